This is an optimization exercise on Yosys and OpenROAD, whose aim is small area, a short achievable clock period and few clock cycles per item, not a production implementation.
Only simulation tests tie the RTL to the original design; equivalence was not proved.
Runs are listed by start time; runs that overlapped did not see each other's results, and the first one shown may already differ from the original design.
The series may have gaps, and a smaller design here may also do less where the tests do not look.
Power figures rest on the tool's default switching activity, not on a simulated workload.

<file path="flow/constraint.sdc">
create_clock -name core_clock -period 5.0 [get_ports {clk}]
set_input_delay 1.0000 -clock core_clock [delete_from_list [all_inputs] [get_ports {clk}]]
set_output_delay 1.0000 -clock core_clock [all_outputs]
set_load 0.01 [all_outputs]
</file>
<file path="flow/design.v">
module act_lut_pipe #(
  parameter int ADDR_W = 8,
  parameter int DATA_W = 16,
  parameter int FRAC_W = 12
) (
  input  logic              clk,
  input  logic              rst_n,
  input  logic              load_start_i,
  input  logic              load_valid_i,
  input  logic [DATA_W-1:0] load_data_i,
  output logic              load_done_o,
  input  logic              in_valid_i,
  output logic              in_ready_o,
  input  logic [ADDR_W-1:0] in_addr_i,
  output logic              out_valid_o,
  input  logic              out_ready_i,
  output logic [DATA_W-1:0] out_data_o
);
  localparam int IDX_W = ADDR_W;
  localparam int TD = 1 << IDX_W;
  if (FRAC_W >= DATA_W) begin : g_bad_frac
    $error("act_lut_pipe: FRAC_W must be smaller than DATA_W");
  end
  typedef enum logic [1:0] {S_EMPTY, S_LOAD, S_RUN, S_DRAIN} state_t;
  state_t             state_q;
  logic [IDX_W-1:0]   wptr_q;
  logic               load_done_q;
  logic               s1_valid_q, out_valid_q;
  logic [DATA_W-1:0]  rd_q, out_data_q, post;
  logic [IDX_W-1:0]   rd_idx;
  logic               adv, accept, wr_en;
  logic [DATA_W-1:0]  mem [TD];
  assign adv        = !out_valid_q | out_ready_i;
  assign in_ready_o = (state_q == S_RUN) & adv;
  assign accept     = in_valid_i & in_ready_o;
  assign wr_en      = (state_q == S_LOAD) & load_valid_i & !load_start_i;
  always_ff @(posedge clk or negedge rst_n) begin
    if (!rst_n) begin
      state_q     <= S_EMPTY;
      wptr_q      <= '0;
      load_done_q <= 1'b0;
    end else begin
      load_done_q <= 1'b0;
      case (state_q)
        S_EMPTY: if (load_start_i) begin
          state_q <= S_LOAD;
          wptr_q  <= '0;
        end
        S_LOAD: begin
          if (load_start_i) wptr_q <= '0;
          else if (load_valid_i) begin
            wptr_q <= wptr_q + 1'b1;
            if (&wptr_q) begin
              state_q     <= S_RUN;
              load_done_q <= 1'b1;
            end
          end
        end
        S_RUN: if (load_start_i) state_q <= S_DRAIN;
        S_DRAIN: if (!s1_valid_q && !out_valid_q) begin
          state_q <= S_LOAD;
          wptr_q  <= '0;
        end
        default: state_q <= S_EMPTY;
      endcase
    end
  end
  always_ff @(posedge clk) begin
    if (wr_en)                mem[wptr_q] <= load_data_i;
    else if (accept && adv)   rd_q        <= mem[rd_idx];
  end
  assign rd_idx = in_addr_i;
  assign post   = rd_q;
  always_ff @(posedge clk or negedge rst_n) begin
    if (!rst_n) begin
      s1_valid_q  <= 1'b0;
      out_valid_q <= 1'b0;
      out_data_q  <= '0;
    end else if (adv) begin
      s1_valid_q  <= accept;
      out_valid_q <= s1_valid_q;
      if (s1_valid_q) out_data_q <= post;
    end
  end
  assign load_done_o = load_done_q;
  assign out_valid_o = out_valid_q;
  assign out_data_o  = out_data_q;
endmodule
</file>
<file path="flow/config.mk">
export PLATFORM = sky130hd
export DESIGN_NAME = act_lut_pipe
export DESIGN_NICKNAME = act_lut_pipe
export VERILOG_FILES = /design/flow/design.v
export SDC_FILE = /design/flow/constraint.sdc
export NUM_CORES = 4
export LEC_CHECK = 0
export CAP_MARGIN = 20
export CORE_MARGIN = 2
export CORE_UTILIZATION = 40
export SLEW_MARGIN = 20
export SYNTH_MEMORY_MAX_BITS = 8192
</file>
<file path="flow/run.sh">
#!/bin/bash
# synth_recipe.tcl (not shown) runs the flow's synth.tcl, then flattens the netlist and writes it again
# the make line also repeats each setting of config.mk as NAME=value (left out here)
make -C /OpenROAD-flow-scripts/flow DESIGN_CONFIG=/design/flow/config.mk WORK_HOME=/design/flow/orfs CLKGATE_MAP_FILE= SYNTH_SCRIPT=/design/flow/synth_recipe.tcl finish
</file>
==> results of run 1 <==
-- stage by stage --
step | worst slack (ps) | power (mW) | util, % | instance area, µm² | hold slack [ps]
after CTS | 823.1 | 73.78 | 45.99 | 183700 | 176.5
after global placement | -203.3 | 43.13 | 42.63 | 170300 | 478.1
after floorplan | 1588 | 41.19 | - | 160600 | 453.7
final | 698.9 | 73.32 | 46.01 | 183800 | 2.221
after global routing | 727.5 | 75.30 | 46.01 | 183800 | 12.05
after detailed placement | -182.7 | 43.21 | 42.64 | 170300 | 487.9
-- logic make-up (layout without fill, tap and decap cells) --
kind of cell    after synthesis  in the layout  share of synthesized area (%)
flops                      4141           4141                          77.36
mux                        1432           1432                          15.40
compound gates              804            804                          3.571
simple gates                600            600                          1.721
buf+inv                     469           1399                          1.880
fa+ha+maj                     9              9                        0.07014
other cells                   0             12                              0
-- state kept, by name (all words and copies together), names as in the netlist --
| name | count |
|---|---|
| load_done_q | 1 |
| mem | 4096 |
| out_data_q | 16 |
| out_valid_q | 1 |
| rd_q | 16 |
| s1_valid_q | 1 |
| state_q | 2 |
| wptr_q | 8 |
-- how the worst min path moves through the flow --
stage | cells after the start | to | slack [ps]
after global placement | 2 | out_valid_q | 480
after CTS | 1 | load_done_q | 180
after floorplan | 2 | out_valid_q | 450
after detailed placement | 2 | out_valid_q | 490
final | 1 | load_done_q | 2
after global routing | 1 | load_done_q | 10
-- critical path, cell delays in order --
cell and delay, ps:
buf_8 390, nand2b_4 480, buf_4 390, o221ai_1 560
a21oi_1 270, nor4_1 890, nand3_1 590, nor4_2 390
-- per-layer routing --
layer	track usage, %	vias to the layer above
met2	33.65	3728
li1	-	32840
met5	0	-
met4	5.995	8
met1	29.29	43230
met3	3.499	623
-- power breakdown --
group | switching, mW | internal, mW
sequential | 0.130 | 38.3
clock | 13.1 | 17.7
combinational | 2.56 | 1.47
-- final cells by class --
| class | instances | share of cell area, % |
|---|---|---|
| inverters | 11 | 0.02995 |
| well taps | 5265 | 3.584 |
| flip-flops and latches | 4141 | 67.58 |
| clock buffers | 493 | 5.843 |
| multi-input cells | 2845 | 18.27 |
| diodes | 12 | 0.01634 |
| clock inverters | 255 | 1.437 |
| repair buffers | 640 | 3.238 |
-- cells in the final DEF (no fill, tap or decap), types with 17 or more instances in the layout --
master / instances
edfxtp_1: 4112
mux4_2: 825
mux2i_1: 547
buf_4: 520
clkbuf_16: 416
nor2_1: 256
o221ai_1: 248
a21oi_1: 179
o22ai_1: 123
clkinv_1: 95
nor3_1: 78
nand2_1: 76
clkinv_2: 74
clkbuf_1: 73
buf_12: 72
mux2_2: 60
o21ai_0: 58
nand3_1: 54
bufinv_16: 47
a211oi_1: 37
a22o_1: 30
dfrtp_1: 29
clkdlybuf4s50_1: 25
nor2_2: 23
a2111oi_0: 23
and3_1: 21
buf_8: 19
nor4_1: 17
==> reports/results.ini, run 1 <==
[power_and_ir_drop]
power_density_nw_per_um2=398.9
ir_worst_vdd_v=0.0002858
leakage_nw=58.24

[global_route]
antenna_found_initial=25
grt_pass1_vias=80270
grt_max_degree=169
track_usage_pct=20.85
grt_overflow_total=0
grt_pass1_wl_um=610300

[critical_path]
required_ps=5760
timing.rr.end=mem[19][4]
r2r-start=state_q[1]
crit_fanout=39
crit_arrival_ps=5060
end_kind=flip-flop
startpoint_type=primary input
startpoint=in_addr_i[1]
crit_path_end=rd_q[2]
path_class=primary input to flip-flop
ff2ff_path_depth=9
r2r_slack_ps=1520

[detailed_routing]
drtIter0Drc=10360
drt_pass1_iterations=6
dr_wl_met2_um=206700
detail-route-antenna-nets=0
drc=0
top_layer_used=met5
met1Wirelength_um=176000
wl_met3_um=34490
viasPerCell=5.887
wl_per_cell_um=31.51
drt-total-wl_um=430500
vias=80440

[sta]
fmax_mhz=232.5
fin_tns_setup_ps=0
timing.final.crit_share_pct=86.02
hold_violations=0
period_minus_slack_ps=4301
skew_ps=49.45
slew_viol_final=0
rsz0062_at_grt=no
setup_viol=0
slew_headroom_pct=24.36
tightest_slew_ps=1135

[placed_design]
gp_congestion=0.8477
dp_hpwl_um=261000
dp_cells=12900
io_buffers=48

[die]
core_area_um2=399400
io_pins=49
dieArea_um2=406500
start_util_pct=40.20
row_count=232
die_w_um=637.6
die_height_um=637.6

[clocking]
cts_tree=done
path_clk_slew_ps=60
post_cts_resized=0
cts_hold_buf=0
cts_buffer_depth=4
cts_root_buffer=clkbuf_16
cts_buffers=409
h-tree-depth=5
cts.sinks=4141
cts_setup_buffers=0
clock_latency_ps=970

[synth]
ys_ff_latch=4141
synth-seq-area-share_pct=77.36
synth.most_common_cell=edfxtp_1
syn_area_per_cell_um2=21.54
postSynth.asyncResetShare_pct=0.7003
synth-edff-count=4112
netlist_instances=7455
synth_nets=7494
yosysWarnings=1
yosysUniqueCellTypes=64
synth.cell_area_um2=160600
ys.flop_type=edfxtp_1
yosys.area.top_type=edfxtp_1
yosys-top-cells-count=edfxtp_1, mux4_2, mux2i_1
synth.area.top_cells=edfxtp_1, mux4_2, mux2i_1
netlist.area_leader.share_pct=76.90

[status]
outcome=finished clean

[final_layout]
seq_area_um2=124200
instances_no_fill=13660
layout-drive-gt1-share_pct=25.63
multiInputGateArea_um2=33580
num-fill-cells=33070
area_growth_pct=14.47
nets=8087

[worst_hold_path]
hp-class=primary input to asynchronous set/reset pin

[job]
maxCapViolations=0

Testbench counts, summed over its fixed seeds: cycles 18,456, items 16,384.
==> inputs of run 2 (changes only) <==
==> flow/design.v (replaced) <==
module act_lut_pipe #(
  parameter int ADDR_W = 8,
  parameter int DATA_W = 16,
  parameter int FRAC_W = 12
) (
  input  logic              clk,
  input  logic              rst_n,
  input  logic              load_start_i,
  input  logic              load_valid_i,
  input  logic [DATA_W-1:0] load_data_i,
  output logic              load_done_o,
  input  logic              in_valid_i,
  output logic              in_ready_o,
  input  logic [ADDR_W-1:0] in_addr_i,
  output logic              out_valid_o,
  input  logic              out_ready_i,
  output logic [DATA_W-1:0] out_data_o
);
  localparam int TD    = 1 << ADDR_W;     
  localparam int SP_W  = 3;
  localparam int SP    = 1 << SP_W;       
  localparam int NINS  = TD / SP;         
  localparam int LO_W  = 6;               
  localparam int NLO   = 1 << LO_W;
  localparam int NHI   = TD / NLO;        
  localparam int NBUF  = 5;               
  localparam int NF    = NBUF - 1;
  if (FRAC_W >= DATA_W) begin : g_bad_frac
    $error("act_lut_pipe: FRAC_W must be smaller than DATA_W");
  end
  typedef enum logic [1:0] {S_EMPTY, S_LOAD, S_RUN, S_DRAIN} state_t;
  state_t             state_q;
  logic [ADDR_W-1:0]  wptr_q;
  logic               load_done_q;
  logic [ADDR_W-1:0]  rot_q;              
  logic [ADDR_W-1:0]  ins_q;              
  logic [2:0]         cnt_q;              
  logic               rdy_q;
  logic               wr_en, restart, accept, take;
  logic [2:0]         cnt_d;
  state_t             state_d;
  logic [DATA_W-1:0]  dl_q [SP];
  logic [SP-1:0]      dlv_q, dlv_d, oldest;
  logic               ins_now;
  logic [DATA_W-1:0]  ins_data;
  logic [ADDR_W-1:0]  ins_d;
  assign wr_en   = (state_q == S_LOAD) & load_valid_i & ~load_start_i;
  assign restart = ((state_q == S_EMPTY) | (state_q == S_LOAD)) & load_start_i
                 | (state_q == S_DRAIN) & (cnt_q == '0);
  assign accept  = in_valid_i & rdy_q;
  assign take    = out_valid_o & out_ready_i;
  assign cnt_d   = cnt_q + {2'b0, accept} - {2'b0, take};
  always_comb begin
    state_d = state_q;
    case (state_q)
      S_EMPTY: if (load_start_i) state_d = S_LOAD;
      S_LOAD:  if (wr_en && (&wptr_q)) state_d = S_RUN;
      S_RUN:   if (load_start_i) state_d = S_DRAIN;
      S_DRAIN: if (cnt_q == '0) state_d = S_LOAD;
      default: state_d = S_EMPTY;
    endcase
  end
  always_comb begin
    oldest = '0;
    for (int m = SP - 1; m >= 0; m--)
      if (dlv_q[m] && oldest == '0) oldest[m] = 1'b1;
  end
  assign ins_now = (|dlv_q) & (ins_q[SP_W-1:0] == '0);
  always_comb begin
    ins_data = '0;
    for (int m = 0; m < SP; m++)
      ins_data = ins_data | ({DATA_W{oldest[m]}} & dl_q[m]);
  end
  always_comb begin
    dlv_d = '0;
    if (!restart) begin
      dlv_d[0] = wr_en;
      for (int m = 1; m < SP; m++)
        dlv_d[m] = dlv_q[m-1] & ~(ins_now & oldest[m-1]);
    end
  end
  assign ins_d = restart ? ADDR_W'(1) : (ins_now ? ins_q : ins_q - 1'b1);
  logic pend_d;
  assign pend_d = (|dlv_d[SP-1:1]) | (dlv_d[0] & (ins_d[SP_W-1:0] != '0));
  always_ff @(posedge clk or negedge rst_n) begin
    if (!rst_n) begin
      state_q     <= S_EMPTY;
      wptr_q      <= '0;
      load_done_q <= 1'b0;
      rot_q       <= '0;
      ins_q       <= '0;
      cnt_q       <= '0;
      rdy_q       <= 1'b0;
      dlv_q       <= '0;
    end else begin
      state_q     <= state_d;
      load_done_q <= (state_q == S_LOAD) & wr_en & (&wptr_q);
      if (restart)    wptr_q <= '0;
      else if (wr_en) wptr_q <= wptr_q + 1'b1;
      rot_q       <= restart ? ADDR_W'(1) : rot_q - 1'b1;
      ins_q       <= ins_d;
      cnt_q       <= cnt_d;
      rdy_q       <= (state_d == S_RUN) & ~pend_d & (cnt_d < 3'(NBUF));
      dlv_q       <= dlv_d;
    end
  end
  always_ff @(posedge clk) begin
    dl_q[0] <= load_data_i;
    for (int m = 1; m < SP; m++) dl_q[m] <= dl_q[m-1];
  end
  logic [TD-1:0][DATA_W-1:0] ring_q;
  logic [TD-1:0][DATA_W-1:0] ring_d;
  always_comb begin
    ring_d = {ring_q[0], ring_q[TD-1:1]};
    for (int k = 0; k < NINS; k++)
      if (ins_now && ins_q[ADDR_W-1:SP_W] == k) ring_d[k*SP] = ins_data;
  end
  always_ff @(posedge clk) ring_q <= ring_d;
  logic              v1_q, v2_q, v3_q;
  logic [ADDR_W-1:0] a1_q, pos;
  logic [NLO-1:0]    oh2_q;
  logic [1:0]        hi2_q, hi3_q;
  logic [DATA_W-1:0] m3_q [NHI];
  logic [DATA_W-1:0] m3_d [NHI];
  logic [DATA_W-1:0] res;
  assign pos = a1_q + rot_q;
  always_ff @(posedge clk or negedge rst_n) begin
    if (!rst_n) begin
      v1_q <= 1'b0;
      v2_q <= 1'b0;
      v3_q <= 1'b0;
    end else begin
      v1_q <= accept;
      v2_q <= v1_q;
      v3_q <= v2_q;
    end
  end
  always_ff @(posedge clk) begin
    a1_q  <= in_addr_i;
    for (int k = 0; k < NLO; k++) oh2_q[k] <= (pos[LO_W-1:0] == k);
    hi2_q <= pos[ADDR_W-1:LO_W];
    hi3_q <= hi2_q;
    for (int j = 0; j < NHI; j++) m3_q[j] <= m3_d[j];
  end
  always_comb begin
    for (int j = 0; j < NHI; j++) begin
      m3_d[j] = '0;
      for (int k = 0; k < NLO; k++)
        m3_d[j] = m3_d[j] | ({DATA_W{oh2_q[k]}} & ring_q[j*NLO + k]);
    end
  end
  assign res = m3_q[hi3_q];
  logic              out_valid_q;
  logic [DATA_W-1:0] out_q;
  logic [DATA_W-1:0] fifo_q [NF];
  logic [1:0]        frd_q, fwr_q;
  logic [2:0]        fn_q;
  logic              out_free, pop, push;
  assign out_free = ~out_valid_q | out_ready_i;
  assign pop      = out_free & (fn_q != '0);
  assign push     = v3_q & ~(out_free & (fn_q == '0));
  always_ff @(posedge clk or negedge rst_n) begin
    if (!rst_n) begin
      out_valid_q <= 1'b0;
      frd_q       <= '0;
      fwr_q       <= '0;
      fn_q        <= '0;
    end else begin
      if (out_free) out_valid_q <= (fn_q != '0) | v3_q;
      if (pop)  frd_q <= frd_q + 1'b1;
      if (push) fwr_q <= fwr_q + 1'b1;
      fn_q <= fn_q + {2'b0, push} - {2'b0, pop};
    end
  end
  always_ff @(posedge clk) begin
    if (out_free) out_q <= (fn_q != '0) ? fifo_q[frd_q] : res;
    if (push) fifo_q[fwr_q] <= res;
  end
  assign load_done_o = load_done_q;
  assign in_ready_o  = rdy_q;
  assign out_valid_o = out_valid_q;
  assign out_data_o  = out_q;
endmodule
==> reports/results.ini, run 2 <==
[die]
row_count=202  ; -13%
dieArea_um2=308700  ; -24%
die_height_um=555.6  ; -13%
core_area_um2=302800  ; -24%
die_w_um=555.6  ; -13%
io_pins=49  ; unchanged
start_util_pct=40.20  ; about the same

[detailed_routing]
wl_per_cell_um=37.41  ; +19%
drc=0  ; unchanged
drtIter0Drc=14550  ; +40%
vias=87050  ; +8.2%
drt-total-wl_um=501100  ; +16%
viasPerCell=6.500  ; +10%
drt_pass1_iterations=7  ; +1
detail-route-antenna-nets=0  ; unchanged

[sta]
rsz0062_at_grt=no
hold_violations=0  ; unchanged
slew_headroom_pct=14.05  ; -10 points
timing.final.crit_share_pct=72.28  ; -14 points
fin_tns_setup_ps=0  ; unchanged
tightest_slew_ps=1289  ; +154.5 ps
setup_viol=0  ; unchanged
fmax_mhz=276.7  ; +19%
skew_ps=83.69  ; +34.24 ps
slew_viol_final=0  ; unchanged
period_minus_slack_ps=3614  ; -687.3 ps

[clocking]
cts.sinks=4494  ; +8.5%
clock_latency_ps=960  ; about the same
cts_root_buffer=clkbuf_16
post_cts_resized=0  ; unchanged
cts_buffer_depth=4  ; unchanged
cts_setup_buffers=0  ; unchanged
cts_tree=done
cts_hold_buf=0  ; unchanged
cts_buffers=425  ; +3.9%
path_clk_slew_ps=60  ; about the same
h-tree-depth=5  ; unchanged

[synth]
synth.cell_area_um2=121700  ; -24%
yosysUniqueCellTypes=58  ; -9.4%
synth-edff-count=80  ; -98%
yosys.area.top_type=dfxtp_1
synth_nets=9066  ; +21%
syn_area_per_cell_um2=13.50  ; -37%
netlist.area_leader.share_pct=71.78  ; -5.1 points
postSynth.asyncResetShare_pct=1.113  ; +0.41 points
synth.area.top_cells=dfxtp_1, a221oi_1, a22o_1
ys.flop_type=dfxtp_1
yosys-top-cells-count=dfxtp_1, a221oi_1, a22o_1
synth-seq-area-share_pct=74.78  ; -2.6 points
ys_ff_latch=4494  ; +8.5%
synth.most_common_cell=dfxtp_1
netlist_instances=9014  ; +21%
yosysWarnings=4  ; +3

[power_and_ir_drop]
ir_worst_vdd_v=0.0003366  ; +18%
leakage_nw=53.89  ; -7.5%
power_density_nw_per_um2=564.3  ; +41%

[critical_path]
end_kind=flip-flop
startpoint_type=flip-flop
required_ps=5730  ; -30 ps
crit_fanout=23  ; -41%
r2r_slack_ps=1390  ; -130 ps
crit_arrival_ps=4340  ; -720 ps
path_class=flip-flop to flip-flop

[global_route]
grt_overflow_total=0  ; unchanged
grt_pass1_wl_um=676000  ; +11%
antenna_found_initial=26  ; +4.0%
grt_pass1_vias=84290  ; +5.0%
track_usage_pct=31.18  ; +10 points
grt_max_degree=56  ; -67%

[final_layout]
fin_util_pct=46.88  ; +0.87 points
nets=9108  ; +13%
num-fill-cells=26110  ; -21%
top_register=ring_q
top_regs=ring_q x4096, dl_q x128
layout_common_cells=dfxtp_1, a221oi_1, a22o_1
largest_reg_flops=4096  ; unchanged
final_common_cell=dfxtp_1
layout-drive-gt1-share_pct=11.23  ; -14 points
area_growth_pct=16.63

[status]
outcome=finished clean

[job]
maxCapViolations=0  ; unchanged

[placed_design]
dp_hpwl_um=275700  ; +5.6%
gp_congestion=0.9125  ; +7.6%
io_buffers=48  ; unchanged

[worst_hold_path]
hp-class=primary input to asynchronous set/reset pin

[run 2: changes by cell type after synthesis, sizes merged, moves of 321 or more]
cell,before,now
a22o,30,1024
mux4,825,32
edfxtp,4112,80
nor2,280,617
a21oi,179,500
dfxtp,0,4364
a221oi,14,1025
mux2i,547,5
[run 2: metal layers]
layer | GRT usage (%) | routed length, µm
met1 | 40.15 | 185200
met2 | 46.47 | 211900
met3 | 8.468 | 67520
met4 | 19.23 | 36270
met5 | 0 | 177
[run 2: critical path: stages, from the launching register on]
cell      delay (ps)
dfrtp_1          960
nor4_1           170
nand2b_1         690
o221ai_1         310
nor2b_4          860
buf_4            320
a21oi_1          100
[run 2: worst paths after layout]
| check | start | to | cells past startpoint |
|---|---|---|---|
| min | rst_n | rot_q[1] | 2 |
| max | dlv_q[6] | ring_q[1927] | 6 |
| min reg2reg | ring_q[3574] | ring_q[3558] | 0 |
| min in group core_clock | ring_q[3574] | ring_q[3558] | 0 |
| max reg2reg | dlv_q[6] | ring_q[1927] | 6 |
| max in group asynchronous | rst_n | frd_q[0] | 2 |
[run 2: cells by family after synthesis]
family | synth area share (%)
flip-flops | 74.78
XOR/XNOR | 0.2447
multiplexers | 0.7906
adder cells (fa/ha/maj) | 0.2529
AO/OA/AOI/OAI | 17.53
AND/OR/NAND/NOR | 4.328
buffers and inverters | 2.070
[run 2: cell type report]
type	instances	area (µm²)	area share, %
flip-flops and latches	4494	91260	64.29
inverters	21	78.83	0.05553
repair buffers	249	2560	1.803
well taps	3978	4977	3.506
clock buffers	621	12550	8.839
clock inverters	150	1967	1.386
diodes	15	37.54	0.02644
multi-input cells	3865	28520	20.09
[run 2: stage by stage]
step | worst slack [ps] | instance area, µm² | power [mW] | std cells | hold slack, ps
2_1_floorplan | 1838 | 121700 | 43.34 | 9014 | 309.6
3_3_place_gp | 1117 | 127400 | 47.05 | 12610 | 311.0
3_5_place_dp | 1222 | 127400 | 47.10 | 12610 | 312.7
4_1_cts | 1510 | 141900 | 79.61 | 13380 | 215.4
5_1_grt | 1318 | 141900 | 81.63 | 13380 | 268.1
6_report | 1386 | 142000 | 80.11 | 13390 | 207.4
[run 2: power by group]
part / total (mW) / internal [mW] / switching, mW
clock: 33.3 / 19.2 / 14.1
sequential: 42.4 / 39.2 / 3.18
combinational: 4.49 / 1.25 / 3.23
total: 80.1 / 59.6 / 20.5
Testbench counts for the RTL of run 2, summed over its fixed seeds: cycles 18,472, items 16,384.
==> inputs of run 3 (changes only) <==
--- a/flow/config.mk
+++ b/flow/config.mk
@@ -7,6 +7,9 @@
 export LEC_CHECK = 0
 export CAP_MARGIN = 20
 export CORE_MARGIN = 2
-export CORE_UTILIZATION = 40
+export CORE_UTILIZATION = 55
+export CTS_CLUSTER_DIAMETER = 100
+export CTS_CLUSTER_SIZE = 30
+export SETUP_SLACK_MARGIN = 2.8
 export SLEW_MARGIN = 20
 export SYNTH_MEMORY_MAX_BITS = 8192
==> reports/results.ini, run 3 <==
[global_route]
grt.met2_usage_pct=68.70  ; +22 points
track_usage_pct=52.23  ; +21 points
grtUsageMet3_pct=25.57  ; +17 points
grt_pass1_wl_um=783900  ; +16%
grtUsageMet1_pct=63.79  ; +24 points
grt_overflow_total=0  ; unchanged
grt_pass1_vias=86170  ; +2.2%
grt-busiest-layer=met2
grt_max_degree=65  ; +16%
antenna_found_initial=79  ; +200%

[synth]
netlist_instances=9014  ; unchanged
netlist.area_leader.share_pct=71.78  ; unchanged
yosysWarnings=4  ; unchanged
yosys.area.top_type=dfxtp_1
yosys-top-cells-count=dfxtp_1, a221oi_1, a22o_1
synth-edff-count=80  ; unchanged
synth-seq-area-share_pct=74.78  ; unchanged
synth.most_common_cell=dfxtp_1
syn_area_per_cell_um2=13.50  ; unchanged
ys.flop_type=dfxtp_1
synth.cell_area_um2=121700  ; unchanged
yosysUniqueCellTypes=58  ; unchanged
synth.area.top_cells=dfxtp_1, a221oi_1, a22o_1
postSynth.asyncResetShare_pct=1.113  ; unchanged
ys_ff_latch=4494  ; unchanged
synth_nets=9066  ; unchanged

[final_layout]
layout_common_cells=dfxtp_1, a22o_1, a221oi_1
fin_util_pct=67.84  ; +21 points
nets=9501  ; +4.3%
largest_reg_flops=4096  ; unchanged
top_regs=ring_q x4096, dl_q x128
layout-drive-gt1-share_pct=24.35  ; +13 points
final_common_cell=dfxtp_1
top_register=ring_q
area_growth_pct=22.47

[die]
core_area_um2=219700  ; -27%
start_util_pct=55.39  ; +15 points
row_count=172  ; -15%
dieArea_um2=225100  ; -27%
die_w_um=474.4  ; -15%
die_height_um=474.4  ; -15%
io_pins=49  ; unchanged

[sta]
fin_tns_setup_ps=0  ; unchanged
slew_headroom_pct=36.63  ; +23 points
rsz0062_at_grt=yes
setup_viol=0  ; unchanged
timing.final.crit_share_pct=52.91  ; -19 points
skew_ps=48.14  ; -35.55 ps
period_minus_slack_ps=2645  ; -968.4 ps
tightest_slew_ps=950.6  ; -338.6 ps
fmax_mhz=378.0  ; +37%
slew_viol_final=0  ; unchanged
hold_violations=0  ; unchanged

[detailed_routing]
detail-route-antenna-nets=0  ; unchanged
viasPerCell=7.864  ; +21%
drt_pass1_iterations=13  ; +6
wl_per_cell_um=50.90  ; +36%
vias=98710  ; +13%
drc=0  ; unchanged
drtIter0Drc=20800  ; +43%
drt-total-wl_um=639000  ; +28%

[critical_path]
ff2ff_path_depth=9  ; +3
crit_fanout=32  ; +39%
required_ps=5790  ; +60 ps
r2r_slack_ps=2350  ; +970 ps
end_kind=flip-flop
path_class=flip-flop to flip-flop
crit_arrival_ps=3440  ; -900 ps
startpoint_type=flip-flop

[power_and_ir_drop]
leakage_nw=56.25  ; +4.4%
ir_worst_vdd_v=0.0003857  ; +15%
total_power_mw=68.40  ; -15%
power_density_nw_per_um2=458.9  ; -19%

[clocking]
cts_buffer_depth=3  ; -1
cts_root_buffer=clkbuf_16
cts.sinks=4494  ; unchanged
path_clk_slew_ps=110  ; +50 ps
h-tree-depth=4  ; -1
clock_latency_ps=940  ; -20 ps
cts_tree=done
cts_buffers=168  ; -60%

[placed_design]
dp_hpwl_um=273900  ; -0.63%
gp_congestion=0.9228  ; +1.1%
io_buffers=48  ; unchanged

[status]
outcome=finished clean

[job]
maxCapViolations=0  ; unchanged

[worst_hold_path]
hp-class=primary input to asynchronous set/reset pin

==> run 3: cell counts after synthesis <==
No cell type changed its count.
==> run 3: metal layers <==
metal,up-vias,wire length [µm]
met5,-,1562
met3,3777,116500
met4,58,72050
met1,48230,210300
met2,11930,238600
li1,34720,-
==> run 3: final cells by class <==
type / instances / area (µm²)
clock buffers: 192 / 4486
fillers: 15090 / 70670
inverters: 21 / 87.58
repair buffers: 892 / 14420
well taps: 2958 / 3701
clock inverters: 10 / 116.4
multi-input cells: 3872 / 34680
flip-flops and latches: 4494 / 91290
diodes: 114 / 285.3
==> run 3: where the power goes <==
group | switching (mW) | leakage, nW | internal, mW | total [mW]
Sequential | 2.94 | 36.6 | 39.2 | 42.1
Clock | 11.1 | 2.26 | 6.48 | 17.6
Combinational | 5.75 | 17.3 | 3.01 | 8.75
Total | 19.8 | 56.3 | 48.6 | 68.4
==> run 3: cell families (layout without fill, tap and decap cells) <==
| family | after synthesis | in the layout | synth area share [%] |
|---|---|---|---|
| other cells | 0 | 114 | 0 |
| xor+xnor | 34 | 34 | 0.2447 |
| compound gates | 2659 | 2659 | 17.53 |
| flops | 4494 | 4494 | 74.78 |
| mux | 54 | 54 | 0.7906 |
| simple gates | 1095 | 1102 | 4.328 |
| buf+inv | 655 | 1115 | 2.070 |
| fa+ha+maj | 23 | 23 | 0.2529 |
==> run 3: what timing repair did <==
action,4_1_cts,5_1_grt
hold buffers,0,0
endpoints found under the setup margin,712,663
gates cloned,106,56
pin swaps,103,125
hold endpoints to repair,0,0
gates resized for setup,1310,909
setup buffers,381,111
==> run 3: critical path: stages (launching register included) <==
cell,delay [ps]
dfrtp_4,510
or4_4,610
buf_4,190
o31ai_4,220
buf_12,170
buf_4,120
nor4_4,40
buf_12,170
nor2_4,210
a21oi_2,50
==> run 3: final timing paths <==
kind / startpoint / endpoint
min: rst_n / rot_q[3]
max in group asynchronous: rst_n / dlv_q[6]
min reg2reg: ring_q[4041] / ring_q[4025]
min in group core_clock: ring_q[4041] / ring_q[4025]
max: dlv_q[6] / ring_q[1293]
max reg2reg: dlv_q[6] / ring_q[1293]
==> run 3: metrics by stage <==
step                      cell area (µm²)  instances  setup WS (ps)  hold slack [ps]
final                              149100      12550           2355            229.0
after global routing               148800      12450           2368            294.4
after CTS                          142600      12270           2498            268.2
after detailed placement           126200      11580           1526            321.1
after global placement             126100      11580           1577            318.7
after floorplan                    121800       9014           2288            309.6
==> inputs of run 4 (changes only) <==
--- a/flow/design.v
+++ b/flow/design.v
@@ -23,7 +23,7 @@
   localparam int LO_W  = 6;               
   localparam int NLO   = 1 << LO_W;
   localparam int NHI   = TD / NLO;        
-  localparam int NBUF  = 5;               
+  localparam int NBUF  = 4;               
   localparam int NF    = NBUF - 1;
   if (FRAC_W >= DATA_W) begin : g_bad_frac
     $error("act_lut_pipe: FRAC_W must be smaller than DATA_W");
@@ -40,7 +40,7 @@
   logic [2:0]         cnt_d;
   state_t             state_d;
   logic [DATA_W-1:0]  dl_q [SP];
-  logic [SP-1:0]      dlv_q, dlv_d, oldest;
+  logic [SP-1:0]      dlv_q, dlv_d;
   logic               ins_now;
   logic [DATA_W-1:0]  ins_data;
   logic [ADDR_W-1:0]  ins_d;
@@ -60,28 +60,35 @@
       default: state_d = S_EMPTY;
     endcase
   end
-  always_comb begin
-    oldest = '0;
-    for (int m = SP - 1; m >= 0; m--)
-      if (dlv_q[m] && oldest == '0) oldest[m] = 1'b1;
-  end
-  assign ins_now = (|dlv_q) & (ins_q[SP_W-1:0] == '0);
+  logic [SP-1:0]   old_q, old_d;
+  logic [NINS-1:0] isel_q, isel_d;
+  logic            ins_now_d;
+  assign ins_now = |isel_q;
   always_comb begin
     ins_data = '0;
     for (int m = 0; m < SP; m++)
-      ins_data = ins_data | ({DATA_W{oldest[m]}} & dl_q[m]);
+      ins_data = ins_data | ({DATA_W{old_q[m]}} & dl_q[m]);
   end
   always_comb begin
     dlv_d = '0;
     if (!restart) begin
       dlv_d[0] = wr_en;
       for (int m = 1; m < SP; m++)
-        dlv_d[m] = dlv_q[m-1] & ~(ins_now & oldest[m-1]);
+        dlv_d[m] = dlv_q[m-1] & ~(ins_now & old_q[m-1]);
     end
   end
   assign ins_d = restart ? ADDR_W'(1) : (ins_now ? ins_q : ins_q - 1'b1);
+  always_comb begin
+    old_d = '0;
+    for (int m = SP - 1; m >= 0; m--)
+      if (dlv_d[m] && old_d == '0) old_d[m] = 1'b1;
+  end
+  assign ins_now_d = (|dlv_d) & (ins_d[SP_W-1:0] == '0);
+  always_comb
+    for (int k = 0; k < NINS; k++)
+      isel_d[k] = ins_now_d & (ins_d[ADDR_W-1:SP_W] == k);
   logic pend_d;
-  assign pend_d = (|dlv_d[SP-1:1]) | (dlv_d[0] & (ins_d[SP_W-1:0] != '0));
+  assign pend_d = (|dlv_d[SP-1:1]) | (dlv_d[0] & ~ins_now_d);
   always_ff @(posedge clk or negedge rst_n) begin
     if (!rst_n) begin
       state_q     <= S_EMPTY;
@@ -92,6 +99,7 @@
       cnt_q       <= '0;
       rdy_q       <= 1'b0;
       dlv_q       <= '0;
+      isel_q      <= '0;
     end else begin
       state_q     <= state_d;
       load_done_q <= (state_q == S_LOAD) & wr_en & (&wptr_q);
@@ -102,9 +110,11 @@
       cnt_q       <= cnt_d;
       rdy_q       <= (state_d == S_RUN) & ~pend_d & (cnt_d < 3'(NBUF));
       dlv_q       <= dlv_d;
+      isel_q      <= isel_d;
     end
   end
   always_ff @(posedge clk) begin
+    old_q   <= old_d;
     dl_q[0] <= load_data_i;
     for (int m = 1; m < SP; m++) dl_q[m] <= dl_q[m-1];
   end
@@ -113,43 +123,40 @@
   always_comb begin
     ring_d = {ring_q[0], ring_q[TD-1:1]};
     for (int k = 0; k < NINS; k++)
-      if (ins_now && ins_q[ADDR_W-1:SP_W] == k) ring_d[k*SP] = ins_data;
+      if (isel_q[k]) ring_d[k*SP] = ins_data;
   end
   always_ff @(posedge clk) ring_q <= ring_d;
-  logic              v1_q, v2_q, v3_q;
-  logic [ADDR_W-1:0] a1_q, pos;
-  logic [NLO-1:0]    oh2_q;
-  logic [1:0]        hi2_q, hi3_q;
-  logic [DATA_W-1:0] m3_q [NHI];
-  logic [DATA_W-1:0] m3_d [NHI];
+  logic              v1_q, v2_q;
+  logic [ADDR_W-1:0] pos;
+  logic [NLO-1:0]    oh1_q;
+  logic [1:0]        hi1_q, hi2_q;
+  logic [DATA_W-1:0] m2_q [NHI];
+  logic [DATA_W-1:0] m2_d [NHI];
   logic [DATA_W-1:0] res;
-  assign pos = a1_q + rot_q;
+  assign pos = in_addr_i + rot_q;
   always_ff @(posedge clk or negedge rst_n) begin
     if (!rst_n) begin
       v1_q <= 1'b0;
       v2_q <= 1'b0;
-      v3_q <= 1'b0;
     end else begin
       v1_q <= accept;
       v2_q <= v1_q;
-      v3_q <= v2_q;
     end
   end
   always_ff @(posedge clk) begin
-    a1_q  <= in_addr_i;
-    for (int k = 0; k < NLO; k++) oh2_q[k] <= (pos[LO_W-1:0] == k);
-    hi2_q <= pos[ADDR_W-1:LO_W];
-    hi3_q <= hi2_q;
-    for (int j = 0; j < NHI; j++) m3_q[j] <= m3_d[j];
+    for (int k = 0; k < NLO; k++) oh1_q[k] <= (pos[LO_W-1:0] == k);
+    hi1_q <= pos[ADDR_W-1:LO_W];
+    hi2_q <= hi1_q;
+    for (int j = 0; j < NHI; j++) m2_q[j] <= m2_d[j];
   end
   always_comb begin
     for (int j = 0; j < NHI; j++) begin
-      m3_d[j] = '0;
+      m2_d[j] = '0;
       for (int k = 0; k < NLO; k++)
-        m3_d[j] = m3_d[j] | ({DATA_W{oh2_q[k]}} & ring_q[j*NLO + k]);
+        m2_d[j] = m2_d[j] | ({DATA_W{oh1_q[k]}} & ring_q[j*NLO + k]);
     end
   end
-  assign res = m3_q[hi3_q];
+  assign res = m2_q[hi2_q];
   logic              out_valid_q;
   logic [DATA_W-1:0] out_q;
   logic [DATA_W-1:0] fifo_q [NF];
@@ -158,7 +165,7 @@
   logic              out_free, pop, push;
   assign out_free = ~out_valid_q | out_ready_i;
   assign pop      = out_free & (fn_q != '0);
-  assign push     = v3_q & ~(out_free & (fn_q == '0));
+  assign push     = v2_q & ~(out_free & (fn_q == '0));
   always_ff @(posedge clk or negedge rst_n) begin
     if (!rst_n) begin
       out_valid_q <= 1'b0;
@@ -166,9 +173,9 @@
       fwr_q       <= '0;
       fn_q        <= '0;
     end else begin
-      if (out_free) out_valid_q <= (fn_q != '0) | v3_q;
-      if (pop)  frd_q <= frd_q + 1'b1;
-      if (push) fwr_q <= fwr_q + 1'b1;
+      if (out_free) out_valid_q <= (fn_q != '0) | v2_q;
+      if (pop)  frd_q <= (frd_q == 2'(NF - 1)) ? '0 : frd_q + 1'b1;
+      if (push) fwr_q <= (fwr_q == 2'(NF - 1)) ? '0 : fwr_q + 1'b1;
       fn_q <= fn_q + {2'b0, push} - {2'b0, pop};
     end
   end
--- a/flow/config.mk
+++ b/flow/config.mk
@@ -7,9 +7,9 @@
 export LEC_CHECK = 0
 export CAP_MARGIN = 20
 export CORE_MARGIN = 2
-export CORE_UTILIZATION = 55
-export CTS_CLUSTER_DIAMETER = 100
-export CTS_CLUSTER_SIZE = 30
-export SETUP_SLACK_MARGIN = 2.8
+export CORE_UTILIZATION = 45
+export CTS_CLUSTER_DIAMETER = 80
+export CTS_CLUSTER_SIZE = 20
+export SETUP_SLACK_MARGIN = 2.5
 export SLEW_MARGIN = 20
 export SYNTH_MEMORY_MAX_BITS = 8192
==> reports/results.ini, run 4 <==
[status]
outcome=finished clean

[final_layout]
final_common_cell=dfxtp_1
layout-drive-gt1-share_pct=9.225  ; -15 points
postLayoutCellArea_um2=136200  ; -8.7%
largest_reg_flops=4096  ; unchanged
area_growth_pct=11.54
layout_common_cells=dfxtp_1, a22o_1, a221oi_1
top_register=ring_q
num-fill-cells=22740  ; +51%
top_regs=ring_q x4096, dl_q x128
nets=9113  ; -4.1%

[critical_path]
end_kind=flip-flop
r2r_slack_ps=2130  ; -220 ps
crit_arrival_ps=3710  ; +270 ps
timing.rr.end=isel_q[11]
crit_fanout=9  ; -72%
startpoint_type=flip-flop
r2r-start=isel_q[24]
ff2ff_path_depth=10  ; +1
path_class=flip-flop to flip-flop
required_ps=5850  ; +60 ps

[worst_hold_path]
hp-start=hi1_q[1]
hold_depth=0
hp-class=flip-flop to flip-flop
min_to=hi2_q[1]

[clocking]
cts_root_buffer=clkbuf_16
h-tree-depth=5  ; +1
cts_tree=done
cts_buffer_depth=4  ; +1
clock_latency_ps=970  ; +30 ps
cts_buffers=276  ; +64%
path_clk_slew_ps=90  ; -20 ps
cts.sinks=4508  ; +0.31%

[sta]
hold_violations=0  ; unchanged
slew_viol_final=0  ; unchanged
skew_ps=46.79  ; -1.347 ps
timing.final.crit_share_pct=57.32  ; +4.4 points
tightest_slew_ps=1212  ; +261.3 ps
period_minus_slack_ps=2866  ; +220.8 ps
setup_ws_ps=2134  ; -220.8 ps
slew_headroom_pct=19.21  ; -17 points
rsz0062_at_grt=yes
fmax_mhz=348.9  ; -7.7%
setup_viol=0  ; unchanged
fin_tns_setup_ps=0  ; unchanged

[placed_design]
gp_congestion=0.9154  ; -0.80%
dp_hpwl_um=270900  ; -1.1%
pre_cts_slack_ps=1545  ; +18.73 ps
detailed_place.area_um2=126800  ; +0.47%
io_buffers=48  ; unchanged

[global_route]
antenna_found_initial=46  ; -42%
grt_pass1_vias=82820  ; -3.9%
grt_pass1_wl_um=679400  ; -13%
grt_overflow_total=0  ; unchanged
track_usage_pct=35.23  ; -17 points
grt_max_degree=81  ; +25%

[synth]
netlist_instances=9148  ; +1.5%
netlist.area_leader.share_pct=71.57  ; -0.21 points
yosysWarnings=4  ; unchanged
synth_nets=9195  ; +1.4%
yosysUniqueCellTypes=57  ; -1.7%
syn_area_per_cell_um2=13.34  ; -1.2%
yosys-top-cells-count=dfxtp_1, a221oi_1, a22o_1
synth-edff-count=64  ; -20%
postSynth.asyncResetShare_pct=1.775  ; +0.66 points
ys.flop_type=dfxtp_1
yosys.area.top_type=dfxtp_1
synth.area.top_cells=dfxtp_1, a221oi_1, a22o_1
synth.cell_area_um2=122100  ; +0.30%
ys_ff_latch=4508  ; +0.31%
synth-seq-area-share_pct=74.79  ; about the same
synth.most_common_cell=dfxtp_1

[detailed_routing]
viasPerCell=6.929  ; -12%
drt_pass1_iterations=7  ; -6
detail-route-antenna-nets=0  ; unchanged
drtIter0Drc=16960  ; -18%
drc=0  ; unchanged
drt-total-wl_um=519800  ; -19%
vias=88110  ; -11%
wl_per_cell_um=40.88  ; -20%

[power_and_ir_drop]
internal-power_mw=50.13  ; +3.1%
clockPowerShare_pct=32.4  ; +6.7 points
total_power_mw=67.54  ; -1.3%
ir_worst_vdd_v=0.0003099  ; -20%
switching_power_mw=17.41  ; -12%
pwr-share-seq_pct=61.1  ; -0.4 points
leakage_nw=51.25  ; -8.9%
swShare_pct=25.77  ; -3.1 points
pwr-share-comb_pct=6.5  ; -6.3 points
power_density_nw_per_um2=496.0  ; +8.1%

[die]
die_height_um=524.8  ; +11%
die_w_um=524.8  ; +11%
io_pins=49  ; unchanged
start_util_pct=45.16  ; -10 points
row_count=191  ; +11%
core_area_um2=270300  ; +23%
dieArea_um2=275400  ; +22%

[job]
maxCapViolations=0  ; unchanged

-- run 4: cell count changes after synthesis, moves of 17 or more --
cell | previous run | this run
nand2_1 | 48 | 74
buf_1 | 222 | 204
nor4_1 | 6 | 31
buf_2 | 40 | 6
nor2b_1 | 23 | 3
o221ai_1 | 17 | 0
a22oi_1 | 32 | 64
clkbuf_1 | 370 | 474
a21oi_1 | 500 | 546
dfrtp_1 | 50 | 80
-- run 4: stage by stage --
stage | hold WS (ps) | utilization [%] | instances
after CTS | 216.2 | 49.96 | 12630
after global placement | 315.6 | 46.90 | 12260
after global routing | 338.0 | 50.33 | 12670
after floorplan | 309.6 | - | 9148
after detailed placement | 314.2 | 46.90 | 12260
final | 322.2 | 50.37 | 12720
-- run 4: logic make-up after synthesis --
logic type,after synthesis,share of synthesized area [%]
multiplexers,38,0.4787
XOR/XNOR,32,0.2296
AO/OA/AOI/OAI,2704,17.60
adder cells (fa/ha/maj),17,0.1927
flip-flops,4508,74.79
AND/OR/NAND/NOR,1142,4.530
buffers and inverters,707,2.188
-- run 4: metal layers --
| layer | wire length [µm] | global-route usage [%] | vias up |
|---|---|---|---|
| li1 | - | - | 33880 |
| met1 | 190500 | 45.84 | 43900 |
| met2 | 214700 | 51.16 | 8261 |
| met3 | 77000 | 11.08 | 2047 |
| met4 | 37200 | 21.06 | 28 |
| met5 | 412 | 0.3636 | - |
-- run 4: layout make-up --
class / instances / area [µm²] / area share [%]
inverters: 20 / 75.07 / 0.05514
clock buffers: 300 / 7167 / 5.264
diodes: 51 / 127.6 / 0.09373
well taps: 3570 / 4467 / 3.281
repair buffers: 325 / 3719 / 2.731
clock inverters: 7 / 72.57 / 0.05330
multi-input cells: 3935 / 28950 / 21.26
flip-flops and latches: 4508 / 91570 / 67.26
-- run 4: what timing repair did --
item	4_1_cts	5_1_grt
hold buffers	0	1
hold endpoints to repair	0	20
setup buffers	56	30
pin swaps	23	13
gates cloned	2	7
endpoints found under the setup margin	110	127
gates resized for setup	167	71
-- run 4: worst max path at each step --
stage | startpoint | end | slack, ps | cells after the start
after floorplan | isel_q[6] | isel_q[3] | 2290 | 9
after global placement | load_start_i | isel_q[31] | 1580 | 9
after detailed placement | load_start_i | isel_q[25] | 1540 | 9
after CTS | isel_q[7] | isel_q[3] | 2300 | 7
after global routing | isel_q[24] | isel_q[11] | 2040 | 10
final | isel_q[24] | isel_q[11] | 2130 | 10
-- run 4: critical path, cell delays in order, from the launching register on --
cell     delay, ps
dfrtp_2        430
nor4_4         280
nand2_2        110
buf_4          170
nor4_4         430
buf_6          210
mux2i_1        340
nand4_1        230
buf_6          210
buf_6          140
nor4_2         180
-- run 4: power by group through the flow --
| stage | clock (mW) | sequential (mW) | combinational (mW) |
|---|---|---|---|
| detailed placement | 0 | 41.9 | 3.44 |
| floorplan | 0 | 40.4 | 2.09 |
| global placement | 0 | 41.9 | 3.40 |
| global route | 23.1 | 41.3 | 4.38 |
| finish | 21.9 | 41.3 | 4.37 |
| CTS | 21.8 | 41.1 | 3.83 |
Testbench counts for the RTL of run 4, summed over its fixed seeds: cycles 18,464, items 16,384.
==> inputs of run 5 (changes only) <==
--- a/flow/config.mk
+++ b/flow/config.mk
@@ -10,6 +10,6 @@
 export CORE_UTILIZATION = 45
 export CTS_CLUSTER_DIAMETER = 80
 export CTS_CLUSTER_SIZE = 20
-export SETUP_SLACK_MARGIN = 2.5
+export SETUP_SLACK_MARGIN = 2.0
 export SLEW_MARGIN = 20
 export SYNTH_MEMORY_MAX_BITS = 8192
==> reports/results.ini, run 5 <==
[global_route]
grt_pass1_vias=81440  ; -1.7%
antenna_found_initial=26  ; -43%
track_usage_pct=33.90  ; -1.3 points
grt_overflow_total=0  ; unchanged
grt_max_degree=81  ; unchanged
grt_pass1_wl_um=656500  ; -3.4%

[sta]
period_minus_slack_ps=3028  ; +161.6 ps
timing.final.crit_share_pct=60.55  ; +3.2 points
rsz0062_at_grt=yes
hold_violations=0  ; unchanged
slew_headroom_pct=16.94  ; -2.3 points
slew_viol_final=0  ; unchanged
fin_tns_setup_ps=0  ; unchanged
fmax_mhz=330.3  ; -5.3%
tightest_slew_ps=1246  ; +34.02 ps
setup_viol=0  ; unchanged
skew_ps=44.34  ; -2.453 ps

[final_layout]
top_regs=ring_q x4096, dl_q x128
area_growth_pct=9.736
instances_no_fill=12570  ; -1.1%
layout-drive-gt1-share_pct=6.966  ; -2.3 points
nets=9002  ; -1.2%
top_register=ring_q
layout_common_cells=dfxtp_1, a22o_1, a221oi_1
postLayoutCellArea_um2=134000  ; -1.6%
final_common_cell=dfxtp_1
largest_reg_flops=4096  ; unchanged

[die]
dieArea_um2=275400  ; unchanged
core_area_um2=270300  ; unchanged
die_w_um=524.8  ; unchanged
row_count=191  ; unchanged
io_pins=49  ; unchanged
die_height_um=524.8  ; unchanged
start_util_pct=45.16  ; unchanged

[job]
maxCapViolations=0  ; unchanged

[synth]
yosys.area.top_type=dfxtp_1
syn_area_per_cell_um2=13.34  ; unchanged
netlist_instances=9148  ; unchanged
netlist.area_leader.share_pct=71.57  ; unchanged
synth.area.top_cells=dfxtp_1, a221oi_1, a22o_1
ys_ff_latch=4508  ; unchanged
yosysUniqueCellTypes=57  ; unchanged
ys.flop_type=dfxtp_1
yosysWarnings=4  ; unchanged
synth.cell_area_um2=122100  ; unchanged
synth.most_common_cell=dfxtp_1
postSynth.asyncResetShare_pct=1.775  ; unchanged
synth-seq-area-share_pct=74.79  ; unchanged
synth_nets=9195  ; unchanged
synth-edff-count=64  ; unchanged
yosys-top-cells-count=dfxtp_1, a221oi_1, a22o_1

[placed_design]
dp_cells=12230  ; -0.24%
detailed_place.area_um2=126400  ; -0.30%
gp_congestion=0.9074  ; -0.87%
io_buffers=48  ; unchanged
dp_hpwl_um=259800  ; -4.1%

[detailed_routing]
drt-total-wl_um=488100  ; -6.1%
detail-route-antenna-nets=0  ; unchanged
vias=85210  ; -3.3%
viasPerCell=6.778  ; -2.2%
wl_per_cell_um=38.83  ; -5.0%
drt_pass1_iterations=8  ; +1
drtIter0Drc=14700  ; -13%
drc=0  ; unchanged

[clocking]
cts_buffer_depth=4  ; unchanged
cts.sinks=4508  ; unchanged
cts_root_buffer=clkbuf_16
h-tree-depth=5  ; unchanged
path_clk_slew_ps=80  ; about the same
cts_tree=done
clock_latency_ps=980  ; about the same
cts_buffers=276  ; unchanged

[critical_path]
crit_arrival_ps=3920  ; +210 ps
end_kind=flip-flop
path_class=flip-flop to flip-flop
startpoint_type=flip-flop
r2r-start=oh1_q[15]
crit_fanout=28  ; +19
startpoint=oh1_q[15]
required_ps=5890  ; +40 ps

[power_and_ir_drop]
leakage_nw=50.34  ; -1.8%
ir_worst_vdd_v=0.0002722  ; -12%
power_density_nw_per_um2=498.4  ; +0.48%
total_power_mw=66.76  ; -1.1%

[status]
outcome=finished clean

[worst_hold_path]
hp-start=ring_q[3080]
hp-class=flip-flop to flip-flop

run 5: cell counts after synthesis:
No cell type changed its count.
run 5: metrics by stage:
| stage | worst slack, ps | util [%] | hold slack [ps] |
|---|---|---|---|
| detailed placement | 1342 | 46.76 | 322.8 |
| global placement | 1348 | 46.76 | 314.2 |
| finish | 1972 | 49.56 | 323.2 |
| global route | 1947 | 49.55 | 336.1 |
| CTS | 2001 | 49.48 | 222.0 |
| floorplan | 1945 | - | 309.6 |
run 5: kinds of logic (layout without fill, tap and decap cells):
kind of cell    count (synthesis)  count (layout)  share of synthesized area [%]
xor+xnor                       32              32                         0.2296
flops                        4508            4508                          74.79
fa+ha+maj                      17              17                         0.1927
mux                            38              38                         0.4787
other cells                     0              14                              0
compound gates               2704            2704                          17.60
simple gates                 1142            1144                          4.530
buf+inv                       707             544                          2.188
run 5: worst paths after layout:
check	to	slack, ps	cells after the start
hold reg to reg	ring_q[3064]	320	0
hold / removal	ring_q[3064]	320	0
setup reg to reg	m2_q[1][2]	1970	6
min in group asynchronous	wptr_q[2]	510	2
setup / recovery	m2_q[1][2]	1970	6
max in group asynchronous	isel_q[10]	3890	3
run 5: repair_timing:
action	in CTS	in global routing
hold buffers	0	1
endpoints found under the setup margin	36	32
endpoints found under the hold margin	0	28
setup buffers	4	7
gates resized for setup	4	17
pin swaps	2	5
cloned	1	1
run 5: where the power goes:
part	switching [mW]	leakage (nW)	internal, mW	total, mW
sequential	2.63	37.0	38.6	41.3
combinational	2.58	9.79	0.977	3.56
clock	11.7	3.58	10.2	21.9
total	16.9	50.3	49.9	66.8
run 5: worst max-delay path: stages, from the launching register on:
cell and delay, ps:
dfxtp_4 1060, buf_4 790, buf_4 490, a22o_1 230, a221oi_1 50, nand4_1 110
or4_1 110
run 5: layout make-up:
class / count / area, µm²
antenna: 14 / 35.03
clock buffer: 303 / 7199
clock inverter: 7 / 80.08
fill: 23030 / 136300
inverter: 20 / 75.07
multi-input combinational: 3935 / 28270
sequential: 4508 / 91570
tap: 3570 / 4467
timing repair buffer: 214 / 2247
run 5: layer usage:
layer / GRT usage (%) / routed length, µm
met2: 49.90 / 205800
met4: 17.82 / 29260
met5: 0 / 124
met3: 9.739 / 65230
met1: 45.14 / 187700
==> inputs of run 6 (changes only) <==
--- a/flow/design.v
+++ b/flow/design.v
@@ -62,8 +62,9 @@
   end
   logic [SP-1:0]   old_q, old_d;
   logic [NINS-1:0] isel_q, isel_d;
-  logic            ins_now_d;
-  assign ins_now = |isel_q;
+  logic            ins_now_q, ins_now_d;
+  logic [ADDR_W-1:0] insm_q, insm_d;      
+  assign ins_now = ins_now_q;
   always_comb begin
     ins_data = '0;
     for (int m = 0; m < SP; m++)
@@ -77,7 +78,8 @@
         dlv_d[m] = dlv_q[m-1] & ~(ins_now & old_q[m-1]);
     end
   end
-  assign ins_d = restart ? ADDR_W'(1) : (ins_now ? ins_q : ins_q - 1'b1);
+  assign ins_d  = restart ? ADDR_W'(1) : (ins_now ? ins_q : insm_q);
+  assign insm_d = restart ? ADDR_W'(0) : (ins_now ? insm_q : insm_q - 1'b1);
   always_comb begin
     old_d = '0;
     for (int m = SP - 1; m >= 0; m--)
@@ -100,6 +102,8 @@
       rdy_q       <= 1'b0;
       dlv_q       <= '0;
       isel_q      <= '0;
+      ins_now_q   <= 1'b0;
+      insm_q      <= '0;
     end else begin
       state_q     <= state_d;
       load_done_q <= (state_q == S_LOAD) & wr_en & (&wptr_q);
@@ -111,6 +115,8 @@
       rdy_q       <= (state_d == S_RUN) & ~pend_d & (cnt_d < 3'(NBUF));
       dlv_q       <= dlv_d;
       isel_q      <= isel_d;
+      ins_now_q   <= ins_now_d;
+      insm_q      <= insm_d;
     end
   end
   always_ff @(posedge clk) begin
--- a/flow/config.mk
+++ b/flow/config.mk
@@ -10,6 +10,6 @@
 export CORE_UTILIZATION = 45
 export CTS_CLUSTER_DIAMETER = 80
 export CTS_CLUSTER_SIZE = 20
-export SETUP_SLACK_MARGIN = 2.0
+export SETUP_SLACK_MARGIN = 2.6
 export SLEW_MARGIN = 20
 export SYNTH_MEMORY_MAX_BITS = 8192
==> reports/results.ini, run 6 <==
[status]
outcome=finished clean

[global_route]
grt_max_degree=64  ; -21%
grt_overflow_total=0  ; unchanged
grt_pass1_wl_um=680400  ; +3.6%
antenna_found_initial=38  ; +46%
grt_pass1_vias=82990  ; +1.9%
track_usage_pct=35.12  ; +1.2 points

[synth]
syn_area_per_cell_um2=13.44  ; +0.72%
ys.flop_type=dfxtp_1
synthMuxAreaShare_pct=0.6207  ; +0.14 points
synth-compound-area-share_pct=17.71  ; +0.11 points
synth_comb_area_leader=compound AO/OA/AOI/OAI gates
synth-edff-count=64  ; unchanged
synth_xor_area_share_pct=0.2255  ; -0.0041 points
synthSimpleGateAreaFrac_pct=4.417  ; -0.11 points
synth_nets=9212  ; +0.18%
synth-seq-area-share_pct=74.30  ; -0.49 points
netlist.area_leader.share_pct=70.93  ; -0.64 points
synth.area.top_cells=dfxtp_1, a221oi_1, a22o_1
yosysUniqueCellTypes=63  ; +11%
netlist_instances=9165  ; +0.19%
yosys.area.top_type=dfxtp_1
synthAdderAreaFrac_pct=0.1910  ; -0.0017 points
yosysWarnings=4  ; unchanged
synth.cell_area_um2=123200  ; +0.90%
yosys-top-cells-count=dfxtp_1, a221oi_1, a22o_1
ys_ff_latch=4517  ; +0.20%
postSynth.asyncResetShare_pct=1.970  ; +0.20 points
synth.most_common_cell=dfxtp_1

[detailed_routing]
detail-route-antenna-nets=0  ; unchanged
vias=87840  ; +3.1%
top_layer_used=met5
drc=0  ; unchanged
viasPerCell=6.897  ; +1.8%
drt-total-wl_um=520700  ; +6.7%
drtIter0Drc=15590  ; +6.0%
dr_wl_met2_um=217900  ; +5.9%
wl_per_cell_um=40.88  ; +5.3%
met1Wirelength_um=189900  ; +1.2%
wl_met3_um=74920  ; +15%
drt_pass1_iterations=9  ; +1

[power_and_ir_drop]
pwr-share-seq_pct=61.2  ; -0.6 points
leakage_nw=51.46  ; +2.2%
total_power_mw=67.72  ; +1.4%
clockPowerShare_pct=32.4  ; -0.5 points
switching_power_mw=17.38  ; +2.8%
pwr-share-comb_pct=6.3  ; +1.0 points
internal-power_mw=50.34  ; +0.97%
power_density_nw_per_um2=495.1  ; -0.65%
swShare_pct=25.67  ; +0.34 points
ir_worst_vdd_v=0.0004139  ; +52%

[sta]
timing.final.crit_share_pct=50.75  ; -9.8 points
fmax_mhz=394.1  ; +19%
tightest_slew_ps=1216  ; -29.64 ps
slew_headroom_pct=18.92  ; +2.0 points
setup_viol=0  ; unchanged
hold_violations=0  ; unchanged
slew_viol_final=0  ; unchanged
skew_ps=67.32  ; +22.98 ps
rsz0062_at_grt=yes
fin_tns_setup_ps=0  ; unchanged
period_minus_slack_ps=2538  ; -490.1 ps

[clocking]
clock_latency_ps=1010  ; +30 ps
cts.sinks=4517  ; +0.20%
cts_root_buffer=clkbuf_16
path_clk_slew_ps=90  ; about the same
cts_buffer_depth=4  ; unchanged
h-tree-depth=5  ; unchanged
cts_tree=done
cts_buffers=276  ; unchanged

[die]
io_pins=49  ; unchanged
core_area_um2=272900  ; +0.97%
die_height_um=527.2  ; +0.45%
die_w_um=527.2  ; +0.45%
start_util_pct=45.13  ; about the same
row_count=192  ; +0.52%
dieArea_um2=277900  ; +0.90%

[critical_path]
crit_family=flip-flops
crit_arrival_ps=1540  ; -2380 ps
r2r-start=oh1_q[5]
crit_fanout=1  ; -96%
path_cells=buf_2
crit_slowest_cell=edfxtp_1
cp_slowest_stage_delay_ps=410  ; -650 ps
ff2ff_path_depth=5  ; -1
required_ps=4000  ; -1890 ps
r2r_slack_ps=2540  ; +570 ps
path_buf_inv=1  ; -1
startpoint_type=flip-flop
timing.rr.end=m2_q[2][14]
path_class=flip-flop to output port
end_kind=output port

[final_layout]
area_growth_pct=11.05
top_register=ring_q
top_regs=ring_q x4096, dl_q x128
nets=9137  ; +1.5%
layout_common_cells=dfxtp_1, a221oi_1, a22o_1
layout-drive-gt1-share_pct=8.848  ; +1.9 points
final_common_cell=dfxtp_1
largest_reg_flops=4096  ; unchanged

[job]
maxCapViolations=0  ; unchanged

[placed_design]
dp_hpwl_um=271300  ; +4.4%
io_buffers=48  ; unchanged
gp_congestion=0.9316  ; +2.7%

[worst_hold_path]
hp-class=primary input to asynchronous set/reset pin

[run 6: cell types whose count changed in the layout (fill, tap and decap cells not counted), sizes merged, moves of 9 or more]
cell           previous run  this run
buf                     166       279
nor3                     15        82
nor2                    631       571
a211oi                    3        34
nor4                     35         5
nand2                    74        45
clkdlybuf4s50            47        28
mux2i                    19        37
diode                    14        26
clkbuf                  303       314
and3                      3        12
dfrtp                    80        89
[run 6: through the flow]
| stage | std cells | cell area (µm²) | worst slack [ps] | hold WS [ps] | util [%] |
|---|---|---|---|---|---|
| 6_report | 12740 | 136800 | 2462 | 77.58 | 50.12 |
| 5_1_grt | 12710 | 136700 | 2420 | 97.57 | 50.10 |
| 4_1_cts | 12640 | 135600 | 2429 | 79.50 | 49.67 |
| 3_5_place_dp | 12310 | 127700 | 1507 | 335.9 | 46.79 |
| 3_3_place_gp | 12310 | 127700 | 1516 | 331.7 | 46.79 |
| 2_1_floorplan | 9165 | 123600 | 2471 | 309.6 | - |
[run 6: final cells by class]
type | count | area [µm²]
timing repair buffer | 318 | 3985
clock buffer | 306 | 7221
sequential | 4517 | 91800
inverter | 21 | 78.83
tap | 3589 | 4491
fill | 23180 | 136100
multi-input combinational | 3956 | 29100
clock inverter | 3 | 31.28
antenna | 26 | 65.06
[run 6: power groups by stage]
stage	sequential, mW	clock (mW)	combinational [mW]
2_1_floorplan	40.7	0	2.14
3_3_place_gp	42.2	0	3.54
3_5_place_dp	42.2	0	3.56
4_1_cts	41.4	21.8	3.76
5_1_grt	41.6	23.2	4.30
6_report	41.5	22.0	4.30
[run 6: worst max-delay path by stage]
stage	startpoint	end	slack [ps]	cells past startpoint
final	out_q[6]	out_data_o[6]	2460	1
after global placement	in_addr_i[1]	oh1_q[20]	1520	6
after detailed placement	in_addr_i[3]	oh1_q[17]	1510	6
after global routing	out_q[8]	out_data_o[8]	2420	1
after floorplan	in_addr_i[3]	oh1_q[37]	2470	7
after CTS	out_q[6]	out_data_o[6]	2430	1
[run 6: cells by family (layout without fill, tap and decap cells)]
group	count (synthesis)	in the layout
flip-flops	4517	4517
AO/OA/AOI/OAI	2745	2745
AND/OR/NAND/NOR	1106	1106
buffers and inverters	694	648
multiplexers	56	56
XOR/XNOR	30	32
adder cells (fa/ha/maj)	17	17
other	0	26
[run 6: routing by layer]
metal / up-vias / GRT usage [%]
met5: - / 0
met4: 34 / 20.94
met3: 1909 / 10.01
met2: 7880 / 51.77
met1: 43970 / 45.77
li1: 34050 / -
[run 6: timing repair]
item                                    CTS  global route
cloned                                    5             8
endpoints found under the setup margin  179           127
setup buffers                            21            58
hold buffers                              0             0
gates resized for setup                 118            46
pin swaps                                 3             5
Testbench counts for the RTL of run 6, summed over its fixed seeds: cycles 18,464, items 16,384.
==> inputs of run 7 (changes only) <==
--- a/flow/config.mk
+++ b/flow/config.mk
@@ -7,9 +7,9 @@
 export LEC_CHECK = 0
 export CAP_MARGIN = 20
 export CORE_MARGIN = 2
-export CORE_UTILIZATION = 45
-export CTS_CLUSTER_DIAMETER = 80
-export CTS_CLUSTER_SIZE = 20
+export CORE_UTILIZATION = 50
+export CTS_CLUSTER_DIAMETER = 90
+export CTS_CLUSTER_SIZE = 25
 export SETUP_SLACK_MARGIN = 2.6
 export SLEW_MARGIN = 20
 export SYNTH_MEMORY_MAX_BITS = 8192
==> reports/results.ini, run 7 <==
[synth]
postSynth.asyncResetShare_pct=1.970  ; unchanged
yosysWarnings=4  ; unchanged
ys_ff_latch=4517  ; unchanged
netlist_instances=9165  ; unchanged
yosysUniqueCellTypes=63  ; unchanged
yosys-top-cells-count=dfxtp_1, a221oi_1, a22o_1
netlist.area_leader.share_pct=70.93  ; unchanged
synth.most_common_cell=dfxtp_1
ys.flop_type=dfxtp_1
synth-edff-count=64  ; unchanged
synth.cell_area_um2=123200  ; unchanged
synth_nets=9212  ; unchanged
yosys.area.top_type=dfxtp_1
syn_area_per_cell_um2=13.44  ; unchanged
synth-seq-area-share_pct=74.30  ; unchanged
synth.area.top_cells=dfxtp_1, a221oi_1, a22o_1

[power_and_ir_drop]
leakage_nw=50.99  ; -0.91%
ir_worst_vdd_v=0.0003849  ; -7.0%
power_density_nw_per_um2=477.8  ; -3.5%
total_power_mw=64.59  ; -4.6%

[placed_design]
gp_congestion=0.9267  ; -0.53%
dp_hpwl_um=271600  ; +0.11%
io_buffers=48  ; unchanged

[sta]
rsz0062_at_grt=yes
skew_ps=43.18  ; -24.14 ps
fmax_mhz=388.2  ; -1.5%
hold_violations=0  ; unchanged
period_minus_slack_ps=2576  ; +38.40 ps
slew_viol_final=0  ; unchanged
tightest_slew_ps=1236  ; +19.69 ps
fin_tns_setup_ps=0  ; unchanged
setup_viol=0  ; unchanged
slew_headroom_pct=17.60  ; -1.3 points
timing.final.crit_share_pct=51.52  ; +0.77 points

[critical_path]
r2r-start=oh1_q[60]
crit_fanout=49  ; +48
r2r_slack_ps=2420  ; -120 ps
path_class=flip-flop to flip-flop
required_ps=5740  ; +1740 ps
timing.rr.end=m2_q[3][11]
startpoint_type=flip-flop
end_kind=flip-flop
ff2ff_path_depth=5  ; unchanged
crit_arrival_ps=3310  ; +1770 ps

[worst_hold_path]
hp-class=primary input to asynchronous set/reset pin

[detailed_routing]
drc=0  ; unchanged
drt-total-wl_um=523500  ; +0.54%
vias=87740  ; -0.12%
drtIter0Drc=16540  ; +6.1%
drt_pass1_iterations=8  ; -1
wl_per_cell_um=42.36  ; +3.6%
detail-route-antenna-nets=0  ; unchanged
viasPerCell=7.099  ; +2.9%

[die]
core_area_um2=245500  ; -10%
die_height_um=500.3  ; -5.1%
start_util_pct=50.17  ; +5.0 points
dieArea_um2=250300  ; -9.9%
die_w_um=500.3  ; -5.1%
row_count=182  ; -5.2%
io_pins=49  ; unchanged

[clocking]
cts_buffers=200  ; -28%
cts_buffer_depth=3  ; -1
cts_tree=done
cts.sinks=4517  ; unchanged
cts_root_buffer=clkbuf_16
h-tree-depth=4  ; -1
clock_latency_ps=920  ; -90 ps
path_clk_slew_ps=100  ; about the same
cts_hold_buf=0  ; unchanged

[global_route]
grt_pass1_wl_um=686300  ; +0.87%
antenna_found_initial=40  ; +5.3%
grt_max_degree=65  ; +1.6%
grt_pass1_vias=81530  ; -1.8%
grt_overflow_total=0  ; unchanged
track_usage_pct=39.72  ; +4.6 points

[final_layout]
final_common_cell=dfxtp_1
top_regs=ring_q x4096, dl_q x128
layout-drive-gt1-share_pct=8.780  ; -0.068 points
layout_common_cells=dfxtp_1, a22o_1, a221oi_1
num-fill-cells=20020  ; -14%
nets=9124  ; -0.14%
area_growth_pct=9.744
largest_reg_flops=4096  ; unchanged
top_register=ring_q

[job]
maxCapViolations=0  ; unchanged

[status]
outcome=finished clean

## run 7: worst max path at each step
stage	start	to	slack, ps	cells after the start
finish	oh1_q[60]	m2_q[3][11]	2420	5
CTS	out_valid_q	out_valid_o	2430	1
floorplan	in_addr_i[3]	oh1_q[37]	2470	7
global route	out_q[9]	out_data_o[9]	2500	1
global placement	in_addr_i[4]	oh1_q[26]	1470	6
detailed placement	in_addr_i[4]	oh1_q[7]	1450	6
## run 7: worst max-delay path, cell delays in order (launching register included)
cell      delay, ps
dfxtp_4         380
buf_12          180
a22o_1          470
a221oi_1        210
nand4_1         120
or4_1           620
## run 7: power by group
part           internal (mW)  switching (mW)
Sequential              38.9            2.49
Clock                   7.51            11.2
Combinational           1.25            3.19
## run 7: layer usage
| metal | track usage [%] | share of wire [%] | vias up |
|---|---|---|---|
| li1 | - | - | 33970 |
| met1 | 53.23 | 37 | 44040 |
| met2 | 57.29 | 41 | 8000 |
| met3 | 11.84 | 15 | 1707 |
| met4 | 22.17 | 6.7 | 24 |
| met5 | 0.5788 | 0.064 | - |
## run 7: logic make-up (layout without fill, tap and decap cells)
family                   Yosys count  in the layout  share of synthesized area [%]
flip-flops                      4517           4517                          74.30
adder cells (fa/ha/maj)           17             17                         0.1910
buffers and inverters            694            639                          2.538
other                              0             28                              0
multiplexers                      56             56                         0.6207
AO/OA/AOI/OAI                   2745           2745                          17.71
AND/OR/NAND/NOR                 1106           1106                          4.417
XOR/XNOR                          30             32                         0.2255
## run 7: timing repair
item,CTS,global route
setup buffers,48,86
pin swaps,2,6
setup endpoints to repair,183,187
cloned,11,4
resized for setup,129,54
## run 7: cell type report
| class | count | area [µm²] | area share (%) |
|---|---|---|---|
| Clock inverter | 12 | 160.2 | 0.1185 |
| Inverter | 21 | 78.83 | 0.05832 |
| Tap cell | 3220 | 4029 | 2.981 |
| Multi-Input combinational cell | 3956 | 29090 | 21.52 |
| Timing Repair Buffer | 381 | 4684 | 3.466 |
| Clock buffer | 225 | 5258 | 3.890 |
| Antenna cell | 28 | 70.07 | 0.05184 |
| Sequential cell | 4517 | 91810 | 67.92 |
## run 7: through the flow
| step | hold slack, ps | setup WS [ps] | std cells | instance area (µm²) | utilization [%] |
|---|---|---|---|---|---|
| after floorplan | 309.6 | 2471 | 9165 | 123600 | - |
| after global placement | 331.8 | 1472 | 11950 | 127200 | 51.80 |
| after detailed placement | 336.0 | 1452 | 11950 | 127200 | 51.81 |
| after CTS | 87.21 | 2431 | 12240 | 133900 | 54.55 |
| after global routing | 133.7 | 2498 | 12340 | 135100 | 55.04 |
| final | 104.7 | 2424 | 12360 | 135200 | 55.06 |
==> inputs of run 8 (changes only) <==
--- a/flow/design.v
+++ b/flow/design.v
@@ -134,7 +134,7 @@
   always_ff @(posedge clk) ring_q <= ring_d;
   logic              v1_q, v2_q;
   logic [ADDR_W-1:0] pos;
-  logic [NLO-1:0]    oh1_q;
+  logic [NLO-1:0]    oh1_q [2];           
   logic [1:0]        hi1_q, hi2_q;
   logic [DATA_W-1:0] m2_q [NHI];
   logic [DATA_W-1:0] m2_d [NHI];
@@ -150,7 +150,9 @@
     end
   end
   always_ff @(posedge clk) begin
-    for (int k = 0; k < NLO; k++) oh1_q[k] <= (pos[LO_W-1:0] == k);
+    for (int h = 0; h < 2; h++)
+      for (int k = 0; k < NLO; k++)
+        oh1_q[h][k] <= (pos[LO_W-1:0] == k) && (pos[ADDR_W-1] == h);
     hi1_q <= pos[ADDR_W-1:LO_W];
     hi2_q <= hi1_q;
     for (int j = 0; j < NHI; j++) m2_q[j] <= m2_d[j];
@@ -159,7 +161,7 @@
     for (int j = 0; j < NHI; j++) begin
       m2_d[j] = '0;
       for (int k = 0; k < NLO; k++)
-        m2_d[j] = m2_d[j] | ({DATA_W{oh1_q[k]}} & ring_q[j*NLO + k]);
+        m2_d[j] = m2_d[j] | ({DATA_W{oh1_q[j/2][k]}} & ring_q[j*NLO + k]);
     end
   end
   assign res = m2_q[hi2_q];
--- a/flow/config.mk
+++ b/flow/config.mk
@@ -7,9 +7,9 @@
 export LEC_CHECK = 0
 export CAP_MARGIN = 20
 export CORE_MARGIN = 2
-export CORE_UTILIZATION = 50
-export CTS_CLUSTER_DIAMETER = 90
-export CTS_CLUSTER_SIZE = 25
+export CORE_UTILIZATION = 45
+export CTS_CLUSTER_DIAMETER = 80
+export CTS_CLUSTER_SIZE = 20
 export SETUP_SLACK_MARGIN = 2.6
 export SLEW_MARGIN = 20
 export SYNTH_MEMORY_MAX_BITS = 8192
==> reports/results.ini, run 8 <==
[status]
outcome=finished clean

[sta]
fin_tns_setup_ps=0  ; unchanged
slew_viol_final=0  ; unchanged
fmax_mhz=397.8  ; +2.5%
period_minus_slack_ps=2514  ; -62.27 ps
timing.final.crit_share_pct=50.27  ; -1.2 points
tightest_slew_ps=1287  ; +50.80 ps
rsz0062_at_grt=yes
slew_headroom_pct=14.22  ; -3.4 points
whs_ps=89.83  ; -14.84 ps
skew_ps=45.25  ; +2.075 ps
hold_violations=0  ; unchanged
setup_viol=0  ; unchanged

[clocking]
cts_root_buffer=clkbuf_16
h-tree-depth=5  ; +1
cts_buffer_depth=4  ; +1
cts.sinks=4581  ; +1.4%
cts_buffers=276  ; +38%
clock_latency_ps=910  ; about the same
path_clk_slew_ps=80  ; -20 ps
cts_tree=done

[synth]
netlist.area_leader.share_pct=71.75  ; +0.82 points
netlist_instances=9201  ; +0.39%
yosys.area.top_type=dfxtp_1
synth-edff-count=64  ; unchanged
synth.most_common_cell=dfxtp_1
synth_comb_area_leader=compound AO/OA/AOI/OAI gates
synth-seq-area-share_pct=75.11  ; +0.81 points
synthSimpleGateAreaFrac_pct=4.619  ; +0.20 points
yosysWarnings=5  ; +1
synth.cell_area_um2=123500  ; +0.31%
synth_xor_area_share_pct=0.1914  ; -0.034 points
synthMuxAreaShare_pct=0.5347  ; -0.086 points
synthAdderAreaFrac_pct=0.1904  ; -0.00059 points
yosysUniqueCellTypes=58  ; -7.9%
synth.area.top_cells=dfxtp_1, a22o_1, a221oi_1
synth-compound-area-share_pct=17.49  ; -0.22 points
postSynth.asyncResetShare_pct=1.943  ; -0.028 points
ys_ff_latch=4581  ; +1.4%
ys.flop_type=dfxtp_1
syn_area_per_cell_um2=13.43  ; about the same
yosys-top-cells-count=dfxtp_1, a22o_1, a221oi_1
synth_nets=9248  ; +0.39%

[critical_path]
crit_fanout=1  ; -98%
startpoint_type=flip-flop
required_ps=4000  ; -1740 ps
ff2ff_path_depth=5  ; unchanged
crit_slowest_cell=edfxtp_1
path_class=flip-flop to output port
r2r_slack_ps=2530  ; +110 ps
r2r-start=oh1_q[0][38]
cp_slowest_stage_delay_ps=460  ; -160 ps
path_cells=buf_2
path_buf_inv=1  ; unchanged
end_kind=output port
crit_family=flip-flops
timing.rr.end=m2_q[1][2]
crit_arrival_ps=1510  ; -1800 ps

[die]
io_pins=49  ; unchanged
row_count=192  ; +5.5%
die_height_um=528.0  ; +5.5%
start_util_pct=45.19  ; -5.0 points
die_w_um=528.0  ; +5.5%
core_area_um2=273400  ; +11%
dieArea_um2=278800  ; +11%

[final_layout]
top_regs=ring_q x4096, dl_q x128, oh1_q x128
top_register=ring_q
area_growth_pct=10.68
layout-drive-gt1-share_pct=9.230  ; +0.45 points
postLayoutCellArea_um2=136800  ; +1.2%
largest_reg_flops=4096  ; unchanged
nets=9191  ; +0.73%
num-fill-cells=23330  ; +17%
final_common_cell=dfxtp_1
instances_no_fill=12790  ; +3.4%
layout_common_cells=dfxtp_1, a22o_1, a221oi_1

[power_and_ir_drop]
leakage_nw=51.51  ; +1.0%
internal-power_mw=50.91  ; +6.7%
power_density_nw_per_um2=495.7  ; +3.8%
swShare_pct=24.91  ; -1.2 points
ir_worst_vdd_v=0.0002627  ; -32%
clockPowerShare_pct=33.2  ; +4.2 points
pwr-share-comb_pct=5.3  ; -1.6 points
switching_power_mw=16.89  ; about the same
pwr-share-seq_pct=61.5  ; -2.6 points

[job]
maxCapViolations=0  ; unchanged

[global_route]
track_usage_pct=33.95  ; -5.8 points
grt_pass1_vias=82240  ; +0.88%
grt_max_degree=45  ; -31%
antenna_found_initial=31  ; -23%
grt_overflow_total=0  ; unchanged
grt_pass1_wl_um=663200  ; -3.4%

[placed_design]
io_buffers=48  ; unchanged
detailed_place.area_um2=128200  ; +0.80%
dp_hpwl_um=271300  ; -0.10%
gp_congestion=0.9108  ; -1.7%
dp_cells=12430  ; +4.0%

[detailed_routing]
wl_per_cell_um=38.45  ; -9.2%
drtIter0Drc=14690  ; -11%
drc=0  ; unchanged
detail-route-antenna-nets=0  ; unchanged
viasPerCell=6.705  ; -5.5%
drt-total-wl_um=491600  ; -6.1%
drt_pass1_iterations=7  ; -1
vias=85720  ; -2.3%

[worst_hold_path]
hp-class=primary input to asynchronous set/reset pin

==> run 8: cell types whose count changed in the layout (fill, tap and decap cells not counted), sizes merged, moves of 7 or more <==
cell	previous run	this run
nor2	571	732
bufbuf	8	0
nand4	260	267
a211oi	34	3
nor3	82	13
o21ai	29	22
diode	28	9
mux2i	37	24
o211ai	0	9
dfxtp	4364	4428
clkbuf	230	299
buf	340	232
xnor2	23	16
==> run 8: cell families after synthesis <==
kind of cell / Yosys count
AOI/OAI and AO/OA: 2712
xor gates and xnor gates: 27
adders and majority gates: 17
buffers and inverters: 613
DFF: 4581
muxes: 45
and+or+nand+nor: 1206
==> run 8: how the worst max path moves through the flow <==
stage / from / end / depth (start not counted)
final: out_q[8] / out_data_o[8] / 1
after global routing: out_q[8] / out_data_o[8] / 1
after CTS: out_q[8] / out_data_o[8] / 1
after detailed placement: in_addr_i[0] / oh1_q[1][9] / 8
after global placement: in_addr_i[0] / oh1_q[0][3] / 8
after floorplan: in_addr_i[0] / oh1_q[1][10] / 7
==> run 8: power groups by stage <==
stage | sequential (mW) | clock (mW) | combinational (mW)
global route | 41.9 | 23.7 | 3.66
finish | 41.7 | 22.5 | 3.58
CTS | 41.6 | 22.5 | 3.34
detailed placement | 42.4 | 0 | 3.26
floorplan | 41.2 | 0 | 1.85
global placement | 42.3 | 0 | 3.23
==> run 8: layout make-up <==
| class | instances | area [µm²] | area share, % |
|---|---|---|---|
| clock buffer | 299 | 7291 | 5.331 |
| inverter | 19 | 71.32 | 0.05215 |
| sequential | 4581 | 93130 | 68.10 |
| multi-input combinational | 4007 | 29040 | 21.24 |
| clock inverter | 22 | 239.0 | 0.1748 |
| timing repair buffer | 259 | 2467 | 1.804 |
| antenna | 9 | 22.52 | 0.01647 |
| tap | 3589 | 4491 | 3.284 |
==> run 8: stage by stage <==
stage               power, mW  utilization [%]  worst slack (ps)
floorplan               43.06                -              2109
global placement        45.58            46.89              1044
detailed placement      45.64            46.89              1022
CTS                     67.38            49.85              2408
global route            69.27            50.01              2409
finish                  67.79            50.02              2486
==> run 8: timing repair <==
action,in CTS,in global routing
hold buffers,0,0
pin swaps,8,8
setup endpoints to repair,265,214
gates cloned,0,1
gates resized for setup,243,101
setup buffers,15,12
==> run 8: per-layer routing <==
metal	vias to the layer above	part of all wire (%)	global-route usage [%]
li1	34120	-	-
met1	42830	38	44.36
met2	7008	42	50.43
met3	1754	13	9.397
met4	10	6.9	19.57
met5	-	0.012	0
==> run 8: worst reg2reg max path: stages, from the launching register on <==
cell and delay [ps]:
dfxtp_2 310, buf_4 410, a22o_1 500, a221oi_1 240
nand4_1 180, or4_1 650
Testbench counts for the RTL of run 8, summed over its fixed seeds: cycles 18,464, items 16,384.
==> inputs of run 9 (changes only) <==
--- a/flow/design.v
+++ b/flow/design.v
@@ -24,7 +24,6 @@
   localparam int NLO   = 1 << LO_W;
   localparam int NHI   = TD / NLO;        
   localparam int NBUF  = 4;               
-  localparam int NF    = NBUF - 1;
   if (FRAC_W >= DATA_W) begin : g_bad_frac
     $error("act_lut_pipe: FRAC_W must be smaller than DATA_W");
   end
@@ -167,13 +166,11 @@
   assign res = m2_q[hi2_q];
   logic              out_valid_q;
   logic [DATA_W-1:0] out_q;
-  logic [DATA_W-1:0] fifo_q [NF];
-  logic [1:0]        frd_q, fwr_q;
-  logic [2:0]        fn_q;
-  logic              out_free, pop, push;
-  assign out_free = ~out_valid_q | out_ready_i;
-  assign pop      = out_free & (fn_q != '0);
-  assign push     = v2_q & ~(out_free & (fn_q == '0));
+  logic [DATA_W-1:0] fifo_q [NBUF];
+  logic [1:0]        frd_q, fwr_q, frd_d;
+  logic [2:0]        fn_q, fn_left;
+  assign frd_d   = frd_q + {1'b0, take};
+  assign fn_left = fn_q - {2'b0, take};
   always_ff @(posedge clk or negedge rst_n) begin
     if (!rst_n) begin
       out_valid_q <= 1'b0;
@@ -181,15 +178,15 @@
       fwr_q       <= '0;
       fn_q        <= '0;
     end else begin
-      if (out_free) out_valid_q <= (fn_q != '0) | v2_q;
-      if (pop)  frd_q <= (frd_q == 2'(NF - 1)) ? '0 : frd_q + 1'b1;
-      if (push) fwr_q <= (fwr_q == 2'(NF - 1)) ? '0 : fwr_q + 1'b1;
-      fn_q <= fn_q + {2'b0, push} - {2'b0, pop};
+      out_valid_q <= (fn_left != '0) | v2_q;
+      frd_q       <= frd_d;
+      fwr_q       <= fwr_q + {1'b0, v2_q};
+      fn_q        <= fn_left + {2'b0, v2_q};
     end
   end
   always_ff @(posedge clk) begin
-    if (out_free) out_q <= (fn_q != '0) ? fifo_q[frd_q] : res;
-    if (push) fifo_q[fwr_q] <= res;
+    out_q <= (fn_left == '0) ? res : fifo_q[frd_d];
+    if (v2_q) fifo_q[fwr_q] <= res;
   end
   assign load_done_o = load_done_q;
   assign in_ready_o  = rdy_q;
--- a/flow/config.mk
+++ b/flow/config.mk
@@ -8,8 +8,8 @@
 export CAP_MARGIN = 20
 export CORE_MARGIN = 2
 export CORE_UTILIZATION = 45
-export CTS_CLUSTER_DIAMETER = 80
-export CTS_CLUSTER_SIZE = 20
-export SETUP_SLACK_MARGIN = 2.6
+export CTS_CLUSTER_DIAMETER = 90
+export CTS_CLUSTER_SIZE = 25
+export SETUP_SLACK_MARGIN = 2.7
 export SLEW_MARGIN = 20
 export SYNTH_MEMORY_MAX_BITS = 8192
==> reports/results.ini, run 9 <==
[status]
outcome=finished clean

[sta]
slew_viol_final=0  ; unchanged
fmax_mhz=402.6  ; +1.2%
timing.final.crit_share_pct=49.68  ; -0.59 points
fin_tns_setup_ps=0  ; unchanged
setup_viol=0  ; unchanged
hold_violations=0  ; unchanged
slew_headroom_pct=22.82  ; +8.6 points
period_minus_slack_ps=2484  ; -29.64 ps
rsz0062_at_grt=yes
skew_ps=72.51  ; +27.26 ps
tightest_slew_ps=1158  ; -129.0 ps

[global_route]
grt_overflow_total=0  ; unchanged
track_usage_pct=34.05  ; +0.098 points
grt_max_degree=52  ; +16%
grt_pass1_wl_um=665700  ; +0.38%
grt_pass1_vias=82910  ; +0.80%
antenna_found_initial=22  ; -29%

[synth]
synthMuxAreaShare_pct=0.7586  ; +0.22 points
synthSimpleGateAreaFrac_pct=4.508  ; -0.11 points
synth-compound-area-share_pct=17.38  ; -0.11 points
synth_comb_area_leader=compound AO/OA/AOI/OAI gates
postSynth.asyncResetShare_pct=1.936  ; -0.0068 points
netlist_instances=9180  ; -0.23%
yosysWarnings=5  ; unchanged
yosysUniqueCellTypes=68  ; +17%
synth-seq-area-share_pct=75.07  ; about the same
yosys.area.top_type=dfxtp_1
synth.area.top_cells=dfxtp_1, a221oi_1, a22o_1
synth_xor_area_share_pct=0.1977  ; +0.0063 points
synth_nets=9230  ; -0.19%
synth.cell_area_um2=124000  ; +0.39%
ys.flop_type=dfxtp_1
netlist.area_leader.share_pct=71.73  ; about the same
syn_area_per_cell_um2=13.51  ; +0.62%
ys_ff_latch=4597  ; +0.35%
yosys-top-cells-count=dfxtp_1, a221oi_1, a22o_1
synth-edff-count=64  ; unchanged
synth.most_common_cell=dfxtp_1
synthAdderAreaFrac_pct=0.2139  ; +0.023 points

[placed_design]
detailed_place.area_um2=128600  ; +0.35%
dp_hpwl_um=263900  ; -2.7%
gp_congestion=0.9027  ; -0.89%
io_buffers=48  ; unchanged

[critical_path]
startpoint_type=flip-flop
crit_arrival_ps=1480  ; -30 ps
path_buf_inv=1  ; unchanged
end_kind=output port
cp_slowest_stage_delay_ps=390  ; -70 ps
crit_family=flip-flops
required_ps=4000  ; about the same
crit_fanout=2  ; +1
path_cells=buf_2
crit_slowest_cell=dfrtp_1
path_class=flip-flop to output port

[clocking]
path_clk_slew_ps=100  ; +20 ps
cts.sinks=4597  ; +0.35%
cts_buffers=213  ; -23%
cts_tree=done
clock_latency_ps=960  ; +50 ps
cts_root_buffer=clkbuf_16
h-tree-depth=4  ; -1
cts_buffer_depth=4  ; unchanged

[power_and_ir_drop]
clockPowerShare_pct=29.2  ; -4.0 points
pwr-share-comb_pct=6.9  ; +1.6 points
power_density_nw_per_um2=480.7  ; -3.0%
leakage_nw=51.25  ; -0.50%
internal-power_mw=48.92  ; -3.9%
swShare_pct=25.53  ; +0.62 points
pwr-share-seq_pct=63.9  ; +2.4 points
ir_worst_vdd_v=0.0003094  ; +18%
total_power_mw=65.70  ; -3.1%
switching_power_mw=16.77  ; -0.67%

[die]
io_pins=49  ; unchanged
row_count=192  ; unchanged
die_height_um=529.0  ; +0.20%
die_w_um=529.0  ; +0.20%
dieArea_um2=279900  ; +0.39%
start_util_pct=45.29  ; +0.098 points
core_area_um2=273900  ; +0.18%

[job]
maxCapViolations=0  ; unchanged

[detailed_routing]
wl_per_cell_um=38.72  ; +0.68%
drt_pass1_iterations=12  ; +5
drc=0  ; unchanged
vias=85590  ; -0.15%
drt-total-wl_um=494400  ; +0.57%
drtIter0Drc=14000  ; -4.7%
viasPerCell=6.702  ; about the same
detail-route-antenna-nets=0  ; unchanged

[final_layout]
top_register=ring_q
num-fill-cells=23310  ; -0.086%
largest_reg_flops=4096  ; unchanged
postLayoutCellArea_um2=136700  ; about the same
layout-drive-gt1-share_pct=9.985  ; +0.75 points
area_growth_pct=10.17
top_regs=ring_q x4096, dl_q x128, oh1_q x128
layout_common_cells=dfxtp_1, a22o_1, a221oi_1
nets=9179  ; -0.13%
final_common_cell=dfxtp_1

[worst_hold_path]
hp-class=primary input to asynchronous set/reset pin

run 9: cell count changes in the layout (fill, tap and decap cells not counted), moves of 15 or more:
cell / before / now
buf_12: 7 / 30
buf_2: 19 / 4
buf_6: 66 / 102
clkbuf_16: 290 / 214
dfxtp_2: 87 / 113
dfxtp_4: 48 / 31
diode_2: 9 / 27
mux2i_1: 23 / 4
mux4_2: 16 / 32
nand2_1: 43 / 26
nor2_1: 721 / 676
nor2_4: 0 / 21
o21ai_0: 19 / 4
run 9: kinds of logic after synthesis:
group                      count (synthesis)
DFF                                     4597
muxes                                     52
and+or+nand+nor                         1173
adders and majority gates                 20
buffers and inverters                    617
AOI/OAI and AO/OA                       2693
xor gates and xnor gates                  28
run 9: worst paths after layout:
| kind | startpoint | to | slack (ps) | cells past startpoint |
|---|---|---|---|---|
| max | rdy_q | in_ready_o | 2520 | 1 |
| min | rst_n | out_valid_q | 30 | 1 |
| max reg2reg | rot_q[0] | oh1_q[0][25] | 2540 | 10 |
| min reg2reg | ring_q[3422] | ring_q[3406] | 300 | 0 |
| max in group asynchronous | rst_n | ins_now_q | 3750 | 2 |
| min in group core_clock | ring_q[3422] | ring_q[3406] | 300 | 0 |
run 9: per-stage QoR:
stage / hold slack (ps) / setup WS, ps / std cells / utilization [%]
4_1_cts: 23.90 / 2444 / 12690 / 49.49
3_5_place_dp: 315.7 / 1034 / 12420 / 46.97
5_1_grt: 53.26 / 2452 / 12760 / 49.89
6_report: 31.48 / 2516 / 12770 / 49.90
2_1_floorplan: 309.6 / 2175 / 9180 / -
3_3_place_gp: 316.5 / 1077 / 12410 / 46.97
run 9: final cells by class:
cell class,count,area (µm²),share of cell area [%]
Tap cell,3589,4491,3.286
Inverter,26,97.59,0.07142
Sequential cell,4597,93420,68.36
Clock inverter,16,227.7,0.1666
Antenna cell,27,67.56,0.04944
Timing Repair Buffer,324,3457,2.530
Clock buffer,224,5393,3.946
Multi-Input combinational cell,3967,29500,21.59
run 9: per-layer routing:
| layer | global-route usage (%) | wire length (µm) | vias up |
|---|---|---|---|
| li1 | - | - | 34070 |
| met1 | 44.33 | 187800 | 42820 |
| met2 | 50.80 | 209300 | 6951 |
| met3 | 9.712 | 63760 | 1734 |
| met4 | 18.98 | 33500 | 13 |
| met5 | 0.1905 | 137 | - |
run 9: timing repair:
item / in CTS / in global routing
gates resized for setup: 365 / 180
setup endpoints to repair: 279 / 199
pin swaps: 19 / 29
setup buffers: 32 / 55
cloned: 0 / 1
hold buffers: 0 / 0
run 9: power by group through the flow:
stage / Combinational (mW) / Sequential, mW / Clock, mW
4_1_cts: 4.06 / 41.8 / 19.2
2_1_floorplan: 2.16 / 41.5 / 0
3_3_place_gp: 3.68 / 42.6 / 0
5_1_grt: 4.61 / 42.1 / 20.5
6_report: 4.52 / 42.0 / 19.2
3_5_place_dp: 3.73 / 42.6 / 0
Testbench counts for the RTL of run 9, summed over its fixed seeds: cycles 18,464, items 16,384.
==> inputs of run 10 (changes only) <==
--- a/flow/design.v
+++ b/flow/design.v
@@ -20,9 +20,10 @@
   localparam int SP_W  = 3;
   localparam int SP    = 1 << SP_W;       
   localparam int NINS  = TD / SP;         
-  localparam int LO_W  = 6;               
+  localparam int LO_W  = 5;               
   localparam int NLO   = 1 << LO_W;
   localparam int NHI   = TD / NLO;        
+  localparam int NOH   = 4;               
   localparam int NBUF  = 4;               
   if (FRAC_W >= DATA_W) begin : g_bad_frac
     $error("act_lut_pipe: FRAC_W must be smaller than DATA_W");
@@ -133,8 +134,8 @@
   always_ff @(posedge clk) ring_q <= ring_d;
   logic              v1_q, v2_q;
   logic [ADDR_W-1:0] pos;
-  logic [NLO-1:0]    oh1_q [2];           
-  logic [1:0]        hi1_q, hi2_q;
+  logic [NLO-1:0]    oh1_q [NOH];         
+  logic [2:0]        hi1_q, hi2_q;
   logic [DATA_W-1:0] m2_q [NHI];
   logic [DATA_W-1:0] m2_d [NHI];
   logic [DATA_W-1:0] res;
@@ -149,9 +150,9 @@
     end
   end
   always_ff @(posedge clk) begin
-    for (int h = 0; h < 2; h++)
+    for (int h = 0; h < NOH; h++)
       for (int k = 0; k < NLO; k++)
-        oh1_q[h][k] <= (pos[LO_W-1:0] == k) && (pos[ADDR_W-1] == h);
+        oh1_q[h][k] <= (pos[LO_W-1:0] == k) && (pos[ADDR_W-1:ADDR_W-2] == h);
     hi1_q <= pos[ADDR_W-1:LO_W];
     hi2_q <= hi1_q;
     for (int j = 0; j < NHI; j++) m2_q[j] <= m2_d[j];
@@ -160,7 +161,7 @@
     for (int j = 0; j < NHI; j++) begin
       m2_d[j] = '0;
       for (int k = 0; k < NLO; k++)
-        m2_d[j] = m2_d[j] | ({DATA_W{oh1_q[j/2][k]}} & ring_q[j*NLO + k]);
+        m2_d[j] = m2_d[j] | ({DATA_W{oh1_q[j/(NHI/NOH)][k]}} & ring_q[j*NLO + k]);
     end
   end
   assign res = m2_q[hi2_q];
==> reports/results.ini, run 10 <==
[synth]
synth_nets=9824  ; +6.4%
synth.area.top_cells=dfxtp_1, a22oi_1, nand4_1
synth-seq-area-share_pct=74.88  ; -0.19 points
yosys.area.top_type=dfxtp_1
ys.flop_type=dfxtp_1
ys_ff_latch=4663  ; +1.4%
netlist_instances=9774  ; +6.5%
synth.most_common_cell=dfxtp_1
yosysWarnings=5  ; unchanged
syn_area_per_cell_um2=12.90  ; -4.5%
yosys-top-cells-count=dfxtp_1, a22oi_1, a21oi_1
postSynth.asyncResetShare_pct=1.909  ; -0.027 points
synth.cell_area_um2=126100  ; +1.7%
netlist.area_leader.share_pct=71.59  ; -0.14 points
yosysUniqueCellTypes=73  ; +7.4%
synth-edff-count=64  ; unchanged

[final_layout]
largest_reg_flops=4096  ; unchanged
layout-drive-gt1-share_pct=9.372  ; -0.61 points
final_common_cell=dfxtp_1
area_growth_pct=9.326
nets=9677  ; +5.4%
top_register=ring_q
instances_no_fill=13410  ; +5.0%
layout_common_cells=dfxtp_1, a22oi_1, nor2_1
num-fill-cells=24140  ; +3.6%

[clocking]
cts.sinks=4663  ; +1.4%
cts_hold_buf=0  ; unchanged
path_clk_slew_ps=100  ; about the same
clock_latency_ps=880  ; -80 ps
cts_tree=done
cts_buffer_depth=3  ; -1
cts_buffers=205  ; -3.8%
h-tree-depth=4  ; unchanged
cts_root_buffer=clkbuf_16

[sta]
fmax_mhz=385.8  ; -4.2%
rsz0062_at_grt=yes
tightest_slew_ps=1074  ; -83.60 ps
slew_headroom_pct=28.39  ; +5.6 points
period_minus_slack_ps=2592  ; +107.8 ps
whs_ps=238.1  ; +206.6 ps
setup_viol=0  ; unchanged
hold_violations=0  ; unchanged
fin_tns_setup_ps=0  ; unchanged
skew_ps=28.62  ; -43.90 ps
slew_viol_final=0  ; unchanged
timing.final.crit_share_pct=51.84  ; +2.2 points

[critical_path]
r2r_slack_ps=2410  ; -130 ps
startpoint=rot_q[0]
startpoint_type=flip-flop
end_kind=flip-flop
ff2ff_path_depth=11  ; +1
path_class=flip-flop to flip-flop
crit_arrival_ps=3400  ; +1920 ps
timing.rr.end=oh1_q[1][9]
crit_fanout=8  ; +6
crit_slowest_cell=dfrtp_2
path_buf_inv=4  ; +3
required_ps=5810  ; +1810 ps
r2r-start=rot_q[0]
crit_family=buffers and inverters
path_cells=ha_4 -> fa_2 -> a21oi_4 -> o22ai_4 -> buf_6 -> nor4b_4 -> buf_4 -> mux2i_4 -> buf_12 -> buf_16 -> a21oi_1
cp_slowest_stage_delay_ps=500  ; +110 ps

[power_and_ir_drop]
pwr-share-seq_pct=64.6  ; +0.7 points
power_density_nw_per_um2=466.9  ; -2.9%
internal-power_mw=48.62  ; -0.62%
switching_power_mw=15.76  ; -6.1%
leakage_nw=50.48  ; -1.5%
clockPowerShare_pct=29.5  ; +0.3 points
ir_worst_vdd_v=0.0003491  ; +13%
pwr-share-comb_pct=5.9  ; -1.0 points
swShare_pct=24.48  ; -1.1 points

[global_route]
grt_max_degree=59  ; +13%
grt_overflow_total=0  ; unchanged
antenna_found_initial=38  ; +73%
track_usage_pct=30.30  ; -3.8 points
grt_pass1_vias=82710  ; -0.23%
grt_pass1_wl_um=623300  ; -6.4%

[placed_design]
gp_congestion=0.9139  ; +1.2%
dp_cells=13080  ; +5.4%
dp_hpwl_um=257100  ; -2.6%
io_buffers=48  ; unchanged

[detailed_routing]
wl_per_cell_um=33.67  ; -13%
viasPerCell=6.354  ; -5.2%
vias=85210  ; -0.45%
drt_pass1_iterations=6  ; -6
drc=0  ; unchanged
detail-route-antenna-nets=0  ; unchanged
drtIter0Drc=12660  ; -9.6%
drt-total-wl_um=451500  ; -8.7%

[die]
row_count=194  ; +1.0%
start_util_pct=45.18  ; -0.11 points
die_height_um=533.4  ; +0.83%
io_pins=49  ; unchanged
dieArea_um2=284500  ; +1.7%
core_area_um2=279100  ; +1.9%
die_w_um=533.4  ; +0.83%

[worst_hold_path]
hp-class=primary input to asynchronous set/reset pin

[status]
outcome=finished clean

[job]
maxCapViolations=0  ; unchanged

run 10: cell count changes after synthesis, sizes merged, moves of 63 or more:
cell | before | now
a21oi | 525 | 669
a221oi | 1025 | 18
a22o | 1024 | 10
a22oi | 64 | 2114
dfxtp | 4444 | 4510
nand4 | 264 | 518
nor2 | 713 | 595
or4 | 65 | 128
run 10: worst max-delay path by stage:
stage | slack (ps) | cells past startpoint | end
2_1_floorplan | 2190 | 8 | oh1_q[2][1]
3_3_place_gp | 990 | 7 | oh1_q[0][1]
3_5_place_dp | 1030 | 7 | oh1_q[3][9]
4_1_cts | 2470 | 11 | oh1_q[1][9]
5_1_grt | 2350 | 11 | oh1_q[1][1]
6_report | 2410 | 11 | oh1_q[1][9]
run 10: what timing repair did:
| action | CTS | global route |
|---|---|---|
| setup buffers | 37 | 9 |
| gates resized for setup | 361 | 51 |
| cloned | 15 | 2 |
| setup endpoints to repair | 547 | 245 |
| pin swaps | 106 | 11 |
run 10: final cells by class:
cell class / count / area (µm²) / share of cell area [%]
Tap cell: 3724 / 4659 / 3.379
Clock buffer: 233 / 5309 / 3.850
Sequential cell: 4663 / 94750 / 68.72
Clock inverter: 14 / 198.9 / 0.1443
Antenna cell: 19 / 47.55 / 0.03448
Inverter: 42 / 157.7 / 0.1143
Multi-Input combinational cell: 4443 / 30190 / 21.90
Timing Repair Buffer: 272 / 2569 / 1.863
run 10: power groups by stage:
| stage | logic [mW] | registers, mW | clock network [mW] |
|---|---|---|---|
| floorplan | 2.08 | 41.2 | 0 |
| detailed placement | 3.04 | 42.2 | 0 |
| global route | 3.96 | 41.7 | 20.3 |
| finish | 3.82 | 41.6 | 19.0 |
| global placement | 3.01 | 42.2 | 0 |
| CTS | 3.67 | 41.4 | 19.0 |
run 10: cells by family after synthesis:
kind of cell             Yosys count  share of synthesized area [%]
multiplexers                      56                         0.6617
flip-flops                      4663                          74.88
adder cells (fa/ha/maj)           20                         0.2103
XOR/XNOR                          30                         0.2143
AND/OR/NAND/NOR                 1445                          6.001
buffers and inverters            676                          2.071
AO/OA/AOI/OAI                   2884                          15.96
run 10: metrics by stage:
step / total power [mW] / utilization [%] / setup slack [ps] / area, µm²
floorplan: 43.28 / - / 2190 / 126300
global placement: 45.21 / 46.74 / 989.8 / 130500
detailed placement: 45.27 / 46.74 / 1026 / 130500
CTS: 64.14 / 49.26 / 2471 / 137500
global route: 65.99 / 49.39 / 2352 / 137900
finish: 64.37 / 49.39 / 2408 / 137900
run 10: per-layer routing:
metal | vias to the layer above | GRT usage (%) | part of all wire (%)
met5 | - | 0 | 0.027
met4 | 18 | 13.83 | 5.3
met3 | 995 | 5.272 | 10
met2 | 5643 | 46.03 | 43
met1 | 43030 | 42.21 | 41
li1 | 35520 | - | -
Testbench counts for the RTL of run 10, summed over its fixed seeds: cycles 18,464, items 16,384.
==> inputs of run 11 (changes only) <==
--- a/flow/design.v
+++ b/flow/design.v
@@ -20,10 +20,9 @@
   localparam int SP_W  = 3;
   localparam int SP    = 1 << SP_W;       
   localparam int NINS  = TD / SP;         
-  localparam int LO_W  = 5;               
+  localparam int LO_W  = 6;               
   localparam int NLO   = 1 << LO_W;
   localparam int NHI   = TD / NLO;        
-  localparam int NOH   = 4;               
   localparam int NBUF  = 4;               
   if (FRAC_W >= DATA_W) begin : g_bad_frac
     $error("act_lut_pipe: FRAC_W must be smaller than DATA_W");
@@ -134,8 +133,8 @@
   always_ff @(posedge clk) ring_q <= ring_d;
   logic              v1_q, v2_q;
   logic [ADDR_W-1:0] pos;
-  logic [NLO-1:0]    oh1_q [NOH];         
-  logic [2:0]        hi1_q, hi2_q;
+  logic [NLO-1:0]    oh1_q [2];           
+  logic [1:0]        hi1_q, hi2_q;
   logic [DATA_W-1:0] m2_q [NHI];
   logic [DATA_W-1:0] m2_d [NHI];
   logic [DATA_W-1:0] res;
@@ -150,9 +149,9 @@
     end
   end
   always_ff @(posedge clk) begin
-    for (int h = 0; h < NOH; h++)
+    for (int h = 0; h < 2; h++)
       for (int k = 0; k < NLO; k++)
-        oh1_q[h][k] <= (pos[LO_W-1:0] == k) && (pos[ADDR_W-1:ADDR_W-2] == h);
+        oh1_q[h][k] <= (pos[LO_W-1:0] == k) && (pos[ADDR_W-1] == h);
     hi1_q <= pos[ADDR_W-1:LO_W];
     hi2_q <= hi1_q;
     for (int j = 0; j < NHI; j++) m2_q[j] <= m2_d[j];
@@ -161,7 +160,7 @@
     for (int j = 0; j < NHI; j++) begin
       m2_d[j] = '0;
       for (int k = 0; k < NLO; k++)
-        m2_d[j] = m2_d[j] | ({DATA_W{oh1_q[j/(NHI/NOH)][k]}} & ring_q[j*NLO + k]);
+        m2_d[j] = m2_d[j] | ({DATA_W{oh1_q[j/2][k]}} & ring_q[j*NLO + k]);
     end
   end
   assign res = m2_q[hi2_q];
--- a/flow/config.mk
+++ b/flow/config.mk
@@ -7,7 +7,7 @@
 export LEC_CHECK = 0
 export CAP_MARGIN = 20
 export CORE_MARGIN = 2
-export CORE_UTILIZATION = 45
+export CORE_UTILIZATION = 55
 export CTS_CLUSTER_DIAMETER = 90
 export CTS_CLUSTER_SIZE = 25
 export SETUP_SLACK_MARGIN = 2.7
==> reports/results.ini, run 11 <==
[status]
outcome=finished clean

[synth]
synth-edff-count=64  ; unchanged
yosys.area.top_type=dfxtp_1
synth.area.top_cells=dfxtp_1, a221oi_1, a22o_1
ys.flop_type=dfxtp_1
netlist_instances=9180  ; -6.1%
synth-seq-area-share_pct=75.07  ; +0.19 points
postSynth.asyncResetShare_pct=1.936  ; +0.027 points
yosys-top-cells-count=dfxtp_1, a221oi_1, a22o_1
yosysWarnings=5  ; unchanged
synth.most_common_cell=dfxtp_1
syn_area_per_cell_um2=13.51  ; +4.7%
yosysUniqueCellTypes=68  ; -6.8%
synth.cell_area_um2=124000  ; -1.7%
netlist.area_leader.share_pct=71.73  ; +0.14 points
synth_nets=9230  ; -6.0%
ys_ff_latch=4597  ; -1.4%

[global_route]
antenna_found_initial=32  ; -16%
grt_max_degree=73  ; +24%
grtUsageMet3_pct=10.78  ; +5.5 points
grt.met2_usage_pct=61.91  ; +16 points
grt_pass1_vias=82180  ; -0.64%
grt_pass1_wl_um=660400  ; +5.9%
track_usage_pct=41.32  ; +11 points
grtUsageMet1_pct=54.46  ; +12 points
grt-busiest-layer=met2
grt_overflow_total=0  ; unchanged

[sta]
fin_tns_setup_ps=0  ; unchanged
skew_ps=34.51  ; +5.899 ps
fmax_mhz=402.1  ; +4.2%
slew_headroom_pct=21.33  ; -7.1 points
timing.final.crit_share_pct=49.74  ; -2.1 points
hold_violations=0  ; unchanged
whs_ps=231.1  ; -7.012 ps
slew_viol_final=0  ; unchanged
tightest_slew_ps=1180  ; +105.9 ps
rsz0062_at_grt=yes
setup_viol=0  ; unchanged
period_minus_slack_ps=2487  ; -104.8 ps

[critical_path]
timing.rr.end=m2_q[0][10]
ff2ff_path_depth=5  ; -6
startpoint_type=flip-flop
r2r-start=oh1_q[0][8]
end_kind=output port
crit_fanout=2  ; -6
crit_slowest_cell=dfrtp_1
cp_slowest_stage_delay_ps=440  ; -60 ps
required_ps=4000  ; -1810 ps
crit_family=flip-flops
crit_arrival_ps=1490  ; -1910 ps
path_class=flip-flop to output port
path_cells=buf_2
r2r_slack_ps=2570  ; +160 ps
path_buf_inv=1  ; -3

[clocking]
h-tree-depth=4  ; unchanged
cts_buffer_depth=3  ; unchanged
clock_latency_ps=900  ; +20 ps
cts_root_buffer=clkbuf_16
cts_tree=done
path_clk_slew_ps=100  ; about the same
cts_hold_buf=0  ; unchanged
cts.sinks=4597  ; -1.4%
cts_buffers=202  ; -1.5%

[power_and_ir_drop]
power_density_nw_per_um2=479.5  ; +2.7%
leakage_nw=51.24  ; +1.5%
total_power_mw=65.13  ; +1.2%
ir_worst_vdd_v=0.0003721  ; +6.6%

[detailed_routing]
detail-route-antenna-nets=0  ; unchanged
vias=85490  ; +0.34%
viasPerCell=7.031  ; +11%
drc=0  ; unchanged
drtIter0Drc=14070  ; +11%
drt_pass1_iterations=8  ; +2
wl_per_cell_um=40.28  ; +20%
drt-total-wl_um=489800  ; +8.5%

[placed_design]
io_buffers=48  ; unchanged
gp_congestion=0.9099  ; -0.44%
dp_hpwl_um=275800  ; +7.3%

[die]
io_pins=49  ; unchanged
dieArea_um2=229300  ; -19%
core_area_um2=224500  ; -20%
die_w_um=478.9  ; -10%
die_height_um=478.9  ; -10%
start_util_pct=55.26  ; +10 points
row_count=174  ; -10%

[final_layout]
top_register=ring_q
layout-drive-gt1-share_pct=9.658  ; +0.29 points
layout_common_cells=dfxtp_1, a22o_1, a221oi_1
largest_reg_flops=4096  ; unchanged
nets=9170  ; -5.2%
area_growth_pct=9.507
top_regs=ring_q x4096, dl_q x128, oh1_q x128
seq_area_um2=93510  ; -1.3%
num-fill-cells=17570  ; -27%
multiInputGateArea_um2=29360  ; -2.8%
final_common_cell=dfxtp_1

[worst_hold_path]
hp-class=primary input to asynchronous set/reset pin

[job]
maxCapViolations=0  ; unchanged

run 11: cell types whose count changed in the layout (fill, tap and decap cells not counted), moves of 34 or more:
cell,change
a22oi_1,-2042
a22o_1,+1014
a221oi_1,+997
nand4_1,-254
a21oi_2,-116
nor2_1,+95
buf_4,-62
or4_1,-59
buf_6,+55
dfxtp_1,-54
buf_8,+40
dfxtp_2,-34
run 11: per-layer routing:
metal / share of wire (%) / vias to the layer above
met2: 43 / 6982
met3: 13 / 1724
met4: 6.9 / 12
li1: - / 34070
met5: 0.067 / -
met1: 38 / 42710
run 11: how the worst max path moves through the flow:
stage                            start            to  cells past startpoint
after global placement     out_ready_i     out_q[10]                      7
after CTS                        rdy_q    in_ready_o                      1
final                            rdy_q    in_ready_o                      1
after floorplan           in_addr_i[0]  oh1_q[0][10]                      7
after detailed placement   out_ready_i      out_q[8]                      7
after global routing             rdy_q    in_ready_o                      1
run 11: kinds of logic (layout without fill, tap and decap cells):
| kind of cell | after synthesis | count (layout) | synth area share, % |
|---|---|---|---|
| AOI/OAI and AO/OA | 2693 | 2693 | 17.38 |
| xor gates and xnor gates | 28 | 28 | 0.1977 |
| adders and majority gates | 20 | 20 | 0.2139 |
| buffers and inverters | 617 | 590 | 1.873 |
| DFF | 4597 | 4597 | 75.07 |
| muxes | 52 | 52 | 0.7586 |
| other | 0 | 14 | 0 |
| and+or+nand+nor | 1173 | 1173 | 4.508 |
run 11: where the power goes:
group / internal (mW) / switching [mW]
Combinational: 1.34 / 2.88
Sequential: 39.7 / 2.43
Clock: 7.59 / 11.2
run 11: cell type report:
class / instances / share of cell area (%)
antenna: 14 / 0.02579
sequential: 4597 / 68.84
clock inverter: 8 / 0.07646
timing repair buffer: 327 / 2.687
multi-input combinational: 3966 / 21.61
tap: 2992 / 2.756
clock buffer: 229 / 3.929
inverter: 26 / 0.07185
run 11: what timing repair did:
item / in CTS / in global routing
cloned: 0 / 0
setup buffers: 49 / 33
endpoints found under the setup margin: 284 / 219
pin swaps: 21 / 13
resized for setup: 402 / 155
run 11: metrics by stage:
stage	setup slack, ps	util [%]	area (µm²)	std cells
after detailed placement	1332	57.00	127900	11830
after global placement	1349	57.00	127900	11830
final	2513	60.51	135800	12160
after global routing	2485	60.50	135800	12150
after CTS	2478	60.12	134900	12110
after floorplan	2175	-	124300	9180
Testbench counts for the RTL of run 11, summed over its fixed seeds: cycles 18,464, items 16,384.
==> inputs of run 12 (changes only) <==
--- a/flow/config.mk
+++ b/flow/config.mk
@@ -7,9 +7,10 @@
 export LEC_CHECK = 0
 export CAP_MARGIN = 20
 export CORE_MARGIN = 2
-export CORE_UTILIZATION = 55
+export CORE_UTILIZATION = 45
 export CTS_CLUSTER_DIAMETER = 90
 export CTS_CLUSTER_SIZE = 25
+export PLACE_DENSITY = 0.75
 export SETUP_SLACK_MARGIN = 2.7
 export SLEW_MARGIN = 20
 export SYNTH_MEMORY_MAX_BITS = 8192
==> reports/results.ini, run 12 <==
[status]
outcome=finished clean

[synth]
synth.cell_area_um2=124000  ; unchanged
synth-seq-area-share_pct=75.07  ; unchanged
yosys.area.top_type=dfxtp_1
synth-edff-count=64  ; unchanged
netlist_instances=9180  ; unchanged
syn_area_per_cell_um2=13.51  ; unchanged
synth_nets=9230  ; unchanged
postSynth.asyncResetShare_pct=1.936  ; unchanged
netlist.area_leader.share_pct=71.73  ; unchanged
ys.flop_type=dfxtp_1
yosys-top-cells-count=dfxtp_1, a221oi_1, a22o_1
ys_ff_latch=4597  ; unchanged
yosysWarnings=5  ; unchanged
yosysUniqueCellTypes=68  ; unchanged
synth.area.top_cells=dfxtp_1, a221oi_1, a22o_1
synth.most_common_cell=dfxtp_1

[clocking]
cts.sinks=4597  ; unchanged
path_clk_slew_ps=100  ; about the same
cts_buffer_depth=3  ; unchanged
cts_hold_buf=0  ; unchanged
cts_root_buffer=clkbuf_16
h-tree-depth=4  ; unchanged
clock_latency_ps=940  ; +40 ps
cts_tree=done
cts_buffers=205  ; +1.5%

[die]
io_pins=49  ; unchanged
dieArea_um2=279900  ; +22%
die_w_um=529.0  ; +10%
start_util_pct=45.29  ; -10 points
row_count=192  ; +10%
die_height_um=529.0  ; +10%
core_area_um2=273900  ; +22%

[final_layout]
postLayoutCellArea_um2=136200  ; +0.25%
layout_common_cells=dfxtp_1, a22o_1, a221oi_1
multiInputGateArea_um2=29500  ; +0.49%
layout-drive-gt1-share_pct=9.386  ; -0.27 points
instances_no_fill=12720  ; +4.6%
nets=9133  ; -0.40%
area_growth_pct=9.783
top_regs=ring_q x4096, dl_q x128, oh1_q x128
final_common_cell=dfxtp_1
num-fill-cells=22530  ; +28%
top_register=ring_q
largest_reg_flops=4096  ; unchanged
seq_area_um2=93430  ; about the same

[sta]
slew_viol_final=0  ; unchanged
timing.final.crit_share_pct=50.09  ; +0.35 points
fin_tns_setup_ps=0  ; unchanged
tightest_slew_ps=1260  ; +79.73 ps
setup_viol=0  ; unchanged
skew_ps=70.01  ; +35.50 ps
whs_ps=166.8  ; -64.26 ps
hold_violations=0  ; unchanged
period_minus_slack_ps=2504  ; +17.34 ps
slew_headroom_pct=16.01  ; -5.3 points
rsz0062_at_grt=yes
fmax_mhz=399.3  ; -0.69%

[global_route]
antenna_found_initial=23  ; -28%
grt_pass1_wl_um=627100  ; -5.0%
track_usage_pct=31.45  ; -9.9 points
grt_pass1_vias=84170  ; +2.4%
grt_overflow_total=0  ; unchanged
grt_max_degree=74  ; +1.4%

[placed_design]
gp_congestion=0.9378  ; +3.1%
dp_hpwl_um=244900  ; -11%
detailed_place.area_um2=128500  ; +0.41%
io_buffers=48  ; unchanged
dp_cells=12390  ; +4.8%

[critical_path]
cp.depth=1  ; unchanged
r2r-start=rot_q[0]
path_class=flip-flop to output port
path_cells=buf_2
cp_slowest_stage_delay_ps=420  ; -20 ps
timing.rr.end=oh1_q[0][47]
end_kind=output port
required_ps=4000  ; about the same
startpoint=rdy_q
r2r_slack_ps=2510  ; -60 ps
crit_fanout=2  ; unchanged
ff2ff_path_depth=9  ; +4
startpoint_type=flip-flop
crit_path_end=in_ready_o
path_buf_inv=1  ; unchanged
crit_slowest_cell=dfrtp_1
crit_family=flip-flops
crit_arrival_ps=1500  ; about the same

[worst_hold_path]
hp-class=primary input to asynchronous set/reset pin

[power_and_ir_drop]
leakage_nw=51.00  ; -0.47%
power_density_nw_per_um2=480.9  ; +0.29%
ir_worst_vdd_v=0.0003494  ; -6.1%

[detailed_routing]
drt-total-wl_um=461000  ; -5.9%
viasPerCell=6.868  ; -2.3%
detail-route-antenna-nets=0  ; unchanged
vias=87370  ; +2.2%
wl_per_cell_um=36.24  ; -10%
drtIter0Drc=17430  ; +24%
drc=0  ; unchanged
drt_pass1_iterations=10  ; +2

[job]
maxCapViolations=0  ; unchanged

## run 12: final cells by class
| cell class | instances | area share [%] |
|---|---|---|
| Sequential cell | 4597 | 68.61 |
| Inverter | 26 | 0.07167 |
| Multi-Input combinational cell | 3969 | 21.66 |
| Tap cell | 3589 | 3.298 |
| Clock inverter | 22 | 0.2894 |
| Antenna cell | 12 | 0.02205 |
| Clock buffer | 222 | 3.861 |
| Timing Repair Buffer | 284 | 2.180 |
## run 12: power by group
part / total, mW / switching, mW / internal (mW)
logic: 4.54 / 3.05 / 1.50
clock network: 19.0 / 11.3 / 7.66
registers: 42.0 / 2.30 / 39.7
total: 65.5 / 16.7 / 48.8
## run 12: how the worst min path moves through the flow
stage	endpoint
after global routing	dlv_q[5]
after detailed placement	hi2_q[0]
final	dlv_q[4]
after global placement	hi2_q[0]
after CTS	dlv_q[4]
after floorplan	hi2_q[0]
## run 12: per-stage QoR
step                total power [mW]  setup slack (ps)  util, %
finish                         65.49              2496    49.72
global route                   66.71              2406    49.71
CTS                            64.52              2459    49.31
detailed placement             46.12              1240    46.91
global placement               45.97              1308    46.91
floorplan                      43.67              2175        -
## run 12: what timing repair did
item	4_1_cts	5_1_grt
gates resized for setup	260	213
setup buffers	33	33
cloned	2	2
pin swaps	28	41
setup endpoints to repair	333	260
## run 12: routing by layer
metal	vias to the layer above	wire length [µm]	part of all wire, %	GRT usage [%]
li1	33970	-	-	-
met1	42270	156900	34	38.32
met2	8611	187900	41	45.21
met3	2492	75130	16	12.60
met4	24	40700	8.8	22.03
met5	-	350	0.076	0.06926
## run 12: cell families after synthesis
| family | Yosys count | share of synthesized area, % |
|---|---|---|
| flops | 4597 | 75.07 |
| compound gates | 2693 | 17.38 |
| simple gates | 1173 | 4.508 |
| buf+inv | 617 | 1.873 |
| mux | 52 | 0.7586 |
| xor+xnor | 28 | 0.1977 |
| fa+ha+maj | 20 | 0.2139 |
==> inputs of run 13 (changes only) <==
--- a/flow/design.v
+++ b/flow/design.v
@@ -23,7 +23,7 @@
   localparam int LO_W  = 6;               
   localparam int NLO   = 1 << LO_W;
   localparam int NHI   = TD / NLO;        
-  localparam int NBUF  = 4;               
+  localparam int NBUF  = 5;               
   if (FRAC_W >= DATA_W) begin : g_bad_frac
     $error("act_lut_pipe: FRAC_W must be smaller than DATA_W");
   end
@@ -131,45 +131,47 @@
       if (isel_q[k]) ring_d[k*SP] = ins_data;
   end
   always_ff @(posedge clk) ring_q <= ring_d;
-  logic              v1_q, v2_q;
-  logic [ADDR_W-1:0] pos;
-  logic [NLO-1:0]    oh1_q [2];           
-  logic [1:0]        hi1_q, hi2_q;
-  logic [DATA_W-1:0] m2_q [NHI];
+  logic              v1_q, v2_q, v3_q;
+  logic [ADDR_W-1:0] pos1_q;
+  logic [NLO-1:0]    oh2_q [2];           
+  logic [1:0]        hi2_q, hi3_q;
+  logic [DATA_W-1:0] m3_q [NHI];
   logic [DATA_W-1:0] m2_d [NHI];
   logic [DATA_W-1:0] res;
-  assign pos = in_addr_i + rot_q;
   always_ff @(posedge clk or negedge rst_n) begin
     if (!rst_n) begin
       v1_q <= 1'b0;
       v2_q <= 1'b0;
+      v3_q <= 1'b0;
     end else begin
       v1_q <= accept;
       v2_q <= v1_q;
+      v3_q <= v2_q;
     end
   end
   always_ff @(posedge clk) begin
+    pos1_q <= in_addr_i + rot_q - 1'b1;
     for (int h = 0; h < 2; h++)
       for (int k = 0; k < NLO; k++)
-        oh1_q[h][k] <= (pos[LO_W-1:0] == k) && (pos[ADDR_W-1] == h);
-    hi1_q <= pos[ADDR_W-1:LO_W];
-    hi2_q <= hi1_q;
-    for (int j = 0; j < NHI; j++) m2_q[j] <= m2_d[j];
+        oh2_q[h][k] <= (pos1_q[LO_W-1:0] == k) && (pos1_q[ADDR_W-1] == h);
+    hi2_q <= pos1_q[ADDR_W-1:LO_W];
+    hi3_q <= hi2_q;
+    for (int j = 0; j < NHI; j++) m3_q[j] <= m2_d[j];
   end
   always_comb begin
     for (int j = 0; j < NHI; j++) begin
       m2_d[j] = '0;
       for (int k = 0; k < NLO; k++)
-        m2_d[j] = m2_d[j] | ({DATA_W{oh1_q[j/2][k]}} & ring_q[j*NLO + k]);
+        m2_d[j] = m2_d[j] | ({DATA_W{oh2_q[j/2][k]}} & ring_q[j*NLO + k]);
     end
   end
-  assign res = m2_q[hi2_q];
+  assign res = m3_q[hi3_q];
   logic              out_valid_q;
   logic [DATA_W-1:0] out_q;
   logic [DATA_W-1:0] fifo_q [NBUF];
-  logic [1:0]        frd_q, fwr_q, frd_d;
+  logic [2:0]        frd_q, fwr_q, frd_d;
   logic [2:0]        fn_q, fn_left;
-  assign frd_d   = frd_q + {1'b0, take};
+  assign frd_d   = (take && frd_q == 3'(NBUF - 1)) ? '0 : frd_q + {2'b0, take};
   assign fn_left = fn_q - {2'b0, take};
   always_ff @(posedge clk or negedge rst_n) begin
     if (!rst_n) begin
@@ -178,15 +180,15 @@
       fwr_q       <= '0;
       fn_q        <= '0;
     end else begin
-      out_valid_q <= (fn_left != '0) | v2_q;
+      out_valid_q <= (fn_left != '0) | v3_q;
       frd_q       <= frd_d;
-      fwr_q       <= fwr_q + {1'b0, v2_q};
-      fn_q        <= fn_left + {2'b0, v2_q};
+      if (v3_q) fwr_q <= (fwr_q == 3'(NBUF - 1)) ? '0 : fwr_q + 1'b1;
+      fn_q        <= fn_left + {2'b0, v3_q};
     end
   end
   always_ff @(posedge clk) begin
     out_q <= (fn_left == '0) ? res : fifo_q[frd_d];
-    if (v2_q) fifo_q[fwr_q] <= res;
+    if (v3_q) fifo_q[fwr_q] <= res;
   end
   assign load_done_o = load_done_q;
   assign in_ready_o  = rdy_q;
--- a/flow/config.mk
+++ b/flow/config.mk
@@ -10,7 +10,6 @@
 export CORE_UTILIZATION = 45
 export CTS_CLUSTER_DIAMETER = 90
 export CTS_CLUSTER_SIZE = 25
-export PLACE_DENSITY = 0.75
 export SETUP_SLACK_MARGIN = 2.7
 export SLEW_MARGIN = 20
 export SYNTH_MEMORY_MAX_BITS = 8192
==> reports/results.ini, run 13 <==
[critical_path]
path_cells=buf_6
cp_slowest_stage_delay_ps=460  ; +40 ps
path_class=flip-flop to output port
crit_slowest_cell=dfrtp_2
required_ps=4000  ; about the same
path_buf_inv=1  ; unchanged
crit_family=flip-flops
crit_arrival_ps=1540  ; +40 ps
end_kind=output port
crit_fanout=2  ; unchanged
startpoint_type=flip-flop

[power_and_ir_drop]
leakage_nw=51.76  ; +1.5%
power_density_nw_per_um2=480.3  ; -0.13%
clockPowerShare_pct=29.4  ; +0.4 points
switching_power_mw=17.00  ; +2.0%
swShare_pct=25.73  ; +0.28 points
pwr-share-seq_pct=63.0  ; -1.1 points
pwr-share-comb_pct=7.6  ; +0.7 points
total_power_mw=66.07  ; +0.89%
internal-power_mw=49.07  ; +0.51%
ir_worst_vdd_v=0.0003209  ; -8.2%

[synth]
yosys.area.top_type=dfxtp_1
syn_area_per_cell_um2=13.35  ; -1.2%
ys.flop_type=dfxtp_1
ys_ff_latch=4624  ; +0.59%
yosysUniqueCellTypes=59  ; -13%
synth-edff-count=80  ; +25%
netlist.area_leader.share_pct=71.04  ; -0.69 points
postSynth.asyncResetShare_pct=1.990  ; +0.054 points
netlist_instances=9400  ; +2.4%
synth_nets=9458  ; +2.5%
synth.most_common_cell=dfxtp_1
synth.area.top_cells=dfxtp_1, a22o_1, a221oi_1
yosysWarnings=5  ; unchanged
synth-seq-area-share_pct=74.79  ; -0.28 points
yosys-top-cells-count=dfxtp_1, a22o_1, a221oi_1
synth.cell_area_um2=125500  ; +1.2%

[detailed_routing]
drtIter0Drc=15220  ; -13%
detail-route-antenna-nets=0  ; unchanged
drc=0  ; unchanged
vias=86590  ; -0.89%
drt-total-wl_um=494300  ; +7.2%
wl_per_cell_um=37.88  ; +4.5%
drt_pass1_iterations=9  ; -1
viasPerCell=6.635  ; -3.4%

[sta]
hold_violations=0  ; unchanged
period_minus_slack_ps=2539  ; +34.36 ps
setup_viol=0  ; unchanged
rsz0062_at_grt=yes
tightest_slew_ps=1110  ; -149.4 ps
setup_ws_ps=2461  ; -34.36 ps
slew_headroom_pct=25.97  ; +10 points
slew_viol_final=0  ; unchanged
fin_tns_setup_ps=0  ; unchanged
skew_ps=80.76  ; +10.75 ps
timing.final.crit_share_pct=50.78  ; +0.69 points
fmax_mhz=393.9  ; -1.4%

[clocking]
cts_buffers=215  ; +4.9%
path_clk_slew_ps=100  ; about the same
cts_tree=done
h-tree-depth=4  ; unchanged
cts.sinks=4624  ; +0.59%
cts_hold_buf=0  ; unchanged
cts_root_buffer=clkbuf_16
clock_latency_ps=950  ; about the same
cts_buffer_depth=4  ; +1

[placed_design]
pre_cts_slack_ps=840.1  ; -400.0 ps
gp_congestion=0.8938  ; -4.7%
io_buffers=48  ; unchanged
dp_hpwl_um=271900  ; +11%

[die]
die_height_um=532.0  ; +0.57%
row_count=193  ; +0.52%
dieArea_um2=283100  ; +1.1%
die_w_um=532.0  ; +0.57%
start_util_pct=45.30  ; about the same
io_pins=49  ; unchanged
core_area_um2=277000  ; +1.1%

[final_layout]
layout_common_cells=dfxtp_1, a22o_1, a221oi_1
num-fill-cells=23730  ; +5.3%
area_growth_pct=9.651
top_regs=ring_q x4096, dl_q x128, oh2_q x128
nets=9363  ; +2.5%
largest_reg_flops=4096  ; unchanged
final_common_cell=dfxtp_1
layout-drive-gt1-share_pct=8.667  ; -0.72 points
top_register=ring_q

[global_route]
grt_overflow_total=0  ; unchanged
antenna_found_initial=29  ; +26%
grt_pass1_vias=82940  ; -1.5%
grt_pass1_wl_um=667100  ; +6.4%
track_usage_pct=33.37  ; +1.9 points
grt_max_degree=50  ; -32%

[job]
maxCapViolations=0  ; unchanged

[worst_hold_path]
hp-class=primary input to asynchronous set/reset pin

[status]
outcome=finished clean

[run 13: changes by cell type after synthesis, sizes merged, moves of 14 or more]
cell / before / now
clkbuf: 550 / 530
nand2: 33 / 54
mux2i: 4 / 25
nand2b: 7 / 21
a21oi: 525 / 567
edfxtp: 64 / 80
buf: 41 / 78
o21ai: 5 / 19
nor3: 20 / 37
mux4: 32 / 16
nand3: 18 / 40
nor2: 713 / 735
inv: 26 / 53
[run 13: timing repair]
action | CTS | global route
setup buffers | 12 | 45
pin swaps | 3 | 29
endpoints found under the hold margin | 0 | 0
gates resized for setup | 335 | 153
endpoints found under the setup margin | 154 | 186
cloned | 0 | 5
[run 13: final cells by class]
type / instances / area [µm²] / share of cell area [%]
Sequential cell: 4624 / 94220 / 68.49
Multi-Input combinational cell: 4116 / 29500 / 21.45
Clock buffer: 230 / 5500 / 3.998
Tap cell: 3705 / 4636 / 3.370
Timing Repair Buffer: 294 / 3254 / 2.366
Inverter: 54 / 244.0 / 0.1773
Clock inverter: 16 / 182.7 / 0.1328
Antenna cell: 12 / 30.03 / 0.02183
[run 13: logic make-up (layout without fill, tap and decap cells)]
kind of cell	Yosys count	count (layout)	synth area share, %
DFF	4624	4624	74.79
AOI/OAI and AO/OA	2735	2735	17.28
and+or+nand+nor	1276	1278	4.857
buffers and inverters	662	594	2.041
muxes	46	46	0.5415
xor gates and xnor gates	29	29	0.2024
adders and majority gates	28	28	0.2912
other	0	12	0
[run 13: per-layer routing]
layer / global-route usage (%) / routed length [µm] / vias to the layer above
met5: 0 / 58 / -
met4: 18.85 / 34080 / 8
met3: 9.279 / 62330 / 1784
met2: 49.96 / 209400 / 6875
met1: 43.37 / 188500 / 43190
li1: - / - / 34740
[run 13: power by group through the flow]
stage,logic (mW),clock network (mW),registers [mW]
after floorplan,2.45,0,41.2
after global placement,4.00,0,42.3
after detailed placement,4.02,0,42.3
after CTS,4.30,19.3,41.5
after global routing,5.15,20.6,41.8
final,5.00,19.4,41.6
[run 13: worst paths after layout]
kind	to	from	cells past startpoint	slack [ps]
max	out_valid_o	out_valid_q	1	2460
min	out_valid_q	rst_n	1	120
max reg2reg	rdy_q	out_valid_q	11	2520
min reg2reg	ring_q[167]	ring_q[183]	0	310
max in group asynchronous	wptr_q[5]	rst_n	2	3640
min in group core_clock	ring_q[167]	ring_q[183]	0	310
[run 13: through the flow]
step	instance area (µm²)	utilization (%)	hold slack (ps)	cells
after global placement	130000	46.93	315.6	12730
final	137600	49.67	115.1	13050
after CTS	136600	49.31	76.74	12990
after detailed placement	130000	46.93	314.3	12730
after floorplan	125600	-	309.6	9400
after global routing	137500	49.66	140.4	13040
Testbench counts for the RTL of run 13, summed over its fixed seeds: cycles 18,472, items 16,384.
==> inputs of run 14 (changes only) <==
--- a/flow/design.v
+++ b/flow/design.v
@@ -133,7 +133,7 @@
   always_ff @(posedge clk) ring_q <= ring_d;
   logic              v1_q, v2_q, v3_q;
   logic [ADDR_W-1:0] pos1_q;
-  logic [NLO-1:0]    oh2_q [2];           
+  logic [NLO-1:0]    oh2_q;               
   logic [1:0]        hi2_q, hi3_q;
   logic [DATA_W-1:0] m3_q [NHI];
   logic [DATA_W-1:0] m2_d [NHI];
@@ -151,9 +151,7 @@
   end
   always_ff @(posedge clk) begin
     pos1_q <= in_addr_i + rot_q - 1'b1;
-    for (int h = 0; h < 2; h++)
-      for (int k = 0; k < NLO; k++)
-        oh2_q[h][k] <= (pos1_q[LO_W-1:0] == k) && (pos1_q[ADDR_W-1] == h);
+    for (int k = 0; k < NLO; k++) oh2_q[k] <= (pos1_q[LO_W-1:0] == k);
     hi2_q <= pos1_q[ADDR_W-1:LO_W];
     hi3_q <= hi2_q;
     for (int j = 0; j < NHI; j++) m3_q[j] <= m2_d[j];
@@ -162,7 +160,7 @@
     for (int j = 0; j < NHI; j++) begin
       m2_d[j] = '0;
       for (int k = 0; k < NLO; k++)
-        m2_d[j] = m2_d[j] | ({DATA_W{oh2_q[j/2][k]}} & ring_q[j*NLO + k]);
+        m2_d[j] = m2_d[j] | ({DATA_W{oh2_q[k]}} & ring_q[j*NLO + k]);
     end
   end
   assign res = m3_q[hi3_q];
==> reports/results.ini, run 14 <==
[global_route]
track_usage_pct=36.38  ; +3.0 points
grt_overflow_total=0  ; unchanged
antenna_found_initial=60  ; +110%
grt_max_degree=60  ; +20%
grt_pass1_vias=83580  ; +0.78%
grt_pass1_wl_um=702500  ; +5.3%

[synth]
synth.area.top_cells=dfxtp_1, a22o_1, a221oi_1
yosys.area.top_type=dfxtp_1
yosysUniqueCellTypes=67  ; +14%
synth-seq-area-share_pct=74.58  ; -0.21 points
synth-edff-count=80  ; unchanged
syn_area_per_cell_um2=13.39  ; +0.30%
netlist.area_leader.share_pct=70.79  ; -0.25 points
yosysWarnings=4  ; -1
synth.cell_area_um2=124100  ; -1.1%
ys_ff_latch=4560  ; -1.4%
postSynth.asyncResetShare_pct=2.018  ; +0.028 points
synth_nets=9328  ; -1.4%
netlist_instances=9270  ; -1.4%
synth.most_common_cell=dfxtp_1
yosys-top-cells-count=dfxtp_1, a22o_1, a221oi_1
ys.flop_type=dfxtp_1

[sta]
skew_ps=65.45  ; -15.32 ps
timing.final.crit_share_pct=49.32  ; -1.5 points
rsz0062_at_grt=yes
tightest_slew_ps=1289  ; +179.0 ps
slew_viol_final=0  ; unchanged
fmax_mhz=405.5  ; +3.0%
setup_viol=0  ; unchanged
fin_tns_setup_ps=0  ; unchanged
hold_violations=0  ; unchanged
slew_headroom_pct=14.04  ; -12 points
period_minus_slack_ps=2466  ; -72.90 ps

[detailed_routing]
detail-route-antenna-nets=0  ; unchanged
drc=0  ; unchanged
drt-total-wl_um=532900  ; +7.8%
vias=89520  ; +3.4%
viasPerCell=6.950  ; +4.8%
drtIter0Drc=17590  ; +16%
drt_pass1_iterations=6  ; -3
wl_per_cell_um=41.37  ; +9.2%

[die]
die_height_um=529.1  ; -0.54%
core_area_um2=273900  ; -1.1%
dieArea_um2=280000  ; -1.1%
die_w_um=529.1  ; -0.54%
io_pins=49  ; unchanged
row_count=192  ; -0.52%
start_util_pct=45.31  ; about the same

[final_layout]
postLayoutCellArea_um2=137300  ; -0.22%
instances_no_fill=12880  ; -1.3%
num-fill-cells=23250  ; -2.0%
final_common_cell=dfxtp_1
top_register=ring_q
largest_reg_flops=4096  ; unchanged
fin_util_pct=50.12  ; +0.46 points
top_regs=ring_q x4096, dl_q x128, fifo_q x80
seq_area_um2=92860  ; -1.4%
multiInputGateArea_um2=28830  ; -2.3%
layout_common_cells=dfxtp_1, a22o_1, a221oi_1
layout-drive-gt1-share_pct=8.802  ; +0.13 points
nets=9278  ; -0.91%
area_growth_pct=10.62

[status]
outcome=finished clean

[critical_path]
required_ps=4000  ; about the same
path_class=flip-flop to output port
end_kind=output port
path_cells=buf_2
startpoint_type=flip-flop
cp_slowest_stage_delay_ps=400  ; -60 ps
timing.rr.end=m3_q[1][7]
crit_arrival_ps=1470  ; -70 ps
crit_fanout=2  ; unchanged
crit_slowest_cell=dfrtp_1
ff2ff_path_depth=5  ; -6
crit_family=flip-flops
r2r_slack_ps=2570  ; +50 ps
path_buf_inv=1  ; unchanged
r2r-start=oh2_q[56]

[power_and_ir_drop]
power_density_nw_per_um2=481.1  ; +0.17%
ir_worst_vdd_v=0.0002996  ; -6.6%
leakage_nw=51.81  ; about the same

[placed_design]
io_buffers=48  ; unchanged
dp_hpwl_um=267900  ; -1.5%
detailed_place.area_um2=128200  ; -1.3%
gp_congestion=0.9047  ; +1.2%
dp_cells=12400  ; -2.6%

[clocking]
cts.sinks=4560  ; -1.4%
cts_root_buffer=clkbuf_16
h-tree-depth=4  ; unchanged
cts_buffer_depth=4  ; unchanged
path_clk_slew_ps=100  ; about the same
cts_tree=done
clock_latency_ps=950  ; about the same
cts_buffers=210  ; -2.3%
cts_hold_buf=0  ; unchanged

[job]
maxCapViolations=0  ; unchanged

[worst_hold_path]
hp-class=primary input to asynchronous set/reset pin

[run 14: what timing repair did]
item                                    4_1_cts  5_1_grt
pin swaps                                     0        5
resized for setup                           215       56
setup buffers                                81       98
endpoints found under the hold margin         0        0
cloned                                       10        6
endpoints found under the setup margin      178      137
[run 14: layer usage]
| layer | up-vias | global-route usage [%] | part of all wire, % |
|---|---|---|---|
| met2 | 8389 | 51.64 | 41 |
| met4 | 47 | 23.14 | 7.4 |
| met1 | 44640 | 47.03 | 37 |
| met5 | - | 0.1039 | 0.079 |
| li1 | 34350 | - | - |
| met3 | 2097 | 12.64 | 15 |
[run 14: through the flow]
stage	total power [mW]	setup WS (ps)	hold slack, ps
2_1_floorplan	43.12	2472	309.6
3_3_place_gp	46.21	1440	315.2
3_5_place_dp	46.26	1415	313.5
4_1_cts	65.03	2497	89.93
5_1_grt	67.21	2503	135.6
6_report	66.04	2534	97.47
[run 14: final cells by class]
class | count | share of cell area (%)
diodes | 43 | 0.07839
clock buffers | 231 | 3.947
clock inverters | 9 | 0.09935
inverters | 51 | 0.1504
multi-input cells | 3997 | 21.00
flip-flops and latches | 4560 | 67.65
well taps | 3589 | 3.271
repair buffers | 400 | 3.807
[run 14: where the power goes]
| part | switching (mW) | internal [mW] | total [mW] | leakage (nW) |
|---|---|---|---|---|
| combinational | 4.21 | 1.60 | 5.80 | 11.6 |
| clock | 11.4 | 7.80 | 19.2 | 2.73 |
| sequential | 2.16 | 38.9 | 41.1 | 37.5 |
[run 14: how the worst max path moves through the flow]
stage | end | start | depth (start not counted)
after detailed placement | out_q[1] | out_ready_i | 8
final | out_valid_o | out_valid_q | 1
after global routing | out_valid_o | out_valid_q | 1
after global placement | out_q[2] | out_ready_i | 8
after floorplan | rdy_q | out_ready_i | 10
after CTS | out_valid_o | out_valid_q | 1
[run 14: kinds of logic after synthesis]
kind of cell / synth area share [%]
DFF: 74.58
adders and majority gates: 0.2944
AOI/OAI and AO/OA: 17.41
muxes: 0.3912
and+or+nand+nor: 4.737
xor gates and xnor gates: 0.1976
buffers and inverters: 2.389
Testbench counts for the RTL of run 14, summed over its fixed seeds: cycles 18,472, items 16,384.
==> inputs of run 15 (changes only) <==
--- a/flow/config.mk
+++ b/flow/config.mk
@@ -10,6 +10,6 @@
 export CORE_UTILIZATION = 45
 export CTS_CLUSTER_DIAMETER = 90
 export CTS_CLUSTER_SIZE = 25
-export SETUP_SLACK_MARGIN = 2.7
+export SETUP_SLACK_MARGIN = 3.0
 export SLEW_MARGIN = 20
 export SYNTH_MEMORY_MAX_BITS = 8192
==> reports/results.ini, run 15 <==
[status]
outcome=finished clean

[sta]
rsz0062_at_grt=yes
timing.final.crit_share_pct=48.78  ; -0.54 points
slew_headroom_pct=19.18  ; +5.1 points
fmax_mhz=410.0  ; +1.1%
tightest_slew_ps=1212  ; -77.04 ps
setup_viol=0  ; unchanged
slew_viol_final=0  ; unchanged
skew_ps=62.59  ; -2.853 ps
period_minus_slack_ps=2439  ; -26.88 ps
fin_tns_setup_ps=0  ; unchanged
hold_violations=0  ; unchanged

[die]
die_w_um=529.1  ; unchanged
io_pins=49  ; unchanged
dieArea_um2=280000  ; unchanged
core_area_um2=273900  ; unchanged
row_count=192  ; unchanged
die_height_um=529.1  ; unchanged
start_util_pct=45.31  ; unchanged

[final_layout]
layout_common_cells=dfxtp_1, a22o_1, nor2_1
top_register=ring_q
final_common_cell=dfxtp_1
num-fill-cells=21540  ; -7.4%
area_growth_pct=21.93
multiInputGateArea_um2=32930  ; +14%
top_regs=ring_q x4096, dl_q x128, fifo_q x80
nets=9801  ; +5.6%
layout-drive-gt1-share_pct=20.05  ; +11 points
seq_area_um2=92850  ; about the same
postLayoutCellArea_um2=151300  ; +10%
largest_reg_flops=4096  ; unchanged

[placed_design]
gp_congestion=0.9087  ; +0.44%
io_buffers=48  ; unchanged
dp_hpwl_um=263000  ; -1.8%
detailed_place.area_um2=128600  ; +0.24%

[synth]
synth-seq-area-share_pct=74.58  ; unchanged
yosysUniqueCellTypes=67  ; unchanged
yosys-top-cells-count=dfxtp_1, a22o_1, a221oi_1
synth.cell_area_um2=124100  ; unchanged
postSynth.asyncResetShare_pct=2.018  ; unchanged
yosysWarnings=4  ; unchanged
ys.flop_type=dfxtp_1
synth-edff-count=80  ; unchanged
synth.area.top_cells=dfxtp_1, a22o_1, a221oi_1
synth_nets=9328  ; unchanged
syn_area_per_cell_um2=13.39  ; unchanged
netlist.area_leader.share_pct=70.79  ; unchanged
synth.most_common_cell=dfxtp_1
netlist_instances=9270  ; unchanged
yosys.area.top_type=dfxtp_1
ys_ff_latch=4560  ; unchanged

[clocking]
path_clk_slew_ps=100  ; about the same
cts_root_buffer=clkbuf_16
cts_buffers=201  ; -4.3%
cts.sinks=4560  ; unchanged
cts_hold_buf=0  ; unchanged
clock_latency_ps=960  ; about the same
cts_tree=done
cts_buffer_depth=3  ; -1
h-tree-depth=4  ; unchanged

[critical_path]
path_buf_inv=1  ; unchanged
cp_slowest_stage_delay_ps=390  ; about the same
path_class=flip-flop to output port
crit_slowest_cell=dfrtp_1
path_cells=buf_2
end_kind=output port
startpoint=out_valid_q
startpoint_type=flip-flop
required_ps=4000  ; about the same
crit_arrival_ps=1440  ; -30 ps
crit_fanout=2  ; unchanged
r2r-start=oh2_q[17]
crit_family=flip-flops

[global_route]
grt_pass1_vias=88240  ; +5.6%
grt_pass1_wl_um=797700  ; +14%
antenna_found_initial=85  ; +42%
grt_overflow_total=0  ; unchanged
track_usage_pct=42.31  ; +5.9 points
grt_max_degree=53  ; -12%

[detailed_routing]
drt_pass1_iterations=9  ; +3
vias=99150  ; +11%
drt-total-wl_um=621800  ; +17%
drtIter0Drc=20620  ; +17%
detail-route-antenna-nets=0  ; unchanged
viasPerCell=7.347  ; +5.7%
wl_per_cell_um=46.08  ; +11%
drc=0  ; unchanged

[power_and_ir_drop]
ir_worst_vdd_v=0.0004635  ; +55%
leakage_nw=57.90  ; +12%
power_density_nw_per_um2=455.5  ; -5.3%

[job]
maxCapViolations=0  ; unchanged

[worst_hold_path]
hp-class=primary input to asynchronous set/reset pin

[run 15: final timing paths]
path | to | slack [ps] | cells after the start
max reg2reg | m3_q[2][14] | 2740 | 7
max | out_valid_o | 2560 | 1
min reg2reg | ring_q[2195] | 310 | 0
min | frd_q[0] | 60 | 1
max in group asynchronous | isel_q[22] | 3850 | 2
min in group core_clock | ring_q[2195] | 310 | 0
[run 15: power breakdown]
part | total (mW) | switching, mW | internal, mW | leakage, nW
Clock | 18.9 | 11.6 | 7.38 | 2.63
Sequential | 41.0 | 2.12 | 38.9 | 37.5
Combinational | 8.94 | 5.91 | 3.03 | 17.7
Total | 68.9 | 19.6 | 49.3 | 57.9
[run 15: cell type report]
type	instances	area share [%]
well taps	3589	2.968
multi-input cells	3997	21.76
clock buffers	221	3.388
diodes	125	0.2067
inverters	51	0.1381
repair buffers	932	10.01
clock inverters	20	0.1646
flip-flops and latches	4560	61.36
[run 15: routing by layer]
| layer | GRT usage [%] | wire, µm | up-vias |
|---|---|---|---|
| met5 | 1.247 | 906 | - |
| met4 | 35.75 | 63580 | 50 |
| met3 | 22.82 | 111400 | 3612 |
| met2 | 54.57 | 234400 | 11450 |
| met1 | 50.57 | 211600 | 48400 |
| li1 | - | - | 35640 |
[run 15: metrics by stage]
| stage | instances | setup WS [ps] | util [%] | total power, mW | hold WS (ps) |
|---|---|---|---|---|---|
| finish | 13500 | 2561 | 55.25 | 68.92 | 59.61 |
| detailed placement | 12400 | 1493 | 46.94 | 46.34 | 315.0 |
| global placement | 12400 | 1606 | 46.93 | 46.27 | 317.3 |
| floorplan | 9270 | 2472 | - | 43.19 | 309.6 |
| CTS | 13250 | 2533 | 53.95 | 66.84 | 65.87 |
| global route | 13380 | 2519 | 55.15 | 69.59 | 96.11 |
[run 15: cell families after synthesis]
logic type | count (synthesis) | share of synthesized area, %
flip-flops | 4560 | 74.58
multiplexers | 27 | 0.3912
buffers and inverters | 714 | 2.389
adder cells (fa/ha/maj) | 28 | 0.2944
AND/OR/NAND/NOR | 1199 | 4.737
XOR/XNOR | 28 | 0.1976
AO/OA/AOI/OAI | 2714 | 17.41
[run 15: timing repair]
action / in CTS / in global routing
resized for setup: 945 / 340
pin swaps: 140 / 174
endpoints found under the setup margin: 358 / 344
setup buffers: 480 / 113
endpoints found under the hold margin: 0 / 0
cloned: 124 / 10
==> inputs of run 16 (changes only) <==
--- a/flow/design.v
+++ b/flow/design.v
@@ -34,6 +34,7 @@
   logic [ADDR_W-1:0]  rot_q;              
   logic [ADDR_W-1:0]  ins_q;              
   logic [2:0]         cnt_q;              
+  logic [2:0]         fn_q;               
   logic               rdy_q;
   logic               wr_en, restart, accept, take;
   logic [2:0]         cnt_d;
@@ -47,7 +48,7 @@
   assign restart = ((state_q == S_EMPTY) | (state_q == S_LOAD)) & load_start_i
                  | (state_q == S_DRAIN) & (cnt_q == '0);
   assign accept  = in_valid_i & rdy_q;
-  assign take    = out_valid_o & out_ready_i;
+  assign take    = (fn_q != '0) & out_ready_i;    
   assign cnt_d   = cnt_q + {2'b0, accept} - {2'b0, take};
   always_comb begin
     state_d = state_q;
@@ -60,7 +61,7 @@
     endcase
   end
   logic [SP-1:0]   old_q, old_d;
-  logic [NINS-1:0] isel_q, isel_d;
+  logic [ADDR_W-SP_W-1:0] iidx_q;         
   logic            ins_now_q, ins_now_d;
   logic [ADDR_W-1:0] insm_q, insm_d;      
   assign ins_now = ins_now_q;
@@ -85,9 +86,6 @@
       if (dlv_d[m] && old_d == '0) old_d[m] = 1'b1;
   end
   assign ins_now_d = (|dlv_d) & (ins_d[SP_W-1:0] == '0);
-  always_comb
-    for (int k = 0; k < NINS; k++)
-      isel_d[k] = ins_now_d & (ins_d[ADDR_W-1:SP_W] == k);
   logic pend_d;
   assign pend_d = (|dlv_d[SP-1:1]) | (dlv_d[0] & ~ins_now_d);
   always_ff @(posedge clk or negedge rst_n) begin
@@ -100,7 +98,6 @@
       cnt_q       <= '0;
       rdy_q       <= 1'b0;
       dlv_q       <= '0;
-      isel_q      <= '0;
       ins_now_q   <= 1'b0;
       insm_q      <= '0;
     end else begin
@@ -113,13 +110,13 @@
       cnt_q       <= cnt_d;
       rdy_q       <= (state_d == S_RUN) & ~pend_d & (cnt_d < 3'(NBUF));
       dlv_q       <= dlv_d;
-      isel_q      <= isel_d;
       ins_now_q   <= ins_now_d;
       insm_q      <= insm_d;
     end
   end
   always_ff @(posedge clk) begin
     old_q   <= old_d;
+    iidx_q  <= ins_d[ADDR_W-1:SP_W];
     dl_q[0] <= load_data_i;
     for (int m = 1; m < SP; m++) dl_q[m] <= dl_q[m-1];
   end
@@ -128,7 +125,7 @@
   always_comb begin
     ring_d = {ring_q[0], ring_q[TD-1:1]};
     for (int k = 0; k < NINS; k++)
-      if (isel_q[k]) ring_d[k*SP] = ins_data;
+      if (ins_now_q && iidx_q == k) ring_d[k*SP] = ins_data;
   end
   always_ff @(posedge clk) ring_q <= ring_d;
   logic              v1_q, v2_q, v3_q;
@@ -168,7 +165,7 @@
   logic [DATA_W-1:0] out_q;
   logic [DATA_W-1:0] fifo_q [NBUF];
   logic [2:0]        frd_q, fwr_q, frd_d;
-  logic [2:0]        fn_q, fn_left;
+  logic [2:0]        fn_left;
   assign frd_d   = (take && frd_q == 3'(NBUF - 1)) ? '0 : frd_q + {2'b0, take};
   assign fn_left = fn_q - {2'b0, take};
   always_ff @(posedge clk or negedge rst_n) begin
--- a/flow/config.mk
+++ b/flow/config.mk
@@ -10,6 +10,6 @@
 export CORE_UTILIZATION = 45
 export CTS_CLUSTER_DIAMETER = 90
 export CTS_CLUSTER_SIZE = 25
-export SETUP_SLACK_MARGIN = 3.0
+export SETUP_SLACK_MARGIN = 2.7
 export SLEW_MARGIN = 20
 export SYNTH_MEMORY_MAX_BITS = 8192
==> reports/results.ini, run 16 <==
[die]
die_height_um=527.5  ; -0.32%
io_pins=49  ; unchanged
core_area_um2=273100  ; -0.26%
dieArea_um2=278200  ; -0.63%
row_count=192  ; unchanged
start_util_pct=45.14  ; -0.17 points
die_w_um=527.5  ; -0.32%

[power_and_ir_drop]
internal-power_mw=46.49  ; -5.7%
leakage_nw=51.87  ; -10%
switching_power_mw=16.48  ; -16%
pwr-share-seq_pct=60.0  ; +0.5 points
power_density_nw_per_um2=454.9  ; -0.12%
swShare_pct=26.17  ; -2.3 points
pwr-share-comb_pct=9.8  ; -3.2 points
ir_worst_vdd_v=0.0003504  ; -24%
clockPowerShare_pct=30.3  ; +2.8 points

[synth]
postSynth.asyncResetShare_pct=1.324  ; -0.69 points
synth-seq-area-share_pct=74.49  ; -0.091 points
yosysWarnings=4  ; unchanged
synth_nets=9265  ; -0.68%
synth.most_common_cell=dfxtp_1
synth.area.top_cells=dfxtp_1, a221oi_1, a22o_1
yosysUniqueCellTypes=57  ; -15%
ys_ff_latch=4533  ; -0.59%
synth-edff-count=80  ; unchanged
synth.cell_area_um2=123300  ; -0.64%
yosys-top-cells-count=dfxtp_1, a221oi_1, a22o_1
netlist.area_leader.share_pct=71.32  ; +0.53 points
netlist_instances=9207  ; -0.68%
syn_area_per_cell_um2=13.39  ; about the same
yosys.area.top_type=dfxtp_1
ys.flop_type=dfxtp_1

[placed_design]
io_buffers=48  ; unchanged
detailed_place.area_um2=127800  ; -0.61%
gp_congestion=0.9118  ; +0.34%
dp_hpwl_um=270500  ; +2.8%

[detailed_routing]
vias=90650  ; -8.6%
drc=0  ; unchanged
viasPerCell=7.009  ; -4.6%
drt_pass1_iterations=8  ; -1
wl_per_cell_um=42.90  ; -6.9%
drt-total-wl_um=554800  ; -11%
drtIter0Drc=18000  ; -13%
detail-route-antenna-nets=0  ; unchanged

[final_layout]
final_common_cell=dfxtp_1
nets=9313  ; -5.0%
top_regs=ring_q x4096, dl_q x128, fifo_q x80
layout_common_cells=dfxtp_1, a22o_1, a221oi_1
seq_area_um2=92120  ; -0.79%
num-fill-cells=23040  ; +7.0%
layout-drive-gt1-share_pct=10.33  ; -9.7 points
multiInputGateArea_um2=29190  ; -11%
top_register=ring_q
area_growth_pct=12.25
postLayoutCellArea_um2=138400  ; -8.5%
largest_reg_flops=4096  ; unchanged

[global_route]
grt_overflow_total=0  ; unchanged
grt_max_degree=65  ; +23%
grt-busiest-layer=met2
antenna_found_initial=74  ; -13%
track_usage_pct=38.21  ; -4.1 points
grtUsageMet1_pct=48.55  ; -2.0 points
grt_pass1_wl_um=726900  ; -8.9%
grt_pass1_vias=83690  ; -5.2%
grtUsageMet3_pct=15.12  ; -7.7 points
grt.met2_usage_pct=52.46  ; -2.1 points

[sta]
slew_viol_final=0  ; unchanged
fin_tns_setup_ps=0  ; unchanged
tightest_slew_ps=997.1  ; -215.3 ps
fmax_mhz=403.2  ; -1.7%
timing.final.crit_share_pct=49.60  ; +0.82 points
setup_viol=0  ; unchanged
period_minus_slack_ps=2480  ; +41.11 ps
skew_ps=44.51  ; -18.08 ps
hold_violations=0  ; unchanged
slew_headroom_pct=33.53  ; +14 points
rsz0062_at_grt=yes

[critical_path]
end_kind=output port
path_buf_inv=1  ; unchanged
path_class=flip-flop to output port
path_cells=buf_2
crit_slowest_cell=dfrtp_1
crit_arrival_ps=1480  ; +40 ps
startpoint_type=flip-flop
crit_family=flip-flops
required_ps=4000  ; about the same
crit_fanout=2  ; unchanged
cp_slowest_stage_delay_ps=400  ; about the same

[clocking]
cts_buffers=209  ; +4.0%
cts_buffer_depth=4  ; +1
cts_root_buffer=clkbuf_16
cts.sinks=4533  ; -0.59%
h-tree-depth=4  ; unchanged
cts_tree=done
path_clk_slew_ps=100  ; about the same
clock_latency_ps=960  ; about the same

[job]
maxCapViolations=0  ; unchanged

[status]
outcome=finished clean

[worst_hold_path]
hp-class=primary input to asynchronous set/reset pin

## run 16: cell types whose count changed after synthesis, moves of 21 or more
cell      change
a21oi_1     -239
nor2_1      -264
clkbuf_1     -46
nand2_1     +254
dfrtp_1      -32
o21ai_0     +209
buf_2        +74
buf_1        -25
and3_1       -21
## run 16: layout make-up
| class | count | share of cell area [%] |
|---|---|---|
| well taps | 3589 | 3.244 |
| flip-flops and latches | 4533 | 66.55 |
| repair buffers | 497 | 4.873 |
| clock inverters | 9 | 0.09763 |
| inverters | 47 | 0.1365 |
| clock buffers | 228 | 3.892 |
| diodes | 63 | 0.1139 |
| multi-input cells | 3967 | 21.09 |
## run 16: stage by stage
| step | hold WS [ps] | utilization, % | setup WS, ps | power, mW | std cells |
|---|---|---|---|---|---|
| 2_1_floorplan | 309.6 | - | 2399 | 40.12 | 9207 |
| 3_3_place_gp | 319.2 | 46.78 | 1168 | 42.68 | 12350 |
| 3_5_place_dp | 321.9 | 46.78 | 1115 | 42.69 | 12350 |
| 4_1_cts | 220.1 | 50.19 | 2424 | 61.81 | 12800 |
| 5_1_grt | 251.2 | 50.62 | 2474 | 63.90 | 12880 |
| 6_report | 213.0 | 50.67 | 2520 | 62.97 | 12930 |
## run 16: final timing paths
check / start / end / slack (ps) / cells after the start
setup / recovery: rdy_q / in_ready_o / 2520 / 1
hold / removal: rst_n / out_valid_q / 210 / 2
setup reg to reg: oh2_q[61] / m3_q[1][3] / 2550 / 5
hold reg to reg: hi2_q[0] / hi3_q[0] / 310 / 0
max in group asynchronous: rst_n / fn_q[2] / 4220 / 2
min in group core_clock: hi2_q[0] / hi3_q[0] / 310 / 0
## run 16: what timing repair did
| item | in CTS | in global routing |
|---|---|---|
| gates resized for setup | 217 | 109 |
| gates cloned | 30 | 7 |
| pin swaps | 18 | 20 |
| setup endpoints to repair | 334 | 261 |
| hold buffers | 0 | 0 |
| setup buffers | 179 | 67 |
## run 16: cells by family (layout without fill, tap and decap cells)
logic type | count (synthesis) | after routing | share of synthesized area, %
buffers and inverters | 710 | 781 | 2.452
multiplexers | 41 | 41 | 0.5114
flip-flops | 4533 | 4533 | 74.49
adder cells (fa/ha/maj) | 28 | 28 | 0.2963
XOR/XNOR | 26 | 26 | 0.1847
other | 0 | 63 | 0
AND/OR/NAND/NOR | 1155 | 1158 | 4.508
AO/OA/AOI/OAI | 2714 | 2714 | 17.56
## run 16: per-layer routing
layer  wire length, µm  up-vias
met5               362        -
met1            199600    45070
met4             47660       34
met3             87150     2345
met2            220100     8851
li1                  -    34350
## run 16: power by group through the flow
stage	registers (mW)	clock network, mW	logic [mW]
after detailed placement	38.9	0	3.75
after global routing	37.8	20.2	5.96
after global placement	38.9	0	3.74
after CTS	37.8	18.9	5.16
after floorplan	38.0	0	2.13
final	37.8	19.1	6.14
Testbench counts for the RTL of run 16, summed over its fixed seeds: cycles 18,472, items 16,384.
==> inputs of run 17 (changes only) <==
==> flow/design.v: back to that of run 14 <==
--- a/flow/config.mk
+++ b/flow/config.mk
@@ -7,9 +7,9 @@
 export LEC_CHECK = 0
 export CAP_MARGIN = 20
 export CORE_MARGIN = 2
-export CORE_UTILIZATION = 45
-export CTS_CLUSTER_DIAMETER = 90
-export CTS_CLUSTER_SIZE = 25
+export CORE_UTILIZATION = 50
+export CTS_CLUSTER_DIAMETER = 100
+export CTS_CLUSTER_SIZE = 30
 export SETUP_SLACK_MARGIN = 2.7
 export SLEW_MARGIN = 20
 export SYNTH_MEMORY_MAX_BITS = 8192
==> reports/results.ini, run 17 <==
[power_and_ir_drop]
pwr-share-seq_pct=63.8  ; +3.8 points
power_density_nw_per_um2=473.3  ; +4.0%
swShare_pct=27.00  ; +0.83 points
internal-power_mw=46.94  ; +0.97%
clockPowerShare_pct=27.2  ; -3.1 points
switching_power_mw=17.37  ; +5.4%
pwr-share-comb_pct=9.0  ; -0.8 points
leakage_nw=51.31  ; -1.1%
ir_worst_vdd_v=0.0003777  ; +7.8%

[final_layout]
layout_common_cells=dfxtp_1, a22o_1, a221oi_1
top_register=ring_q
layout-drive-gt1-share_pct=8.303  ; -2.0 points
postLayoutCellArea_um2=135900  ; -1.8%
nets=9227  ; -0.92%
top_regs=ring_q x4096, dl_q x128, fifo_q x80
area_growth_pct=9.477
final_common_cell=dfxtp_1
largest_reg_flops=4096  ; unchanged

[sta]
timing.final.crit_share_pct=48.95  ; -0.65 points
slew_headroom_pct=32.91  ; -0.62 points
setup_viol=0  ; unchanged
slew_viol_final=0  ; unchanged
tightest_slew_ps=1006  ; +9.268 ps
skew_ps=58.33  ; +13.82 ps
rsz0062_at_grt=yes
fmax_mhz=408.6  ; +1.3%
fin_tns_setup_ps=0  ; unchanged
period_minus_slack_ps=2448  ; -32.53 ps
hold_violations=0  ; unchanged

[synth]
ys_ff_latch=4560  ; +0.60%
synth-edff-count=80  ; unchanged
yosysWarnings=4  ; unchanged
synth.cell_area_um2=124100  ; +0.64%
netlist.area_leader.share_pct=70.79  ; -0.53 points
synth-seq-area-share_pct=74.58  ; +0.091 points
synth.area.top_cells=dfxtp_1, a22o_1, a221oi_1
netlist_instances=9270  ; +0.68%
yosys-top-cells-count=dfxtp_1, a22o_1, a221oi_1
synth.most_common_cell=dfxtp_1
postSynth.asyncResetShare_pct=2.018  ; +0.69 points
synth_nets=9328  ; +0.68%
ys.flop_type=dfxtp_1
syn_area_per_cell_um2=13.39  ; about the same
yosys.area.top_type=dfxtp_1
yosysUniqueCellTypes=67  ; +18%

[die]
start_util_pct=50.37  ; +5.2 points
die_height_um=502.2  ; -4.8%
io_pins=49  ; unchanged
die_w_um=502.2  ; -4.8%
dieArea_um2=252200  ; -9.4%
core_area_um2=246400  ; -9.8%
row_count=182  ; -5.2%

[global_route]
grt_max_degree=65  ; unchanged
grt_overflow_total=0  ; unchanged
grt_pass1_wl_um=703200  ; -3.3%
track_usage_pct=40.69  ; +2.5 points
antenna_found_initial=54  ; -27%
grt_pass1_vias=83020  ; -0.81%

[detailed_routing]
drt-total-wl_um=530600  ; -4.4%
vias=88540  ; -2.3%
drtIter0Drc=16180  ; -10%
wl_per_cell_um=42.30  ; -1.4%
drc=0  ; unchanged
detail-route-antenna-nets=0  ; unchanged
drt_pass1_iterations=8  ; unchanged
viasPerCell=7.059  ; +0.72%

[critical_path]
crit_slowest_cell=dfrtp_1
path_buf_inv=1  ; unchanged
r2r_slack_ps=2610  ; +60 ps
crit_fanout=2  ; unchanged
path_class=flip-flop to output port
startpoint=rdy_q
end_kind=output port
required_ps=4000  ; about the same
crit_arrival_ps=1450  ; -30 ps
startpoint_type=flip-flop
timing.rr.end=m3_q[1][2]
path_cells=buf_2
crit_family=flip-flops
ff2ff_path_depth=5  ; unchanged
cp_slowest_stage_delay_ps=400  ; about the same
r2r-start=oh2_q[60]

[placed_design]
dp_hpwl_um=266900  ; -1.3%
io_buffers=48  ; unchanged
gp_congestion=0.9025  ; -1.0%
detailed_place.area_um2=128100  ; +0.27%

[clocking]
cts_root_buffer=clkbuf_16
cts_buffer_depth=3  ; -1
h-tree-depth=4  ; unchanged
cts_hold_buf=0  ; unchanged
cts_tree=done
path_clk_slew_ps=110  ; about the same
cts.sinks=4560  ; +0.60%
cts_buffers=171  ; -18%
clock_latency_ps=920  ; -40 ps

[status]
outcome=finished clean

[job]
maxCapViolations=0  ; unchanged

[worst_hold_path]
hp-class=primary input to asynchronous set/reset pin

[run 17: routing by layer]
| metal | vias to the layer above | GRT usage, % | share of wire, % |
|---|---|---|---|
| li1 | 34260 | - | - |
| met1 | 44030 | 52.05 | 37 |
| met2 | 8089 | 57.97 | 41 |
| met3 | 2118 | 13.89 | 14 |
| met4 | 42 | 27.57 | 7.8 |
| met5 | - | 0 | 0.053 |
[run 17: cell families (layout without fill, tap and decap cells)]
group                      count (synthesis)  in the layout  share of synthesized area (%)
AOI/OAI and AO/OA                       2714           2714                          17.41
adders and majority gates                 28             28                         0.2944
other                                      0             29                              0
buffers and inverters                    714            645                          2.389
xor gates and xnor gates                  28             28                         0.1976
muxes                                     27             27                         0.3912
and+or+nand+nor                         1199           1199                          4.737
DFF                                     4560           4560                          74.58
[run 17: through the flow]
step                cells  utilization, %  setup WS (ps)  power (mW)  hold slack (ps)
floorplan            9270               -           2472       43.12            309.6
global placement    12130           52.00           1457       46.27            318.9
detailed placement  12130           52.00           1367       46.32            314.6
CTS                 12470           54.90           2513       63.51            175.4
global route        12510           55.11           2513       65.43            230.9
finish              12540           55.14           2552       64.31            161.7
[run 17: cell type report]
class	instances	area [µm²]
well taps	3312	4144
inverters	51	206.4
clock buffers	192	4464
fillers	20320	110500
flip-flops and latches	4560	92860
clock inverters	13	161.4
diodes	29	72.57
multi-input cells	3996	28830
repair buffers	389	5126
[run 17: power by group through the flow]
stage / Sequential, mW / Combinational (mW) / Clock (mW)
6_report: 41.0 / 5.78 / 17.5
5_1_grt: 41.1 / 5.72 / 18.6
4_1_cts: 40.9 / 5.25 / 17.3
3_5_place_dp: 42.0 / 4.28 / 0
3_3_place_gp: 42.0 / 4.24 / 0
2_1_floorplan: 40.6 / 2.55 / 0
[run 17: worst max-delay path by stage]
stage                 end  cells past startpoint
2_1_floorplan       rdy_q                     10
3_3_place_gp     out_q[2]                      8
3_5_place_dp     out_q[2]                      8
4_1_cts        in_ready_o                      1
5_1_grt        in_ready_o                      1
6_report       in_ready_o                      1
[run 17: repair_timing]
| item | 4_1_cts | 5_1_grt |
|---|---|---|
| gates resized for setup | 172 | 42 |
| cloned | 18 | 0 |
| setup buffers | 119 | 42 |
| endpoints found under the setup margin | 173 | 191 |
| pin swaps | 0 | 3 |
Testbench counts for the RTL of run 17, summed over its fixed seeds: cycles 18,472, items 16,384.
==> inputs of run 18 (changes only) <==
==> flow/design.v: back to that of run 16 <==
==> reports/results.ini, run 18 <==
[status]
outcome=finished clean

[detailed_routing]
drc=0  ; unchanged
vias=88110  ; -0.49%
viasPerCell=7.069  ; +0.14%
drt_pass1_iterations=7  ; -1
drtIter0Drc=16930  ; +4.7%
wl_per_cell_um=42.20  ; -0.24%
detail-route-antenna-nets=0  ; unchanged
drt-total-wl_um=526000  ; -0.87%

[sta]
slew_viol_final=0  ; unchanged
setup_viol=0  ; unchanged
rsz0062_at_grt=yes
period_minus_slack_ps=2445  ; -2.800 ps
hold_violations=0  ; unchanged
slew_headroom_pct=25.30  ; -7.6 points
timing.final.crit_share_pct=48.90  ; -0.056 points
fmax_mhz=409.0  ; +0.11%
fin_tns_setup_ps=0  ; unchanged
whs_ps=61.06  ; -100.7 ps
tightest_slew_ps=1120  ; +114.1 ps
skew_ps=36.55  ; -21.78 ps

[die]
start_util_pct=50.23  ; -0.13 points
die_height_um=500.6  ; -0.32%
die_w_um=500.6  ; -0.32%
dieArea_um2=250600  ; -0.63%
row_count=182  ; unchanged
io_pins=49  ; unchanged
core_area_um2=245500  ; -0.37%

[power_and_ir_drop]
leakage_nw=51.01  ; -0.59%
switching_power_mw=15.84  ; -8.8%
internal-power_mw=45.21  ; -3.7%
swShare_pct=25.95  ; -1.1 points
pwr-share-seq_pct=61.9  ; -1.9 points
ir_worst_vdd_v=0.0003513  ; -7.0%
power_density_nw_per_um2=449.0  ; -5.1%
clockPowerShare_pct=28.8  ; +1.6 points
pwr-share-comb_pct=9.3  ; +0.3 points

[critical_path]
startpoint_type=flip-flop
crit_family=flip-flops
crit_fanout=2  ; unchanged
crit_arrival_ps=1440  ; about the same
path_cells=buf_2
crit_slowest_cell=dfrtp_1
end_kind=output port
path_buf_inv=1  ; unchanged
path_class=flip-flop to output port
cp_slowest_stage_delay_ps=410  ; about the same
required_ps=4000  ; about the same

[synth]
synth.cell_area_um2=123300  ; -0.64%
synthMuxAreaShare_pct=0.5114  ; +0.12 points
yosysWarnings=4  ; unchanged
netlist.area_leader.share_pct=71.32  ; +0.53 points
yosysUniqueCellTypes=57  ; -15%
synthSimpleGateAreaFrac_pct=4.508  ; -0.23 points
synth-compound-area-share_pct=17.56  ; +0.15 points
synth.area.top_cells=dfxtp_1, a221oi_1, a22o_1
synth_comb_area_leader=compound AO/OA/AOI/OAI gates
ys.flop_type=dfxtp_1
synth_nets=9265  ; -0.68%
postSynth.asyncResetShare_pct=1.324  ; -0.69 points
ys_ff_latch=4533  ; -0.59%
synth-edff-count=80  ; unchanged
synth.most_common_cell=dfxtp_1
synthAdderAreaFrac_pct=0.2963  ; +0.0019 points
yosys-top-cells-count=dfxtp_1, a221oi_1, a22o_1
netlist_instances=9207  ; -0.68%
synth_xor_area_share_pct=0.1847  ; -0.013 points
yosys.area.top_type=dfxtp_1
syn_area_per_cell_um2=13.39  ; about the same
synth-seq-area-share_pct=74.49  ; -0.091 points

[final_layout]
nets=9239  ; +0.13%
num-fill-cells=19980  ; -1.7%
final_common_cell=dfxtp_1
layout-drive-gt1-share_pct=9.564  ; +1.3 points
top_register=ring_q
instances_no_fill=12460  ; -0.63%
layout_common_cells=dfxtp_1, a22o_1, a221oi_1
area_growth_pct=10.26
top_regs=ring_q x4096, dl_q x128, fifo_q x80
largest_reg_flops=4096  ; unchanged

[placed_design]
dp_hpwl_um=272200  ; +2.0%
dp_cells=12000  ; -1.1%
io_buffers=48  ; unchanged
gp_congestion=0.9110  ; +0.94%

[clocking]
clock_latency_ps=910  ; about the same
cts_tree=done
cts.sinks=4533  ; -0.59%
cts_root_buffer=clkbuf_16
cts_buffer_depth=3  ; unchanged
cts_buffers=170  ; -0.58%
path_clk_slew_ps=110  ; about the same
h-tree-depth=4  ; unchanged
cts_hold_buf=0  ; unchanged

[global_route]
antenna_found_initial=55  ; +1.9%
grt_pass1_vias=82430  ; -0.71%
track_usage_pct=40.29  ; -0.40 points
grt_pass1_wl_um=695600  ; -1.1%
grt_max_degree=50  ; -23%
grt_overflow_total=0  ; unchanged

[job]
maxCapViolations=0  ; unchanged

[worst_hold_path]
hp-class=primary input to asynchronous set/reset pin

## run 18: cell count changes after synthesis, moves of 16 or more
cell | previous run | this run
dfrtp_1 | 92 | 60
o21ai_1 | 3 | 19
a21oi_1 | 525 | 286
o21ai_0 | 24 | 233
clkbuf_1 | 285 | 239
nand2_1 | 52 | 306
and3_1 | 25 | 4
nor2b_1 | 9 | 26
buf_1 | 162 | 137
buf_2 | 212 | 286
nor2_1 | 662 | 398
## run 18: per-layer routing
layer | vias up | part of all wire (%) | global-route usage, % | routed length (µm)
li1 | 34150 | - | - | -
met4 | 28 | 8.1 | 26.83 | 42830
met2 | 8077 | 41 | 57.34 | 213900
met1 | 43730 | 37 | 52.26 | 193400
met5 | - | 0.081 | 0.3859 | 427
met3 | 2124 | 14 | 13.05 | 75380
## run 18: stage by stage
| step | setup WS, ps | util (%) | instance area (µm²) | total power [mW] |
|---|---|---|---|---|
| after floorplan | 2399 | - | 123500 | 40.12 |
| after global placement | 1371 | 51.86 | 127300 | 42.64 |
| after detailed placement | 1336 | 51.87 | 127300 | 42.67 |
| after CTS | 2435 | 54.88 | 134700 | 60.00 |
| after global routing | 2510 | 55.36 | 135900 | 62.05 |
| final | 2555 | 55.38 | 136000 | 61.05 |
## run 18: area by class of cell
cell class              instances  area [µm²]  area share (%)
flip-flops and latches       4533       92120           67.75
multi-input cells            3967       29110           21.41
repair buffers                462        5720           4.208
clock buffers                 193        4594           3.379
well taps                    3220        4029           2.963
inverters                      47       188.9          0.1390
clock inverters                10       120.1         0.08835
diodes                         31       77.57         0.05706
## run 18: cells by family (layout without fill, tap and decap cells)
| group | after synthesis | count (layout) |
|---|---|---|
| muxes | 41 | 41 |
| DFF | 4533 | 4533 |
| AOI/OAI and AO/OA | 2714 | 2714 |
| xor gates and xnor gates | 26 | 26 |
| other | 0 | 31 |
| adders and majority gates | 28 | 28 |
| buffers and inverters | 710 | 712 |
| and+or+nand+nor | 1155 | 1158 |
## run 18: path summary, 6_finish.rpt
kind,from,end,slack [ps],depth (start not counted)
worst max-delay path,rdy_q,in_ready_o,2560,1
worst min-delay path,rst_n,rot_q[7],60,1
worst max register to register,iidx_q[2],ring_q[1923],2610,3
worst min register to register,hi2_q[1],hi3_q[1],320,0
max in group asynchronous,rst_n,ins_now_q,4010,2
min in group core_clock,hi2_q[1],hi3_q[1],320,0
## run 18: power by group through the flow
stage	sequential (mW)	combinational [mW]	clock (mW)
2_1_floorplan	38.0	2.13	0
3_3_place_gp	39.0	3.68	0
3_5_place_dp	38.9	3.72	0
4_1_cts	37.8	4.78	17.4
5_1_grt	37.8	5.58	18.7
6_report	37.8	5.70	17.6
## run 18: timing repair
action / CTS / global route
setup buffers: 149 / 62
endpoints found under the setup margin: 303 / 284
pin swaps: 16 / 23
cloned: 14 / 8
resized for setup: 215 / 96
Testbench counts for the RTL of run 18, summed over its fixed seeds: cycles 18,472, items 16,384.

==> static timing again, ports no longer ideal <==
How much do the figures lean on ideal ports? The routed layouts below were timed once more, with nothing changed but the port constraints.
Step 1: set_driving_cell puts a clkbuf_16 on clk and a buf_2 on each other input, an assumption about the parent block.
Step 2 also shifts input and output timing later by t, the mid clock arrival at the registers, as if the neighbouring blocks saw the same clock.
Slacks: ideal ports / drivers / drivers and shift; pairs: ideal ports / drivers.
run	t, ns	slack for setup (ns)	worst hold slack (ns)	latest minus earliest clock arrival (ns)	worst data-port slew with drivers (ns)
run 1	1.047	0.699 / 0.746 / -0.301	0.002 / -0.062 / 0.503	0.062 / 0.062	0.15
run 2	1.014	1.386 / 1.386 / 1.248	0.207 / 0.138 / 0.310	0.089 / 0.089	0.05
run 3	1.014	2.355 / 2.355 / 1.759	0.229 / 0.149 / 0.328	0.054 / 0.053	0.08
run 4	1.061	2.134 / 2.134 / 1.641	0.322 / 0.322 / 0.322	0.052 / 0.052	0.04
run 5	1.042	1.972 / 1.972 / 1.297	0.323 / 0.323 / 0.323	0.059 / 0.059	0.04
run 6	1.059	2.462 / 2.377 / 1.670	0.078 / 0.021 / 0.325	0.069 / 0.069	0.10
run 7	0.992	2.424 / 2.424 / 1.700	0.105 / 0.045 / 0.339	0.054 / 0.054	0.10
run 8	0.977	2.486 / 2.389 / 1.734	0.090 / 0.067 / 0.326	0.061 / 0.060	0.23
run 9	1.016	2.516 / 2.417 / 1.698	0.031 / -0.027 / 0.299	0.089 / 0.089	0.22
run 10	0.975	2.408 / 2.408 / 1.540	0.238 / 0.170 / 0.330	0.044 / 0.044	0.24
run 11	0.978	2.513 / 2.420 / 1.834	0.231 / 0.162 / 0.336	0.046 / 0.046	0.06
run 12	0.998	2.496 / 2.405 / 1.664	0.167 / 0.111 / 0.305	0.084 / 0.085	0.06
run 13	1.006	2.461 / 2.363 / 1.709	0.115 / 0.052 / 0.305	0.095 / 0.094	0.06
run 14	0.998	2.534 / 2.445 / 1.847	0.097 / 0.032 / 0.315	0.082 / 0.082	0.05
run 15	1.020	2.561 / 2.467 / 1.964	0.060 / -0.008 / 0.313	0.068 / 0.067	0.05
run 16	1.037	2.520 / 2.419 / 1.887	0.213 / 0.139 / 0.311	0.059 / 0.060	0.04
run 17	0.986	2.552 / 2.456 / 1.894	0.162 / 0.092 / 0.309	0.063 / 0.064	0.04
run 18	0.992	2.555 / 2.455 / 1.829	0.061 / -0.018 / 0.322	0.048 / 0.049	0.05
With both steps, setup timing fails in run 1, where it was met with ideal ports. The setup slack of run 1, which loses most, moves by +0.047 ns with the drivers and by -1.000 ns with both steps.
